Background: an optimization exercise with open tools, aiming at small area. Do not read the settings as production practice.
At most, simulation tests tie the RTL to the original design; equivalence was not proved.
The runs stand in the order in which they began. Some may have run side by side, so a run need not build on the results above it, and the first need not be the original design.
Not every run is shown, and edits may drop behaviour that the tests do not exercise.
The RTL of runs 5 to 8 and 11 was laid out without a check of its function.
Power figures rest on the tool's default switching activity, not on a simulated workload. No driver is modelled on the clock port, so clocking that relies on it looks cheaper here than on a real chip.

### flow/config.mk
export PLATFORM = sky130hd
export DESIGN_NAME = delay_increment_comparator
export DESIGN_NICKNAME = delay_increment_comparator
export VERILOG_FILES = /design/flow/design.v
export SDC_FILE = /design/flow/constraint.sdc
export NUM_CORES = 4
export LEC_CHECK = 0
export CAP_MARGIN = 20
export CORE_MARGIN = 2
export CORE_UTILIZATION = 50
export SLEW_MARGIN = 20
### flow/constraint.sdc
create_clock -name core_clock -period 10.0 [get_ports {clk}]
set_input_delay 2.0000 -clock core_clock [delete_from_list [all_inputs] [get_ports {clk}]]
set_output_delay 2.0000 -clock core_clock [all_outputs]
set_load 0.01 [all_outputs]
### flow/design.v
`timescale 1ns/1ps
module delay_increment_comparator #(
  parameter int DW_INTEGER  = 18,
  parameter int DW_FRACTION = 8,
  parameter int DW_DELAY    = 12,
  parameter int N_HALF      = 32
) (
  input  logic                                    clk,
  input  logic                                    rst,
  input  logic                                    configure,
  input  logic signed [DW_INTEGER+DW_FRACTION:0]  term_pos_n,
  input  logic signed [DW_INTEGER+DW_FRACTION:0]  term_neg_n,
  input  logic                                    term_ready,
  output logic                                    term_ack,
  output logic        [DW_DELAY-1:0]              delay_pos,
  output logic        [DW_DELAY-1:0]              delay_neg,
  output logic        [4:0]                       elem_idx,
  output logic        [15:0]                      point_idx,
  output logic                                    out_valid,
  input  logic                                    out_ready,
  output logic                                    overflow
);
  localparam int TW    = DW_INTEGER + DW_FRACTION + 1;
  localparam int AW    = TW + 2;
  localparam int THPAD = AW - DW_DELAY - 1 - DW_FRACTION;
  typedef enum logic [1:0] {S_IDLE, S_CAPTURE, S_UPDATE, S_OUTPUT} state_t;
  typedef struct packed {
    logic [AW-1:0]       acc;
    logic [DW_DELAY-1:0] cnt;
    logic                ovf;
  } upd_t;
  state_t                     state_q;
  logic                       term_ack_q;
  logic                       out_valid_q;
  logic                       overflow_q;
  logic        [DW_DELAY-1:0] delay_pos_q;
  logic        [DW_DELAY-1:0] delay_neg_q;
  logic        [4:0]          elem_q;
  logic        [15:0]         point_q;
  logic signed [TW-1:0]       term_pos_q;
  logic signed [TW-1:0]       term_neg_q;
  logic signed [AW-1:0]       acc_pos_q [N_HALF];
  logic signed [AW-1:0]       acc_neg_q [N_HALF];
  logic        [DW_DELAY-1:0] cnt_pos_q [N_HALF];
  logic        [DW_DELAY-1:0] cnt_neg_q [N_HALF];
  upd_t                       upd_pos_d;
  upd_t                       upd_neg_d;
  logic                       is_center_d;
  logic        [DW_DELAY-1:0] delay_pos_d;
  logic        [DW_DELAY-1:0] delay_neg_d;
  logic                       ovf_d;
  function automatic logic signed [AW-1:0] thresh(input logic [DW_DELAY-1:0] cnt);
    thresh = $signed({{THPAD{1'b0}}, cnt, 1'b1, {DW_FRACTION{1'b0}}});
  endfunction
  function automatic upd_t step(input logic signed [AW-1:0]       acc,
                                input logic signed [TW-1:0]       term,
                                input logic        [DW_DELAY-1:0] cnt);
    logic signed [AW-1:0]   s;
    logic signed [AW-1:0]   th;
    logic signed [AW-1:0]   rem;
    logic [DW_DELAY-1:0]    cnt_nx;
    upd_t                   r;
    s      = acc + $signed({{(AW-TW){term[TW-1]}}, term});
    th     = thresh(cnt);
    rem    = s - th;
    cnt_nx = cnt + DW_DELAY'(1);
    r.acc  = s;
    r.cnt  = cnt;
    r.ovf  = 1'b0;
    if (s >= th) begin
      r.acc = rem;
      r.cnt = cnt_nx;
      r.ovf = (rem >= thresh(cnt_nx));
    end
    step = r;
  endfunction
  always_comb begin
    upd_pos_d   = step(acc_pos_q[elem_q], term_pos_q, cnt_pos_q[elem_q]);
    upd_neg_d   = step(acc_neg_q[elem_q], term_neg_q, cnt_neg_q[elem_q]);
    is_center_d = (elem_q == '0);
    delay_pos_d = upd_pos_d.cnt;
    delay_neg_d = is_center_d ? upd_pos_d.cnt : upd_neg_d.cnt;
    ovf_d       = upd_pos_d.ovf | (~is_center_d & upd_neg_d.ovf);
  end
  always_ff @(posedge clk) begin
    if (rst || configure) begin
      for (int i = 0; i < N_HALF; i++) begin
        acc_pos_q[i] <= '0;
        acc_neg_q[i] <= '0;
        cnt_pos_q[i] <= '0;
        cnt_neg_q[i] <= '0;
      end
    end else if (state_q == S_UPDATE) begin
      acc_pos_q[elem_q] <= $signed(upd_pos_d.acc);
      cnt_pos_q[elem_q] <= upd_pos_d.cnt;
      if (!is_center_d) begin
        acc_neg_q[elem_q] <= $signed(upd_neg_d.acc);
        cnt_neg_q[elem_q] <= upd_neg_d.cnt;
      end
    end
  end
  always_ff @(posedge clk) begin
    if (state_q == S_CAPTURE && term_ready && !rst && !configure) begin
      term_pos_q <= term_pos_n;
      term_neg_q <= term_neg_n;
    end
  end
  always_ff @(posedge clk) begin
    if (rst || configure) begin
      state_q     <= rst ? S_IDLE : S_CAPTURE;
      term_ack_q  <= 1'b0;
      out_valid_q <= 1'b0;
      overflow_q  <= 1'b0;
      delay_pos_q <= '0;
      delay_neg_q <= '0;
      elem_q      <= '0;
      point_q     <= '0;
    end else begin
      case (state_q)
        S_IDLE: begin
          term_ack_q <= 1'b0;
        end
        S_CAPTURE: begin
          if (term_ready) begin
            term_ack_q <= 1'b1;
            state_q    <= S_UPDATE;
          end
        end
        S_UPDATE: begin
          term_ack_q  <= 1'b0;
          out_valid_q <= 1'b1;
          delay_pos_q <= delay_pos_d;
          delay_neg_q <= delay_neg_d;
          overflow_q  <= overflow_q | ovf_d;
          state_q     <= S_OUTPUT;
        end
        S_OUTPUT: begin
          if (out_ready) begin
            out_valid_q <= 1'b0;
            state_q     <= S_CAPTURE;
            if (elem_q == 5'(N_HALF - 1)) begin
              elem_q  <= '0;
              point_q <= point_q + 16'd1;
            end else begin
              elem_q  <= elem_q + 5'd1;
            end
          end
        end
        default: state_q <= S_IDLE;
      endcase
    end
  end
  assign term_ack  = term_ack_q;
  assign out_valid = out_valid_q;
  assign overflow  = overflow_q;
  assign delay_pos = delay_pos_q;
  assign delay_neg = delay_neg_q;
  assign elem_idx  = elem_q;
  assign point_idx = point_q;
endmodule
### flow/run.sh
#!/bin/bash
# synth_recipe.tcl (not shown) runs the flow's synth.tcl, then flattens the netlist and writes it again
# the make line also repeats each setting of config.mk as NAME=value (left out here)
make -C /OpenROAD-flow-scripts/flow DESIGN_CONFIG=/design/flow/config.mk WORK_HOME=/design/flow/orfs CLKGATE_MAP_FILE= SYNTH_SCRIPT=/design/flow/synth_recipe.tcl finish
==> out/qor.yml, run 1 <==
setup_path:
  cp_num_buf_inv: 3
  crit_path_end: "acc_neg_q[14][10]"
  crit_fanout: 45
  r2r_slack_ps: 1410
  critical_path_class: "reg2reg"
  crit_family: "multiplexers"
  cp.depth: 25
  critPathCaptureType: "flop"
  startpoint_type: "flop"
  r2r_end: "acc_neg_q[14][10]"
  cpPeakStageDelay_ps: 920
  critPathSlowestCell: "mux2i_4"
  ff2ff_path_depth: 25
  worstPathArrival_ps: 9250
  crit_required_ps: 10660
clock_tree:
  postCtsSetupRepairBufs: 0
  numCtsBuffers: 306
  cts_tree: "built"
  clkTransAtPathRegs_ps: 60
  holdBufCountCts: 0
  worstSkewPairLatency_ps: 990
  clock-sinks: 2733
  cts_resized: 0
  clockBufferDepth: 4
  h-tree-depth: 5
  cts_root_buffer: "clkbuf_16"
logic_synthesis:
  synth.distinct_cells: 99
  synth_area_leaders: "edfxtp_1 66%, mux4_2 13%, nor2_1 7.8%, mux2i_1 1.5%, clkbuf_1 1.4%"
  yosysTopAreaCell: "edfxtp_1"
  ys_ff_latch: 2733
  ys_seq_area_share_pct: 66.5
  yosys.cell_count.top_type: "edfxtp_1"
  synthTopCellsByCount: "2680 x edfxtp_1, 2534 x nor2_1, 723 x mux4_2"
  syn-mean-instance-area_um2: 14.5
  async_flop_share_pct: 0
  ys.warnings.count: 1
  syn_inst: 8489
  synth_top_area_share_pct: 65.6
  synthFlopType: "edfxtp_1"
  synth_edf_count: 2680
  syn_area_um2: 123000
timing:
  hold_viol_final: 0
  fin_worst_skew_ps: 64.8
  slew_violations: 0
  final.setup.tns_ps: 0
  post-route-min-period_ps: 8590
  worst_slack_ps: 1410
  fin_crit_sh_pct: 85.9
  setup_viol: 0
  worst_pin_slew_ps: 1260
  maxSlewHeadroom_pct: 15.8
  fmax_mhz: 116
  rsz0062_at_grt: "false"
detailed_routing:
  vias: 79000
  drt_iter0_markers: 13200
  firstDrtPassIters: 6
  antenna_left: 0
  drt-vias-per-instance: 6.68
  wl_per_cell_um: 36.2
  routed_wl_mm: 428
  drcViolationCount: 0
global_routing:
  track_usage_pct: 34.2
  grt_first_pass_wirelength_mm: 596
  grt_max_degree: 111
  grt_pass1_vias: 77100
  overflow: 0
  antenna_found_initial: 17
layout:
  n_fill_cell: 19300
  layout-drive-gt1-share_pct: 18.9
  utilization_pct: 56.3
  area_delta_synth_final_pct: 11.7
  fin_nets: 8589
hold_path:
  holdCritPathClass: "reg2reg"
place:
  routabilityCongestion: 0.935
  place_ws_ps: 1490
  dp_hpwl_mm: 228
  numPortBuffers: 106
pwr:
  leakage_nw: 48.5
  power.density_nw_per_um2: 198
  ir_worst_vdd_uv: 161
floorplanning:
  chipWidth_um: 499
  num_io_pins: 107
  start_util_pct: 50.4
  std_cell_rows: 181
  die_area_um2: 249000
  die_h_um: 499
  coreArea_um2: 244000
status:
  status: "finished clean"
flow_run:
  cap_violations: 0
## where the power goes
group | switching, W | internal [W]
logic | 0.00234 | 0.000936
clock network | 0.00456 | 0.00606
registers | 0.000147 | 0.0131
total | 0.00705 | 0.0201
## cells in the final DEF (no fill, tap or decap), drive strengths merged, types with 8 or more instances in the layout
master | synthesis | routed
a211oi | 22 | 22
a21o | 37 | 37
a21oi | 115 | 115
a22oi | 43 | 43
a31oi | 17 | 17
and2 | 16 | 16
and3 | 25 | 25
and4 | 9 | 9
buf | 342 | 267
bufinv | 0 | 14
clkbuf | 461 | 383
clkdlybuf4s50 | 0 | 106
clkinv | 2 | 111
conb | 1 | 41
dfxtp | 53 | 53
edfxtp | 2680 | 2680
ha | 119 | 119
inv | 43 | 51
mux2 | 29 | 29
mux2i | 184 | 184
mux4 | 723 | 723
nand2 | 333 | 333
nand2b | 27 | 27
nand3 | 70 | 70
nand4 | 27 | 27
nor2 | 2535 | 2535
nor2b | 19 | 19
nor3 | 163 | 163
o211ai | 17 | 17
o21a | 15 | 15
o21ai | 77 | 77
o21bai | 8 | 8
or2 | 10 | 10
or3 | 11 | 11
xnor2 | 85 | 85
xor2 | 57 | 57
## final cells by class
class                      instances  area, um^2  share of cell area (%)
antenna                            4        10.0                 0.00730
timing repair buffer             373        3380                    2.47
sequential                      2733       81600                    59.5
tap                             3202        4010                    2.92
multi-input combinational       4948       38900                    28.3
inverter                          45         176                   0.129
clock buffer                     383        8070                    5.89
clock inverter                   136        1050                   0.768
## per-stage QoR
stage	hold slack [ps]	area (um^2)	std cells	power, W
floorplan	494	123000	8529	0.0155
global placement	468	128000	11300	0.0166
detailed placement	473	128000	11300	0.0167
CTS	488	137000	11800	0.0271
global route	507	137000	11800	0.0278
finish	493	137000	11800	0.0271
## cells by family after synthesis
kind of cell               count (synthesis)  share of synthesized area, %
other                                      1                       0.00306
and+or+nand+nor                         3273                          10.7
xor gates and xnor gates                 143                          1.07
muxes                                    936                          15.0
DFF                                     2733                          66.5
buffers and inverters                    848                          3.08
adders and majority gates                123                          1.28
AOI/OAI and AO/OA                        432                          2.39
## worst min-delay path: cells and delay by family, from the launching register on
kind               cells  cell delay (ps)
DFF                    1              310
AOI/OAI and AO/OA      2              130
## flip-flops by register name, summed over array words and instances (netlist names), 2 cells and up, named ones only
| name | cells |
|---|---|
| acc_neg_q | 928 |
| acc_pos_q | 928 |
| cnt_neg_q | 384 |
| cnt_pos_q | 384 |
| delay_neg_q | 12 |
| delay_pos_q | 12 |
| elem_q | 5 |
| point_q | 16 |
| state_q | 2 |
| term_neg_q | 27 |
| term_pos_q | 27 |
## how the worst min path moves through the flow
stage,depth (start not counted),from,end
final,2,term_ack_q,term_ack_q
after detailed placement,2,term_ack_q,term_ack_q
after CTS,2,term_ack_q,term_ack_q
after global routing,2,term_ack_q,term_ack_q
after floorplan,2,term_ack_q,term_ack_q
after global placement,2,term_ack_q,term_ack_q
## routing by layer
metal  global-route usage, %  vias up  part of all wire, %
met5                       0        -                0.048
met4                    10.6       30                  3.2
met3                    8.85      900                   14
met2                    51.2     5860                   45
met1                    49.2    41100                   38
li1                        -    31100                    -
==> inputs of run 2 (changes only) <==
==> flow/design.v (replaced) <==
`timescale 1ns/1ps
module delay_increment_comparator #(
  parameter int DW_INTEGER  = 18,
  parameter int DW_FRACTION = 8,
  parameter int DW_DELAY    = 12,
  parameter int N_HALF      = 32
) (
  input  logic                                    clk,
  input  logic                                    rst,
  input  logic                                    configure,
  input  logic signed [DW_INTEGER+DW_FRACTION:0]  term_pos_n,
  input  logic signed [DW_INTEGER+DW_FRACTION:0]  term_neg_n,
  input  logic                                    term_ready,
  output logic                                    term_ack,
  output logic        [DW_DELAY-1:0]              delay_pos,
  output logic        [DW_DELAY-1:0]              delay_neg,
  output logic        [4:0]                       elem_idx,
  output logic        [15:0]                      point_idx,
  output logic                                    out_valid,
  input  logic                                    out_ready,
  output logic                                    overflow
);
  localparam int TW = DW_INTEGER + DW_FRACTION + 1;
  localparam int AW = TW + 2;
  localparam int EW = AW + DW_DELAY;    
  localparam logic [1:0] S_IDLE = 2'd0, S_CAPTURE = 2'd1, S_UPDATE = 2'd2, S_OUTPUT = 2'd3;
  logic [1:0]          state_q;
  logic                term_ack_q;
  logic                out_valid_q;
  logic                overflow_q;
  logic                ovf_pend_q;
  logic                first_q;
  logic [4:0]          elem_q;
  logic [15:0]         point_q;
  logic [EW-1:0]       ring_pos [N_HALF];
  logic [EW-1:0]       ring_neg [N_HALF-1];
  logic                take;
  logic                is_center;
  logic [EW-1:0]       new_pos, new_neg;
  logic                ovf_pos, ovf_neg;
  function automatic logic [EW:0] step(input logic [EW-1:0] cur,
                                       input logic [TW-1:0] term);
    logic [DW_DELAY-1:0]  cnt, cnt_nx;
    logic signed [AW-1:0] acc, s, th, th_nx, rem;
    cnt    = cur[EW-1:AW];
    acc    = cur[AW-1:0];
    s      = acc + $signed({{(AW-TW){term[TW-1]}}, term});
    th     = $signed({{(AW-DW_DELAY-1-DW_FRACTION){1'b0}}, cnt, 1'b1, {DW_FRACTION{1'b0}}});
    rem    = s - th;
    cnt_nx = cnt + DW_DELAY'(1);
    th_nx  = $signed({{(AW-DW_DELAY-1-DW_FRACTION){1'b0}}, cnt_nx, 1'b1, {DW_FRACTION{1'b0}}});
    if (s >= th) step = {(rem >= th_nx), cnt_nx, rem};
    else         step = {1'b0, cnt, s};
  endfunction
  assign take      = (state_q == S_CAPTURE) && term_ready && !rst && !configure;
  assign is_center = (elem_q == 5'd0);
  always_comb begin
    {ovf_pos, new_pos} = step(first_q ? '0 : ring_pos[0], term_pos_n);
    {ovf_neg, new_neg} = step(first_q ? '0 : ring_neg[0], term_neg_n);
  end
  always_ff @(posedge clk) begin
    if (take) begin
      for (int i = 0; i < N_HALF - 1; i++) ring_pos[i] <= ring_pos[i+1];
      ring_pos[N_HALF-1] <= new_pos;
    end
  end
  always_ff @(posedge clk) begin
    if (take && !is_center) begin
      for (int i = 0; i < N_HALF - 2; i++) ring_neg[i] <= ring_neg[i+1];
      ring_neg[N_HALF-2] <= new_neg;
    end
  end
  always_ff @(posedge clk) begin
    if (rst || configure) begin
      first_q <= 1'b1;
    end else if (take) begin
      ovf_pend_q <= ovf_pos | (~is_center & ovf_neg);
      if (elem_q == 5'(N_HALF - 1)) first_q <= 1'b0;
    end
  end
  always_ff @(posedge clk) begin
    if (rst || configure) begin
      state_q     <= rst ? S_IDLE : S_CAPTURE;
      term_ack_q  <= 1'b0;
      out_valid_q <= 1'b0;
      overflow_q  <= 1'b0;
      elem_q      <= '0;
      point_q     <= '0;
    end else begin
      case (state_q)
        S_IDLE: begin
          term_ack_q <= 1'b0;
        end
        S_CAPTURE: begin
          if (term_ready) begin
            term_ack_q <= 1'b1;
            state_q    <= S_UPDATE;
          end
        end
        S_UPDATE: begin
          term_ack_q  <= 1'b0;
          out_valid_q <= 1'b1;
          overflow_q  <= overflow_q | ovf_pend_q;
          state_q     <= S_OUTPUT;
        end
        default: begin
          if (out_ready) begin
            out_valid_q <= 1'b0;
            state_q     <= S_CAPTURE;
            if (elem_q == 5'(N_HALF - 1)) begin
              elem_q  <= '0;
              point_q <= point_q + 16'd1;
            end else begin
              elem_q  <= elem_q + 5'd1;
            end
          end
        end
      endcase
    end
  end
  assign term_ack  = term_ack_q;
  assign out_valid = out_valid_q;
  assign overflow  = overflow_q;
  assign delay_pos = ring_pos[N_HALF-1][EW-1:AW];
  assign delay_neg = is_center ? ring_pos[N_HALF-1][EW-1:AW] : ring_neg[N_HALF-2][EW-1:AW];
  assign elem_idx  = elem_q;
  assign point_idx = point_q;
endmodule
==> run 2 against run 1 <==
Sequential power decreased by 8%. Clock-buffer cell count decreased by 41. Synthesized cell count decreased by 56%. Largest power group unchanged. Highest routed layer is now met4.
==> out/qor.yml, run 2 <==
status:
  status: "finished clean"
logic_synthesis:
  synth.distinct_cells: 77
  async_flop_share_pct: 0
  synth_area_leaders: "edfxtp_1 90%, ha_1 1.7%, xnor2_1 0.85%, dfxtp_1 0.58%, nor2b_1 0.57%"
  ys_ff_latch: 2611
  syn-mean-instance-area_um2: 22.9
  ys_seq_area_share_pct: 90.6
  yosysTopAreaCell: "edfxtp_1"
  synthTopCellsByCount: "2586 x edfxtp_1, 118 x ha_1, 86 x nor2_1"
  synth_edf_count: 2586
  yosys.cell_count.top_type: "edfxtp_1"
  ys.warnings.count: 3
  syn_inst: 3760
  syn_area_um2: 86200
  synthFlopType: "edfxtp_1"
  synth_top_area_share_pct: 90.0
clock_tree:
  h-tree-depth: 5
  numCtsBuffers: 277
  clockBufferDepth: 4
  cts_tree: "built"
  postCtsSetupRepairBufs: 0
  worstSkewPairLatency_ps: 890
  clock-sinks: 2611
  cts_root_buffer: "clkbuf_16"
  holdBufCountCts: 0
  clkTransAtPathRegs_ps: 60
  cts_resized: 0
detailed_routing:
  antenna_left: 0
  wl_met3_mm: 5.38
  wirelength_met1_mm: 64.5
  drt-vias-per-instance: 5.11
  routed_wl_mm: 130
  dr_wl_met2_mm: 55.9
  firstDrtPassIters: 5
  routed.top_layer: "met4"
  drcViolationCount: 0
  vias: 33800
  wl_per_cell_um: 19.6
  drt_iter0_markers: 3306
flow_run:
  cap_violations: 0
floorplanning:
  coreArea_um2: 172000
  start_util_pct: 50.3
  std_cell_rows: 152
  num_io_pins: 107
  die_area_um2: 176000
  die_h_um: 419
  chipWidth_um: 419
setup_path:
  r2r_slack_ps: 2590
  critPathCaptureType: "flop"
  crit_fanout: 30
  startpoint_type: "input pin"
  critical_path_class: "in2reg"
  worstPathArrival_ps: 8450
  crit_required_ps: 10620
place:
  routabilityCongestion: 0.839
  numPortBuffers: 106
  dp_hpwl_mm: 73.3
layout:
  utilization_pct: 57.5
  largest_reg_flops: 1312
  final_cell_mix: "2586 x edfxtp_1, 284 x clkbuf_16, 118 x ha_1"
  layout-drive-gt1-share_pct: 10.7
  fin_nets: 4302
  final_common_cell: "edfxtp_1"
  top_regs: "ring_pos (1312), ring_neg (1271), point_q (16)"
  n_fill_cell: 12500
  area_delta_synth_final_pct: 14.4
  regMostFlops: "ring_pos"
global_routing:
  grt_max_degree: 228
  grt_first_pass_wirelength_mm: 194
  overflow: 0
  track_usage_pct: 14.6
  grt_pass1_vias: 32400
  antenna_found_initial: 16
timing:
  final.setup.tns_ps: 0
  worst_pin_slew_ps: 1180
  rsz0062_at_grt: "false"
  fin_worst_skew_ps: 52.1
  maxSlewHeadroom_pct: 21.6
  hold_viol_final: 0
  post-route-min-period_ps: 7830
  slew_violations: 0
  setup_viol: 0
  fin_crit_sh_pct: 78.3
  fmax_mhz: 128
pwr:
  ir_worst_vdd_uv: 163
  power.density_nw_per_um2: 221
  leakage_nw: 31.4
  total_power_w: 0.0218
hold_path:
  holdCritPathClass: "reg2reg"
[run 2: changes by cell type in the layout (fill, tap and decap cells not counted), sizes merged, moves of 127 or more]
cell	previous run	this run
buf	267	33
mux2i	184	11
mux4	723	0
nand2	333	70
nor2	2535	87
nor3	163	36
[run 2: final timing paths]
check,from,endpoint,depth (start not counted)
worst max-delay path,term_pos_n[0],ring_pos[31][31],22
worst min-delay path,ring_pos[11][34],ring_pos[10][34],0
worst min register to register,ring_pos[11][34],ring_pos[10][34],0
worst max register to register,first_q,ring_pos[31][31],23
[run 2: cells by family (layout without fill, tap and decap cells)]
logic type      Yosys count  count (layout)  synth area share (%)
flops                  2611            2611                  90.6
simple gates            460             460                  2.93
compound gates          285             285                  2.16
xor+xnor                136             136                  1.38
fa+ha+maj               122             122                  1.80
buf+inv                 101             645                 0.516
mux                      45              45                 0.585
other cells               0               4                     0
[run 2: worst max-delay path: stages]
cell	delay, ps
clkdlybuf4s50_1	420
ha_1	240
fa_1	440
a211oi_1	460
nor3_1	120
o41a_1	410
o21a_1	200
o21ai_0	150
nand2b_1	100
a21o_1	190
a21oi_1	180
xnor2_1	130
ha_1	400
a21oi_1	80
o21ai_0	310
a31oi_1	160
o31ai_1	820
nor4_1	250
a21oi_4	880
buf_4	280
nand2_1	70
xor2_1	140
[run 2: cell type report]
class	instances	area, um^2	area share [%]
well taps	2310	2890	2.93
repair buffers	139	1490	1.51
inverters	44	165	0.167
clock inverters	120	977	0.990
clock buffers	342	7320	7.42
diodes	4	10.0	0.0101
multi-input cells	1048	7680	7.78
flip-flops and latches	2611	78200	79.2
[run 2: power breakdown]
group / switching (W) / internal (W)
clock: 0.00387 / 0.00554
combinational: 0.000212 / 0.000114
sequential: 0.0000330 / 0.0120
[run 2: routing by layer]
metal  vias up  track usage, %
met3       282            2.81
met2       629            20.3
met1     17300            22.8
met5         -               0
met4         0            5.74
li1      15600               -
[run 2: through the flow]
step           area (um^2)  cells  setup WS (ps)  hold WS [ps]
5_1_grt              98700   6614           1640           395
3_3_place_gp         90300   6149           1330           400
6_report             98700   6618           2170           385
3_5_place_dp         90300   6149           1280           405
4_1_cts              98600   6611           2240           380
2_1_floorplan        86300   3760         -16500           400
==> inputs of run 3 (changes only) <==
--- a/flow/config.mk
+++ b/flow/config.mk
@@ -8,4 +8,7 @@
 export CAP_MARGIN = 20
 export CORE_MARGIN = 2
-export CORE_UTILIZATION = 50
+export CORE_UTILIZATION = 80
+export CTS_CLUSTER_DIAMETER = 100
+export CTS_CLUSTER_SIZE = 30
+export PLACE_DENSITY = 0.85
 export SLEW_MARGIN = 20
==> run 3 against run 2 <==
Synthesized area did not move. The run now fails in global routing (5_1_grt). Synthesized cell count unchanged.
==> out/qor.yml, run 3 <==
logic_synthesis:
  synth_area_leaders: "edfxtp_1 90%, ha_1 1.7%, xnor2_1 0.85%, dfxtp_1 0.58%, nor2b_1 0.57%"
  synthFlopType: "edfxtp_1"
  ys_seq_area_share_pct: 90.6
  synthTopCellsByCount: "2586 x edfxtp_1, 118 x ha_1, 86 x nor2_1"
  yosysTopAreaCell: "edfxtp_1"
  yosys.cell_count.top_type: "edfxtp_1"
  ys_ff_latch: 2611
  synth_edf_count: 2586
  syn_area_um2: 86200
  ys.warnings.count: 3
  syn-mean-instance-area_um2: 22.9
  async_flop_share_pct: 0
  synth.distinct_cells: 77
  syn_inst: 3760
  synth_top_area_share_pct: 90.0
place:
  place_ws_ps: 1440
  routabilityCongestion: 0.858
  dp_hpwl_mm: 91.1
  numPortBuffers: 106
floorplanning:
  num_io_pins: 107
  die_h_um: 332
  chipWidth_um: 332
  start_util_pct: 80.6
  std_cell_rows: 120
clock_tree:
  clockBufferDepth: 3
  holdBufCountCts: 0
  h-tree-depth: 3
  cts_root_buffer: "clkbuf_16"
  numCtsBuffers: 97
  clock-sinks: 2611
  postCtsSetupRepairBufs: 0
  cts_resized: 0
status:
  status: "stopped before the end"
  stop_stage: "global routing (5_1_grt)"
  error: "[ERROR DPL-0033] detailed placement checks failed during check placement."
global_routing:
  antenna_found_initial: 15
  grt_max_degree: 221
==> run 3: cell counts after synthesis <==
No cell type changed its count.
==> run 3: logic make-up after synthesis <==
logic type	Yosys count	share of synthesized area, %
AO/OA/AOI/OAI	285	2.16
AND/OR/NAND/NOR	460	2.93
multiplexers	45	0.585
buffers and inverters	101	0.516
adder cells (fa/ha/maj)	122	1.80
XOR/XNOR	136	1.38
flip-flops	2611	90.6
==> run 3: power by group through the flow <==
stage	clock network [W]	logic [W]	registers (W)
2_1_floorplan	0	0.000205	0.0123
3_5_place_dp	0	0.000333	0.0123
4_1_cts	0.00496	0.000357	0.0121
3_3_place_gp	0	0.000312	0.0123
==> run 3: worst max-delay path by stage <==
stage | slack, ps | start | end | depth (start not counted)
after CTS | 1370 | term_neg_n[6] | ovf_pend_q | 28
after detailed placement | 1440 | term_pos_n[0] | ovf_pend_q | 29
after global placement | 1570 | term_pos_n[0] | ring_pos[31][18] | 21
after floorplan | -16500 | configure | ring_neg[0][0] | 3
==> run 3: per-stage QoR <==
stage          instances  area, um^2  total power (W)  util [%]
3_5_place_dp        5239       89100           0.0126      83.2
3_3_place_gp        5239       89100           0.0126      83.2
4_1_cts             5363       91800           0.0174      85.7
2_1_floorplan       3760       86300           0.0125         -
==> inputs of run 4 (changes only) <==
--- a/flow/config.mk
+++ b/flow/config.mk
@@ -8,7 +8,7 @@
 export CAP_MARGIN = 20
 export CORE_MARGIN = 2
-export CORE_UTILIZATION = 80
+export CORE_UTILIZATION = 70
 export CTS_CLUSTER_DIAMETER = 100
-export CTS_CLUSTER_SIZE = 30
-export PLACE_DENSITY = 0.85
+export CTS_CLUSTER_SIZE = 25
+export PLACE_DENSITY = 0.75
 export SLEW_MARGIN = 20
==> run 4 against run 3 <==
Synthesized cell count unchanged. Now clean on timing, DRC and antenna. Synthesized area did not move.
==> out/qor.yml, run 4 <==
logic_synthesis:
  syn_inst: 3760
  ys_seq_area_share_pct: 90.6
  yosys.cell_count.top_type: "edfxtp_1"
  synthFlopType: "edfxtp_1"
  yosysTopAreaCell: "edfxtp_1"
  synth.distinct_cells: 77
  ys.warnings.count: 3
  ys_ff_latch: 2611
  synthTopCellsByCount: "2586 x edfxtp_1, 118 x ha_1, 86 x nor2_1"
  synth_edf_count: 2586
  syn-mean-instance-area_um2: 22.9
  async_flop_share_pct: 0
  synth_top_area_share_pct: 90.0
  syn_area_um2: 86200
  synth_area_leaders: "edfxtp_1 90%, ha_1 1.7%, xnor2_1 0.85%, dfxtp_1 0.58%, nor2b_1 0.57%"
clock_tree:
  worstSkewPairLatency_ps: 750
  clkTransAtPathRegs_ps: 120
  numCtsBuffers: 115
  h-tree-depth: 3
  cts_tree: "built"
  clockBufferDepth: 3
  holdBufCountCts: 0
  postCtsSetupRepairBufs: 0
  cts_resized: 0
  cts_root_buffer: "clkbuf_16"
  clock-sinks: 2611
detailed_routing:
  antenna_left: 0
  wl_per_cell_um: 25.2
  firstDrtPassIters: 8
  drt-vias-per-instance: 6.01
  routed_wl_mm: 142
  drcViolationCount: 0
  drt_iter0_markers: 4279
  vias: 33800
status:
  status: "finished clean"
hold_path:
  holdCritPathClass: "reg2reg"
timing:
  post-route-min-period_ps: 7760
  final.setup.tns_ps: 0
  fin_worst_skew_ps: 35.8
  maxSlewHeadroom_pct: 16.3
  setup_viol: 0
  worst_pin_slew_ps: 1260
  slew_violations: 0
  rsz0062_at_grt: "false"
  fin_crit_sh_pct: 77.6
  fmax_mhz: 129
  hold_viol_final: 0
floorplanning:
  coreArea_um2: 122000
  std_cell_rows: 128
  num_io_pins: 107
  chipWidth_um: 355
  die_h_um: 355
  start_util_pct: 70.7
  die_area_um2: 126000
layout:
  n_fill_cell: 6192
  fin_nets: 4143
  seq_area_um2: 78200
  final_cell_mix: "2586 x edfxtp_1, 118 x ha_1, 118 x clkbuf_16"
  layout-drive-gt1-share_pct: 5.78
  design_area_um2: 92700
  top_regs: "ring_pos (1312), ring_neg (1271), point_q (16)"
  final_common_cell: "edfxtp_1"
  multi_input_area_um2: 7680
  largest_reg_flops: 1312
  area_delta_synth_final_pct: 7.45
  regMostFlops: "ring_pos"
global_routing:
  overflow: 0
  top_usage_layer: "met2"
  grt_max_degree: 219
  met3_usage_pct: 3.54
  grt_first_pass_wirelength_mm: 207
  use_met2_pct: 34.9
  gr-usage-met1_pct: 34.7
  track_usage_pct: 22.4
  grt_pass1_vias: 32900
  antenna_found_initial: 27
setup_path:
  startpoint_type: "input pin"
  critical_path_class: "in2reg"
  crit_required_ps: 10510
  crit_fanout: 9
  critPathCaptureType: "flop"
  worstPathArrival_ps: 8270
  r2r_slack_ps: 2910
pwr:
  ir_worst_vdd_uv: 293
  leakage_nw: 28.9
  power.density_nw_per_um2: 190
place:
  dp_hpwl_mm: 75.9
  dpl_cell_area_um2: 89500
  routabilityCongestion: 0.851
  numPortBuffers: 106
flow_run:
  cap_violations: 0
[run 4: cell counts after synthesis]
No cell type changed its count.
[run 4: cell families after synthesis]
logic type      after synthesis  synth area share (%)
flops                      2611                  90.6
simple gates                460                  2.93
compound gates              285                  2.16
xor+xnor                    136                  1.38
fa+ha+maj                   122                  1.80
buf+inv                     101                 0.516
mux                          45                 0.585
[run 4: metrics by stage]
step	cells	hold slack [ps]	setup slack (ps)	utilization [%]	total power [W]
after floorplan	3760	400	-16500	-	0.0125
after global placement	5468	400	1590	73.3	0.0126
after detailed placement	5469	405	1590	73.3	0.0126
after CTS	5620	407	2290	75.9	0.0178
after global routing	5622	410	1730	75.9	0.0181
final	5624	402	2240	75.9	0.0176
[run 4: power breakdown]
| group | total [W] | switching, W | internal [W] |
|---|---|---|---|
| registers | 0.0120 | 0.0000423 | 0.0120 |
| logic | 0.000329 | 0.000214 | 0.000115 |
| clock network | 0.00523 | 0.00307 | 0.00216 |
[run 4: cell type report]
cell class                      instances  share of cell area, %
Clock inverter                          8                  0.116
Sequential cell                      2611                   84.3
Timing Repair Buffer                  142                   1.59
Inverter                               44                  0.178
Antenna cell                            3                0.00810
Clock buffer                          143                   3.29
Tap cell                             1625                   2.19
Multi-Input combinational cell       1048                   8.28
[run 4: final timing paths]
check,startpoint,end,cells past startpoint
worst max-delay path,term_neg_n[6],ovf_pend_q,28
worst min-delay path,ring_pos[8][26],ring_pos[7][26],0
worst max register to register,first_q,ovf_pend_q,28
worst min register to register,ring_pos[8][26],ring_pos[7][26],0
[run 4: worst max-delay path, stage by stage]
cell and delay [ps]:
clkdlybuf4s50_1 440, ha_1 450, a2111oi_0 430, o21ai_1 170, nand2_1 140, o21ai_0 120, xnor2_1 500, inv_1 100
ha_1 340, and3_1 180, nand3_1 80, nand4bb_1 240, a21oi_1 290, o21ai_0 260, a21o_1 250, a21oi_1 170
xnor2_1 170, ha_1 280, a21oi_1 150, o22ai_1 90, o21a_1 170, o21ai_0 160, nand2b_1 70, a21oi_1 150
nor2b_1 60, a2111oi_0 350, nand4_1 170, a32o_1 290
[run 4: routing by layer]
layer | wire length, um | part of all wire (%)
met2 | 66700 | 47
met4 | 3060 | 2.2
met1 | 62300 | 44
met3 | 9490 | 6.7
met5 | 0 | 0
==> inputs of run 5 (changes only) <==
--- a/flow/design.v
+++ b/flow/design.v
@@ -41,15 +41,21 @@
   function automatic logic [EW:0] step(input logic [EW-1:0] cur,
                                        input logic [TW-1:0] term);
-    logic [DW_DELAY-1:0]  cnt, cnt_nx;
-    logic signed [AW-1:0] acc, s, th, th_nx, rem;
-    cnt    = cur[EW-1:AW];
-    acc    = cur[AW-1:0];
-    s      = acc + $signed({{(AW-TW){term[TW-1]}}, term});
-    th     = $signed({{(AW-DW_DELAY-1-DW_FRACTION){1'b0}}, cnt, 1'b1, {DW_FRACTION{1'b0}}});
-    rem    = s - th;
-    cnt_nx = cnt + DW_DELAY'(1);
-    th_nx  = $signed({{(AW-DW_DELAY-1-DW_FRACTION){1'b0}}, cnt_nx, 1'b1, {DW_FRACTION{1'b0}}});
-    if (s >= th) step = {(rem >= th_nx), cnt_nx, rem};
-    else         step = {1'b0, cnt, s};
+    logic [DW_DELAY-1:0]         cnt;
+    logic [DW_DELAY:0]           cn;
+    logic [AW-1:0]               s;
+    logic signed [AW-DW_FRACTION:0] hi, k, t2;
+    logic                        ge, ov;
+    logic [AW-DW_FRACTION-1:0]   rem;
+    cnt  = cur[EW-1:AW];
+    s    = cur[AW-1:0] + {{(AW-TW){term[TW-1]}}, term};
+    hi   = $signed({s[AW-1], s[AW-1:DW_FRACTION]});
+    k    = $signed({{(AW-DW_FRACTION-DW_DELAY-1){1'b0}}, cnt, 1'b1});
+    cn   = {1'b0, cnt} + 1'b1;
+    t2   = cn[DW_DELAY] ? $signed((AW-DW_FRACTION+1)'(1) <<< (DW_DELAY+1))
+                        : $signed({{(AW-DW_FRACTION-DW_DELAY-1){1'b0}}, cn[DW_DELAY-1:0], 2'b00});
+    ge   = (hi >= k);
+    ov   = (hi >= t2);
+    rem  = s[AW-1:DW_FRACTION] - (ge ? {{(AW-DW_FRACTION-DW_DELAY-1){1'b0}}, cnt, 1'b1} : '0);
+    step = {ge & ov, cnt + DW_DELAY'(ge), rem, s[DW_FRACTION-1:0]};
   endfunction
   assign take      = (state_q == S_CAPTURE) && term_ready && !rst && !configure;
--- a/flow/config.mk
+++ b/flow/config.mk
@@ -9,6 +9,6 @@
 export CORE_MARGIN = 2
 export CORE_UTILIZATION = 70
-export CTS_CLUSTER_DIAMETER = 100
-export CTS_CLUSTER_SIZE = 25
+export CTS_CLUSTER_DIAMETER = 80
+export CTS_CLUSTER_SIZE = 30
 export PLACE_DENSITY = 0.75
 export SLEW_MARGIN = 20
==> run 5 against run 4 <==
Still clean on timing, DRC and antenna. Sequential share of layout area grew 0.23 points. Wire length decreased by 9.3%. Global-route usage decreased by 2.0 points. Worst hold slack worse by 8.3 ps. First-iteration DRC count shrank 19%. Largest power group unchanged.
==> out/qor.yml, run 5 <==
floorplanning:
  die_h_um: 355
  coreArea_um2: 122000
  start_util_pct: 70.7
  die_area_um2: 126000
  chipWidth_um: 355
  num_io_pins: 107
  std_cell_rows: 128
place:
  dpl_cell_area_um2: 89500
  numPortBuffers: 106
  dp_hpwl_mm: 69.9
  routabilityCongestion: 0.849
layout:
  design_area_um2: 92400
  fin_nets: 4161
  area_delta_synth_final_pct: 7.11
  layout-drive-gt1-share_pct: 4.93
  final_common_cell: "edfxtp_1"
  regMostFlops: "ring_pos"
  top_regs: "ring_pos (1312), ring_neg (1271), point_q (16)"
  largest_reg_flops: 1312
  final_cell_mix: "2586 x edfxtp_1, 140 x ha_1, 106 x clkdlybuf4s50_1"
timing:
  final.setup.tns_ps: 0
  hold_viol_final: 0
  post-route-min-period_ps: 8880
  fmax_mhz: 113
  maxSlewHeadroom_pct: 27.9
  fin_worst_skew_ps: 41.5
  rsz0062_at_grt: "false"
  fin_crit_sh_pct: 88.8
  slew_violations: 0
  setup_viol: 0
  worst_pin_slew_ps: 1080
detailed_routing:
  antenna_left: 0
  firstDrtPassIters: 6
  drt_iter0_markers: 3448
  vias: 32700
  drcViolationCount: 0
  routed_wl_mm: 128
  drt-vias-per-instance: 5.82
  wl_per_cell_um: 22.8
setup_path:
  path_common_cell: "ha_1"
  cpPeakStageDelay_ps: 470
  worstPathArrival_ps: 9360
  crit_required_ps: 10480
  crit_fanout: 4
  critPathCaptureType: "flop"
  critPathSlowestCell: "clkdlybuf4s50_1"
  startpoint_type: "input pin"
  critical_path_class: "in2reg"
logic_synthesis:
  async_flop_share_pct: 0
  yosysTopAreaCell: "edfxtp_1"
  syn_inst: 3765
  ys_ff_latch: 2611
  ys_seq_area_share_pct: 90.6
  ys.warnings.count: 3
  synth_area_leaders: "edfxtp_1 90%, ha_1 2.0%, xnor2_1 0.88%, nor2b_1 0.63%, dfxtp_1 0.58%"
  synthFlopType: "edfxtp_1"
  synthTopCellsByCount: "2586 x edfxtp_1, 140 x ha_1, 100 x nor2_1"
  syn_area_um2: 86300
  synth_top_area_share_pct: 90.0
  yosys.cell_count.top_type: "edfxtp_1"
  synth_edf_count: 2586
  synth.distinct_cells: 88
  syn-mean-instance-area_um2: 22.9
clock_tree:
  cts_tree: "built"
  cts_root_buffer: "clkbuf_16"
  postCtsSetupRepairBufs: 0
  clkTransAtPathRegs_ps: 110
  h-tree-depth: 3
  worstSkewPairLatency_ps: 740
  clockBufferDepth: 3
  holdBufCountCts: 0
  cts_resized: 0
  clock-sinks: 2611
  numCtsBuffers: 100
global_routing:
  grt_max_degree: 212
  grt_first_pass_wirelength_mm: 192
  antenna_found_initial: 8
  track_usage_pct: 20.4
  grt_pass1_vias: 31800
  overflow: 0
status:
  status: "finished clean"
pwr:
  ir_worst_vdd_uv: 319
  power.density_nw_per_um2: 187
  clkPwrFrac_pct: 28.6
  switching_share_pct: 18.6
  combPwrFrac_pct: 1.6
  seq_power_share_pct: 69.7
  power.switching_w: 0.00320
  leakage_nw: 28.8
  p_int_w: 0.0141
hold_path:
  holdCritPathClass: "reg2reg"
flow_run:
  cap_violations: 0
run 5: cell count changes in the layout (fill, tap and decap cells not counted), moves of 9 or more:
cell / before / now
o21ai_0: 54 / 43
xor2_1: 52 / 42
ha_1: 118 / 140
inv_1: 44 / 62
nand2b_1: 37 / 20
mux2_2: 31 / 12
nor2_1: 85 / 99
a21o_1: 36 / 21
nor3_1: 36 / 27
clkbuf_16: 118 / 100
run 5: cell families (layout without fill, tap and decap cells):
family,Yosys count,count (layout),synth area share [%]
other,0,2,0
buffers and inverters,109,343,0.542
XOR/XNOR,130,130,1.34
AO/OA/AOI/OAI,289,289,2.35
multiplexers,16,16,0.203
flip-flops,2611,2611,90.6
AND/OR/NAND/NOR,466,466,2.87
adder cells (fa/ha/maj),144,144,2.12
run 5: final timing paths:
kind	end	slack [ps]	depth (start not counted)	start
setup / recovery	ring_pos[31][23]	1120	33	term_pos_n[0]
hold / removal	ring_neg[1][15]	390	0	ring_neg[2][15]
setup reg to reg	ring_pos[31][23]	1800	33	first_q
hold reg to reg	ring_neg[1][15]	390	0	ring_neg[2][15]
run 5: layer usage:
metal,global-route usage (%),part of all wire [%],vias to the layer above
met5,0,0,-
met4,4.63,2.1,0
met3,2.66,4.3,148
met2,31.5,47,755
met1,32.3,47,16700
li1,-,-,15100
run 5: worst max-delay path: cells and delay by family:
family                   cells  cell delay, ps
AO/OA/AOI/OAI               15            3080
AND/OR/NAND/NOR              7            1560
buffers and inverters        4             820
adder cells (fa/ha/maj)      5            1350
XOR/XNOR                     2             510
run 5: metrics by stage:
stage	setup slack, ps	cells	hold WS (ps)	power, W	util [%]
after global placement	572	5481	400	0.0126	73.4
final	1120	5626	393	0.0173	75.7
after global routing	482	5626	393	0.0178	75.7
after detailed placement	433	5481	405	0.0126	73.4
after floorplan	-16500	3765	400	0.0125	-
after CTS	1210	5624	388	0.0175	75.7
run 5: area by class of cell:
type	instances	area, um^2
Sequential cell	2611	78200
Fill cell	6333	29600
Multi-Input combinational cell	1045	7680
Clock buffer	123	2590
Tap cell	1625	2030
Timing Repair Buffer	138	1430
Clock inverter	20	285
Inverter	62	233
Antenna cell	2	5.00
run 5: power groups by stage:
stage / clock [W] / sequential, W / combinational [W]
floorplan: 0 / 0.0123 / 0.000175
global placement: 0 / 0.0123 / 0.000277
detailed placement: 0 / 0.0123 / 0.000282
CTS: 0.00512 / 0.0120 / 0.000284
global route: 0.00541 / 0.0121 / 0.000312
finish: 0.00494 / 0.0120 / 0.000283
==> inputs of run 6 (changes only) <==
--- a/flow/config.mk
+++ b/flow/config.mk
@@ -8,7 +8,7 @@
 export CAP_MARGIN = 20
 export CORE_MARGIN = 2
-export CORE_UTILIZATION = 70
-export CTS_CLUSTER_DIAMETER = 80
-export CTS_CLUSTER_SIZE = 30
-export PLACE_DENSITY = 0.75
+export CORE_UTILIZATION = 75
+export CTS_CLUSTER_DIAMETER = 100
+export CTS_CLUSTER_SIZE = 25
+export PLACE_DENSITY = 0.8
 export SLEW_MARGIN = 20
==> run 6 against run 5 <==
Largest power group unchanged. Worst hold slack better by 2.5 ps. Utilization is 5.4 points higher. Highest routed layer is now met5. Sequential share of layout area is 0.22 points lower. Critical endpoint unchanged. Still clean.
==> out/qor.yml, run 6 <==
status:
  status: "finished clean"
timing:
  fmax_mhz: 106
  rsz0062_at_grt: "false"
  slew_violations: 0
  maxSlewHeadroom_pct: 28.1
  fin_crit_sh_pct: 94.7
  hold_viol_final: 0
  hold_slack_ps: 396
  post-route-min-period_ps: 9470
  fin_worst_skew_ps: 30.3
  setup_viol: 0
  final.setup.tns_ps: 0
  worst_pin_slew_ps: 1060
logic_synthesis:
  synth.distinct_cells: 88
  synth_top_area_share_pct: 90.0
  async_flop_share_pct: 0
  synthTopCellsByCount: "2586 x edfxtp_1, 140 x ha_1, 100 x nor2_1"
  ys.warnings.count: 3
  ys_seq_area_share_pct: 90.6
  ys_ff_latch: 2611
  yosys.cell_count.top_type: "edfxtp_1"
  syn-mean-instance-area_um2: 22.9
  yosysTopAreaCell: "edfxtp_1"
  synthFlopType: "edfxtp_1"
  synth_edf_count: 2586
  synth_area_leaders: "edfxtp_1 90%, ha_1 2.0%, xnor2_1 0.88%, nor2b_1 0.63%, dfxtp_1 0.58%"
  syn_area_um2: 86300
  syn_inst: 3765
place:
  dp_hpwl_mm: 82.5
  routabilityCongestion: 0.883
  numPortBuffers: 106
detailed_routing:
  wl_met3_mm: 13.3
  drt-vias-per-instance: 6.45
  drt_iter0_markers: 5666
  routed.top_layer: "met5"
  antenna_left: 0
  drcViolationCount: 0
  dr_wl_met2_mm: 77.3
  wl_per_cell_um: 28.8
  routed_wl_mm: 159
  firstDrtPassIters: 6
  vias: 35700
  wirelength_met1_mm: 63.5
clock_tree:
  clockBufferDepth: 3
  h-tree-depth: 3
  clkTransAtPathRegs_ps: 110
  cts_tree: "built"
  clock-sinks: 2611
  worstSkewPairLatency_ps: 760
  numCtsBuffers: 115
  cts_root_buffer: "clkbuf_16"
  holdBufCountCts: 0
floorplanning:
  num_io_pins: 107
  die_area_um2: 118000
  chipWidth_um: 343
  coreArea_um2: 114000
  std_cell_rows: 124
  start_util_pct: 75.6
  die_h_um: 343
pwr:
  power.switching_w: 0.00342
  p_int_w: 0.0142
  combPwrFrac_pct: 1.8
  leakage_nw: 29.0
  clkPwrFrac_pct: 29.9
  switching_share_pct: 19.4
  ir_worst_vdd_uv: 283
  power.density_nw_per_um2: 190
  total_power_w: 0.0176
  seq_power_share_pct: 68.3
global_routing:
  grt_pass1_vias: 35000
  overflow: 0
  grt_max_degree: 211
  antenna_found_initial: 12
  track_usage_pct: 27.2
  grt_first_pass_wirelength_mm: 230
layout:
  layout-drive-gt1-share_pct: 5.36
  n_fill_cell: 4945
  utilization_pct: 81.1
  seq_area_um2: 78200
  multi_input_area_um2: 7690
  largest_reg_flops: 1312
  area_delta_synth_final_pct: 7.39
  fin_nets: 4184
  top_regs: "ring_pos (1312), ring_neg (1271), point_q (16)"
  final_cell_mix: "2586 x edfxtp_1, 140 x ha_1, 115 x clkbuf_16"
  regMostFlops: "ring_pos"
  final_common_cell: "edfxtp_1"
setup_path:
  critPathCaptureType: "flop"
  critical_path_class: "in2reg"
  cpPeakStageDelay_ps: 470
  path_common_cell: "ha_1"
  worstPathArrival_ps: 9960
  cp-startpoint: "term_pos_n[0]"
  crit_required_ps: 10490
  reg2reg_from: "first_q"
  critPathSlowestCell: "or4_1"
  crit_fanout: 4
  startpoint_type: "input pin"
hold_path:
  holdCritPathClass: "reg2reg"
  hp-start: "ring_neg[17][22]"
flow_run:
  cap_violations: 0
run 6: final timing paths:
check | to | slack (ps) | cells past startpoint
max | ring_pos[31][23] | 530 | 32
min | ring_neg[16][22] | 400 | 0
max reg2reg | ring_neg[30][25] | 1370 | 29
min reg2reg | ring_neg[16][22] | 400 | 0
run 6: routing by layer:
metal / vias to the layer above / global-route usage (%)
li1: 15100 / -
met1: 18000 / 40.2
met2: 2135 / 43.5
met3: 371 / 4.26
met4: 6 / 8.14
met5: - / 0
run 6: area by class of cell:
type / instances / share of cell area [%]
flip-flops and latches: 2611 / 84.3
multi-input cells: 1045 / 8.30
clock buffers: 138 / 3.20
well taps: 1512 / 2.04
repair buffers: 146 / 1.66
inverters: 62 / 0.251
clock inverters: 11 / 0.177
diodes: 6 / 0.0162
run 6: worst max-delay path, delay by kind of cell:
| family | cells | cell delay [ps] |
|---|---|---|
| xor gates and xnor gates | 2 | 550 |
| adders and majority gates | 5 | 1640 |
| AOI/OAI and AO/OA | 15 | 3340 |
| and+or+nand+nor | 7 | 1670 |
| buffers and inverters | 3 | 720 |
run 6: kinds of logic after synthesis:
logic type               Yosys count  synth area share [%]
AND/OR/NAND/NOR                  466                  2.87
buffers and inverters            109                 0.542
adder cells (fa/ha/maj)          144                  2.12
flip-flops                      2611                  90.6
XOR/XNOR                         130                  1.34
AO/OA/AOI/OAI                    289                  2.35
multiplexers                      16                 0.203
run 6: what timing repair did:
item / 4_1_cts / 5_1_grt
resized for setup: 0 / 1
setup buffers: 0 / 0
endpoints found under the setup margin: 0 / 1
hold endpoints to repair: 0 / 0
run 6: power groups by stage:
stage | sequential (W) | combinational (W) | clock (W)
CTS | 0.0121 | 0.000306 | 0.00540
global placement | 0.0123 | 0.000280 | 0
global route | 0.0121 | 0.000335 | 0.00568
detailed placement | 0.0123 | 0.000293 | 0
finish | 0.0121 | 0.000313 | 0.00528
floorplan | 0.0123 | 0.000175 | 0
run 6: through the flow:
step | setup slack, ps | cell area, um^2 | cells
final | 534 | 92700 | 5531
after floorplan | -16500 | 86300 | 3765
after global placement | 262 | 89400 | 5373
after detailed placement | 61.3 | 89400 | 5374
after global routing | 112 | 92700 | 5527
after CTS | 629 | 92600 | 5523
==> inputs of run 7 (changes only) <==
--- a/flow/design.v
+++ b/flow/design.v
@@ -24,4 +24,5 @@
   localparam int AW = TW + 2;
   localparam int EW = AW + DW_DELAY;    
+  localparam int HW = AW - DW_FRACTION;
   localparam logic [1:0] S_IDLE = 2'd0, S_CAPTURE = 2'd1, S_UPDATE = 2'd2, S_OUTPUT = 2'd3;
   logic [1:0]          state_q;
@@ -29,5 +30,4 @@
   logic                out_valid_q;
   logic                overflow_q;
-  logic                ovf_pend_q;
   logic                first_q;
   logic [4:0]          elem_q;
@@ -37,42 +37,68 @@
   logic                take;
   logic                is_center;
-  logic [EW-1:0]       new_pos, new_neg;
+  logic [EW-1:0]       sum_pos, sum_neg;
+  logic [EW-1:0]       nrm_pos, nrm_neg;
   logic                ovf_pos, ovf_neg;
-  function automatic logic [EW:0] step(input logic [EW-1:0] cur,
-                                       input logic [TW-1:0] term);
-    logic [DW_DELAY-1:0]         cnt;
-    logic [DW_DELAY:0]           cn;
-    logic [AW-1:0]               s;
-    logic signed [AW-DW_FRACTION:0] hi, k, t2;
-    logic                        ge, ov;
-    logic [AW-DW_FRACTION-1:0]   rem;
-    cnt  = cur[EW-1:AW];
-    s    = cur[AW-1:0] + {{(AW-TW){term[TW-1]}}, term};
-    hi   = $signed({s[AW-1], s[AW-1:DW_FRACTION]});
-    k    = $signed({{(AW-DW_FRACTION-DW_DELAY-1){1'b0}}, cnt, 1'b1});
-    cn   = {1'b0, cnt} + 1'b1;
-    t2   = cn[DW_DELAY] ? $signed((AW-DW_FRACTION+1)'(1) <<< (DW_DELAY+1))
-                        : $signed({{(AW-DW_FRACTION-DW_DELAY-1){1'b0}}, cn[DW_DELAY-1:0], 2'b00});
-    ge   = (hi >= k);
-    ov   = (hi >= t2);
-    rem  = s[AW-1:DW_FRACTION] - (ge ? {{(AW-DW_FRACTION-DW_DELAY-1){1'b0}}, cnt, 1'b1} : '0);
-    step = {ge & ov, cnt + DW_DELAY'(ge), rem, s[DW_FRACTION-1:0]};
+  function automatic logic [EW-1:0] accum(input logic [EW-1:0] cur, input logic first,
+                                          input logic [TW-1:0] term);
+    logic [EW-1:0] h;
+    logic [AW-1:0] t, s;
+    logic          c;
+    h = first ? '0 : cur;
+    t = {{(AW-TW){term[TW-1]}}, term};
+    c = 1'b0;
+    for (int i = 0; i < AW; i++) begin
+      s[i] = h[i] ^ t[i] ^ c;
+      c    = (h[i] & t[i]) | (c & (h[i] ^ t[i]));
+    end
+    accum = {h[EW-1:AW], s};
+  endfunction
+  function automatic logic [EW:0] settle(input logic [EW-1:0] cur);
+    logic [DW_DELAY-1:0]   cnt, cnt_nx;
+    logic [HW:0]           hi, kn, t2n, d;
+    logic [DW_DELAY+2:0]   t2;
+    logic                  c, ge, ov;
+    cnt = cur[EW-1:AW];
+    hi  = {cur[AW-1], cur[AW-1:DW_FRACTION]};
+    kn  = ~{{(HW-DW_DELAY-1){1'b0}}, cnt, 1'b1};
+    c   = 1'b1;
+    for (int i = 0; i <= HW; i++) begin
+      d[i] = hi[i] ^ kn[i] ^ c;
+      c    = (hi[i] & kn[i]) | (c & (hi[i] ^ kn[i]));
+    end
+    ge = ~d[HW];
+    c = ge;
+    for (int i = 0; i < DW_DELAY; i++) begin
+      cnt_nx[i] = cnt[i] ^ c;
+      c         = cnt[i] & c;
+    end
+    t2  = c ? ((DW_DELAY+3)'(1) << (DW_DELAY+1)) : {1'b0, cnt_nx, 2'b00};
+    t2n = ~{{(HW-DW_DELAY-2){1'b0}}, t2};
+    c   = 1'b1;
+    for (int i = 0; i <= HW; i++)
+      c = (hi[i] & t2n[i]) | (c & (hi[i] ^ t2n[i]));
+    ov  = c ^ hi[HW] ^ t2n[HW];
+    settle = {ge & ~ov, cnt_nx, ge ? d[HW-1:0] : hi[HW-1:0], cur[DW_FRACTION-1:0]};
   endfunction
   assign take      = (state_q == S_CAPTURE) && term_ready && !rst && !configure;
   assign is_center = (elem_q == 5'd0);
   always_comb begin
-    {ovf_pos, new_pos} = step(first_q ? '0 : ring_pos[0], term_pos_n);
-    {ovf_neg, new_neg} = step(first_q ? '0 : ring_neg[0], term_neg_n);
+    sum_pos            = accum(ring_pos[0], first_q, term_pos_n);
+    sum_neg            = accum(ring_neg[0], first_q, term_neg_n);
+    {ovf_pos, nrm_pos} = settle(ring_pos[N_HALF-1]);
+    {ovf_neg, nrm_neg} = settle(ring_neg[N_HALF-2]);
   end
   always_ff @(posedge clk) begin
     if (take) begin
-      for (int i = 0; i < N_HALF - 1; i++) ring_pos[i] <= ring_pos[i+1];
-      ring_pos[N_HALF-1] <= new_pos;
+      for (int i = 0; i < N_HALF - 2; i++) ring_pos[i] <= ring_pos[i+1];
+      ring_pos[N_HALF-2] <= nrm_pos;
+      ring_pos[N_HALF-1] <= sum_pos;
     end
   end
   always_ff @(posedge clk) begin
     if (take && !is_center) begin
-      for (int i = 0; i < N_HALF - 2; i++) ring_neg[i] <= ring_neg[i+1];
-      ring_neg[N_HALF-2] <= new_neg;
+      for (int i = 0; i < N_HALF - 3; i++) ring_neg[i] <= ring_neg[i+1];
+      ring_neg[N_HALF-3] <= nrm_neg;
+      ring_neg[N_HALF-2] <= sum_neg;
     end
   end
@@ -80,7 +106,6 @@
     if (rst || configure) begin
       first_q <= 1'b1;
-    end else if (take) begin
-      ovf_pend_q <= ovf_pos | (~is_center & ovf_neg);
-      if (elem_q == 5'(N_HALF - 1)) first_q <= 1'b0;
+    end else if (take && elem_q == 5'(N_HALF - 1)) begin
+      first_q <= 1'b0;
     end
   end
@@ -107,5 +132,5 @@
           term_ack_q  <= 1'b0;
           out_valid_q <= 1'b1;
-          overflow_q  <= overflow_q | ovf_pend_q;
+          overflow_q  <= overflow_q | ovf_pos | (~is_center & ovf_neg);
           state_q     <= S_OUTPUT;
         end
@@ -128,6 +153,6 @@
   assign out_valid = out_valid_q;
   assign overflow  = overflow_q;
-  assign delay_pos = ring_pos[N_HALF-1][EW-1:AW];
-  assign delay_neg = is_center ? ring_pos[N_HALF-1][EW-1:AW] : ring_neg[N_HALF-2][EW-1:AW];
+  assign delay_pos = nrm_pos[EW-1:AW];
+  assign delay_neg = is_center ? nrm_pos[EW-1:AW] : nrm_neg[EW-1:AW];
   assign elem_idx  = elem_q;
   assign point_idx = point_q;
--- a/flow/config.mk
+++ b/flow/config.mk
@@ -8,7 +8,7 @@
 export CAP_MARGIN = 20
 export CORE_MARGIN = 2
-export CORE_UTILIZATION = 75
-export CTS_CLUSTER_DIAMETER = 100
-export CTS_CLUSTER_SIZE = 25
-export PLACE_DENSITY = 0.8
+export CORE_UTILIZATION = 70
+export CTS_CLUSTER_DIAMETER = 80
+export CTS_CLUSTER_SIZE = 30
+export PLACE_DENSITY = 0.75
 export SLEW_MARGIN = 20
==> run 7 against run 6 <==
Now fails the layout checks on setup timing. Clock power decreased by 7.2%. Sequential share of layout area increased by 2.1 points. Global-route usage decreased by 8.6 points. Register-to-register slack got worse by 2500 ps. Clock-buffer cell count unchanged. Clock skew decreased by 2.8 ps. Worst hold slack improved by 13 ps. Die area increased by 3.1%. Critical path type unchanged. Largest power group unchanged. Highest routed layer unchanged.
==> out/qor.yml, run 7 <==
logic_synthesis:
  async_flop_share_pct: 0
  synth_top_area_share_pct: 93.5
  ys_seq_area_share_pct: 94.1
  ys.warnings.count: 3
  synthFlopType: "edfxtp_1"
  syn-mean-instance-area_um2: 26.0
  ys_ff_latch: 2610
  syn_area_um2: 83100
  yosys.cell_count.top_type: "edfxtp_1"
  synth_area_leaders: "edfxtp_1 93%, fa_1 1.9%, ha_1 1.1%, nor2b_1 0.63%, dfxtp_1 0.60%"
  syn_inst: 3196
  synth_edf_count: 2585
  synthTopCellsByCount: "2585 x edfxtp_1, 83 x nor2b_1, 78 x fa_1"
  synth.distinct_cells: 48
  yosysTopAreaCell: "edfxtp_1"
layout:
  layout-drive-gt1-share_pct: 11.0
  final_cell_mix: "2585 x edfxtp_1, 103 x clkbuf_16, 82 x nor2b_1"
  largest_reg_flops: 1312
  fin_nets: 3672
  area_delta_synth_final_pct: 8.83
  final_common_cell: "edfxtp_1"
  regMostFlops: "ring_pos"
  n_fill_cell: 5804
  top_regs: "ring_pos (1312), ring_neg (1271), point_q (16)"
detailed_routing:
  dr_wl_met2_mm: 51.4
  drcViolationCount: 0
  drt_iter0_markers: 3330
  wl_per_cell_um: 22.5
  antenna_left: 0
  routed_wl_mm: 114
  vias: 29000
  wirelength_met1_mm: 52.7
  firstDrtPassIters: 7
  drt-vias-per-instance: 5.74
  routed.top_layer: "met5"
  wl_met3_mm: 6.79
floorplanning:
  die_h_um: 348
  start_util_pct: 70.4
  chipWidth_um: 348
  coreArea_um2: 118000
  die_area_um2: 121000
  std_cell_rows: 126
  num_io_pins: 107
clock_tree:
  holdBufCountCts: 0
  cts_tree: "built"
  worstSkewPairLatency_ps: 720
  clock-sinks: 2610
  clkTransAtPathRegs_ps: 100
  numCtsBuffers: 99
  cts_root_buffer: "clkbuf_16"
  clockBufferDepth: 3
  h-tree-depth: 3
global_routing:
  track_usage_pct: 18.6
  grt_pass1_vias: 28200
  overflow: 0
  grt_first_pass_wirelength_mm: 167
  antenna_found_initial: 9
  grt_max_degree: 222
setup_path:
  r2r_slack_ps: -1110
  reg2reg_from: "ring_pos[0][0]"
  crit_path_end: "ring_pos[31][28]"
  critPathSlowestCell: "fa_2"
  r2r_end: "ring_pos[31][28]"
  path_common_cell: "fa_2"
  startpoint_type: "input pin"
  crit_required_ps: 10470
  crit_fanout: 1
  critPathCaptureType: "flop"
  cp-startpoint: "term_pos_n[0]"
  worstPathArrival_ps: 12410
  ff2ff_path_depth: 33
  cpPeakStageDelay_ps: 400
  critical_path_class: "in2reg"
timing:
  final.setup.tns_ps: -20070
  fin_crit_sh_pct: 119
  fmax_mhz: 83.7
  hold_slack_ps: 409
  worst_pin_slew_ps: 1210
  maxSlewHeadroom_pct: 19.6
  setup_viol: 27
  worst_slack_ps: -1940
  fin_worst_skew_ps: 27.6
  hold_viol_final: 0
  post-route-min-period_ps: 11940
  rsz0062_at_grt: "true"
  slew_violations: 0
place:
  place_ws_ps: -4310
  routabilityCongestion: 0.809
  numPortBuffers: 106
  dp_hpwl_mm: 58.2
hold_path:
  holdCritPathClass: "reg2reg"
  hp-start: "ring_pos[13][21]"
pwr:
  power.density_nw_per_um2: 189
  leakage_nw: 28.1
  ir_worst_vdd_uv: 163
  total_power_w: 0.0171
flow_run:
  cap_violations: 0
status:
  so_faults: "setup timing"
  status: "complete, but fails checks"
run 7: worst min-delay path by stage:
| stage | endpoint | cells past startpoint | slack [ps] |
|---|---|---|---|
| global placement | ring_neg[19][20] | 0 | 400 |
| CTS | ring_neg[16][21] | 0 | 410 |
| floorplan | ring_neg[0][0] | 0 | 400 |
| global route | ring_neg[18][9] | 0 | 410 |
| finish | ring_pos[12][21] | 0 | 410 |
| detailed placement | ring_neg[12][38] | 0 | 400 |
run 7: layout make-up:
cell class | count | area [um^2] | area share [%]
inverter | 63 | 239 | 0.264
clock buffer | 138 | 2720 | 3.01
clock inverter | 14 | 168 | 0.185
antenna | 1 | 2.50 | 0.00277
tap | 1536 | 1920 | 2.13
timing repair buffer | 201 | 1990 | 2.20
sequential | 2610 | 78100 | 86.4
multi-input combinational | 484 | 5220 | 5.77
run 7: report_power, final:
part / switching [W] / total (W) / internal [W]
clock network: 0.00291 / 0.00490 / 0.00199
logic: 0.000122 / 0.000183 / 0.0000612
registers: 0.0000362 / 0.0120 / 0.0120
run 7: cells by family (layout without fill, tap and decap cells):
kind of cell / Yosys count / in the layout / synth area share, %
flops: 2610 / 2610 / 94.1
simple gates: 221 / 221 / 1.46
fa+ha+maj: 154 / 154 / 3.03
buf+inv: 102 / 416 / 0.529
compound gates: 73 / 73 / 0.503
xor+xnor: 21 / 21 / 0.221
mux: 15 / 15 / 0.199
other cells: 0 / 1 / 0
run 7: critical path: cells and delay by family:
family	cells	cell delay, ps
adders and majority gates	28	9890
xor gates and xnor gates	2	300
buffers and inverters	3	190
run 7: metrics by stage:
stage	cell area (um^2)	std cells	utilization, %
2_1_floorplan	83100	3196	-
3_3_place_gp	86600	4878	73.4
3_5_place_dp	86600	4878	73.4
4_1_cts	90300	5040	76.5
5_1_grt	90400	5046	76.6
6_report	90400	5047	76.6
run 7: layer usage:
| metal | up-vias | global-route usage, % |
|---|---|---|
| met4 | 2 | 5.22 |
| met3 | 172 | 4.05 |
| met1 | 15100 | 29.2 |
| li1 | 13000 | - |
| met5 | - | 0 |
| met2 | 723 | 27.3 |
run 7: repair_timing:
| item | CTS | global route |
|---|---|---|
| pin swaps | 30 | 16 |
| setup buffers | 11 | 7 |
| gates resized for setup | 275 | 27 |
| endpoints found under the hold margin | 0 | 0 |
| endpoints found under the setup margin | 44 | 38 |
==> inputs of run 8 (changes only) <==
--- a/flow/design.v
+++ b/flow/design.v
@@ -40,44 +40,62 @@
   logic [EW-1:0]       nrm_pos, nrm_neg;
   logic                ovf_pos, ovf_neg;
+  function automatic logic [AW:0] ripple(input logic [AW-1:0] a, input logic [AW-1:0] b,
+                                         input logic cin, input int w);
+    logic c;
+    ripple = '0;
+    c = cin;
+    for (int i = 0; i < w; i++) begin
+      ripple[i] = a[i] ^ b[i] ^ c;
+      c         = (a[i] & b[i]) | (c & (a[i] ^ b[i]));
+    end
+    ripple[w] = c;
+  endfunction
+  localparam int SPLIT = 17;
   function automatic logic [EW-1:0] accum(input logic [EW-1:0] cur, input logic first,
                                           input logic [TW-1:0] term);
-    logic [EW-1:0] h;
-    logic [AW-1:0] t, s;
-    logic          c;
-    h = first ? '0 : cur;
-    t = {{(AW-TW){term[TW-1]}}, term};
-    c = 1'b0;
-    for (int i = 0; i < AW; i++) begin
-      s[i] = h[i] ^ t[i] ^ c;
-      c    = (h[i] & t[i]) | (c & (h[i] ^ t[i]));
+    logic [EW-1:0]       h;
+    logic [AW-1:0]       t, s;
+    logic [AW:0]         lo, up;
+    logic                p;
+    h  = first ? '0 : cur;
+    t  = {{(AW-TW){term[TW-1]}}, term};
+    lo = ripple(h[AW-1:0], t, 1'b0, SPLIT);
+    up = ripple(AW'(h[AW-1:SPLIT]), AW'(t[AW-1:SPLIT]), 1'b0, AW - SPLIT);
+    s[SPLIT-1:0] = lo[SPLIT-1:0];
+    p = lo[SPLIT];
+    for (int i = SPLIT; i < AW; i++) begin
+      s[i] = up[i-SPLIT] ^ p;
+      p    = p & up[i-SPLIT];
     end
     accum = {h[EW-1:AW], s};
   endfunction
+  localparam int CW = DW_DELAY + 1;
   function automatic logic [EW:0] settle(input logic [EW-1:0] cur);
-    logic [DW_DELAY-1:0]   cnt, cnt_nx;
-    logic [HW:0]           hi, kn, t2n, d;
-    logic [DW_DELAY+2:0]   t2;
-    logic                  c, ge, ov;
-    cnt = cur[EW-1:AW];
-    hi  = {cur[AW-1], cur[AW-1:DW_FRACTION]};
-    kn  = ~{{(HW-DW_DELAY-1){1'b0}}, cnt, 1'b1};
-    c   = 1'b1;
-    for (int i = 0; i <= HW; i++) begin
-      d[i] = hi[i] ^ kn[i] ^ c;
-      c    = (hi[i] & kn[i]) | (c & (hi[i] ^ kn[i]));
+    logic [DW_DELAY-1:0]  cnt, cn, cnt_nx;
+    logic                 cwrap;
+    logic [HW-1:0]        hi, rem;
+    logic [AW:0]          d, o;
+    logic                 neg, big, ge, ov, b;
+    logic [DW_DELAY-1:0]  tq;
+    cnt   = cur[EW-1:AW];
+    hi    = cur[AW-1:DW_FRACTION];
+    neg   = hi[HW-1];
+    big   = |hi[HW-2:CW];
+    d     = ripple(AW'(hi[CW-1:1]), AW'(~cnt), hi[0], DW_DELAY);
+    ge    = ~neg & (big | d[DW_DELAY]);
+    b     = ~d[DW_DELAY];
+    rem   = '0;
+    rem[0] = ~hi[0];
+    rem[CW-1:1] = d[DW_DELAY-1:0];
+    for (int i = CW; i < HW; i++) begin
+      rem[i] = hi[i] ^ b;
+      b      = b & ~hi[i];
     end
-    ge = ~d[HW];
-    c = ge;
-    for (int i = 0; i < DW_DELAY; i++) begin
-      cnt_nx[i] = cnt[i] ^ c;
-      c         = cnt[i] & c;
-    end
-    t2  = c ? ((DW_DELAY+3)'(1) << (DW_DELAY+1)) : {1'b0, cnt_nx, 2'b00};
-    t2n = ~{{(HW-DW_DELAY-2){1'b0}}, t2};
-    c   = 1'b1;
-    for (int i = 0; i <= HW; i++)
-      c = (hi[i] & t2n[i]) | (c & (hi[i] ^ t2n[i]));
-    ov  = c ^ hi[HW] ^ t2n[HW];
-    settle = {ge & ~ov, cnt_nx, ge ? d[HW-1:0] : hi[HW-1:0], cur[DW_FRACTION-1:0]};
+    {cwrap, cn} = {1'b0, cnt} + 1'b1;
+    cnt_nx = ge ? cn : cnt;
+    tq    = {cn[DW_DELAY-1] | cwrap, cn[DW_DELAY-2:0]};
+    o     = ripple(AW'(hi[CW:2]), AW'(~tq), 1'b1, DW_DELAY);
+    ov    = ~neg & ((|hi[HW-2:CW+1]) | o[DW_DELAY]);
+    settle = {ge & ov, cnt_nx, ge ? rem : hi, cur[DW_FRACTION-1:0]};
   endfunction
   assign take      = (state_q == S_CAPTURE) && term_ready && !rst && !configure;
==> run 8 against run 7 <==
Synthesized area rose by 0.84%. Sequential power barely moved. Power fell by 0.15%. Still fails the layout checks on setup timing.
==> out/qor.yml, run 8 <==
global_routing:
  grt_max_degree: 228
  grt_first_pass_wirelength_mm: 179
  antenna_found_initial: 3
  track_usage_pct: 19.8
  grt_pass1_vias: 29400
  overflow: 0
clock_tree:
  clock-sinks: 2610
  worstSkewPairLatency_ps: 720
  clockBufferDepth: 3
  clkTransAtPathRegs_ps: 110
  cts_tree: "built"
  h-tree-depth: 3
  numCtsBuffers: 98
  holdBufCountCts: 0
  cts_root_buffer: "clkbuf_16"
floorplanning:
  std_cell_rows: 126
  coreArea_um2: 118000
  die_area_um2: 122000
  num_io_pins: 107
  die_h_um: 350
  start_util_pct: 70.7
  chipWidth_um: 350
pwr:
  power.density_nw_per_um2: 189
  ir_worst_vdd_uv: 160
  clkPwrFrac_pct: 28.5
  switching_share_pct: 18.3
  p_int_w: 0.0140
  power.switching_w: 0.00313
  seq_power_share_pct: 70.4
  combPwrFrac_pct: 1.1
  leakage_nw: 28.0
detailed_routing:
  drcViolationCount: 0
  routed.top_layer: "met4"
  vias: 29900
  wl_met3_mm: 7.53
  dr_wl_met2_mm: 59.8
  antenna_left: 0
  wirelength_met1_mm: 54.7
  drt-vias-per-instance: 5.78
  wl_per_cell_um: 24.1
  firstDrtPassIters: 6
  drt_iter0_markers: 3391
  routed_wl_mm: 124
timing:
  final.setup.tns_ps: -330
  fin_crit_sh_pct: 103
  fin_worst_skew_ps: 36.4
  maxSlewHeadroom_pct: 27.5
  rsz0062_at_grt: "true"
  setup_viol: 1
  worst_slack_ps: -330
  fmax_mhz: 96.8
  slew_violations: 0
  worst_pin_slew_ps: 1090
  hold_viol_final: 0
  post-route-min-period_ps: 10330
layout:
  final_common_cell: "edfxtp_1"
  area_delta_synth_final_pct: 7.87
  regMostFlops: "ring_pos"
  top_regs: "ring_pos (1312), ring_neg (1271), point_q (16)"
  seq_area_um2: 78100
  n_fill_cell: 5831
  final_cell_mix: "2585 x edfxtp_1, 102 x clkdlybuf4s50_1, 101 x clkbuf_16"
  layout-drive-gt1-share_pct: 7.07
  largest_reg_flops: 1312
  multi_input_area_um2: 5620
  fin_nets: 3730
logic_synthesis:
  synthFlopType: "edfxtp_1"
  yosysTopAreaCell: "edfxtp_1"
  syn_inst: 3323
  yosys.cell_count.top_type: "edfxtp_1"
  synth_edf_count: 2585
  synthTopCellsByCount: "2585 x edfxtp_1, 100 x inv_1, 84 x nand2_1"
  ys.warnings.count: 3
  syn-mean-instance-area_um2: 25.2
  ys_ff_latch: 2610
  synth.distinct_cells: 50
  synth_top_area_share_pct: 92.7
  async_flop_share_pct: 0
  syn_area_um2: 83800
  synth_area_leaders: "edfxtp_1 93%, fa_1 1.8%, ha_1 1.1%, dfxtp_1 0.60%, nor2b_1 0.48%"
  ys_seq_area_share_pct: 93.3
setup_path:
  critPathCaptureType: "flop"
  startpoint_type: "input pin"
  path_common_cell: "fa_2"
  crit_fanout: 1
  worstPathArrival_ps: 10800
  cpPeakStageDelay_ps: 410
  r2r_slack_ps: 410
  critPathSlowestCell: "fa_2"
  crit_required_ps: 10470
  critical_path_class: "in2reg"
place:
  numPortBuffers: 106
  dp_hpwl_mm: 58.7
  place_ws_ps: -1930
  routabilityCongestion: 0.837
hold_path:
  holdCritPathClass: "reg2reg"
status:
  status: "complete, but fails checks"
  so_faults: "setup timing"
flow_run:
  cap_violations: 0
[run 8: final timing paths]
path	start	to	cells after the start
worst max-delay path	term_pos_n[0]	ring_pos[31][28]	34
worst max register to register	first_q	ring_pos[31][28]	34
worst min register to register	ring_pos[14][28]	ring_pos[13][28]	0
worst min-delay path	ring_pos[14][28]	ring_pos[13][28]	0
[run 8: timing repair]
| action | 4_1_cts | 5_1_grt |
|---|---|---|
| gates resized for setup | 84 | 36 |
| endpoints found under the setup margin | 15 | 25 |
| setup buffers | 0 | 1 |
| endpoints found under the hold margin | 0 | 0 |
| pin swaps | 28 | 7 |
[run 8: metal layers]
| metal | global-route usage [%] | vias up |
|---|---|---|
| met5 | 0 | - |
| met4 | 4.48 | 0 |
| met3 | 2.76 | 151 |
| met2 | 30.7 | 923 |
| met1 | 31.1 | 15600 |
| li1 | - | 13200 |
[run 8: cell type report]
type	count	share of cell area [%]
Clock inverter	9	0.115
Sequential cell	2610	86.5
Multi-Input combinational cell	575	6.22
Antenna cell	3	0.00831
Clock buffer	134	2.93
Inverter	100	0.415
Tap cell	1600	2.22
Timing Repair Buffer	136	1.62
[run 8: cells by family (layout without fill, tap and decap cells)]
kind of cell / count (synthesis) / count (layout) / synth area share, %
other cells: 0 / 3 / 0
xor+xnor: 63 / 63 / 0.668
fa+ha+maj: 150 / 150 / 2.92
simple gates: 268 / 268 / 1.71
mux: 12 / 12 / 0.161
flops: 2610 / 2610 / 93.3
compound gates: 82 / 82 / 0.562
buf+inv: 138 / 379 / 0.696
[run 8: power groups by stage]
stage / clock network (W) / logic, W / registers, W
after floorplan: 0 / 0.0000881 / 0.0123
after global placement: 0 / 0.000162 / 0.0123
after detailed placement: 0 / 0.000171 / 0.0123
after CTS: 0.00496 / 0.000178 / 0.0120
after global routing: 0.00531 / 0.000202 / 0.0120
final: 0.00487 / 0.000185 / 0.0120
[run 8: critical path, delay by kind of cell]
kind / cells / cell delay (ps)
xor gates and xnor gates: 3 / 480
adders and majority gates: 28 / 8100
buffers and inverters: 3 / 190
[run 8: metrics by stage]
step	util [%]	instance area, um^2	total power (W)	hold WS, ps	std cells
5_1_grt	76.3	90300	0.0176	406	5164
4_1_cts	76.1	90100	0.0172	404	5162
2_1_floorplan	-	83800	0.0124	400	3323
6_report	76.3	90300	0.0171	401	5167
3_5_place_dp	73.5	87000	0.0125	405	5019
3_3_place_gp	73.5	87000	0.0124	400	5019
==> inputs of run 9 (changes only) <==
--- a/flow/design.v
+++ b/flow/design.v
@@ -63,7 +63,7 @@
     up = ripple(AW'(h[AW-1:SPLIT]), AW'(t[AW-1:SPLIT]), 1'b0, AW - SPLIT);
     s[SPLIT-1:0] = lo[SPLIT-1:0];
-    p = lo[SPLIT];
+    p = 1'b1;
     for (int i = SPLIT; i < AW; i++) begin
-      s[i] = up[i-SPLIT] ^ p;
+      s[i] = up[i-SPLIT] ^ (lo[SPLIT] & p);
       p    = p & up[i-SPLIT];
     end
==> flow/flow/run.sh (new file) <==
#!/bin/bash
# Own layout flow: the standard flow (standard.sh, unchanged synthesis) with
# smaller port buffers and a clock tree without dummy loads.
set -euo pipefail
cd "$(dirname "$0")/.."
CTS="-sink_clustering_enable -repair_clock_nets -sink_clustering_size ${CTS_SIZE:-30} -sink_clustering_max_diameter ${CTS_DIAM:-80} -dont_use_dummy_load"
bash standard.sh \
  "BUFFER_PORTS_ARGS=-buffer_cell sky130_fd_sc_hd__buf_1" \
  "CTS_ARGS=$CTS" \
  finish > standard.log 2>&1
==> flow/standard.sh (new file) <==
#!/bin/bash
# synth_recipe.tcl (not shown) runs the flow's synth.tcl, then flattens the netlist and writes it again
# the make line also repeats each setting of config.mk as NAME=value (left out here)
make -C /OpenROAD-flow-scripts/flow DESIGN_CONFIG=/design/flow/config.mk WORK_HOME=/design/flow/orfs CLKGATE_MAP_FILE= SYNTH_SCRIPT=/design/flow/synth_recipe.tcl "${@:-finish}"
removed: flow/run.sh
==> run 9 against run 8 <==
Now clean on timing, DRC and antenna. Clock skew is 7.5 ps higher. Synthesized area is 0.12% lower. Sequential cell count stayed put. Utilization is 1.3 points lower. Critical path depth is 17 lower. Clock power is 6.0% lower. Sequential share of layout area is 1.6 points higher. Non-clock buffer count is 2 higher. Critical path type is now reg2out. Highest routed layer unchanged.
==> out/qor.yml, run 9 <==
layout:
  largest_reg_flops: 1312
  final_cell_mix: "2585 x edfxtp_1, 106 x buf_1, 99 x clkbuf_16"
  regMostFlops: "ring_pos"
  design_area_um2: 88700
  fin_nets: 3700
  final_common_cell: "edfxtp_1"
  n_fill_cell: 6074
  top_regs: "ring_pos (1312), ring_neg (1271), point_q (16)"
  area_delta_synth_final_pct: 6.03
  layout-drive-gt1-share_pct: 4.65
clock_tree:
  h-tree-depth: 3
  postCtsSetupRepairBufs: 0
  cts_root_buffer: "clkbuf_16"
  holdBufCountCts: 0
  worstSkewPairLatency_ps: 710
  clock-sinks: 2610
  numCtsBuffers: 99
  cts_tree: "built"
  clockBufferDepth: 3
  clkTransAtPathRegs_ps: 100
flow_run:
  cap_violations: 0
pwr:
  ir_worst_vdd_uv: 185
  leakage_nw: 27.4
  power.density_nw_per_um2: 189
setup_path:
  cpPeakStageDelay_ps: 540
  critical_path_class: "reg2out"
  r2r_end: "ring_neg[30][26]"
  path_common_cell: "fa_1"
  startpoint_type: "flop"
  ff2ff_path_depth: 25
  crit_fanout: 17
  critPathCaptureType: "output port"
  cp_cell_sequence: "fa_1 > fa_1 > fa_1 > fa_1 > fa_1 > fa_1 > fa_1 > fa_1 > fa_1 > fa_1 > fa_1 > fa_1 > a41oi_4 > nand4_1 > xnor2_1 > mux2_2 > buf_1"
  critPathSlowestCell: "a41oi_4"
  worstPathArrival_ps: 7790
  crit_required_ps: 8000
  r2r_slack_ps: 1460
  reg2reg_from: "first_q"
logic_synthesis:
  synth_area_leaders: "edfxtp_1 93%, fa_1 1.8%, ha_1 0.81%, dfxtp_1 0.60%, nor2b_1 0.48%"
  synthTopCellsByCount: "2585 x edfxtp_1, 77 x inv_1, 76 x fa_1"
  synth_top_area_share_pct: 92.8
  ys_seq_area_share_pct: 93.4
  syn-mean-instance-area_um2: 25.2
  syn_area_um2: 83700
  synthFlopType: "edfxtp_1"
  async_flop_share_pct: 0
  ys.warnings.count: 3
  ys_ff_latch: 2610
  synth_edf_count: 2585
  yosysTopAreaCell: "edfxtp_1"
  yosys.cell_count.top_type: "edfxtp_1"
  syn_inst: 3315
  synth.distinct_cells: 49
timing:
  setup_viol: 0
  post-route-min-period_ps: 9790
  fmax_mhz: 102
  worst_pin_slew_ps: 1150
  worst_slack_ps: 209
  hold_viol_final: 0
  maxSlewHeadroom_pct: 23.5
  slew_violations: 0
  fin_worst_skew_ps: 43.8
  fin_crit_sh_pct: 97.9
place:
  routabilityCongestion: 0.818
  place_ws_ps: -30.3
  dpl_cell_area_um2: 86100
  dp_hpwl_mm: 60.7
  numPortBuffers: 106
detailed_routing:
  drt_iter0_markers: 3320
  routed_wl_mm: 113
  drt-vias-per-instance: 5.78
  wl_per_cell_um: 22.3
  firstDrtPassIters: 5
  vias: 29200
  drcViolationCount: 0
  antenna_left: 0
global_routing:
  gr-usage-met1_pct: 29.7
  top_usage_layer: "met1"
  antenna_found_initial: 2
  grt_max_degree: 227
  grt_first_pass_wirelength_mm: 168
  track_usage_pct: 18.5
  met3_usage_pct: 2.62
  grt_pass1_vias: 28300
  overflow: 0
  use_met2_pct: 27.9
floorplanning:
  num_io_pins: 107
  chipWidth_um: 350
  die_h_um: 350
  coreArea_um2: 118000
  std_cell_rows: 126
  start_util_pct: 70.7
  die_area_um2: 122000
hold_path:
  hp-start: "ring_pos[9][33]"
  hold_depth: 0
  holdPathEnd: "ring_pos[8][33]"
  holdCritPathClass: "reg2reg"
status:
  status: "finished clean"
-- run 9: changes by cell type after synthesis, sizes merged, moves of 13 or more --
cell   before  now
a21oi      17   37
ha         74   54
inv       100   77
nand2      84   54
nor2       37   50
o21ai      45   31
-- run 9: kinds of logic after synthesis --
family / Yosys count / synth area share, %
buf+inv: 120 / 0.601
simple gates: 275 / 1.78
compound gates: 90 / 0.615
xor+xnor: 75 / 0.785
mux: 15 / 0.199
flops: 2610 / 93.4
fa+ha+maj: 130 / 2.63
-- run 9: routing by layer --
metal,vias up,part of all wire (%)
li1,13100,-
met4,0,2.0
met1,15100,46
met5,-,0
met2,773,46
met3,138,5.4
-- run 9: layout make-up --
cell class / count / area [um^2] / area share [%]
repair buffers: 138 / 782 / 0.882
multi-input cells: 585 / 5100 / 5.75
inverters: 77 / 289 / 0.326
well taps: 1536 / 1920 / 2.17
diodes: 1 / 2.50 / 0.00282
clock buffers: 99 / 2480 / 2.79
flip-flops and latches: 2610 / 78100 / 88.1
-- run 9: worst max path at each step --
stage / cells past startpoint / to / slack (ps) / from
global route: 19 / delay_neg[10] / -10 / ring_pos[31][29]
floorplan: 3 / ring_neg[0][0] / -32790 / rst
detailed placement: 25 / ring_pos[31][28] / -30 / term_pos_n[0]
CTS: 18 / delay_neg[4] / 40 / ring_pos[31][29]
global placement: 25 / ring_pos[31][26] / 290 / term_pos_n[0]
finish: 17 / delay_neg[4] / 210 / ring_neg[30][29]
-- run 9: critical path, delay by kind of cell, from the launching register on --
family          cells  cell delay (ps)
flops               1              500
xor+xnor            1              400
compound gates      1              540
simple gates        1              190
fa+ha+maj          12             5070
mux                 1              240
buf+inv             1              150
-- run 9: timing repair --
| item | 4_1_cts | 5_1_grt |
|---|---|---|
| gates cloned | 0 | 0 |
| pin swaps | 0 | 1 |
| setup endpoints to repair | 2 | 6 |
| resized for setup | 2 | 3 |
-- run 9: metrics by stage --
stage / util [%] / hold WS (ps) / cells / TNS, ps / power (W)
floorplan: - / 400 / 3315 / - / 0.0124
global placement: 72.8 / 400 / 4944 / 0 / 0.0124
detailed placement: 72.8 / 405 / 4944 / -51.0 / 0.0124
CTS: 74.9 / 403 / 5043 / 0 / 0.0170
global route: 75.0 / 405 / 5045 / -10.0 / 0.0173
finish: 75.0 / 403 / 5046 / 0 / 0.0168
-- run 9: power by group --
group	total [W]	switching (W)	internal, W
Sequential	0.0120	0.0000365	0.0120
Combinational	0.000161	0.000123	0.0000377
Clock	0.00458	0.00279	0.00178
Total	0.0168	0.00295	0.0138
==> inputs of run 10 (changes only) <==
==> flow/run.sh (new file) <==
#!/bin/bash
# synth_recipe.tcl (not shown) runs the flow's synth.tcl, then flattens the netlist and writes it again
# the make line also repeats each setting of config.mk as NAME=value (left out here)
make -C /OpenROAD-flow-scripts/flow DESIGN_CONFIG=/design/flow/config.mk WORK_HOME=/design/flow/orfs CLKGATE_MAP_FILE= SYNTH_SCRIPT=/design/flow/synth_recipe.tcl finish
removed: flow/flow/run.sh
removed: flow/standard.sh
==> run 10 against run 9 <==
Power rose by 1.0%. Register-to-register slack barely moved. Synthesized cell count did not move. Critical path type unchanged. Cell area rose by 1.3%. Clock power rose by 3%. Clock skew fell by 26 ps.
==> out/qor.yml, run 10 <==
logic_synthesis:
  ys.warnings.count: 3
  async_flop_share_pct: 0
  ys_seq_area_share_pct: 93.4
  synthTopCellsByCount: "2585 x edfxtp_1, 77 x inv_1, 76 x fa_1"
  synth_edf_count: 2585
  yosysTopAreaCell: "edfxtp_1"
  synthFlopType: "edfxtp_1"
  syn_area_um2: 83700
  synth.distinct_cells: 49
  synth_area_leaders: "edfxtp_1 93%, fa_1 1.8%, ha_1 0.81%, dfxtp_1 0.60%, nor2b_1 0.48%"
  syn-mean-instance-area_um2: 25.2
  synth_top_area_share_pct: 92.8
  syn_inst: 3315
  yosys.cell_count.top_type: "edfxtp_1"
  ys_ff_latch: 2610
layout:
  utilization_pct: 76.0
  top_regs: "ring_pos (1312), ring_neg (1271), point_q (16)"
  design_area_um2: 89800
  area_delta_synth_final_pct: 7.41
  regMostFlops: "ring_pos"
  fin_nets: 3717
  layout-drive-gt1-share_pct: 5.81
  multi_input_area_um2: 5200
  largest_reg_flops: 1312
  final_common_cell: "edfxtp_1"
  final_cell_mix: "2585 x edfxtp_1, 104 x clkdlybuf4s50_1, 101 x clkbuf_16"
  seq_area_um2: 78100
  n_fill_cell: 5903
clock_tree:
  cts_root_buffer: "clkbuf_16"
  numCtsBuffers: 97
  holdBufCountCts: 0
  h-tree-depth: 3
  clockBufferDepth: 3
  clock-sinks: 2610
  worstSkewPairLatency_ps: 730
  cts_tree: "built"
  clkTransAtPathRegs_ps: 110
detailed_routing:
  vias: 29500
  antenna_left: 0
  drcViolationCount: 0
  routed_wl_mm: 113
  wl_per_cell_um: 22.1
  drt_iter0_markers: 2907
  firstDrtPassIters: 7
  drt-vias-per-instance: 5.78
floorplanning:
  die_area_um2: 122000
  chipWidth_um: 350
  std_cell_rows: 126
  num_io_pins: 107
  die_h_um: 350
  start_util_pct: 70.7
  coreArea_um2: 118000
pwr:
  p_int_w: 0.0139
  power.switching_w: 0.00302
  clkPwrFrac_pct: 27.9
  combPwrFrac_pct: 1.1
  leakage_nw: 28.0
  ir_worst_vdd_uv: 155
  power.density_nw_per_um2: 189
  switching_share_pct: 17.8
  seq_power_share_pct: 71.0
status:
  status: "finished clean"
place:
  dp_hpwl_mm: 60.1
  routabilityCongestion: 0.822
  dpl_cell_area_um2: 86900
  place_ws_ps: -292
  numPortBuffers: 106
timing:
  maxSlewHeadroom_pct: 26.3
  slew_violations: 0
  worst_slack_ps: 209
  fin_worst_skew_ps: 17.7
  fin_crit_sh_pct: 97.9
  fmax_mhz: 102
  setup_viol: 0
  worst_pin_slew_ps: 1100
  hold_viol_final: 0
  post-route-min-period_ps: 9790
setup_path:
  cpPeakStageDelay_ps: 530
  critPathCaptureType: "output port"
  crit_family: "adder cells"
  critPathSlowestCell: "clkdlybuf4s50_1"
  cp_num_buf_inv: 3
  crit_fanout: 14
  startpoint_type: "flop"
  path_common_cell: "fa_1"
  critical_path_class: "reg2out"
  cp_cell_sequence: "inv_1 > fa_1 > fa_1 > fa_1 > fa_1 > fa_1 > fa_1 > fa_1 > fa_1 > fa_1 > fa_1 > fa_1 > fa_2 > a41oi_4 > buf_12 > nand4_1 > xnor2_2 > mux2_2 > clkdlybuf4s50_1"
  worstPathArrival_ps: 7790
  crit_required_ps: 8000
global_routing:
  track_usage_pct: 18.4
  overflow: 0
  grt_max_degree: 230
  antenna_found_initial: 2
  grt_first_pass_wirelength_mm: 168
  grt_pass1_vias: 28600
flow_run:
  cap_violations: 0
hold_path:
  holdCritPathClass: "reg2reg"
## run 10: cell counts after synthesis
No cell type changed its count.
## run 10: routing by layer
| metal | global-route usage (%) | share of wire, % | vias to the layer above |
|---|---|---|---|
| li1 | - | - | 13200 |
| met1 | 29.4 | 46 | 15300 |
| met2 | 27.6 | 46 | 797 |
| met3 | 3.07 | 5.6 | 159 |
| met4 | 4.72 | 2.0 | 0 |
| met5 | 0 | 0 | - |
## run 10: cell families after synthesis
group / synth area share, %
buffers and inverters: 0.601
DFF: 93.4
AOI/OAI and AO/OA: 0.615
muxes: 0.199
adders and majority gates: 2.63
and+or+nand+nor: 1.78
xor gates and xnor gates: 0.785
## run 10: worst paths after layout
path                                          to  slack, ps              from  cells after the start
worst max register to register  ring_neg[30][28]       1470           first_q                     25
worst min register to register  ring_pos[23][16]        420  ring_pos[24][16]                      0
worst max-delay path                delay_neg[4]        210   ring_neg[30][8]                     19
worst min-delay path            ring_pos[23][16]        420  ring_pos[24][16]                      0
## run 10: what timing repair did
| item | CTS | global route |
|---|---|---|
| pin swaps | 1 | 5 |
| gates resized for setup | 3 | 20 |
| setup buffers | 0 | 6 |
| setup endpoints to repair | 4 | 18 |
| endpoints found under the hold margin | 0 | 0 |
## run 10: power groups by stage
stage          combinational (W)  clock, W  sequential [W]
2_1_floorplan          0.0000923         0          0.0123
3_3_place_gp            0.000171         0          0.0123
3_5_place_dp            0.000180         0          0.0123
4_1_cts                 0.000181   0.00491          0.0120
5_1_grt                 0.000200   0.00519          0.0120
6_report                0.000183   0.00473          0.0120
## run 10: cell type report
type,count,share of cell area (%)
timing repair buffer,157,1.79
clock inverter,9,0.0654
inverter,77,0.322
clock buffer,126,2.93
antenna,1,0.00279
sequential,2610,87.0
multi-input combinational,585,5.79
tap,1536,2.14
## run 10: worst reg2reg max path, cell delays in order, from the launching register on
cell      delay, ps
dfxtp_4         580
nor2b_1         110
ha_1            190
inv_1            70
fa_1            160
inv_1           130
fa_1            410
fa_1            380
fa_1            400
fa_1            400
fa_1            390
fa_1            430
fa_1            430
fa_1            410
fa_1            440
fa_1            440
fa_1            410
fa_1            390
fa_1            410
fa_1            410
fa_1            460
nand4b_2        180
or3_4           170
or3_1           220
nor2_1          120
xnor2_1         160
## run 10: per-stage QoR
| stage | power [W] | instances | hold slack (ps) | TNS, ps |
|---|---|---|---|---|
| floorplan | 0.0124 | 3315 | 400 | - |
| global placement | 0.0124 | 4957 | 401 | 0 |
| detailed placement | 0.0125 | 4957 | 405 | -2760 |
| CTS | 0.0171 | 5092 | 418 | 0 |
| global route | 0.0174 | 5100 | 418 | -53.1 |
| finish | 0.0169 | 5101 | 418 | 0 |
==> inputs of run 11 (changes only) <==
--- a/flow/design.v
+++ b/flow/design.v
@@ -72,10 +72,8 @@
   localparam int CW = DW_DELAY + 1;
   function automatic logic [EW:0] settle(input logic [EW-1:0] cur);
-    logic [DW_DELAY-1:0]  cnt, cn, cnt_nx;
-    logic                 cwrap;
+    logic [DW_DELAY-1:0]  cnt, cnt_nx;
     logic [HW-1:0]        hi, rem;
     logic [AW:0]          d, o;
     logic                 neg, big, ge, ov, b;
-    logic [DW_DELAY-1:0]  tq;
     cnt   = cur[EW-1:AW];
     hi    = cur[AW-1:DW_FRACTION];
@@ -84,18 +82,20 @@
     d     = ripple(AW'(hi[CW-1:1]), AW'(~cnt), hi[0], DW_DELAY);
     ge    = ~neg & (big | d[DW_DELAY]);
-    b     = ~d[DW_DELAY];
-    rem   = '0;
-    rem[0] = ~hi[0];
-    rem[CW-1:1] = d[DW_DELAY-1:0];
+    rem    = hi;
+    rem[0] = hi[0] ^ ge;
+    if (ge) rem[CW-1:1] = d[DW_DELAY-1:0];
+    b     = 1'b1;
     for (int i = CW; i < HW; i++) begin
-      rem[i] = hi[i] ^ b;
+      rem[i] = hi[i] ^ (ge & ~d[DW_DELAY] & b);
       b      = b & ~hi[i];
     end
-    {cwrap, cn} = {1'b0, cnt} + 1'b1;
-    cnt_nx = ge ? cn : cnt;
-    tq    = {cn[DW_DELAY-1] | cwrap, cn[DW_DELAY-2:0]};
-    o     = ripple(AW'(hi[CW:2]), AW'(~tq), 1'b1, DW_DELAY);
-    ov    = ~neg & ((|hi[HW-2:CW+1]) | o[DW_DELAY]);
-    settle = {ge & ov, cnt_nx, ge ? rem : hi, cur[DW_FRACTION-1:0]};
+    b = 1'b1;
+    for (int i = 0; i < DW_DELAY; i++) begin
+      cnt_nx[i] = cnt[i] ^ (ge & b);
+      b         = b & cnt[i];
+    end
+    o     = ripple(AW'(hi[CW:2]), AW'(~cnt), 1'b0, DW_DELAY);
+    ov    = ~neg & ((&cnt) ? big : ((|hi[HW-2:CW+1]) | o[DW_DELAY]));
+    settle = {ge & ov, cnt_nx, rem, cur[DW_FRACTION-1:0]};
   endfunction
   assign take      = (state_q == S_CAPTURE) && term_ready && !rst && !configure;
==> flow/flow/run.sh (new file) <==
#!/bin/bash
# Own layout flow: the standard flow (standard.sh, unchanged synthesis) with
# smaller port buffers and a clock tree without dummy loads.
set -euo pipefail
cd "$(dirname "$0")/.."
CTS="-sink_clustering_enable -repair_clock_nets -sink_clustering_size ${CTS_SIZE:-30} -sink_clustering_max_diameter ${CTS_DIAM:-80} -dont_use_dummy_load"
bash standard.sh \
  "BUFFER_PORTS_ARGS=-buffer_cell sky130_fd_sc_hd__buf_1" \
  "CTS_ARGS=$CTS" \
  finish > standard.log 2>&1
==> flow/standard.sh (new file) <==
#!/bin/bash
# synth_recipe.tcl (not shown) runs the flow's synth.tcl, then flattens the netlist and writes it again
# the make line also repeats each setting of config.mk as NAME=value (left out here)
make -C /OpenROAD-flow-scripts/flow DESIGN_CONFIG=/design/flow/config.mk WORK_HOME=/design/flow/orfs CLKGATE_MAP_FILE= SYNTH_SCRIPT=/design/flow/synth_recipe.tcl "${@:-finish}"
removed: flow/run.sh
==> run 11 against run 10 <==
Power decreased by 1.1%. Non-clock buffer count shrank 22. Still clean. Via count shrank 1.6%. Critical path depth up 3. Synthesized cell count decreased by 1.2%. Critical endpoint is now delay_neg[1].
==> out/qor.yml, run 11 <==
global_routing:
  overflow: 0
  grt_pass1_vias: 28400
  grt_first_pass_wirelength_mm: 168
  grt_max_degree: 215
  track_usage_pct: 18.5
  antenna_found_initial: 9
detailed_routing:
  vias: 29000
  drcViolationCount: 0
  drt_iter0_markers: 3188
  antenna_left: 0
  routed_wl_mm: 113
  drt-vias-per-instance: 5.79
  firstDrtPassIters: 6
  wl_per_cell_um: 22.6
layout:
  layout-drive-gt1-share_pct: 4.64
  final_common_cell: "edfxtp_1"
  top_regs: "ring_pos (1312), ring_neg (1271), point_q (16)"
  regMostFlops: "ring_pos"
  area_delta_synth_final_pct: 5.97
  final_cell_mix: "2585 x edfxtp_1, 106 x buf_1, 98 x clkbuf_16"
  design_area_um2: 88400
  fin_nets: 3651
  largest_reg_flops: 1312
logic_synthesis:
  synth_edf_count: 2585
  synth_top_area_share_pct: 93.1
  yosys.cell_count.top_type: "edfxtp_1"
  ys_seq_area_share_pct: 93.7
  ys_ff_latch: 2610
  synth_area_leaders: "edfxtp_1 93%, fa_1 1.8%, ha_1 0.63%, dfxtp_1 0.60%, nor2b_1 0.48%"
  synth.distinct_cells: 56
  synthFlopType: "edfxtp_1"
  synthTopCellsByCount: "2585 x edfxtp_1, 87 x inv_1, 76 x fa_1"
  async_flop_share_pct: 0
  syn_area_um2: 83400
  syn_inst: 3276
  ys.warnings.count: 3
  syn-mean-instance-area_um2: 25.5
  yosysTopAreaCell: "edfxtp_1"
pwr:
  leakage_nw: 27.3
  power.switching_w: 0.00296
  p_int_w: 0.0138
  power.density_nw_per_um2: 190
  switching_share_pct: 17.7
  ir_worst_vdd_uv: 150
  combPwrFrac_pct: 0.9
  seq_power_share_pct: 71.8
  total_power_w: 0.0168
  clkPwrFrac_pct: 27.3
setup_path:
  critical_path_class: "reg2out"
  crit_required_ps: 8000
  crit_fanout: 33
  worstPathArrival_ps: 7630
  startpoint_type: "flop"
  critPathCaptureType: "output port"
clock_tree:
  clkTransAtPathRegs_ps: 100
  worstSkewPairLatency_ps: 710
  cts_root_buffer: "clkbuf_16"
  cts_tree: "built"
  clock-sinks: 2610
  postCtsSetupRepairBufs: 0
  holdBufCountCts: 0
  h-tree-depth: 3
  clockBufferDepth: 3
  numCtsBuffers: 98
floorplanning:
  start_util_pct: 70.6
  coreArea_um2: 118000
  chipWidth_um: 349
  num_io_pins: 107
  die_area_um2: 122000
  die_h_um: 349
  std_cell_rows: 126
timing:
  fin_worst_skew_ps: 55.6
  fin_crit_sh_pct: 96.3
  fmax_mhz: 104
  maxSlewHeadroom_pct: 18.3
  hold_viol_final: 0
  slew_violations: 0
  final.setup.tns_ps: 0
  post-route-min-period_ps: 9630
  rsz0062_at_grt: "false"
  worst_pin_slew_ps: 1220
  setup_viol: 0
place:
  routabilityCongestion: 0.827
  dpl_cell_area_um2: 85900
  dp_hpwl_mm: 61.1
  numPortBuffers: 106
flow_run:
  cap_violations: 0
hold_path:
  holdCritPathClass: "reg2reg"
status:
  status: "finished clean"
## run 11: cell types whose count changed in the layout (fill, tap and decap cells not counted), sizes merged, moves of 8 or more
cell,delta
nor2,-9
clkdlybuf4s50,-104
clkbuf,-28
nor4,+8
buf,+84
a21oi,-21
nor3,+12
ha,-12
## run 11: cells by family (layout without fill, tap and decap cells)
family / after synthesis / in the layout / synth area share (%)
compound gates: 68 / 68 / 0.509
mux: 15 / 15 / 0.203
fa+ha+maj: 118 / 118 / 2.45
other cells: 0 / 1 / 0
flops: 2610 / 2610 / 93.7
xor+xnor: 65 / 65 / 0.692
simple gates: 275 / 275 / 1.84
buf+inv: 125 / 321 / 0.639
## run 11: path summary, 6_finish.rpt
path                          from          endpoint  slack (ps)  cells past startpoint
setup / recovery  ring_pos[31][29]      delay_neg[1]         370                     22
hold / removal     ring_neg[12][1]   ring_neg[11][1]         390                      0
setup reg to reg           first_q  ring_neg[30][28]        1520                     25
hold reg to reg    ring_neg[12][1]   ring_neg[11][1]         390                      0
## run 11: layout make-up
| type | instances | area [um^2] |
|---|---|---|
| sequential | 2610 | 78100 |
| fill | 5986 | 29700 |
| multi-input combinational | 541 | 4780 |
| clock buffer | 98 | 2450 |
| tap | 1536 | 1920 |
| timing repair buffer | 135 | 768 |
| inverter | 88 | 334 |
| antenna | 1 | 2.50 |
## run 11: power by group through the flow
stage / sequential, W / combinational [W] / clock [W]
global route: 0.0120 / 0.000174 / 0.00504
CTS: 0.0120 / 0.000158 / 0.00475
detailed placement: 0.0123 / 0.000157 / 0
finish: 0.0120 / 0.000157 / 0.00457
floorplan: 0.0123 / 0.0000920 / 0
global placement: 0.0123 / 0.000148 / 0
## run 11: repair_timing
action / 4_1_cts / 5_1_grt
gates resized for setup: 0 / 1
hold endpoints to repair: 0 / 0
endpoints found under the setup margin: 0 / 2
## run 11: layer usage
| layer | up-vias | global-route usage (%) | share of wire [%] | routed length, um |
|---|---|---|---|---|
| met4 | 4 | 4.89 | 2.0 | 2240 |
| met1 | 15000 | 28.7 | 45 | 50700 |
| li1 | 13000 | - | - | - |
| met2 | 791 | 27.6 | 46 | 51700 |
| met5 | - | 0 | 0.019 | 22 |
| met3 | 155 | 4.18 | 7.3 | 8300 |
## run 11: critical path: stages, from the launching register on
cell and delay [ps]:
edfxtp_1 550, inv_1 130, fa_1 170, inv_1 50, fa_1 410, fa_1 410, fa_1 410, fa_1 410
fa_1 400, fa_1 420, fa_1 400, fa_1 390, fa_1 400, fa_1 380, inv_1 80, fa_1 210
nor3_1 90, a31o_2 450, clkinvlp_4 260, ha_1 180, xor2_1 350, mux2_2 230, buf_1 160
## run 11: metrics by stage
stage / utilization, % / cells / setup slack [ps] / hold slack [ps]
5_1_grt: 74.9 / 5008 / 14.8 / 393
2_1_floorplan: - / 3276 / -32840 / 400
6_report: 74.9 / 5009 / 370 / 388
3_5_place_dp: 72.7 / 4909 / 89.7 / 405
3_3_place_gp: 72.7 / 4909 / 354 / 400
4_1_cts: 74.8 / 5007 / 223 / 388
==> inputs of run 12 (changes only) <==
--- a/flow/design.v
+++ b/flow/design.v
@@ -25,6 +25,5 @@
   localparam int EW = AW + DW_DELAY;    
   localparam int HW = AW - DW_FRACTION;
-  localparam logic [1:0] S_IDLE = 2'd0, S_CAPTURE = 2'd1, S_UPDATE = 2'd2, S_OUTPUT = 2'd3;
-  logic [1:0]          state_q;
+  logic                wait_q;
   logic                term_ack_q;
   logic                out_valid_q;
@@ -99,9 +98,9 @@
     settle = {ge & ov, cnt_nx, rem, cur[DW_FRACTION-1:0]};
   endfunction
-  assign take      = (state_q == S_CAPTURE) && term_ready && !rst && !configure;
+  assign take      = wait_q && term_ready && !rst && !configure;
   assign is_center = (elem_q == 5'd0);
   always_comb begin
-    sum_pos            = accum(ring_pos[0], first_q, term_pos_n);
-    sum_neg            = accum(ring_neg[0], first_q, term_neg_n);
+    sum_pos            = accum(~ring_pos[0], first_q, term_pos_n);
+    sum_neg            = accum(~ring_neg[0], first_q, term_neg_n);
     {ovf_pos, nrm_pos} = settle(ring_pos[N_HALF-1]);
     {ovf_neg, nrm_neg} = settle(ring_neg[N_HALF-2]);
@@ -110,5 +109,5 @@
     if (take) begin
       for (int i = 0; i < N_HALF - 2; i++) ring_pos[i] <= ring_pos[i+1];
-      ring_pos[N_HALF-2] <= nrm_pos;
+      ring_pos[N_HALF-2] <= ~nrm_pos;
       ring_pos[N_HALF-1] <= sum_pos;
     end
@@ -117,5 +116,5 @@
     if (take && !is_center) begin
       for (int i = 0; i < N_HALF - 3; i++) ring_neg[i] <= ring_neg[i+1];
-      ring_neg[N_HALF-3] <= nrm_neg;
+      ring_neg[N_HALF-3] <= ~nrm_neg;
       ring_neg[N_HALF-2] <= sum_neg;
     end
@@ -130,5 +129,5 @@
   always_ff @(posedge clk) begin
     if (rst || configure) begin
-      state_q     <= rst ? S_IDLE : S_CAPTURE;
+      wait_q      <= ~rst;
       term_ack_q  <= 1'b0;
       out_valid_q <= 1'b0;
@@ -137,33 +136,23 @@
       point_q     <= '0;
     end else begin
-      case (state_q)
-        S_IDLE: begin
-          term_ack_q <= 1'b0;
+      if (wait_q && term_ready) begin
+        wait_q     <= 1'b0;
+        term_ack_q <= 1'b1;
+      end
+      if (term_ack_q) begin
+        term_ack_q  <= 1'b0;
+        out_valid_q <= 1'b1;
+        overflow_q  <= overflow_q | ovf_pos | (~is_center & ovf_neg);
+      end
+      if (out_valid_q && out_ready) begin
+        out_valid_q <= 1'b0;
+        wait_q      <= 1'b1;
+        if (elem_q == 5'(N_HALF - 1)) begin
+          elem_q  <= '0;
+          point_q <= point_q + 16'd1;
+        end else begin
+          elem_q  <= elem_q + 5'd1;
         end
-        S_CAPTURE: begin
-          if (term_ready) begin
-            term_ack_q <= 1'b1;
-            state_q    <= S_UPDATE;
-          end
-        end
-        S_UPDATE: begin
-          term_ack_q  <= 1'b0;
-          out_valid_q <= 1'b1;
-          overflow_q  <= overflow_q | ovf_pos | (~is_center & ovf_neg);
-          state_q     <= S_OUTPUT;
-        end
-        default: begin
-          if (out_ready) begin
-            out_valid_q <= 1'b0;
-            state_q     <= S_CAPTURE;
-            if (elem_q == 5'(N_HALF - 1)) begin
-              elem_q  <= '0;
-              point_q <= point_q + 16'd1;
-            end else begin
-              elem_q  <= elem_q + 5'd1;
-            end
-          end
-        end
-      endcase
+      end
     end
   end
==> run 12 against run 11 <==
Worst hold slack got worse by 17 ps. Non-clock buffer count is the same. Sequential power about the same. Power decreased by 0.55%. Sequential share of layout area rose by 0.29 points. Clock skew increased by 32 ps. Die area down 0.47%. Cell count down 0.92%. Maximum frequency down 1.4%. Still clean. Clock-buffer cell count grew 1. Global-route usage grew 0.19 points. Wire length is 0.61% higher.
==> out/qor.yml, run 12 <==
floorplanning:
  start_util_pct: 70.5
  die_area_um2: 121000
  die_h_um: 348
  chipWidth_um: 348
  coreArea_um2: 118000
  num_io_pins: 107
  std_cell_rows: 126
layout:
  fin_cells: 4963
  regMostFlops: "ring_pos"
  area_delta_synth_final_pct: 6.08
  final_cell_mix: "2584 x edfxtp_1, 106 x buf_1, 99 x clkbuf_16"
  n_fill_cell: 5993
  seq_area_um2: 78100
  fin_nets: 3599
  multi_input_area_um2: 4480
  top_regs: "ring_pos (1312), ring_neg (1271), point_q (16)"
  layout-drive-gt1-share_pct: 4.85
  utilization_pct: 74.8
  final_common_cell: "edfxtp_1"
  largest_reg_flops: 1312
global_routing:
  antenna_found_initial: 10
  grt_max_degree: 207
  grt_first_pass_wirelength_mm: 169
  track_usage_pct: 18.7
  grt_pass1_vias: 28200
  overflow: 0
place:
  dp.cells: 4861
  routabilityCongestion: 0.829
  numPortBuffers: 106
  dp_hpwl_mm: 60.8
setup_path:
  critPathCaptureType: "output port"
  crit_required_ps: 8000
  crit_fanout: 13
  critical_path_class: "reg2out"
  worstPathArrival_ps: 7770
  startpoint_type: "flop"
logic_synthesis:
  yosys.cell_count.top_type: "edfxtp_1"
  ys_ff_latch: 2609
  yosysTopAreaCell: "edfxtp_1"
  syn_inst: 3225
  synth_comb_area_leader: "adder cells"
  synth.distinct_cells: 50
  yosys.area_share.simple_pct: 1.43
  synth_top_area_share_pct: 93.5
  muxShareOfSynthArea_pct: 0.434
  async_flop_share_pct: 0
  syn-mean-instance-area_um2: 25.7
  synth_edf_count: 2584
  synthTopCellsByCount: "2584 x edfxtp_1, 99 x nor2_1, 89 x inv_1"
  synth_area_leaders: "edfxtp_1 93%, fa_1 1.8%, dfxtp_1 0.60%, ha_1 0.54%, xnor2_1 0.46%"
  ys_seq_area_share_pct: 94.1
  synth_compound_area_share_pct: 0.357
  yosys.area_share.adder_pct: 2.38
  syn_area_um2: 83000
  ys.warnings.count: 3
  synth_xor_area_share_pct: 0.707
  synthFlopType: "edfxtp_1"
timing:
  final.setup.tns_ps: 0
  post-route-min-period_ps: 9770
  maxSlewHeadroom_pct: 25.3
  rsz0062_at_grt: "false"
  worst_pin_slew_ps: 1120
  setup_viol: 0
  fin_worst_skew_ps: 87.7
  hold_viol_final: 0
  fmax_mhz: 102
  slew_violations: 0
  fin_crit_sh_pct: 97.7
  hold_slack_ps: 371
detailed_routing:
  wl_per_cell_um: 22.9
  antenna_left: 0
  vias: 28800
  routed_wl_mm: 114
  drt-vias-per-instance: 5.81
  drt_iter0_markers: 3237
  firstDrtPassIters: 7
  drcViolationCount: 0
clock_tree:
  clockBufferDepth: 3
  worstSkewPairLatency_ps: 700
  clock-sinks: 2609
  postCtsSetupRepairBufs: 0
  holdBufCountCts: 0
  clkTransAtPathRegs_ps: 110
  numCtsBuffers: 99
  cts_tree: "built"
  h-tree-depth: 3
  cts_root_buffer: "clkbuf_16"
hold_path:
  holdCritPathClass: "reg2reg"
flow_run:
  cap_violations: 0
status:
  status: "finished clean"
pwr:
  leakage_nw: 27.1
  ir_worst_vdd_uv: 144
  power.density_nw_per_um2: 189
==> run 12: cell types whose count changed after synthesis, moves of 9 or more <==
cell | before | now
mux2_2 | 11 | 0
nand2_1 | 55 | 21
nor2_1 | 41 | 99
mux2i_1 | 3 | 36
nor2b_1 | 64 | 3
nor3_1 | 19 | 10
or2_2 | 1 | 21
nand2b_1 | 25 | 2
o21ai_0 | 26 | 8
nand3_1 | 15 | 25
==> run 12: logic make-up after synthesis <==
group | count (synthesis)
flip-flops | 2609
adder cells (fa/ha/maj) | 112
buffers and inverters | 123
XOR/XNOR | 67
AO/OA/AOI/OAI | 45
AND/OR/NAND/NOR | 233
multiplexers | 36
==> run 12: routing by layer <==
layer / GRT usage (%) / part of all wire, % / vias up
met1: 29.5 / 45 / 15000
met5: 0 / 0 / -
met4: 4.74 / 2.3 / 0
met3: 4.31 / 7.4 / 150
li1: - / - / 12900
met2: 27.5 / 45 / 843
==> run 12: worst paths after layout <==
path | start | slack [ps] | to | depth (start not counted)
worst max-delay path | ring_neg[30][29] | 230 | delay_neg[1] | 19
worst min-delay path | ring_neg[8][2] | 370 | ring_neg[7][2] | 0
worst max register to register | first_q | 1310 | ring_neg[30][28] | 25
worst min register to register | ring_neg[8][2] | 370 | ring_neg[7][2] | 0
==> run 12: final cells by class <==
cell class,count,share of cell area [%]
Tap cell,1536,2.18
Clock buffer,99,2.81
Inverter,89,0.384
Sequential cell,2609,88.7
Multi-Input combinational cell,494,5.09
Timing Repair Buffer,135,0.850
Antenna cell,1,0.00284
==> run 12: what timing repair did <==
| action | in CTS | in global routing |
|---|---|---|
| resized for setup | 3 | 1 |
| endpoints found under the setup margin | 10 | 2 |
| gates cloned | 1 | 0 |
| pin swaps | 1 | 2 |
==> run 12: power breakdown <==
group	total (W)	internal, W	switching [W]
clock network	0.00461	0.00178	0.00283
registers	0.0120	0.0119	0.0000238
logic	0.000106	0.0000235	0.0000824
==> run 12: worst max-delay path, cell delays in order, from the launching register on <==
cell	delay (ps)
edfxtp_1	480
inv_1	120
fa_1	420
fa_1	410
fa_1	410
fa_1	410
fa_1	400
fa_1	400
fa_1	420
fa_1	420
fa_1	410
fa_1	400
fa_1	390
fa_1	480
nor4_4	330
a31oi_4	280
ha_1	330
xnor2_2	280
mux2i_1	110
buf_1	150
==> run 12: stage by stage <==
step                cell area [um^2]  setup slack [ps]  power, W
floorplan                      83000            -12280    0.0123
global placement               85500               192    0.0123
detailed placement             85500             -72.9    0.0123
CTS                            88000              91.0    0.0168
global route                   88100              9.31    0.0171
finish                         88100               232    0.0167
==> inputs of run 13 (changes only) <==
==> flow/flow/run.sh (replaced) <==
#!/bin/bash
# Own layout flow: the standard flow (standard.sh, unchanged synthesis) with
# smaller port buffers and a clock tree without dummy loads.
set -euo pipefail
cd "$(dirname "$0")/.."
CTS="-sink_clustering_enable -repair_clock_nets -sink_clustering_size 18 -sink_clustering_max_diameter 60 -buf_list sky130_fd_sc_hd__clkbuf_8 -dont_use_dummy_load"
bash standard.sh \
  "BUFFER_PORTS_ARGS=-buffer_cell sky130_fd_sc_hd__buf_1" \
  "CTS_ARGS=$CTS" \
  finish > standard.log 2>&1
==> run 13 against run 12 <==
Critical path type unchanged. Maximum frequency grew 0.51%. Clock skew fell by 5.7 ps. Worst hold slack got worse by 26 ps. Power decreased by 1.9%. Largest power group unchanged. Still clean on timing, DRC and antenna. Register-to-register slack improved by 150 ps. Clock-buffer cell count rose by 66. Highest routed layer unchanged. Clock power shrank 6.7%.
==> out/qor.yml, run 13 <==
status:
  status: "finished clean"
layout:
  fin_nets: 3668
  area_delta_synth_final_pct: 5.87
  final_common_cell: "edfxtp_1"
  utilization_pct: 74.6
  fin_cells: 5032
  largest_reg_flops: 1312
  regMostFlops: "ring_pos"
  final_cell_mix: "2584 x edfxtp_1, 165 x clkbuf_8, 106 x buf_1"
  multi_input_area_um2: 4490
  top_regs: "ring_pos (1312), ring_neg (1271), point_q (16)"
  seq_area_um2: 78100
  n_fill_cell: 5914
  layout-drive-gt1-share_pct: 6.72
setup_path:
  path_common_cell: "fa_1"
  critPathSlowestCell: "fa_1"
  worstPathArrival_ps: 7720
  startpoint_type: "flop"
  critPathCaptureType: "output port"
  ff2ff_path_depth: 25
  crit_path_end: "delay_neg[1]"
  cp-startpoint: "ring_neg[30][8]"
  cp_num_buf_inv: 1
  cp_cell_sequence: "fa_1 > fa_1 > fa_1 > fa_1 > fa_1 > fa_1 > fa_1 > fa_1 > fa_1 > fa_1 > fa_1 > fa_1 > nor4_4 > a31oi_4 > ha_1 > xnor2_2 > mux2i_1 > buf_1"
  reg2reg_from: "first_q"
  r2r_slack_ps: 1460
  critical_path_class: "reg2out"
  cp.depth: 18
  crit_required_ps: 8000
  crit_family: "adder cells"
  r2r_end: "ring_neg[30][28]"
  crit_fanout: 13
  cpPeakStageDelay_ps: 500
flow_run:
  cap_violations: 0
pwr:
  clkPwrFrac_pct: 26.3
  power.density_nw_per_um2: 186
  seq_power_share_pct: 73.1
  power.switching_w: 0.00292
  switching_share_pct: 17.8
  p_int_w: 0.0134
  combPwrFrac_pct: 0.6
  ir_worst_vdd_uv: 157
  leakage_nw: 27.1
timing:
  worst_pin_slew_ps: 1090
  rsz0062_at_grt: "false"
  maxSlewHeadroom_pct: 27.1
  hold_viol_final: 0
  fin_worst_skew_ps: 82.0
  slew_violations: 0
  fmax_mhz: 103
  fin_crit_sh_pct: 97.2
  hold_slack_ps: 346
  post-route-min-period_ps: 9720
  setup_viol: 0
clock_tree:
  worstSkewPairLatency_ps: 840
  cts_root_buffer: "clkbuf_8"
  clock-sinks: 2609
  numCtsBuffers: 165
  clkTransAtPathRegs_ps: 110
  holdBufCountCts: 0
  h-tree-depth: 4
  clockBufferDepth: 3
  cts_tree: "built"
floorplanning:
  die_area_um2: 121000
  std_cell_rows: 126
  start_util_pct: 70.5
  die_h_um: 348
  num_io_pins: 107
  chipWidth_um: 348
  coreArea_um2: 118000
detailed_routing:
  drcViolationCount: 0
  vias: 28900
  wirelength_met1_mm: 51.2
  wl_per_cell_um: 21.6
  routed_wl_mm: 109
  wl_met3_mm: 7.50
  dr_wl_met2_mm: 47.5
  drt-vias-per-instance: 5.74
  firstDrtPassIters: 6
  routed.top_layer: "met4"
  drt_iter0_markers: 3304
  antenna_left: 0
logic_synthesis:
  syn_area_um2: 83000
  ys.warnings.count: 3
  synth_area_leaders: "edfxtp_1 93%, fa_1 1.8%, dfxtp_1 0.60%, ha_1 0.54%, xnor2_1 0.46%"
  ys_seq_area_share_pct: 94.1
  yosysTopAreaCell: "edfxtp_1"
  syn-mean-instance-area_um2: 25.7
  synthTopCellsByCount: "2584 x edfxtp_1, 99 x nor2_1, 89 x inv_1"
  synth.distinct_cells: 50
  synth_top_area_share_pct: 93.5
  async_flop_share_pct: 0
  synth_edf_count: 2584
  yosys.cell_count.top_type: "edfxtp_1"
  ys_ff_latch: 2609
  syn_inst: 3225
  synthFlopType: "edfxtp_1"
global_routing:
  antenna_found_initial: 13
  track_usage_pct: 17.9
  grt_max_degree: 207
  grt_first_pass_wirelength_mm: 162
  grt_pass1_vias: 28200
  overflow: 0
place:
  routabilityCongestion: 0.829
  numPortBuffers: 106
  dp.cells: 4861
  dp_hpwl_mm: 60.8
hold_path:
  holdCritPathClass: "reg2reg"
## run 13: per-layer routing
| metal | up-vias | track usage [%] |
|---|---|---|
| li1 | 13000 | - |
| met1 | 14800 | 29.4 |
| met2 | 832 | 25.0 |
| met3 | 201 | 3.77 |
| met4 | 0 | 5.28 |
| met5 | - | 0 |
## run 13: cells by family after synthesis
logic type | share of synthesized area (%)
simple gates | 1.43
xor+xnor | 0.707
compound gates | 0.357
fa+ha+maj | 2.38
buf+inv | 0.630
flops | 94.1
mux | 0.434
## run 13: worst min-delay path by stage
stage                           from               end  depth (start not counted)
floorplan             ring_neg[1][0]    ring_neg[0][0]                          0
global placement    ring_pos[21][10]  ring_pos[20][10]                          0
detailed placement   ring_neg[1][10]   ring_neg[0][10]                          0
CTS                   ring_neg[7][2]    ring_neg[6][2]                          0
global route          ring_neg[7][2]    ring_neg[6][2]                          0
finish                ring_neg[7][2]    ring_neg[6][2]                          0
## run 13: area by class of cell
| type | instances | share of cell area (%) |
|---|---|---|
| sequential | 2609 | 88.9 |
| multi-input combinational | 494 | 5.10 |
| clock buffer | 165 | 2.58 |
| tap | 1536 | 2.19 |
| timing repair buffer | 138 | 0.877 |
| inverter | 89 | 0.384 |
| antenna | 1 | 0.00285 |
## run 13: what timing repair did
item / in CTS / in global routing
resized for setup: 3 / 1
setup buffers: 0 / 3
setup endpoints to repair: 12 / 12
pin swaps: 1 / 3
hold endpoints to repair: 0 / 0
cloned: 1 / 0
## run 13: stage by stage
step,instance area (um^2),setup WS [ps],power (W),setup TNS (ps)
finish,87900,282,0.0164,0
global route,87900,9.80,0.0169,0
detailed placement,85500,-72.9,0.0123,-88.9
CTS,87800,23.4,0.0166,0
floorplan,83000,-12280,0.0123,-
global placement,85500,192,0.0123,0
## run 13: power groups by stage
stage / combinational (W) / sequential [W] / clock (W)
5_1_grt: 0.000115 / 0.0120 / 0.00481
4_1_cts: 0.000107 / 0.0120 / 0.00449
3_3_place_gp: 0.000101 / 0.0122 / 0
6_report: 0.000104 / 0.0120 / 0.00430
2_1_floorplan: 0.0000548 / 0.0123 / 0
3_5_place_dp: 0.000107 / 0.0122 / 0
==> inputs of run 14 (changes only) <==
==> flow/flow/run.sh (replaced) <==
#!/bin/bash
# Own layout flow: the standard flow (standard.sh, unchanged synthesis) with
# smaller port buffers and a clock tree without dummy loads.
set -euo pipefail
cd "$(dirname "$0")/.."
CTS="-sink_clustering_enable -repair_clock_nets -sink_clustering_size 19 -sink_clustering_max_diameter 65 -buf_list sky130_fd_sc_hd__clkbuf_8 -dont_use_dummy_load"
bash standard.sh \
  "BUFFER_PORTS_ARGS=-buffer_cell sky130_fd_sc_hd__buf_1" \
  "CTS_ARGS=$CTS" \
  finish > standard.log 2>&1
--- a/flow/config.mk
+++ b/flow/config.mk
@@ -6,5 +6,5 @@
 export NUM_CORES = 4
 export LEC_CHECK = 0
-export CAP_MARGIN = 20
+export CAP_MARGIN = 5
 export CORE_MARGIN = 2
 export CORE_UTILIZATION = 70
@@ -12,3 +12,3 @@
 export CTS_CLUSTER_SIZE = 30
 export PLACE_DENSITY = 0.75
-export SLEW_MARGIN = 20
+export SLEW_MARGIN = 5
==> run 14 against run 13 <==
Power is 0.67% lower. Register-to-register slack better by 50 ps. Clock-buffer cell count decreased by 8. Largest cell class unchanged. Sequential cell count unchanged. Cell count down 0.14%. Synthesized cell count stayed put. Maximum frequency rose by 0.27%. Cell area down 0.13%. Clock power fell by 3%. First-iteration DRC count is 4.8% higher. Sequential share of layout area increased by 0.12 points.
==> out/qor.yml, run 14 <==
status:
  status: "finished clean"
floorplanning:
  coreArea_um2: 118000
  die_area_um2: 121000
  start_util_pct: 70.5
  die_h_um: 348
  chipWidth_um: 348
  std_cell_rows: 126
  num_io_pins: 107
layout:
  fin_nets: 3660
  regMostFlops: "ring_pos"
  fin_cells: 5025
  area_delta_synth_final_pct: 5.73
  final_common_cell: "edfxtp_1"
  layout-drive-gt1-share_pct: 6.51
  n_fill_cell: 5929
  top_regs: "ring_pos (1312), ring_neg (1271), point_q (16)"
  multi_input_area_um2: 4490
  final_cell_mix: "2584 x edfxtp_1, 157 x clkbuf_8, 106 x buf_1"
  largest_reg_flops: 1312
  seq_area_um2: 78100
clock_tree:
  cts_root_buffer: "clkbuf_8"
  clockBufferDepth: 3
  worstSkewPairLatency_ps: 840
  clock-sinks: 2609
  numCtsBuffers: 157
  cts_tree: "built"
  h-tree-depth: 4
  clkTransAtPathRegs_ps: 110
  holdBufCountCts: 0
setup_path:
  startpoint_type: "flop"
  worstPathArrival_ps: 7690
  critPathCaptureType: "output port"
  crit_fanout: 13
  path_common_cell: "fa_1"
  crit_required_ps: 8000
  cp_num_buf_inv: 1
  crit_family: "adder cells"
  critPathSlowestCell: "fa_1"
  cpPeakStageDelay_ps: 480
  critical_path_class: "reg2out"
  cp_cell_sequence: "fa_1 > fa_1 > fa_1 > fa_1 > fa_1 > fa_1 > fa_1 > fa_1 > fa_1 > fa_1 > fa_1 > fa_1 > nor4_4 > a31oi_4 > ha_1 > xnor2_2 > mux2i_1 > buf_1"
timing:
  rsz0062_at_grt: "false"
  hold_viol_final: 0
  slew_violations: 0
  maxSlewHeadroom_pct: 18.0
  fmax_mhz: 103
  post-route-min-period_ps: 9690
  fin_crit_sh_pct: 96.9
  fin_worst_skew_ps: 59.7
  worst_pin_slew_ps: 1230
  hold_slack_ps: 396
  setup_viol: 0
pwr:
  power.switching_w: 0.00288
  p_int_w: 0.0134
  ir_worst_vdd_uv: 142
  seq_power_share_pct: 73.6
  total_power_w: 0.0162
  leakage_nw: 27.1
  combPwrFrac_pct: 0.6
  switching_share_pct: 17.7
  power.density_nw_per_um2: 185
  clkPwrFrac_pct: 25.8
detailed_routing:
  wl_per_cell_um: 21.6
  firstDrtPassIters: 7
  drt_iter0_markers: 3461
  vias: 28900
  drt-vias-per-instance: 5.74
  routed_wl_mm: 108
  drcViolationCount: 0
  antenna_left: 0
logic_synthesis:
  syn-mean-instance-area_um2: 25.7
  ys_ff_latch: 2609
  ys.warnings.count: 3
  syn_area_um2: 83000
  yosysTopAreaCell: "edfxtp_1"
  synthTopCellsByCount: "2584 x edfxtp_1, 99 x nor2_1, 89 x inv_1"
  synth.distinct_cells: 50
  syn_inst: 3225
  synth_area_leaders: "edfxtp_1 93%, fa_1 1.8%, dfxtp_1 0.60%, ha_1 0.54%, xnor2_1 0.46%"
  ys_seq_area_share_pct: 94.1
  synthFlopType: "edfxtp_1"
  async_flop_share_pct: 0
  yosys.cell_count.top_type: "edfxtp_1"
  synth_top_area_share_pct: 93.5
  synth_edf_count: 2584
flow_run:
  cap_violations: 0
hold_path:
  holdCritPathClass: "reg2reg"
place:
  numPortBuffers: 106
  dp.cells: 4861
  routabilityCongestion: 0.829
  dp_hpwl_mm: 60.8
global_routing:
  antenna_found_initial: 15
  overflow: 0
  grt_max_degree: 207
  grt_pass1_vias: 28100
  grt_first_pass_wirelength_mm: 161
  track_usage_pct: 17.8
## run 14: routing by layer
| metal | share of wire (%) | vias up | GRT usage (%) |
|---|---|---|---|
| li1 | - | 13000 | - |
| met4 | 2.2 | 0 | 5.32 |
| met2 | 44 | 780 | 25.0 |
| met1 | 47 | 14900 | 29.0 |
| met5 | 0 | - | 0 |
| met3 | 7.4 | 183 | 3.99 |
## run 14: power by group through the flow
stage	registers (W)	logic (W)	clock network [W]
after floorplan	0.0123	0.0000548	0
after global placement	0.0122	0.000101	0
after detailed placement	0.0122	0.000107	0
after CTS	0.0120	0.000107	0.00439
after global routing	0.0120	0.000115	0.00470
final	0.0120	0.000105	0.00419
## run 14: repair_timing
action,CTS,global route
cloned,1,0
setup buffers,0,4
resized for setup,3,1
pin swaps,1,3
hold endpoints to repair,0,0
endpoints found under the setup margin,12,11
## run 14: worst paths after layout
| path | from | endpoint | slack [ps] | cells past startpoint |
|---|---|---|---|---|
| worst max-delay path | ring_neg[30][8] | delay_neg[1] | 310 | 18 |
| worst min-delay path | ring_neg[8][2] | ring_neg[7][2] | 400 | 0 |
| worst max register to register | first_q | ring_neg[30][28] | 1510 | 25 |
| worst min register to register | ring_neg[8][2] | ring_neg[7][2] | 400 | 0 |
## run 14: logic make-up after synthesis
family,after synthesis,synth area share [%]
AO/OA/AOI/OAI,45,0.357
XOR/XNOR,67,0.707
adder cells (fa/ha/maj),112,2.38
buffers and inverters,123,0.630
flip-flops,2609,94.1
multiplexers,36,0.434
AND/OR/NAND/NOR,233,1.43
## run 14: area by class of cell
class / count / area share [%]
Timing Repair Buffer: 138 / 0.870
Multi-Input combinational cell: 494 / 5.11
Tap cell: 1536 / 2.19
Antenna cell: 2 / 0.00570
Inverter: 89 / 0.385
Sequential cell: 2609 / 89.0
Clock buffer: 157 / 2.46
## run 14: worst register-to-register path, stage by stage (launching register included)
cell	delay [ps]
dfxtp_4	540
nor2_1	110
ha_1	210
inv_1	70
fa_1	150
inv_1	60
fa_1	500
fa_1	430
fa_1	390
fa_1	380
fa_1	440
fa_1	400
fa_1	390
fa_1	390
fa_1	390
fa_1	450
fa_1	410
fa_1	400
fa_1	410
fa_1	420
fa_1	440
nand4b_1	240
nand2b_1	200
or3_1	220
nor3_1	100
xnor2_1	130
## run 14: per-stage QoR
stage / instance area (um^2) / TNS [ps] / setup WS, ps / utilization (%)
global placement: 85500 / 0 / 192 / 72.6
floorplan: 83000 / - / -12280 / -
finish: 87800 / 0 / 309 / 74.5
detailed placement: 85500 / -88.9 / -72.9 / 72.6
global route: 87800 / 0 / 13.8 / 74.5
CTS: 87700 / 0 / 9.48 / 74.5
==> inputs of run 15 (changes only) <==
--- a/flow/config.mk
+++ b/flow/config.mk
@@ -8,7 +8,7 @@
 export CAP_MARGIN = 5
 export CORE_MARGIN = 2
-export CORE_UTILIZATION = 70
+export CORE_UTILIZATION = 66
 export CTS_CLUSTER_DIAMETER = 80
 export CTS_CLUSTER_SIZE = 30
-export PLACE_DENSITY = 0.75
+export PLACE_DENSITY = 0.72
 export SLEW_MARGIN = 5
==> run 15 against run 14 <==
Still clean. Largest cell class unchanged. Sequential share of layout area decreased by 0.21 points. Clock power increased by 1%. Maximum frequency decreased by 0.16%. Critical path depth increased by 3. Cell area increased by 0.23%. Worst hold slack got worse by 42 ps. Utilization decreased by 4.3 points. Clock-buffer cell count increased by 1. Via count decreased by 0.53%.
==> out/qor.yml, run 15 <==
setup_path:
  cpPeakStageDelay_ps: 410
  cp_num_buf_inv: 4
  crit_family: "adder cells"
  critical_path_class: "reg2out"
  critPathSlowestCell: "fa_1"
  worstPathArrival_ps: 7710
  ff2ff_path_depth: 25
  cp_cell_sequence: "buf_4 > inv_1 > fa_1 > fa_1 > fa_1 > fa_1 > fa_1 > fa_1 > fa_1 > fa_1 > fa_1 > fa_1 > fa_1 > fa_1 > nor4_1 > a21o_2 > inv_1 > ha_1 > xnor2_2 > mux2i_1 > buf_1"
  path_common_cell: "fa_1"
  crit_fanout: 10
  r2r_end: "ring_neg[30][28]"
  critPathCaptureType: "output port"
  r2r_slack_ps: 1610
  crit_path_end: "delay_neg[1]"
  cp-startpoint: "ring_pos[31][29]"
  crit_required_ps: 8000
  cp.depth: 21
  reg2reg_from: "first_q"
  startpoint_type: "flop"
global_routing:
  track_usage_pct: 16.5
  gr-usage-met1_pct: 27.0
  grt_first_pass_wirelength_mm: 158
  grt_pass1_vias: 27800
  use_met2_pct: 22.4
  antenna_found_initial: 7
  grt_max_degree: 219
  top_usage_layer: "met1"
  overflow: 0
  met3_usage_pct: 4.18
status:
  status: "finished clean"
pwr:
  power.switching_w: 0.00291
  ir_worst_vdd_uv: 150
  combPwrFrac_pct: 0.6
  p_int_w: 0.0134
  leakage_nw: 27.1
  switching_share_pct: 17.8
  seq_power_share_pct: 73.4
  clkPwrFrac_pct: 26.0
  power.density_nw_per_um2: 185
layout:
  area_delta_synth_final_pct: 5.97
  fin_cells: 5145
  largest_reg_flops: 1312
  final_common_cell: "edfxtp_1"
  regMostFlops: "ring_pos"
  final_cell_mix: "2584 x edfxtp_1, 158 x clkbuf_8, 106 x buf_1"
  fin_nets: 3666
  top_regs: "ring_pos (1312), ring_neg (1271), point_q (16)"
  utilization_pct: 70.2
  layout-drive-gt1-share_pct: 6.73
logic_synthesis:
  synth_edf_count: 2584
  async_flop_share_pct: 0
  syn_inst: 3225
  synth.distinct_cells: 50
  synth_top_area_share_pct: 93.5
  syn-mean-instance-area_um2: 25.7
  ys.warnings.count: 3
  syn_area_um2: 83000
  yosysTopAreaCell: "edfxtp_1"
  yosys.cell_count.top_type: "edfxtp_1"
  ys_seq_area_share_pct: 94.1
  synth_area_leaders: "edfxtp_1 93%, fa_1 1.8%, dfxtp_1 0.60%, ha_1 0.54%, xnor2_1 0.46%"
  synthFlopType: "edfxtp_1"
  ys_ff_latch: 2609
  synthTopCellsByCount: "2584 x edfxtp_1, 99 x nor2_1, 89 x inv_1"
timing:
  setup_viol: 0
  fmax_mhz: 103
  worst_slack_ps: 294
  rsz0062_at_grt: "true"
  fin_worst_skew_ps: 66.5
  worst_pin_slew_ps: 1150
  fin_crit_sh_pct: 97.1
  hold_viol_final: 0
  hold_slack_ps: 354
  maxSlewHeadroom_pct: 23.7
  slew_violations: 0
  post-route-min-period_ps: 9710
place:
  dp_hpwl_mm: 58.7
  routabilityCongestion: 0.804
  numPortBuffers: 106
  dp.cells: 4978
  place_ws_ps: 67.7
clock_tree:
  cts_tree: "built"
  clkTransAtPathRegs_ps: 110
  cts_root_buffer: "clkbuf_8"
  clockBufferDepth: 3
  holdBufCountCts: 0
  h-tree-depth: 4
  numCtsBuffers: 158
  worstSkewPairLatency_ps: 890
  clock-sinks: 2609
hold_path:
  holdCritPathClass: "reg2reg"
detailed_routing:
  wl_per_cell_um: 20.8
  drt-vias-per-instance: 5.58
  drcViolationCount: 0
  routed_wl_mm: 107
  firstDrtPassIters: 5
  vias: 28700
  drt_iter0_markers: 3381
  antenna_left: 0
floorplanning:
  std_cell_rows: 130
  num_io_pins: 107
  start_util_pct: 66.3
  chipWidth_um: 359
  coreArea_um2: 125000
  die_h_um: 359
  die_area_um2: 129000
flow_run:
  cap_violations: 0
==> run 15: cell counts after synthesis <==
No cell type changed its count.
==> run 15: layout make-up <==
cell class / count / area [um^2]
sequential: 2609 / 78100
multi-input combinational: 494 / 4490
timing repair buffer: 143 / 801
clock buffer: 158 / 2170
inverter: 89 / 338
antenna: 2 / 5.00
fill: 7034 / 37300
tap: 1650 / 2060
==> run 15: how the worst min path moves through the flow <==
stage | start | to | slack [ps] | cells past startpoint
2_1_floorplan | ring_neg[1][0] | ring_neg[0][0] | 400 | 0
3_3_place_gp | ring_pos[17][14] | ring_pos[16][14] | 400 | 0
3_5_place_dp | ring_neg[1][19] | ring_neg[0][19] | 400 | 0
4_1_cts | ring_neg[18][13] | ring_neg[17][13] | 360 | 0
5_1_grt | ring_neg[20][12] | ring_neg[19][12] | 370 | 0
6_report | ring_neg[18][13] | ring_neg[17][13] | 350 | 0
==> run 15: timing repair <==
item	CTS	global route
pin swaps	0	2
cloned	0	1
setup endpoints to repair	1	7
resized for setup	2	4
setup buffers	0	6
==> run 15: cells by family after synthesis <==
group,Yosys count,synth area share (%)
multiplexers,36,0.434
buffers and inverters,123,0.630
adder cells (fa/ha/maj),112,2.38
AND/OR/NAND/NOR,233,1.43
flip-flops,2609,94.1
AO/OA/AOI/OAI,45,0.357
XOR/XNOR,67,0.707
==> run 15: routing by layer <==
| metal | vias to the layer above | share of wire, % |
|---|---|---|
| met4 | 0 | 2.0 |
| met1 | 14800 | 48 |
| met2 | 798 | 42 |
| met3 | 150 | 7.3 |
| li1 | 13000 | - |
| met5 | - | 0 |
==> run 15: through the flow <==
stage | total power, W | cell area, um^2 | TNS (ps)
after floorplan | 0.0123 | 83000 | -
final | 0.0163 | 88000 | 0
after detailed placement | 0.0123 | 85700 | 0
after global placement | 0.0123 | 85700 | 0
after global routing | 0.0169 | 88000 | -52.9
after CTS | 0.0165 | 87900 | 0
==> run 15: power groups by stage <==
| stage | sequential, W | combinational (W) | clock (W) |
|---|---|---|---|
| floorplan | 0.0123 | 0.0000548 | 0 |
| global placement | 0.0122 | 0.000101 | 0 |
| detailed placement | 0.0122 | 0.000106 | 0 |
| CTS | 0.0120 | 0.000107 | 0.00446 |
| global route | 0.0120 | 0.000115 | 0.00480 |
| finish | 0.0120 | 0.000104 | 0.00423 |
==> inputs of run 16 (changes only) <==
--- a/flow/design.v
+++ b/flow/design.v
@@ -50,5 +50,5 @@
     ripple[w] = c;
   endfunction
-  localparam int SPLIT = 17;
+  localparam int SPLIT = 18;
   function automatic logic [EW-1:0] accum(input logic [EW-1:0] cur, input logic first,
                                           input logic [TW-1:0] term);
--- a/flow/config.mk
+++ b/flow/config.mk
@@ -8,7 +8,7 @@
 export CAP_MARGIN = 5
 export CORE_MARGIN = 2
-export CORE_UTILIZATION = 66
+export CORE_UTILIZATION = 70
 export CTS_CLUSTER_DIAMETER = 80
 export CTS_CLUSTER_SIZE = 30
-export PLACE_DENSITY = 0.72
+export PLACE_DENSITY = 0.75
 export SLEW_MARGIN = 5
==> run 16 against run 15 <==
Die area fell by 5.7%. Largest cell class unchanged. Still clean on timing, DRC and antenna. Via count fell by 0.55%. Maximum frequency barely moved. Utilization rose by 4.3 points. Wire length fell by 0.21%. Sequential share of layout area rose by 0.23 points. Sequential cell count did not move. Critical endpoint is now delay_neg[9]. Sequential power barely moved. Synthesized cell count fell by 0.40%. Cell count fell by 2.6%.
==> out/qor.yml, run 16 <==
status:
  status: "finished clean"
layout:
  final_cell_mix: "2584 x edfxtp_1, 156 x clkbuf_8, 106 x buf_1"
  fin_nets: 3646
  area_delta_synth_final_pct: 5.78
  largest_reg_flops: 1312
  layout-drive-gt1-share_pct: 6.88
  final_common_cell: "edfxtp_1"
  seq_area_um2: 78100
  top_regs: "ring_pos (1312), ring_neg (1271), point_q (16)"
  regMostFlops: "ring_pos"
  fin_cells: 5012
  utilization_pct: 74.5
  multi_input_area_um2: 4440
  n_fill_cell: 5907
setup_path:
  crit_fanout: 6
  crit_required_ps: 8000
  worstPathArrival_ps: 7710
  startpoint_type: "flop"
  critical_path_class: "reg2out"
  critPathCaptureType: "output port"
logic_synthesis:
  yosysTopAreaCell: "edfxtp_1"
  syn_inst: 3212
  synthTopCellsByCount: "2584 x edfxtp_1, 105 x nor2_1, 86 x inv_1"
  yosys.cell_count.top_type: "edfxtp_1"
  syn-mean-instance-area_um2: 25.8
  synth.distinct_cells: 49
  synth_edf_count: 2584
  ys.warnings.count: 3
  syn_area_um2: 82900
  synth_top_area_share_pct: 93.5
  synthFlopType: "edfxtp_1"
  async_flop_share_pct: 0
  ys_ff_latch: 2609
  synth_area_leaders: "edfxtp_1 94%, fa_1 1.8%, dfxtp_1 0.60%, ha_1 0.54%, nor2_1 0.48%"
  ys_seq_area_share_pct: 94.1
flow_run:
  cap_violations: 0
clock_tree:
  worstSkewPairLatency_ps: 850
  clockBufferDepth: 3
  h-tree-depth: 4
  holdBufCountCts: 0
  cts_tree: "built"
  clock-sinks: 2609
  clkTransAtPathRegs_ps: 100
  numCtsBuffers: 156
  cts_root_buffer: "clkbuf_8"
timing:
  hold_slack_ps: 365
  maxSlewHeadroom_pct: 19.6
  fin_crit_sh_pct: 97.1
  fin_worst_skew_ps: 53.5
  worst_pin_slew_ps: 1200
  hold_viol_final: 0
  post-route-min-period_ps: 9710
  fmax_mhz: 103
  slew_violations: 0
  rsz0062_at_grt: "false"
  setup_viol: 0
detailed_routing:
  drcViolationCount: 0
  routed_wl_mm: 107
  wl_per_cell_um: 21.3
  firstDrtPassIters: 5
  antenna_left: 0
  vias: 28500
  drt-vias-per-instance: 5.70
  drt_iter0_markers: 2929
floorplanning:
  coreArea_um2: 118000
  die_area_um2: 121000
  num_io_pins: 107
  std_cell_rows: 126
  chipWidth_um: 348
  die_h_um: 348
  start_util_pct: 70.4
pwr:
  seq_power_share_pct: 73.5
  power.density_nw_per_um2: 185
  leakage_nw: 27.0
  combPwrFrac_pct: 0.6
  p_int_w: 0.0134
  ir_worst_vdd_uv: 150
  clkPwrFrac_pct: 25.8
  power.switching_w: 0.00289
  switching_share_pct: 17.8
place:
  dp_hpwl_mm: 58.5
  numPortBuffers: 106
  routabilityCongestion: 0.831
  dp.cells: 4850
global_routing:
  antenna_found_initial: 5
  grt_first_pass_wirelength_mm: 159
  track_usage_pct: 17.5
  overflow: 0
  grt_pass1_vias: 27800
  grt_max_degree: 198
hold_path:
  holdCritPathClass: "reg2reg"
-- run 16: cell count changes after synthesis, moves of 4 or more --
cell,delta
buf_2,-4
o21ai_0,+4
a21o_1,-4
nand3_1,-10
nor4_1,-6
nand4_1,-4
a21oi_1,+5
xnor2_1,-4
nor2_1,+6
-- run 16: worst max-delay path, cell delays in order, from the launching register on --
cell and delay, ps:
edfxtp_1 450, fa_1 450, fa_1 400, fa_1 430
fa_1 410, fa_1 410, fa_1 410, fa_1 400
fa_1 420, fa_1 400, fa_1 410, fa_1 410
fa_1 420, nor2_1 240, a31oi_4 210, nand2_1 230
nor3_1 100, xnor2_1 310, mux2i_1 150, buf_1 180
-- run 16: worst paths after layout --
check	startpoint	to	slack, ps	depth (start not counted)
worst min-delay path	ring_neg[22][14]	ring_neg[21][14]	370	0
worst max-delay path	ring_neg[30][8]	delay_neg[9]	290	19
worst min register to register	ring_neg[22][14]	ring_neg[21][14]	370	0
worst max register to register	first_q	ring_neg[30][27]	1360	27
-- run 16: through the flow --
stage	total power [W]	setup TNS [ps]	cell area (um^2)	setup WS, ps
after floorplan	0.0123	-	83000	-12280
after global placement	0.0123	-7.39	85500	-7.39
after detailed placement	0.0123	-1820	85500	-282
after CTS	0.0164	0	87700	58.3
after global routing	0.0168	0	87700	32.4
final	0.0163	0	87700	295
-- run 16: what timing repair did --
item,4_1_cts,5_1_grt
setup buffers,2,1
pin swaps,1,1
resized for setup,3,5
setup endpoints to repair,5,10
-- run 16: power groups by stage --
stage | logic [W] | clock network, W | registers [W]
finish | 0.000102 | 0.00420 | 0.0120
global placement | 0.0000994 | 0 | 0.0122
global route | 0.000114 | 0.00472 | 0.0120
floorplan | 0.0000524 | 0 | 0.0123
detailed placement | 0.000104 | 0 | 0.0122
CTS | 0.000105 | 0.00439 | 0.0120
-- run 16: logic make-up after synthesis --
family | Yosys count | share of synthesized area, %
flip-flops | 2609 | 94.1
AND/OR/NAND/NOR | 225 | 1.39
buffers and inverters | 119 | 0.593
adder cells (fa/ha/maj) | 112 | 2.38
XOR/XNOR | 63 | 0.665
AO/OA/AOI/OAI | 47 | 0.380
multiplexers | 37 | 0.446
-- run 16: layer usage --
| layer | global-route usage (%) | wire length [um] | vias to the layer above |
|---|---|---|---|
| li1 | - | - | 12900 |
| met2 | 24.5 | 46800 | 758 |
| met4 | 4.87 | 2090 | 0 |
| met3 | 4.23 | 6930 | 182 |
| met5 | 0 | 0 | - |
| met1 | 28.5 | 50800 | 14700 |
-- run 16: layout make-up --
type                            count  area share [%]
Tap cell                         1536            2.19
Multi-Input combinational cell    484            5.05
Antenna cell                        3         0.00856
Inverter                           88           0.384
Clock buffer                      156            2.45
Timing Repair Buffer              136           0.910
Sequential cell                  2609            89.0
==> inputs of run 17 (changes only) <==
--- a/flow/config.mk
+++ b/flow/config.mk
@@ -11,4 +11,5 @@
 export CTS_CLUSTER_DIAMETER = 80
 export CTS_CLUSTER_SIZE = 30
+export GPL_TIMING_DRIVEN = 0
 export PLACE_DENSITY = 0.75
 export SLEW_MARGIN = 5
==> run 17 against run 16 <==
Clock-buffer cell count is the same. Worst hold slack gained 29 ps. Clock power is essentially flat. Clock skew grew 7.7 ps. Critical path depth grew 3. Cell area grew 1.7%. Synthesized area is the same. Non-clock buffer count grew 84.
==> out/qor.yml, run 17 <==
status:
  status: "finished clean"
layout:
  top_regs: "ring_pos (1312), ring_neg (1271), point_q (16)"
  utilization_pct: 75.7
  layout-drive-gt1-share_pct: 9.14
  fin_nets: 3730
  final_cell_mix: "2584 x edfxtp_1, 156 x clkbuf_8, 106 x buf_1"
  area_delta_synth_final_pct: 7.54
  regMostFlops: "ring_pos"
  n_fill_cell: 5600
  multi_input_area_um2: 4550
  design_area_um2: 89200
  final_common_cell: "edfxtp_1"
  largest_reg_flops: 1312
  seq_area_um2: 78100
clock_tree:
  numCtsBuffers: 156
  clockBufferDepth: 3
  worstSkewPairLatency_ps: 860
  clock-sinks: 2609
  clkTransAtPathRegs_ps: 100
  cts_tree: "built"
  h-tree-depth: 4
  cts_root_buffer: "clkbuf_8"
  holdBufCountCts: 0
logic_synthesis:
  synthTopCellsByCount: "2584 x edfxtp_1, 105 x nor2_1, 86 x inv_1"
  synth_area_leaders: "edfxtp_1 94%, fa_1 1.8%, dfxtp_1 0.60%, ha_1 0.54%, nor2_1 0.48%"
  synth_edf_count: 2584
  yosys.cell_count.top_type: "edfxtp_1"
  ys_ff_latch: 2609
  synth.distinct_cells: 49
  synthFlopType: "edfxtp_1"
  syn_area_um2: 82900
  ys.warnings.count: 3
  async_flop_share_pct: 0
  yosysTopAreaCell: "edfxtp_1"
  ys_seq_area_share_pct: 94.1
  synth_top_area_share_pct: 93.5
  syn_inst: 3212
  syn-mean-instance-area_um2: 25.8
detailed_routing:
  firstDrtPassIters: 6
  routed_wl_mm: 109
  drt_iter0_markers: 2829
  drt-vias-per-instance: 5.70
  vias: 29100
  wl_per_cell_um: 21.5
  antenna_left: 0
  drcViolationCount: 0
global_routing:
  grt_max_degree: 53
  antenna_found_initial: 9
  grt_first_pass_wirelength_mm: 165
  overflow: 0
  track_usage_pct: 18.1
  grt_pass1_vias: 29200
floorplanning:
  std_cell_rows: 126
  die_area_um2: 121000
  chipWidth_um: 348
  coreArea_um2: 118000
  start_util_pct: 70.4
  die_h_um: 348
  num_io_pins: 107
pwr:
  total_power_w: 0.0163
  p_int_w: 0.0134
  power.density_nw_per_um2: 183
  seq_power_share_pct: 73.4
  power.switching_w: 0.00291
  ir_worst_vdd_uv: 137
  switching_share_pct: 17.9
  leakage_nw: 27.6
  clkPwrFrac_pct: 25.9
  combPwrFrac_pct: 0.7
timing:
  maxSlewHeadroom_pct: 12.9
  hold_slack_ps: 394
  setup_viol: 0
  fin_worst_skew_ps: 61.2
  fmax_mhz: 102
  hold_viol_final: 0
  slew_violations: 0
  post-route-min-period_ps: 9840
  fin_crit_sh_pct: 98.4
  final.setup.tns_ps: 0
  worst_pin_slew_ps: 1310
hold_path:
  holdCritPathClass: "reg2reg"
place:
  dp_hpwl_mm: 63.5
  routabilityCongestion: 0.840
  dpl_cell_area_um2: 86700
  numPortBuffers: 106
setup_path:
  critPathCaptureType: "output port"
  cp_num_buf_inv: 7
  crit_fanout: 10
  path_common_cell: "fa_1"
  startpoint_type: "flop"
  crit_family: "adder cells"
  cpPeakStageDelay_ps: 420
  critPathSlowestCell: "edfxtp_1"
  cp_cell_sequence: "inv_1 > fa_1 > fa_1 > fa_1 > fa_1 > fa_1 > fa_2 > fa_1 > fa_1 > fa_1 > fa_1 > fa_2 > fa_2 > o31ai_4 > buf_6 > inv_4 > buf_4 > ha_2 > xnor2_4 > inv_1 > buf_4 > buf_1"
  worstPathArrival_ps: 7840
  crit_required_ps: 8000
  critical_path_class: "reg2out"
flow_run:
  cap_violations: 0
run 17: cell counts after synthesis:
Identical to the previous run, type by type.
run 17: worst paths after layout:
path                          from                to  slack, ps  depth (start not counted)
setup / recovery  ring_pos[31][29]      delay_pos[1]        160                         22
hold / removal    ring_neg[18][31]  ring_neg[17][31]        390                          0
setup reg to reg           first_q  ring_pos[31][26]        410                         29
hold reg to reg   ring_neg[18][31]  ring_neg[17][31]        390                          0
run 17: metrics by stage:
step | setup WS [ps] | instances
floorplan | -12280 | 3212
global placement | -17610 | 4854
detailed placement | -843 | 4925
CTS | 7.06 | 5086
global route | -39.3 | 5094
finish | 159 | 5098
run 17: power by group through the flow:
stage	clock network, W	registers (W)	logic [W]
2_1_floorplan	0	0.0123	0.0000524
3_3_place_gp	0	0.0123	0.0000957
3_5_place_dp	0	0.0122	0.000117
4_1_cts	0.00440	0.0120	0.000118
5_1_grt	0.00473	0.0120	0.000128
6_report	0.00421	0.0120	0.000117
run 17: cells by family (layout without fill, tap and decap cells):
logic type,count (synthesis),in the layout,synth area share (%)
AOI/OAI and AO/OA,47,47,0.380
xor gates and xnor gates,63,63,0.665
muxes,37,37,0.446
adders and majority gates,112,112,2.38
DFF,2609,2609,94.1
buffers and inverters,119,464,0.593
other,0,5,0
and+or+nand+nor,225,225,1.39
run 17: final cells by class:
class / instances / share of cell area, %
Antenna cell: 5 / 0.0140
Buffer: 31 / 0.201
Clock buffer: 156 / 2.41
Inverter: 88 / 0.377
Multi-Input combinational cell: 484 / 5.10
Sequential cell: 2609 / 87.6
Tap cell: 1536 / 2.15
Timing Repair Buffer: 189 / 2.19
run 17: what timing repair did:
item | 4_1_cts | 5_1_grt
pin swaps | 4 | 5
hold endpoints to repair | 0 | 0
gates resized for setup | 22 | 20
endpoints found under the setup margin | 42 | 29
setup buffers | 5 | 7
run 17: layer usage:
metal | up-vias | GRT usage (%) | share of wire (%)
li1 | 13100 | - | -
met1 | 15100 | 29.2 | 48
met2 | 700 | 25.8 | 44
met5 | - | 0 | 0
met4 | 0 | 6.10 | 2.7
met3 | 220 | 3.55 | 4.9
==> inputs of run 18 (changes only) <==
--- a/flow/config.mk
+++ b/flow/config.mk
@@ -11,5 +11,4 @@
 export CTS_CLUSTER_DIAMETER = 80
 export CTS_CLUSTER_SIZE = 30
-export GPL_TIMING_DRIVEN = 0
-export PLACE_DENSITY = 0.75
+export PLACE_DENSITY = 0.72
 export SLEW_MARGIN = 5
==> run 18 against run 17 <==
Utilization decreased by 1.2 points. Maximum frequency increased by 1.2%. Worst setup slack improved by 120 ps. Clock skew decreased by 16 ps. Clock power about the same. Cell area decreased by 1.6%. Synthesized area unchanged.
==> out/qor.yml, run 18 <==
clock_tree:
  clkTransAtPathRegs_ps: 110
  numCtsBuffers: 157
  clock-sinks: 2609
  cts_tree: "built"
  cts_root_buffer: "clkbuf_8"
  holdBufCountCts: 0
  worstSkewPairLatency_ps: 850
  clockBufferDepth: 3
  h-tree-depth: 4
detailed_routing:
  wl_per_cell_um: 21.1
  antenna_left: 0
  firstDrtPassIters: 5
  drt-vias-per-instance: 5.71
  drcViolationCount: 0
  drt_iter0_markers: 2917
  routed_wl_mm: 106
  vias: 28700
logic_synthesis:
  syn_inst: 3212
  synthFlopType: "edfxtp_1"
  synth.distinct_cells: 49
  synthTopCellsByCount: "2584 x edfxtp_1, 105 x nor2_1, 86 x inv_1"
  syn-mean-instance-area_um2: 25.8
  synth_area_leaders: "edfxtp_1 94%, fa_1 1.8%, dfxtp_1 0.60%, ha_1 0.54%, nor2_1 0.48%"
  ys_seq_area_share_pct: 94.1
  ys_ff_latch: 2609
  async_flop_share_pct: 0
  synth_top_area_share_pct: 93.5
  ys.warnings.count: 3
  yosys.cell_count.top_type: "edfxtp_1"
  yosysTopAreaCell: "edfxtp_1"
  syn_area_um2: 82900
  synth_edf_count: 2584
timing:
  hold_viol_final: 0
  fin_crit_sh_pct: 97.2
  maxSlewHeadroom_pct: 8.95
  rsz0062_at_grt: "true"
  fin_worst_skew_ps: 45.2
  setup_viol: 0
  worst_slack_ps: 278
  fmax_mhz: 103
  worst_pin_slew_ps: 1370
  slew_violations: 0
  post-route-min-period_ps: 9720
pwr:
  power.switching_w: 0.00288
  ir_worst_vdd_uv: 144
  combPwrFrac_pct: 0.6
  power.density_nw_per_um2: 185
  switching_share_pct: 17.7
  clkPwrFrac_pct: 25.8
  total_power_w: 0.0162
  p_int_w: 0.0134
  seq_power_share_pct: 73.6
  leakage_nw: 27.0
global_routing:
  track_usage_pct: 17.6
  grt_pass1_vias: 27900
  grt_max_degree: 224
  grt_first_pass_wirelength_mm: 160
  antenna_found_initial: 6
  overflow: 0
status:
  status: "finished clean"
setup_path:
  path_common_cell: "fa_1"
  cp_num_buf_inv: 2
  critical_path_class: "reg2out"
  startpoint_type: "flop"
  cp_cell_sequence: "fa_1 > fa_1 > fa_1 > fa_1 > fa_1 > fa_1 > fa_1 > fa_1 > fa_1 > fa_1 > fa_1 > fa_1 > o31ai_4 > inv_4 > nand3_2 > nor3_1 > xnor2_2 > mux2i_1 > buf_1"
  critPathSlowestCell: "fa_1"
  ff2ff_path_depth: 27
  reg2reg_from: "first_q"
  critPathCaptureType: "output port"
  crit_family: "adder cells"
  r2r_end: "ring_neg[30][26]"
  crit_fanout: 17
  r2r_slack_ps: 1600
  worstPathArrival_ps: 7720
  crit_required_ps: 8000
  cpPeakStageDelay_ps: 470
floorplanning:
  std_cell_rows: 126
  start_util_pct: 70.4
  chipWidth_um: 348
  die_area_um2: 121000
  die_h_um: 348
  num_io_pins: 107
  coreArea_um2: 118000
hold_path:
  holdPathEnd: "ring_neg[22][35]"
  holdCritPathClass: "reg2reg"
  hp-start: "ring_neg[23][35]"
  hold_depth: 0
place:
  numPortBuffers: 106
  routabilityCongestion: 0.845
  place_ws_ps: -201
  dp.cells: 4853
  dp_hpwl_mm: 58.4
layout:
  regMostFlops: "ring_pos"
  largest_reg_flops: 1312
  fin_nets: 3650
  layout-drive-gt1-share_pct: 6.96
  final_cell_mix: "2584 x edfxtp_1, 157 x clkbuf_8, 106 x buf_1"
  final_common_cell: "edfxtp_1"
  area_delta_synth_final_pct: 5.81
  utilization_pct: 74.5
  top_regs: "ring_pos (1312), ring_neg (1271), point_q (16)"
  fin_cells: 5019
flow_run:
  cap_violations: 0
run 18: cell counts after synthesis:
No cell type changed its count.
run 18: power by group through the flow:
stage	clock [W]	combinational, W	sequential [W]
5_1_grt	0.00471	0.000112	0.0120
3_5_place_dp	0	0.000103	0.0122
6_report	0.00419	0.000101	0.0120
4_1_cts	0.00440	0.000103	0.0120
3_3_place_gp	0	0.0000982	0.0122
2_1_floorplan	0	0.0000524	0.0123
run 18: what timing repair did:
action	CTS	global route
setup endpoints to repair	7	16
pin swaps	1	1
setup buffers	2	1
resized for setup	4	3
run 18: cell families after synthesis:
| group | Yosys count | share of synthesized area, % |
|---|---|---|
| AND/OR/NAND/NOR | 225 | 1.39 |
| multiplexers | 37 | 0.446 |
| adder cells (fa/ha/maj) | 112 | 2.38 |
| XOR/XNOR | 63 | 0.665 |
| buffers and inverters | 119 | 0.593 |
| AO/OA/AOI/OAI | 47 | 0.380 |
| flip-flops | 2609 | 94.1 |
run 18: cell type report:
class | instances | area, um^2
sequential | 2609 | 78100
fill | 6054 | 30000
multi-input combinational | 484 | 4420
clock buffer | 157 | 2160
tap | 1536 | 1920
timing repair buffer | 139 | 808
inverter | 88 | 337
antenna | 6 | 15.0
run 18: through the flow:
stage,area (um^2),setup TNS [ps],hold WS [ps]
2_1_floorplan,83000,-,400
3_3_place_gp,85500,0,400
3_5_place_dp,85500,-1160,405
4_1_cts,87700,0,397
5_1_grt,87800,-28.9,390
6_report,87800,0,390
run 18: per-layer routing:
| metal | global-route usage, % | share of wire (%) | routed length [um] |
|---|---|---|---|
| met4 | 5.18 | 2.1 | 2270 |
| met1 | 29.5 | 49 | 51900 |
| met5 | 0 | 0 | 0 |
| met3 | 3.45 | 5.9 | 6280 |
| met2 | 24.2 | 43 | 45700 |
run 18: worst max path at each step:
| stage | start | end | slack, ps | depth (start not counted) |
|---|---|---|---|---|
| 2_1_floorplan | configure | ring_pos[0][0] | -12280 | 3 |
| 3_3_place_gp | term_neg_n[0] | ring_neg[30][26] | 30 | 27 |
| 5_1_grt | ring_pos[31][8] | delay_neg[10] | -30 | 19 |
| 3_5_place_dp | term_neg_n[0] | ring_neg[30][26] | -200 | 27 |
| 4_1_cts | ring_pos[31][8] | delay_neg[10] | 5 | 19 |
| 6_report | ring_pos[31][8] | delay_neg[10] | 280 | 19 |
run 18: worst register-to-register path: cells and delay by family (launching register included):
| family | cells | cell delay [ps] |
|---|---|---|
| AOI/OAI and AO/OA | 1 | 100 |
| DFF | 1 | 390 |
| and+or+nand+nor | 6 | 750 |
| buffers and inverters | 2 | 120 |
| adders and majority gates | 18 | 6810 |

[what the ideal ports hide]
The results above use ideal ports. As a check the final layouts listed here were re-extracted and re-timed, cells and wires unchanged. Step 1 assumes that a clkbuf_16 drives the clock port and a buf_2 every other input. Step 2 also shifts input and output timing later by t, the mid clock arrival at the registers, as if the neighbouring blocks saw the same clock. Three values: ideal ports, drivers, drivers and shift; two values: the first two.
run	shift t [ns]	slack for setup (ns)	worst slew at a driven data input, ns
run 1	1.048	1.411 / 1.411 / 1.411	0.09
run 2	0.943	2.174 / 2.230 / 1.287	0.13
run 4	0.814	2.242 / 2.293 / 1.479	0.13
run 5	0.791	1.119 / 1.164 / 0.373	0.10
run 6	0.819	0.534 / 0.579 / -0.240	0.23
run 7	0.777	-1.944 / -1.902 / -2.679	0.08
run 8	0.777	-0.330 / -0.298 / -1.075	0.09
run 9	0.766	0.209 / 0.132 / -0.069	0.08
run 10	0.794	0.209 / 0.129 / -0.281	0.07
run 11	0.758	0.370 / 0.297 / 0.089	0.06
run 12	0.748	0.232 / 0.153 / -0.099	0.09
run 13	0.883	0.282 / 0.208 / 0.064	0.08
run 14	0.887	0.309 / 0.237 / 0.091	0.08
run 15	0.924	0.294 / 0.225 / 0.300	0.08
run 16	0.899	0.295 / 0.222 / -0.095	0.04
run 17	0.902	0.159 / 0.083 / -0.473	0.06
run 18	0.905	0.278 / 0.204 / -0.058	0.08
With both steps, setup timing fails in 7 of these runs, where it was met with ideal ports. The setup slack of run 2, which loses most, moves by +0.056 ns with the drivers and by -0.887 ns with both steps.
